What follows belongs to an exercise in optimizing a design on an open flow for small area, a short achievable clock period and few clock cycles per item; a production flow would make more cautious choices.
At most, simulation tests tie the RTL to the original design; equivalence was not proved.
The runs stand in the order in which they began. Some may have run side by side, so a run need not build on the results above it, and the first need not be the original design.
The series may have gaps, and a smaller design here may also do less where the tests do not look.
Only the layout flow was run in runs 3, 4, 21 and 27; the RTL was not checked for function there.
The flow treats the clock pin as an ideal source, which a real chip does not have.

$ cat flow/config.mk
export PLATFORM = sky130hd
export DESIGN_NAME = mac_operand_scatter
export DESIGN_NICKNAME = mac_operand_scatter
export VERILOG_FILES = /design/flow/design.v
export SDC_FILE = /design/flow/constraint.sdc
export NUM_CORES = 4
export LEC_CHECK = 0
export CAP_MARGIN = 20
export CORE_MARGIN = 2
export CORE_UTILIZATION = 40
export SLEW_MARGIN = 20
$ cat flow/design.v
package conv_pkg;
   localparam int DATA_W = 14;
   localparam int ACC_W  = 28;
   localparam int LANES  = 8;
   typedef logic signed [DATA_W-1:0] data_t;
   typedef enum logic [2:0] {
      S_FILL,
      S_ISSUE,
      S_DRAIN,
      S_CAPTURE,
      S_SLIDE
   } scatter_state_t;
endpackage
module weight_regfile
#(
   parameter int N_TAPS = 16,
   parameter int BEAT_W = 1
) (
   input  logic                      clk,
   input  logic                      reset,
   input  logic                      we,
   input  logic                      lock,
   input  logic [$clog2(N_TAPS)-1:0] addr,
   input  conv_pkg::data_t                     wdata,
   input  logic [BEAT_W-1:0]         rd_beat,
   output conv_pkg::data_t [conv_pkg::LANES-1:0]         rd_data
);
   localparam int ADDR_W = $clog2(N_TAPS);
   conv_pkg::data_t r_w [N_TAPS];
   logic  w_wr;
   assign w_wr = we & ~lock;
   always_ff @(posedge clk) begin
      if (reset) begin
         for (int i = 0; i < N_TAPS; i++) r_w[i] <= '0;
      end else if (w_wr) begin
         r_w[addr] <= wdata;
      end
   end
   for (genvar gi = 0; gi < conv_pkg::LANES; gi++) begin : g_rd
      logic [ADDR_W-1:0] w_idx;
      assign w_idx       = ADDR_W'(rd_beat * conv_pkg::LANES + gi);
      assign rd_data[gi] = (w_wr && addr == w_idx) ? wdata : r_w[w_idx];
   end
endmodule
module mac_operand_scatter
#(
   parameter int N_TAPS   = 16,
   parameter int TREE_LAT = 5
) (
   input  logic                      clk,
   input  logic                      reset,
   input  conv_pkg::data_t                     in_data,
   input  logic                      in_valid,
   output logic                      in_ready,
   input  logic                      flush,
   input  logic                      w_we,
   input  logic [$clog2(N_TAPS)-1:0] w_addr,
   input  conv_pkg::data_t                     w_data,
   output logic                      w_err,
   output conv_pkg::data_t [conv_pkg::LANES-1:0]         lane_a,
   output conv_pkg::data_t [conv_pkg::LANES-1:0]         lane_b,
   output logic                      mac_en,
   output logic                      mac_clear,
   output logic                      sum_capture
);
   localparam int BEATS  = N_TAPS / conv_pkg::LANES;
   localparam int BEAT_W = (BEATS > 1) ? $clog2(BEATS) : 1;
   localparam int CNT_W  = $clog2(N_TAPS);
   localparam int DRN_W  = (TREE_LAT > 1) ? $clog2(TREE_LAT) : 1;
   conv_pkg::scatter_state_t    r_state, w_state_next;
   logic [CNT_W-1:0]  r_fill_cnt;
   logic [BEAT_W-1:0] r_beat, w_beat_next;
   logic [DRN_W-1:0]  r_drain_cnt;
   conv_pkg::data_t             r_window [N_TAPS];
   conv_pkg::data_t             w_window_next [N_TAPS];
   conv_pkg::data_t [conv_pkg::LANES-1:0] w_a_sel;
   conv_pkg::data_t [conv_pkg::LANES-1:0] w_b_sel;
   logic              w_accept;
   logic              w_lock;
   assign in_ready = ~reset & (r_state == conv_pkg::S_FILL || r_state == conv_pkg::S_SLIDE);
   assign w_accept = in_valid & in_ready;
   assign w_lock   = (r_state == conv_pkg::S_ISSUE) || (r_state == conv_pkg::S_DRAIN);
   for (genvar gi = 0; gi < N_TAPS - 1; gi++) begin : g_shift
      assign w_window_next[gi] = w_accept ? r_window[gi+1] : r_window[gi];
   end
   assign w_window_next[N_TAPS-1] = w_accept ? in_data : r_window[N_TAPS-1];
   for (genvar gi = 0; gi < conv_pkg::LANES; gi++) begin : g_lane
      logic [CNT_W-1:0] w_idx;
      assign w_idx       = CNT_W'(w_beat_next * conv_pkg::LANES + gi);
      assign w_a_sel[gi] = w_window_next[w_idx];
   end
   weight_regfile #(
      .N_TAPS (N_TAPS),
      .BEAT_W (BEAT_W)
   ) u_weights (
      .clk     (clk),
      .reset   (reset),
      .we      (w_we),
      .lock    (w_lock),
      .addr    (w_addr),
      .wdata   (w_data),
      .rd_beat (w_beat_next),
      .rd_data (w_b_sel)
   );
   always_comb begin
      w_state_next = r_state;
      w_beat_next  = r_beat;
      case (r_state)
         conv_pkg::S_FILL: begin
            if (w_accept && r_fill_cnt == CNT_W'(N_TAPS - 1)) begin
               w_state_next = conv_pkg::S_ISSUE;
               w_beat_next  = '0;
            end
         end
         conv_pkg::S_ISSUE: begin
            if (r_beat == BEAT_W'(BEATS - 1)) w_state_next = conv_pkg::S_DRAIN;
            else                              w_beat_next  = r_beat + 1'b1;
         end
         conv_pkg::S_DRAIN: begin
            if (r_drain_cnt == DRN_W'(TREE_LAT - 1)) w_state_next = conv_pkg::S_CAPTURE;
         end
         conv_pkg::S_CAPTURE: w_state_next = conv_pkg::S_SLIDE;
         conv_pkg::S_SLIDE: begin
            if (w_accept) begin
               w_state_next = conv_pkg::S_ISSUE;
               w_beat_next  = '0;
            end
         end
         default: w_state_next = conv_pkg::S_FILL;
      endcase
      if (flush) w_state_next = conv_pkg::S_FILL;
   end
   always_ff @(posedge clk) begin
      for (int i = 0; i < N_TAPS; i++) begin
         if (reset || flush) r_window[i] <= '0;
         else                r_window[i] <= w_window_next[i];
      end
   end
   always_ff @(posedge clk) begin
      if (reset) begin
         r_state     <= conv_pkg::S_FILL;
         r_beat      <= '0;
         r_fill_cnt  <= '0;
         r_drain_cnt <= '0;
         lane_a      <= '0;
         lane_b      <= '0;
         mac_en      <= 1'b0;
         mac_clear   <= 1'b0;
         sum_capture <= 1'b0;
         w_err       <= 1'b0;
      end else begin
         r_state <= w_state_next;
         r_beat  <= w_beat_next;
         if (flush || w_state_next != conv_pkg::S_FILL) r_fill_cnt <= '0;
         else if (w_accept)                   r_fill_cnt <= r_fill_cnt + 1'b1;
         if (r_state == conv_pkg::S_DRAIN && w_state_next == conv_pkg::S_DRAIN) r_drain_cnt <= r_drain_cnt + 1'b1;
         else                                               r_drain_cnt <= '0;
         if (w_state_next == conv_pkg::S_ISSUE) begin
            lane_a <= w_a_sel;
            lane_b <= w_b_sel;
         end
         mac_en      <= (w_state_next == conv_pkg::S_ISSUE);
         mac_clear   <= (w_state_next == conv_pkg::S_ISSUE) && (r_state != conv_pkg::S_ISSUE);
         sum_capture <= (w_state_next == conv_pkg::S_CAPTURE);
         w_err       <= w_we & w_lock;
      end
   end
endmodule
$ cat flow/run.sh
#!/bin/bash
# synth_recipe.tcl (not shown) runs the flow's synth.tcl, then flattens the netlist and writes it again
# the make line also repeats each setting of config.mk as NAME=value (left out here)
make -C /OpenROAD-flow-scripts/flow DESIGN_CONFIG=/design/flow/config.mk WORK_HOME=/design/flow/orfs CLKGATE_MAP_FILE= SYNTH_SCRIPT=/design/flow/synth_recipe.tcl finish
$ cat flow/constraint.sdc
create_clock -name core_clock -period 5.0 [get_ports {clk}]
set_input_delay 1.0000 -clock core_clock [delete_from_list [all_inputs] [get_ports {clk}]]
set_output_delay 1.0000 -clock core_clock [all_outputs]
set_load 0.01 [all_outputs]
==> flow_summary.yaml, run 1 <==
layout:
  num-nets-final: 3521
  fill_cells: 6957
  final_common_cell: "nand2_1"
  seq_area_um2: 16000
  drive_above_1_share_pct: 6.01
  mostFrequentLayoutCells: "nand2_1 (911), dfxtp_1 (463), nand3_1 (281)"
  area_delta_synth_final_pct: 20.1
  multiInputGateArea_um2: 12200
  fin_cells: 4502
cts:
  root_buffer: "clkbuf_16"
  cts_buffers: 77
  clock_sinks: 687
  clk_latency_ns: 0.63
  cts_tree: "done"
  cts_resized: 0
  clkTransAtPathRegs_ns: 0.05
  htreeDepth: 3
  post-cts-setup-buffers: 0
  clock_path_buffers: 3
  cts_hold_buf: 0
routing:
  drc_errors: 0
  totalWireLength_um: 95800
  via_per_inst: 5.63
  drt_iter0_drc: 2816
  wl_per_cell_um: 21.3
  vias: 25400
  first_pass_iters: 6
  detail-route-antenna-nets: 0
sta:
  skew_ns: 0.0333
  setup_slack_ns: 1.41
  rsz0062_at_grt: "false"
  fin_setup_tns_ns: 0
  fin_crit_ns: 3.59
  max_freq_mhz: 279
  setup_viol: 0
  timing.hold.ws_ns: 0.448
  relSlewSlack_pct: 21.4
  fin_crit_sh_pct: 71.8
  drv_slew: 0
  max_slew.worst_pin.slew_ns: 1.18
  final_hold_viol_count: 0
floorplanning:
  io_pins: 266
  coreArea_um2: 73000
  fp-row-count: 99
  start_util_pct: 40.4
  die-area_um2: 75900
  die_w_um: 275
  fp.dieH_um: 275
synthesis:
  yosys.area.top_type: "dfxtp_1"
  ys_ff_latch: 687
  async_flop_share_pct: 0
  synth.area.top_cells: "dfxtp_1 (31%), edfxtp_1 (23%), nand2_1 (12%), a32o_1 (7.6%), nand3_1 (4.8%)"
  yosys.area.top_type_share_pct: 31.4
  synth_edf_count: 224
  syn_avg_cell_area_um2: 8.69
  netlist_area_um2: 29500
  netlist_instances: 3392
  synthesis.nets: 3432
  synth_ff_type: "dfxtp_1"
  ys_seq_area_share_pct: 54.3
  yosysUniqueCellTypes: 45
  yosysWarnings: 4
critical_path:
  setup.worst_path.start_class: "primary input"
  crit_chain: "clkdlybuf4s50_1 -> nor3_1 -> clkdlybuf4s50_1"
  worstSetupPathType: "in -> out"
  crit_required_ns: 4.00
  path_depth: 3
  cpMostUsedCell: "clkdlybuf4s50_1"
  worst_setup_path_end_kind: "output port"
  cp_slowest_stage_delay_ns: 0.68
  crit_family: "buffers and inverters"
  cp_max_fo: 10
  arrival_ns: 2.59
  r2r_cells: 5
  path_buf_inv: 2
  crit_slowest_cell: "clkdlybuf4s50_1"
global_routing:
  overflow: 0
  grt_max_degree: 228
  grt_usage_pct: 24.5
  grt_pass1_wl_um: 144000
  grt_pass1_vias: 23400
  antenna_found_initial: 5
place:
  gp_congestion: 0.771
  dp_slack_ns: 0.893
  port_buffers: 265
  dp.cells: 4361
  hpwl_um: 56200
run_status:
  status: "no timing/DRC/antenna violations"
flow_run:
  drv_cap: 0
worst_hold_path:
  whs_path_depth: 1
  hold_path.class: "reg -> reg"
[Yosys cell counts, drive strengths merged, types with 3 or more instances]
cell type / instances
nand2: 912
dfxtp: 463
clkbuf: 286
nand3: 281
nor2: 266
a21oi: 228
a32o: 224
edfxtp: 224
and2: 169
o22ai: 112
or3: 60
and3: 57
buf: 46
o21ai: 13
inv: 5
nand2b: 5
nor3: 4
ha: 3
nand4b: 3
nor4b: 3
xnor2: 3
[routing by layer]
layer | GRT usage, % | up-vias | share of wire [%] | routed length (µm)
met3 | 4.16 | 171 | 6.4 | 6130
met1 | 33.3 | 12300 | 43 | 41300
li1 | - | 12000 | - | -
met2 | 39.3 | 847 | 47 | 44800
met4 | 9.19 | 8 | 3.6 | 3480
met5 | 0 | - | 0.055 | 53
[sequential cells by signal (all words and copies together) (netlist names)]
name           count
sum_capture        1
lane_b           112
mac_clear          1
r_beat             1
u_weights.r_w    224
r_fill_cnt         4
lane_a           112
r_drain_cnt        3
r_state            3
r_window         224
mac_en             1
w_err              1
[final timing paths]
check | from | endpoint | slack [ns]
worst max-delay path | reset | in_ready | 1.41
worst min register to register | r_drain_cnt[0] | r_drain_cnt[0] | 0.45
worst max register to register | r_state[1] | u_weights.r_w[4][13] | 1.84
worst min-delay path | r_drain_cnt[0] | r_drain_cnt[0] | 0.45
[cell families (layout without fill, tap and decap cells)]
kind of cell               count (synthesis)  count (layout)  synth area share, %
DFF                                      687             687                 54.3
xor gates and xnor gates                   5               5                0.149
AOI/OAI and AO/OA                        586             586                 14.3
other                                      0               1                    0
and+or+nand+nor                         1774            1774                 26.6
buffers and inverters                    337             487                 4.52
adders and majority gates                  3               3                0.127
[layout make-up]
type / instances / area share, %
Clock inverter: 28 / 0.862
Tap cell: 959 / 3.39
Multi-Input combinational cell: 2368 / 34.5
Clock buffer: 112 / 6.33
Inverter: 5 / 0.0530
Sequential cell: 687 / 45.2
Timing Repair Buffer: 342 / 9.65
Antenna cell: 1 / 0.00707
[through the flow]
step | cell area [µm²] | utilization (%)
5_1_grt | 35400 | 48.5
6_report | 35400 | 48.5
4_1_cts | 35400 | 48.5
2_1_floorplan | 29500 | -
3_5_place_dp | 32900 | 45.0
3_3_place_gp | 32900 | 45.0
Testbench counts, summed over its fixed seeds: cycles 18,552, items 2,048.
Power of run 1 is not shown: the default activity estimate is doubtful for this run.
==> inputs of run 2 (changes only) <==
==> flow/design.v (replaced) <==
package conv_pkg;
   localparam int DATA_W = 14;
   localparam int ACC_W  = 28;
   localparam int LANES  = 8;
   typedef logic signed [DATA_W-1:0] data_t;
endpackage
module weight_regfile (
   input  logic                                  clk,
   input  logic                                  reset,
   input  logic                                  r_ph,
   input  logic                                  wr,
   input  logic [3:0]                            addr,
   input  conv_pkg::data_t                       wdata,
   output conv_pkg::data_t [conv_pkg::LANES-1:0] rd_data
);
   conv_pkg::data_t r_a [conv_pkg::LANES];
   conv_pkg::data_t r_b [conv_pkg::LANES];
   conv_pkg::data_t w_d;
   assign w_d = reset ? '0 : wdata;
   for (genvar gi = 0; gi < conv_pkg::LANES; gi++) begin : g_w
      logic w_hit, w_ld_a, w_ld_b;
      assign w_hit  = wr && addr[2:0] == 3'(gi);
      assign w_ld_a = reset | (w_hit & (addr[3] != r_ph));
      assign w_ld_b = reset | (w_hit & (addr[3] == r_ph));
      always_ff @(posedge clk) begin
         r_a[gi] <= w_ld_a ? w_d : r_b[gi];
         r_b[gi] <= w_ld_b ? w_d : r_a[gi];
      end
      assign rd_data[gi] = r_a[gi];
   end
endmodule
module mac_operand_scatter
#(
   parameter int N_TAPS   = 16,
   parameter int TREE_LAT = 5
) (
   input  logic                      clk,
   input  logic                      reset,
   input  conv_pkg::data_t                     in_data,
   input  logic                      in_valid,
   output logic                      in_ready,
   input  logic                      flush,
   input  logic                      w_we,
   input  logic [$clog2(N_TAPS)-1:0] w_addr,
   input  conv_pkg::data_t                     w_data,
   output logic                      w_err,
   output conv_pkg::data_t [conv_pkg::LANES-1:0]         lane_a,
   output conv_pkg::data_t [conv_pkg::LANES-1:0]         lane_b,
   output logic                      mac_en,
   output logic                      mac_clear,
   output logic                      sum_capture
);
   localparam int L = conv_pkg::LANES;
   logic              r_ph;           
   logic [3:0]        r_cnt;          
   logic [TREE_LAT+2:0] r_pipe;       
   conv_pkg::data_t   r_a [L];
   conv_pkg::data_t   r_b [L];
   logic              w_full;
   logic              w_shift;
   logic              w_accept;
   logic              w_form;
   logic              w_wr;
   assign w_full   = (r_cnt == 4'd15);
   assign in_ready = ~w_full | r_ph;
   assign w_shift  = in_valid & in_ready;
   assign w_accept = w_shift & ~flush & ~reset;
   assign w_form   = w_accept & w_full;
   assign w_wr     = w_we & ~(r_pipe[0] & w_addr[3]);
   for (genvar gi = 0; gi < L; gi++) begin : g_win
      conv_pkg::data_t w_sa, w_sb;
      if (gi < L - 1) begin : g_mid
         assign w_sa = r_b[gi+1];
         assign w_sb = r_a[gi+1];
      end else begin : g_top
         assign w_sa = r_ph ? r_a[0] : in_data;
         assign w_sb = r_ph ? in_data : r_b[0];
      end
      always_ff @(posedge clk) begin
         r_a[gi] <= w_shift ? w_sa : r_b[gi];
         r_b[gi] <= w_shift ? w_sb : r_a[gi];
      end
      assign lane_a[gi] = r_a[gi];
   end
   weight_regfile u_weights (
      .clk     (clk),
      .reset   (reset),
      .r_ph    (r_ph),
      .wr      (w_wr),
      .addr    (w_addr),
      .wdata   (w_data),
      .rd_data (lane_b)
   );
   always_ff @(posedge clk) begin
      if (reset) begin
         r_ph   <= 1'b0;
         r_cnt  <= '0;
         r_pipe <= '0;
         w_err  <= 1'b0;
      end else begin
         r_ph <= ~r_ph;
         if (flush)                  r_cnt <= '0;
         else if (w_accept & ~w_full) r_cnt <= r_cnt + 1'b1;
         if (flush) r_pipe <= '0;
         else       r_pipe <= {r_pipe[TREE_LAT+1:0], w_form};
         w_err <= w_we & ~w_wr;
      end
   end
   assign mac_en      = r_pipe[0] | r_pipe[1];
   assign mac_clear   = r_pipe[0];
   assign sum_capture = r_pipe[TREE_LAT+2];
endmodule
==> run 2 against run 1 <==
Clock-buffer cell count is 32 lower. Highest routed layer is now met4. Hold slack worse by 0.019 ns. Cell area is 40% lower. Maximum frequency is 14% higher. First-iteration DRC count is 84% lower. Critical endpoint unchanged.
==> flow_summary.yaml, run 2 <==
run_status:
  status: "no timing/DRC/antenna violations"
routing:
  totalWireLength_um: 39100
  drt_iter0_drc: 462
  drc_errors: 0
  vias: 10300
  wl_per_cell_um: 18.3
  first_pass_iters: 4
  detail-route-antenna-nets: 0
  via_per_inst: 4.80
sta:
  rsz0062_at_grt: "false"
  max_freq_mhz: 318
  fin_crit_sh_pct: 62.9
  final_hold_viol_count: 0
  fin_crit_ns: 3.15
  fin_setup_tns_ns: 0
  setup_viol: 0
  skew_ns: 0.0200
  relSlewSlack_pct: 27.4
  max_slew.worst_pin.slew_ns: 1.09
  drv_slew: 0
synthesis:
  netlist_instances: 1342
  synthesis.nets: 1380
  yosys.area.top_type: "dfxtp_1"
  yosys.area.top_type_share_pct: 54.6
  synth_ff_type: "dfxtp_1"
  yosysUniqueCellTypes: 35
  synth_most_common_cell: "dfxtp_1"
  netlist_area_um2: 16900
  ys_seq_area_share_pct: 54.6
  async_flop_share_pct: 0
  ys_ff_latch: 462
  yosysWarnings: 6
  synth_commonest_cells: "dfxtp_1 (462), mux2_2 (243), nand2b_1 (239)"
  synth.area.top_cells: "dfxtp_1 (55%), mux2_2 (16%), mux2i_1 (13%), nand2b_1 (8.8%), buf_6 (1.9%)"
  synth_edf_count: 0
  syn_avg_cell_area_um2: 12.6
global_routing:
  antenna_found_initial: 1
  met3_usage_pct: 5.45
  grt_pass1_wl_um: 60600
  grt_pass1_vias: 10500
  overflow: 0
  use_met1_pct: 22.2
  grt-busiest-layer: "met2"
  gr-usage-met2_pct: 28.8
  grt_max_degree: 169
  grt_usage_pct: 17.6
place:
  hpwl_um: 25600
  port_buffers: 265
  gp_congestion: 0.713
cts:
  clk_latency_ns: 0.57
  cts_resized: 0
  post-cts-setup-buffers: 0
  clkTransAtPathRegs_ns: 0.06
  cts_buffers: 50
  clock_sinks: 462
  cts_tree: "done"
  cts_hold_buf: 0
  clock_path_buffers: 3
  root_buffer: "clkbuf_16"
  htreeDepth: 2
floorplanning:
  die_w_um: 210
  fp-row-count: 75
  die-area_um2: 44000
  start_util_pct: 40.5
  io_pins: 266
  fp.dieH_um: 210
  coreArea_um2: 41900
critical_path:
  rrSetupSlack_ns: 2.32
  r2r_end: "r_a[1][6]"
  worst_setup_path_end_kind: "output port"
  r2r_start: "r_cnt[0]"
  crit_required_ns: 4.00
  worstSetupPathType: "reg -> out"
  cp_max_fo: 31
  r2r_cells: 5
  setup.worst_path.start_class: "flip-flop"
  arrival_ns: 2.15
layout:
  final_core_util_pct: 50.9
  final_common_cell: "dfxtp_1"
  area_delta_synth_final_pct: 25.6
  num-nets-final: 1600
  fill_cells: 3732
  mostFrequentLayoutCells: "dfxtp_1 (461), clkdlybuf4s50_1 (264), mux2_2 (243)"
  drive_above_1_share_pct: 21.5
flow_run:
  drv_cap: 0
worst_hold_path:
  hold_end: "r_pipe[5]"
  whs_path_depth: 1
  hold_path.class: "reg -> reg"
  hold_start: "r_pipe[4]"
## run 2: cell types whose count changed in the layout (fill, tap and decap cells not counted), moves of 112 or more
cell and change:
mux2_2 +243, nand2_1 -910, nor2_1 -261, a21oi_1 -225
and2_1 -161, edfxtp_1 -224, a32o_1 -224, mux2i_1 +224
nand3_1 -278, nand2b_1 +235, o22ai_1 -112
## run 2: layout make-up
type	instances	area, µm²	area share (%)
sequential	462	9250	43.5
inverter	1	3.75	0.0176
clock inverter	6	61.3	0.288
multi-input combinational	776	7100	33.4
timing repair buffer	271	2710	12.7
antenna	1	2.50	0.0118
tap	539	674	3.17
clock buffer	80	1490	6.98
## run 2: how the worst max path moves through the flow
stage	depth (start not counted)	start	to
2_1_floorplan	6	reset	u_weights.r_b[4][0]
3_3_place_gp	4	w_addr[3]	u_weights.r_a[0][8]
3_5_place_dp	4	w_addr[3]	u_weights.r_a[0][11]
4_1_cts	3	r_ph	in_ready
5_1_grt	3	r_ph	in_ready
6_report	3	r_ph	in_ready
## run 2: cells by family after synthesis
| family | count (synthesis) | synth area share [%] |
|---|---|---|
| muxes | 476 | 30.0 |
| DFF | 462 | 54.6 |
| and+or+nand+nor | 273 | 10.3 |
| buffers and inverters | 104 | 3.83 |
| AOI/OAI and AO/OA | 26 | 1.29 |
| adders and majority gates | 1 | 0.0738 |
## run 2: metal layers
layer / share of wire, % / up-vias
li1: - / 5004
met1: 46 / 5008
met2: 46 / 195
met3: 6.5 / 54
met4: 1.8 / 0
met5: 0 / -
## run 2: through the flow
step                hold WS [ns]  setup WS, ns  area, µm²  instances
floorplan                  0.406          2.91      16900       1342
global placement           0.412          1.51      19700       2049
detailed placement         0.417          1.45      19700       2049
CTS                        0.430          1.76      21200       2135
global route               0.451          1.73      21300       2135
finish                     0.429          1.85      21300       2136
## run 2: worst max-delay path, stage by stage (launching register included)
cell	delay, ns
dfxtp_2	0.38
buf_4	0.47
nand2b_1	0.18
clkdlybuf4s50_1	0.54
Testbench counts for the RTL of run 2, summed over its fixed seeds: cycles 4,272, items 2,048.
Power of run 2 is not shown: the default activity estimate is doubtful for this run.
==> inputs of run 3 (changes only) <==
==> flow/design.v (replaced) <==
package conv_pkg;
   localparam int DATA_W = 14;
   localparam int ACC_W  = 28;
   localparam int LANES  = 8;
   typedef logic signed [DATA_W-1:0] data_t;
endpackage
module sel_cell (
   input  logic            sel_n,
   input  logic            keep_n,
   input  conv_pkg::data_t nw,
   input  conv_pkg::data_t old,
   output conv_pkg::data_t y
);
   assign y = ~(({conv_pkg::DATA_W{sel_n}} | nw) & ({conv_pkg::DATA_W{keep_n}} | old));
endmodule
module mac_operand_scatter
#(
   parameter int N_TAPS   = 16,
   parameter int TREE_LAT = 5
) (
   input  logic                      clk,
   input  logic                      reset,
   input  conv_pkg::data_t                     in_data,
   input  logic                      in_valid,
   output logic                      in_ready,
   input  logic                      flush,
   input  logic                      w_we,
   input  logic [$clog2(N_TAPS)-1:0] w_addr,
   input  conv_pkg::data_t                     w_data,
   output logic                      w_err,
   output conv_pkg::data_t [conv_pkg::LANES-1:0]         lane_a,
   output conv_pkg::data_t [conv_pkg::LANES-1:0]         lane_b,
   output logic                      mac_en,
   output logic                      mac_clear,
   output logic                      sum_capture
);
   localparam int L = conv_pkg::LANES;
   logic              r_ph;           
   logic              r_rdy;          
   logic              r_en;           
   logic [3:0]        r_cnt;          
   logic [TREE_LAT+2:0] r_pipe;       
   conv_pkg::data_t   r_a [L];        
   conv_pkg::data_t   r_b [L];        
   conv_pkg::data_t   r_wa [L];       
   conv_pkg::data_t   r_wb [L];       
   logic              w_full;
   logic              w_shift;
   logic              w_sel_n, w_keep_n;
   logic              w_accept;
   logic              w_form;
   logic              w_wr;
   conv_pkg::data_t   w_dn, w_dz;
   assign w_full   = (r_cnt == 4'd15);
   assign in_ready = r_rdy;
   assign w_shift  = in_valid & r_rdy;
   assign w_sel_n  = ~w_shift | reset;
   assign w_keep_n = w_shift | reset;
   assign w_accept = w_shift & ~flush & ~reset;
   assign w_form   = w_accept & w_full;
   assign w_wr     = w_we & ~(r_pipe[0] & w_addr[3]);
   assign w_dn     = ~w_data;
   assign w_dz     = reset ? '0 : w_data;
   for (genvar gi = 0; gi < L; gi++) begin : g_bank
      conv_pkg::data_t w_sa, w_sb, w_na, w_nb;
      if (gi < L - 1) begin : g_mid
         assign w_sa = r_b[gi+1];
         assign w_sb = r_a[gi+1];
      end else begin : g_top
         assign w_sa = r_ph ? ~r_a[0] : ~in_data;
         assign w_sb = r_ph ? in_data : ~r_b[0];
      end
      sel_cell u_na (.sel_n(w_sel_n), .keep_n(w_keep_n), .nw(w_sa), .old(r_b[gi]), .y(w_na));
      sel_cell u_nb (.sel_n(w_sel_n), .keep_n(w_keep_n), .nw(w_sb), .old(r_a[gi]), .y(w_nb));
      logic w_hit, w_hit_a, w_hit_b;
      logic w_sel_a_n, w_keep_a_n, w_sel_b_n, w_keep_b_n;
      conv_pkg::data_t w_wna, w_wnb;
      assign w_hit      = w_wr && w_addr[2:0] == 3'(gi);
      assign w_hit_a    = w_hit & (w_addr[3] != r_ph);
      assign w_hit_b    = w_hit & (w_addr[3] == r_ph);
      assign w_sel_a_n  = ~w_hit_a | reset;
      assign w_keep_a_n = w_hit_a | reset;
      assign w_sel_b_n  = ~w_hit_b & ~reset;
      assign w_keep_b_n = w_hit_b;
      sel_cell u_wna (.sel_n(w_sel_a_n), .keep_n(w_keep_a_n), .nw(w_dn), .old(r_wb[gi]), .y(w_wna));
      sel_cell u_wnb (.sel_n(w_sel_b_n), .keep_n(w_keep_b_n), .nw(w_dz), .old(r_wa[gi]), .y(w_wnb));
      always_ff @(posedge clk) begin
         r_a[gi]  <= w_na;
         r_b[gi]  <= w_nb;
         r_wa[gi] <= w_wna;
         r_wb[gi] <= w_wnb;
      end
      assign lane_a[gi] = r_a[gi];
      assign lane_b[gi] = r_wa[gi];
   end
   always_ff @(posedge clk) begin
      if (reset) begin
         r_ph   <= 1'b0;
         r_rdy  <= 1'b1;
         r_en   <= 1'b0;
         r_cnt  <= '0;
         r_pipe <= '0;
         w_err  <= 1'b0;
      end else begin
         r_ph  <= ~r_ph;
         r_rdy <= flush | ~r_ph | ~(w_full | (w_accept & r_cnt == 4'd14));
         r_en  <= ~flush & (w_form | r_pipe[0]);
         if (flush)                   r_cnt <= '0;
         else if (w_accept & ~w_full) r_cnt <= r_cnt + 1'b1;
         if (flush) r_pipe <= '0;
         else       r_pipe <= {r_pipe[TREE_LAT+1:0], w_form};
         w_err <= w_we & ~w_wr;
      end
   end
   assign mac_en      = r_en;
   assign mac_clear   = r_pipe[0];
   assign sum_capture = r_pipe[TREE_LAT+2];
endmodule
--- a/flow/config.mk
+++ b/flow/config.mk
@@ -9,3 +9,5 @@
 export CORE_MARGIN = 2
 export CORE_UTILIZATION = 40
 export SLEW_MARGIN = 20
+export SYNTH_HIERARCHICAL = 1
+export SYNTH_MINIMUM_KEEP_SIZE = 0
==> run 3 against run 2 <==
Clock skew decreased by 0.0020 ns. Die area shrank 19%. Clock-buffer cell count fell by 15. Wire length grew 3.7%. Via count up 3.2%. Worst setup slack better by 0.49 ns. Global-route usage increased by 4.4 points. Cell count shrank 12%. Cell area is 16% lower. Synthesized area is 19% lower. First-iteration DRC count rose by 72%. Critical endpoint is now r_a[4][2]. Largest cell class unchanged. Highest routed layer unchanged.
==> flow_summary.yaml, run 3 <==
run_status:
  status: "no timing/DRC/antenna violations"
sta:
  skew_ns: 0.0180
  drv_slew: 0
  rsz0062_at_grt: "false"
  fin_crit_sh_pct: 53.1
  setup_slack_ns: 2.34
  max_slew.worst_pin.slew_ns: 0.984
  relSlewSlack_pct: 34.2
  fin_setup_tns_ns: 0
  max_freq_mhz: 376
  final_hold_viol_count: 0
  timing.hold.ws_ns: 0.402
  setup_viol: 0
  fin_crit_ns: 2.66
worst_hold_path:
  hold_path.class: "reg -> reg"
routing:
  wl_per_cell_um: 21.6
  via_per_inst: 5.66
  drt_iter0_drc: 796
  totalWireLength_um: 40500
  drc_errors: 0
  detail-route-antenna-nets: 0
  first_pass_iters: 4
  vias: 10600
critical_path:
  worst_setup_path_end_kind: "flip-flop"
  crit_required_ns: 5.40
  setup.worst_path.start_class: "primary input"
  cp_max_fo: 48
  arrival_ns: 3.05
  worstSetupPathType: "in -> reg"
layout:
  diodes: 0
  fin_cells: 1872
  mostFrequentLayoutCells: "dfxtp_1 (463), o22ai_1 (448), clkdlybuf4s50_1 (265)"
  final_common_cell: "dfxtp_1"
  area_delta_synth_final_pct: 30.3
  num-nets-final: 1436
  drive_above_1_share_pct: 5.97
synthesis:
  yosys.area.top_type: "dfxtp_1"
  yosysWarnings: 15
  synth_most_common_cell: "dfxtp_1"
  synth_ff_type: "dfxtp_1"
  synth_edf_count: 0
  async_flop_share_pct: 0
  yosys.area.top_type_share_pct: 68.0
  syn_avg_cell_area_um2: 11.9
  synth_commonest_cells: "dfxtp_1 (464), o22ai_1 (448), buf_6 (33)"
  netlist_area_um2: 13700
  ys_seq_area_share_pct: 68.0
  ys_ff_latch: 464
  netlist_instances: 1147
  synthesis.nets: 1186
  synth.area.top_cells: "dfxtp_1 (68%), o22ai_1 (21%), buf_6 (2.7%), buf_4 (1.8%), mux2i_1 (1.1%)"
  yosysUniqueCellTypes: 34
cts:
  post-cts-setup-buffers: 0
  cts_resized: 0
  cts_buffers: 44
  htreeDepth: 2
  cts_tree: "done"
  clkTransAtPathRegs_ns: 0.07
  clk_latency_ns: 0.55
  root_buffer: "clkbuf_16"
  clock_path_buffers: 3
  cts_hold_buf: 0
  clock_sinks: 464
global_routing:
  grt_pass1_vias: 10100
  antenna_found_initial: 0
  grt_pass1_wl_um: 61600
  grt_max_degree: 98
  grt_usage_pct: 22.0
  overflow: 0
floorplanning:
  coreArea_um2: 33500
  die-area_um2: 35600
  io_pins: 266
  die_w_um: 189
  start_util_pct: 40.7
  fp.dieH_um: 189
  fp-row-count: 67
place:
  dp.cells: 1798
  hpwl_um: 27300
  dp_slack_ns: 1.76
  gp_congestion: 0.812
  port_buffers: 265
flow_run:
  drv_cap: 0
==> run 3: cell count changes after synthesis, sizes merged, moves of 25 or more <==
cell and delta:
nand2 +25, o22ai +448, clkbuf -40, mux2 -252
mux2i -209, nand2b -233
==> run 3: stage by stage <==
step / utilization [%] / instance area (µm²)
2_1_floorplan: - / 13700
3_3_place_gp: 48.7 / 16300
3_5_place_dp: 48.7 / 16300
4_1_cts: 53.0 / 17800
5_1_grt: 53.0 / 17800
6_report: 53.0 / 17800
==> run 3: final cells by class <==
type	count	area (µm²)
tap	448	561
clock inverter	8	120
multi-input combinational	592	3670
clock buffer	65	1300
sequential	464	9290
fill	2943	15800
inverter	16	60.1
timing repair buffer	279	2780
==> run 3: final timing paths <==
| kind | start | end | slack (ns) | cells past startpoint |
|---|---|---|---|---|
| min | r_wb[3][8] | r_wa[3][8] | 0.40 | 1 |
| max | reset | r_a[4][2] | 2.34 | 5 |
| max reg2reg | r_pipe[0] | r_wa[3][5] | 3.04 | 4 |
| min reg2reg | r_wb[3][8] | r_wa[3][8] | 0.40 | 1 |
==> run 3: critical path, cell delays in order <==
cell,delay [ns]
clkdlybuf4s50_1,0.45
buf_4,0.38
or2_4,0.55
buf_4,0.48
o22ai_1,0.17
==> run 3: kinds of logic after synthesis <==
| logic type | count (synthesis) | share of synthesized area [%] |
|---|---|---|
| flops | 464 | 68.0 |
| simple gates | 87 | 3.09 |
| buf+inv | 91 | 5.24 |
| compound gates | 488 | 22.3 |
| fa+ha+maj | 2 | 0.183 |
| mux | 15 | 1.10 |
==> run 3: Yosys stat by module, one instance, submodules excluded <==
module | flops+latches | cell area [µm²] | copies in the design | cells inside
mac_operand_scatter | 464 | 10200 | 1 | 635
sel_cell | 0 | 106 | 32 | 16
==> run 3: metal layers <==
layer | global-route usage (%) | up-vias | wire (µm)
li1 | - | 4932 | -
met5 | 0 | - | 0
met3 | 5.49 | 65 | 3340
met4 | 6.76 | 0 | 1070
met1 | 29.2 | 5188 | 17400
met2 | 35.4 | 407 | 18700
Power of run 3 is not shown: the default activity estimate is doubtful for this run.
==> inputs of run 4 (changes only) <==
==> flow/flow/run.sh (new file) <==
#!/bin/bash
# The standard layout, with the port buffers made of the smallest buffer
# cell instead of the one ORFS picks by default.
set -euo pipefail
export BUFFER_PORTS_ARGS="-buffer_cell sky130_fd_sc_hd__buf_1"
bash standard.sh > standard_flow.log 2>&1
==> flow/standard.sh (new file) <==
#!/bin/bash
# synth_recipe.tcl (not shown) runs the flow's synth.tcl, then flattens the netlist and writes it again
# the make line also repeats each setting of config.mk as NAME=value (left out here)
make -C /OpenROAD-flow-scripts/flow DESIGN_CONFIG=/design/flow/config.mk WORK_HOME=/design/flow/orfs CLKGATE_MAP_FILE= SYNTH_SCRIPT=/design/flow/synth_recipe.tcl "${@:-finish}"
removed: flow/run.sh
==> run 4 against run 3 <==
Cell area is 8.8% lower. Via count increased by 0.21%. Clock-buffer cell count increased by 4. Clock skew is 0.0032 ns higher. Core utilization down 4.7 points. Critical path depth down 1. First-iteration DRC count is 7.8% higher. Global-route usage fell by 0.61 points. Die area unchanged. Worst setup slack got worse by 0.039 ns. Sequential cell count unchanged. Largest cell class unchanged. Highest routed layer unchanged.
==> flow_summary.yaml, run 4 <==
run_status:
  status: "no timing/DRC/antenna violations"
flow_run:
  drv_cap: 0
global_routing:
  antenna_found_initial: 0
  grt_usage_pct: 21.4
  grt_max_degree: 90
  overflow: 0
  grt_pass1_vias: 10000
  grt_pass1_wl_um: 60100
routing:
  drc_errors: 0
  totalWireLength_um: 39800
  wl_per_cell_um: 21.1
  drt_iter0_drc: 858
  vias: 10600
  via_per_inst: 5.65
  detail-route-antenna-nets: 0
  first_pass_iters: 5
sta:
  max_freq_mhz: 371
  fin_crit_ns: 2.70
  skew_ns: 0.0212
  rsz0062_at_grt: "false"
  max_slew.worst_pin.slew_ns: 1.08
  final_hold_viol_count: 0
  relSlewSlack_pct: 27.8
  fin_crit_sh_pct: 53.9
  setup_viol: 0
  drv_slew: 0
  fin_setup_tns_ns: 0
cts:
  clock_path_buffers: 3
  htreeDepth: 2
  clock_sinks: 464
  root_buffer: "clkbuf_16"
  cts_resized: 0
  post-cts-setup-buffers: 0
  clkTransAtPathRegs_ns: 0.06
  clk_latency_ns: 0.56
  cts_buffers: 46
  cts_hold_buf: 0
  cts_tree: "done"
layout:
  drive_above_1_share_pct: 6.42
  final_common_cell: "dfxtp_1"
  mostFrequentLayoutCells: "dfxtp_1 (463), o22ai_1 (448), buf_1 (264)"
  num-nets-final: 1435
  diodes: 0
  area_delta_synth_final_pct: 18.8
  fin_area_um2: 16200
worst_hold_path:
  hold_path.class: "reg -> reg"
synthesis:
  netlist_instances: 1147
  async_flop_share_pct: 0
  yosysUniqueCellTypes: 34
  netlist_area_um2: 13700
  ys_ff_latch: 464
  syn_avg_cell_area_um2: 11.9
  synth_commonest_cells: "dfxtp_1 (464), o22ai_1 (448), buf_6 (33)"
  synth.area.top_cells: "dfxtp_1 (68%), o22ai_1 (21%), buf_6 (2.7%), buf_4 (1.8%), mux2i_1 (1.1%)"
  ys_seq_area_share_pct: 68.0
  synthesis.nets: 1186
  synth_edf_count: 0
  synth_most_common_cell: "dfxtp_1"
  yosysWarnings: 15
  yosys.area.top_type: "dfxtp_1"
  synth_ff_type: "dfxtp_1"
  yosys.area.top_type_share_pct: 68.0
floorplanning:
  io_pins: 266
  fp.dieH_um: 189
  die_w_um: 189
  coreArea_um2: 33500
  fp-row-count: 67
  start_util_pct: 40.7
  die-area_um2: 35600
critical_path:
  rrSetupSlack_ns: 2.47
  r2r_cells: 3
  arrival_ns: 3.10
  setup.worst_path.start_class: "primary input"
  worst_setup_path_end_kind: "flip-flop"
  cp_max_fo: 64
  crit_start: "reset"
  worstSetupPathType: "in -> reg"
  endpoint: "r_b[2][0]"
  r2r_end: "r_wb[7][7]"
  crit_required_ns: 5.40
  r2r_start: "r_ph"
place:
  hpwl_um: 26500
  dpl_cell_area_um2: 14700
  gp_congestion: 0.791
  port_buffers: 265
-- run 4: cell count changes in the layout (fill, tap and decap cells not counted), sizes merged --
cell	change
clkinv	+6
clkinvlp	+3
clkdlybuf4s50	-265
clkbuf	+4
buf	+262
inv	-2
-- run 4: how the worst min path moves through the flow --
stage	to	cells after the start	slack [ns]	start
after global routing	r_wa[2][12]	1	0.41	r_wb[2][12]
after global placement	r_wa[4][12]	1	0.39	r_wb[4][12]
after detailed placement	r_wa[3][12]	1	0.40	r_wb[3][12]
after floorplan	r_wa[0][12]	1	0.39	r_wb[0][12]
after CTS	r_wa[5][2]	1	0.41	r_wb[5][2]
final	r_wa[5][2]	1	0.40	r_wb[5][2]
-- run 4: kinds of logic after synthesis --
| family | share of synthesized area (%) |
|---|---|
| AOI/OAI and AO/OA | 22.3 |
| DFF | 68.0 |
| buffers and inverters | 5.24 |
| and+or+nand+nor | 3.09 |
| muxes | 1.10 |
| adders and majority gates | 0.183 |
-- run 4: stage by stage --
stage | util (%) | instances | hold slack, ns | worst slack, ns
2_1_floorplan | - | 1147 | 0.388 | 1.84
3_3_place_gp | 43.8 | 1796 | 0.390 | 1.84
3_5_place_dp | 43.8 | 1796 | 0.398 | 1.80
4_1_cts | 48.3 | 1880 | 0.407 | 1.88
5_1_grt | 48.4 | 1880 | 0.414 | 2.15
6_report | 48.4 | 1880 | 0.402 | 2.30
-- run 4: cell type report --
| class | instances | area [µm²] |
|---|---|---|
| fill | 3147 | 17300 |
| sequential | 464 | 9290 |
| multi-input combinational | 592 | 3670 |
| clock buffer | 69 | 1350 |
| timing repair buffer | 276 | 1100 |
| tap | 448 | 561 |
| clock inverter | 15 | 186 |
| inverter | 16 | 60.1 |
-- run 4: modules after synthesis, one instance, submodules excluded --
module	area, µm²	flip-flops and latches	times used	cells
sel_cell	106	0	32	16
mac_operand_scatter	10200	464	1	635
-- run 4: per-layer routing --
metal  global-route usage [%]  wire length [µm]
met3                     6.11              3230
met1                     28.4             17100
met2                     33.1             18100
met4                     7.90              1290
met5                        0                 0
-- run 4: critical path, cell delays in order --
cell and delay [ns]:
clkbuf_2 0.63, or2_4 0.72, buf_4 0.55, o22ai_1 0.18
Power of run 4 is not shown: the default activity estimate is doubtful for this run.
==> inputs of run 5 (changes only) <==
--- a/flow/design.v
+++ b/flow/design.v
@@ -54,8 +54,8 @@
    assign w_full   = (r_cnt == 4'd15);
    assign in_ready = r_rdy;
    assign w_shift  = in_valid & r_rdy;
-   assign w_sel_n  = ~w_shift | reset;
-   assign w_keep_n = w_shift | reset;
+   assign w_sel_n  = ~w_shift;
+   assign w_keep_n = w_shift;
    assign w_accept = w_shift & ~flush & ~reset;
    assign w_form   = w_accept & w_full;
    assign w_wr     = w_we & ~(r_pipe[0] & w_addr[3]);
--- a/flow/config.mk
+++ b/flow/config.mk
@@ -8,6 +8,7 @@
 export CAP_MARGIN = 20
 export CORE_MARGIN = 2
 export CORE_UTILIZATION = 40
+export SETUP_SLACK_MARGIN = 2.8
 export SLEW_MARGIN = 20
 export SYNTH_HIERARCHICAL = 1
 export SYNTH_MINIMUM_KEEP_SIZE = 0
==> run 5 against run 4 <==
Maximum frequency rose by 22%. Clock-buffer cell count rose by 1. Cell area rose by 0.51%. Critical endpoint is now r_wb[3][11]. Global-route usage fell by 0.088 points. Cell count barely moved. Highest routed layer is now met5. Largest cell class unchanged.
==> flow_summary.yaml, run 5 <==
place:
  hpwl_um: 26100
  dp.cells: 1793
  gp_congestion: 0.813
  port_buffers: 265
cts:
  htreeDepth: 2
  cts_buffers: 46
  cts_tree: "done"
  cts_hold_buf: 0
  clk_latency_ns: 0.57
  root_buffer: "clkbuf_16"
  clock_sinks: 464
  clkTransAtPathRegs_ns: 0.06
  clock_path_buffers: 3
global_routing:
  use_met1_pct: 27.7
  grt_usage_pct: 21.3
  grt-busiest-layer: "met2"
  met3_usage_pct: 6.52
  grt_pass1_vias: 9886
  grt_max_degree: 117
  gr-usage-met2_pct: 34.0
  overflow: 0
  grt_pass1_wl_um: 59500
  antenna_found_initial: 3
floorplanning:
  fp-row-count: 67
  start_util_pct: 40.6
  io_pins: 266
  die-area_um2: 35600
  coreArea_um2: 33500
  die_w_um: 189
  fp.dieH_um: 189
synthesis:
  synth_most_common_cell: "dfxtp_1"
  synth_ff_type: "dfxtp_1"
  yosysWarnings: 15
  ys_seq_area_share_pct: 68.1
  yosysUniqueCellTypes: 31
  synthesis.nets: 1186
  yosys.area.top_type_share_pct: 68.1
  ys_ff_latch: 464
  synth_edf_count: 0
  synth.area.top_cells: "dfxtp_1 (68%), o22ai_1 (21%), buf_6 (2.7%), buf_4 (1.8%), mux2i_1 (1.1%)"
  yosys.area.top_type: "dfxtp_1"
  async_flop_share_pct: 0
  netlist_area_um2: 13600
  netlist_instances: 1147
  syn_avg_cell_area_um2: 11.9
  synth_commonest_cells: "dfxtp_1 (464), o22ai_1 (448), buf_6 (33)"
sta:
  final_hold_viol_count: 0
  timing.hold.ws_ns: 0.402
  drv_slew: 0
  max_freq_mhz: 452
  setup_viol: 0
  max_slew.worst_pin.slew_ns: 1.13
  relSlewSlack_pct: 24.1
  skew_ns: 0.0306
  fin_crit_sh_pct: 44.2
  rsz0062_at_grt: "true"
  fin_crit_ns: 2.21
  fin_setup_tns_ns: 0
critical_path:
  setup.worst_path.start_class: "primary input"
  rrSetupSlack_ns: 2.89
  arrival_ns: 2.61
  crit_required_ns: 5.40
  r2r_cells: 5
  cp_slowest_stage_delay_ns: 0.87
  r2r_start: "r_ph"
  crit_start: "reset"
  crit_slowest_cell: "nor2_1"
  crit_family: "simple AND/OR/NAND/NOR gates"
  path_depth: 4
  path_buf_inv: 2
  endpoint: "r_wb[3][11]"
  worstSetupPathType: "in -> reg"
  worst_setup_path_end_kind: "flip-flop"
  crit_chain: "buf_1 -> buf_4 -> nor2_1 -> o22ai_1"
  cp_max_fo: 12
  r2r_end: "r_wa[4][12]"
routing:
  totalWireLength_um: 39500
  drt_iter0_drc: 703
  vias: 10500
  drc_errors: 0
  detail-route-antenna-nets: 0
  first_pass_iters: 5
  wl_per_cell_um: 21.0
  via_per_inst: 5.61
layout:
  fin_cells: 1881
  mostFrequentLayoutCells: "dfxtp_1 (453), o22ai_1 (448), buf_1 (242)"
  area_delta_synth_final_pct: 19.6
  fill_cells: 3145
  num-nets-final: 1436
  final_common_cell: "dfxtp_1"
  drive_above_1_share_pct: 10.6
flow_run:
  drv_cap: 0
run_status:
  status: "no timing/DRC/antenna violations"
worst_hold_path:
  hold_path.class: "reg -> reg"
  whs_path_depth: 1
[run 5: cell count changes after synthesis, moves of 2 or more]
cell      previous run  this run
a21oi_1              9        13
or3_1                2         0
a31oi_1              4         0
nand2b_1             6         4
[run 5: worst min path at each step]
stage,startpoint,end
final,r_wb[1][12],r_wa[1][12]
after global routing,r_wb[4][12],r_wa[4][12]
after CTS,r_wb[1][12],r_wa[1][12]
after detailed placement,r_wb[1][12],r_wa[1][12]
after global placement,r_wb[1][12],r_wa[1][12]
after floorplan,r_wb[0][12],r_wa[0][12]
[run 5: metrics by stage]
step,worst slack [ns],area [µm²],util [%]
final,2.79,16300,48.6
after global routing,2.73,16300,48.6
after CTS,2.61,16200,48.2
after detailed placement,1.81,14600,43.6
after global placement,1.90,14600,43.5
after floorplan,2.11,13700,-
[run 5: cells by family (layout without fill, tap and decap cells)]
group	Yosys count	in the layout	synth area share, %
and+or+nand+nor	86	86	3.05
muxes	15	15	1.10
buffers and inverters	93	378	5.31
DFF	464	464	68.1
adders and majority gates	2	2	0.184
AOI/OAI and AO/OA	487	487	22.2
other	0	1	0
[run 5: modules after synthesis (local to each module, per instance)]
module,cells,cell area (µm²),times used
mac_operand_scatter,635,10200,1
sel_cell,16,106,32
[run 5: layer usage]
layer / wire length (µm) / up-vias
met5: 26 / -
met4: 920 / 4
met3: 3720 / 68
met2: 18200 / 452
met1: 16600 / 5076
li1: - / 4946
[run 5: final cells by class]
cell class / instances / area, µm² / share of cell area [%]
diodes: 1 / 2.50 / 0.0153
clock buffers: 70 / 1360 / 8.35
clock inverters: 13 / 138 / 0.844
inverters: 17 / 67.6 / 0.414
multi-input cells: 590 / 3710 / 22.8
flip-flops and latches: 464 / 9300 / 57.1
well taps: 448 / 561 / 3.44
repair buffers: 276 / 1150 / 7.03
repair inverters: 2 / 10.0 / 0.0614
[run 5: repair_timing]
item	CTS	global route
setup endpoints to repair	413	342
gates resized for setup	31	39
cloned	1	1
setup buffers	0	1
pin swaps	0	1
Testbench counts for the RTL of run 5, summed over its fixed seeds: cycles 4,272, items 2,048.
Power of run 5 is not shown: the default activity estimate is doubtful for this run.
==> inputs of run 6 (changes only) <==
--- a/flow/config.mk
+++ b/flow/config.mk
@@ -8,7 +8,6 @@
 export CAP_MARGIN = 20
 export CORE_MARGIN = 2
 export CORE_UTILIZATION = 40
-export SETUP_SLACK_MARGIN = 2.8
 export SLEW_MARGIN = 20
 export SYNTH_HIERARCHICAL = 1
 export SYNTH_MINIMUM_KEEP_SIZE = 0
==> run 6 against run 5 <==
Die area did not move. Critical path depth is 1 lower. Worst setup slack worse by 0.70 ns. Clock-buffer cell count fell by 6. Maximum frequency is 24% lower. Synthesized cell count unchanged. Highest routed layer is now met4.
==> flow_summary.yaml, run 6 <==
critical_path:
  crit_chain: "o21ai_1 -> a21oi_1 -> o22ai_1"
  crit_slowest_cell: "a21oi_1"
  worst_setup_path_end_kind: "flip-flop"
  crit_start: "r_ph"
  crit_family: "compound AO/OA/AOI/OAI gates"
  cp_slowest_stage_delay_ns: 1.00
  cp_max_fo: 47
  worstSetupPathType: "reg -> reg"
  setup.worst_path.start_class: "flip-flop"
  arrival_ns: 3.29
  crit_required_ns: 5.38
  path_buf_inv: 0
  r2r_start: "r_ph"
cts:
  clk_latency_ns: 0.55
  cts_hold_buf: 0
  cts_tree: "done"
  clock_path_buffers: 3
  post-cts-setup-buffers: 0
  root_buffer: "clkbuf_16"
  clkTransAtPathRegs_ns: 0.06
  htreeDepth: 2
  cts_buffers: 46
  cts_resized: 0
  clock_sinks: 464
worst_hold_path:
  hold_start: "r_wb[4][12]"
  hold_path.class: "reg -> reg"
floorplanning:
  die-area_um2: 35600
  io_pins: 266
  fp.dieH_um: 189
  start_util_pct: 40.6
  coreArea_um2: 33500
  fp-row-count: 67
  die_w_um: 189
synthesis:
  synth.area.top_cells: "dfxtp_1 (68%), o22ai_1 (21%), buf_6 (2.7%), buf_4 (1.8%), mux2i_1 (1.1%)"
  ys_ff_latch: 464
  yosys.area.top_type_share_pct: 68.1
  synthesis.nets: 1186
  synth_most_common_cell: "dfxtp_1"
  yosys.area.top_type: "dfxtp_1"
  synth_commonest_cells: "dfxtp_1 (464), o22ai_1 (448), buf_6 (33)"
  async_flop_share_pct: 0
  ys_seq_area_share_pct: 68.1
  yosysUniqueCellTypes: 31
  synth_ff_type: "dfxtp_1"
  syn_avg_cell_area_um2: 11.9
  synth_edf_count: 0
  netlist_instances: 1147
  netlist_area_um2: 13600
  yosysWarnings: 15
sta:
  skew_ns: 0.0173
  rsz0062_at_grt: "false"
  fin_setup_tns_ns: 0
  max_slew.worst_pin.slew_ns: 1.22
  fin_crit_sh_pct: 58.3
  relSlewSlack_pct: 18.9
  setup_viol: 0
  final_hold_viol_count: 0
  fin_crit_ns: 2.91
  max_freq_mhz: 343
  drv_slew: 0
layout:
  drive_above_1_share_pct: 6.65
  area_delta_synth_final_pct: 19.0
  multiInputGateArea_um2: 3620
  mostFrequentLayoutCells: "dfxtp_1 (463), o22ai_1 (448), buf_1 (265)"
  num-nets-final: 1433
  seq_area_um2: 9290
  fill_cells: 3216
  final_common_cell: "dfxtp_1"
global_routing:
  met3_usage_pct: 7.21
  grt_max_degree: 231
  antenna_found_initial: 2
  grt_pass1_vias: 9716
  overflow: 0
  use_met1_pct: 26.1
  grt-busiest-layer: "met2"
  grt_usage_pct: 20.9
  grt_pass1_wl_um: 58600
  gr-usage-met2_pct: 34.4
routing:
  totalWireLength_um: 39200
  detail-route-antenna-nets: 0
  first_pass_iters: 4
  drt_iter0_drc: 606
  wl_per_cell_um: 20.9
  vias: 10500
  drc_errors: 0
  via_per_inst: 5.60
place:
  gp_congestion: 0.797
  hpwl_um: 25800
  port_buffers: 265
run_status:
  status: "no timing/DRC/antenna violations"
flow_run:
  drv_cap: 0
-- run 6: cell counts after synthesis --
Identical to the previous run, type by type.
-- run 6: path summary, 6_finish.rpt --
kind,end,slack (ns),cells past startpoint
worst max-delay path,r_wb[7][2],2.09,3
worst min-delay path,r_wa[4][12],0.41,1
worst max register to register,r_wb[7][2],2.09,3
worst min register to register,r_wa[4][12],0.41,1
-- run 6: routing by layer --
| layer | wire, µm | vias to the layer above |
|---|---|---|
| met2 | 18300 | 379 |
| met4 | 877 | 0 |
| met1 | 16300 | 5150 |
| li1 | - | 4922 |
| met5 | 0 | - |
| met3 | 3720 | 57 |
-- run 6: cells by family after synthesis --
kind of cell    count (synthesis)  share of synthesized area [%]
compound gates                487                           22.2
flops                         464                           68.1
buf+inv                        93                           5.31
simple gates                   86                           3.05
mux                            15                           1.10
fa+ha+maj                       2                          0.184
-- run 6: final cells by class --
cell class	count	share of cell area, %
clock inverter	19	1.37
antenna	1	0.0154
sequential	464	57.3
clock buffer	64	8.44
tap	448	3.46
multi-input combinational	590	22.3
timing repair buffer	275	6.67
inverter	17	0.424
-- run 6: through the flow --
stage | util, % | cell area [µm²] | std cells | hold slack [ns] | setup WS [ns]
floorplan | - | 13600 | 1147 | 0.388 | 1.25
global placement | 43.6 | 14600 | 1793 | 0.390 | 2.01
detailed placement | 43.6 | 14600 | 1794 | 0.395 | 2.03
CTS | 48.4 | 16200 | 1877 | 0.403 | 2.06
global route | 48.4 | 16200 | 1877 | 0.407 | 1.74
finish | 48.4 | 16200 | 1878 | 0.406 | 2.09
-- run 6: Yosys stat by module (local to each module, per instance) --
module / flip-flops and latches / area [µm²] / cells
mac_operand_scatter: 464 / 10200 / 635
sel_cell: 0 / 106 / 16
Power of run 6 is not shown: the default activity estimate is doubtful for this run.
==> inputs of run 7 (changes only) <==
--- a/flow/config.mk
+++ b/flow/config.mk
@@ -8,6 +8,7 @@
 export CAP_MARGIN = 20
 export CORE_MARGIN = 2
 export CORE_UTILIZATION = 40
+export SETUP_SLACK_MARGIN = 3.2
 export SLEW_MARGIN = 20
 export SYNTH_HIERARCHICAL = 1
 export SYNTH_MINIMUM_KEEP_SIZE = 0
==> run 7 against run 6 <==
Hold slack got worse by 0.0056 ns. Critical path type is now reg -> out. Wire length rose by 26%. Critical endpoint is now lane_a[9]. Register-to-register slack gained 1.0 ns. First-iteration DRC count grew 23%. Cell count rose by 13%.
==> flow_summary.yaml, run 7 <==
sta:
  max_slew.worst_pin.slew_ns: 0.725
  rsz0062_at_grt: "true"
  relSlewSlack_pct: 51.6
  fin_setup_tns_ns: 0
  setup_viol: 0
  final_hold_viol_count: 0
  skew_ns: 0.0270
  fin_crit_sh_pct: 41.4
  drv_slew: 0
  max_freq_mhz: 484
  fin_crit_ns: 2.07
global_routing:
  grt_max_degree: 116
  grt_pass1_wl_um: 68200
  antenna_found_initial: 3
  grt_pass1_vias: 11600
  overflow: 0
  grt_usage_pct: 24.3
flow_run:
  drv_cap: 0
cts:
  htreeDepth: 2
  clkTransAtPathRegs_ns: 0.07
  clock_path_buffers: 3
  clk_latency_ns: 0.55
  cts_hold_buf: 0
  root_buffer: "clkbuf_16"
  cts_tree: "done"
  cts_buffers: 46
  clock_sinks: 464
synthesis:
  netlist_area_um2: 13600
  yosysUniqueCellTypes: 31
  async_flop_share_pct: 0
  ys_seq_area_share_pct: 68.1
  synth_ff_type: "dfxtp_1"
  netlist_instances: 1147
  yosys.area.top_type: "dfxtp_1"
  synth_edf_count: 0
  synth_most_common_cell: "dfxtp_1"
  yosysWarnings: 15
  syn_avg_cell_area_um2: 11.9
  synth_commonest_cells: "dfxtp_1 (464), o22ai_1 (448), buf_6 (33)"
  yosys.area.top_type_share_pct: 68.1
  ys_ff_latch: 464
  synth.area.top_cells: "dfxtp_1 (68%), o22ai_1 (21%), buf_6 (2.7%), buf_4 (1.8%), mux2i_1 (1.1%)"
  synthesis.nets: 1186
critical_path:
  cp_max_fo: 3
  arrival_ns: 1.07
  crit_chain: "buf_6"
  crit_family: "flip-flops"
  worstSetupPathType: "reg -> out"
  worst_setup_path_end_kind: "output port"
  setup.worst_path.start_class: "flip-flop"
  path_buf_inv: 1
  cp_slowest_stage_delay_ns: 0.40
  crit_slowest_cell: "dfxtp_4"
  crit_required_ns: 4.00
layout:
  drive_above_1_share_pct: 55.2
  fin_area_um2: 21300
  fill_cells: 2472
  mostFrequentLayoutCells: "o22ai_1 (375), dfxtp_1 (236), buf_6 (229)"
  final_common_cell: "o22ai_1"
  num-nets-final: 1671
  area_delta_synth_final_pct: 56.5
routing:
  first_pass_iters: 5
  totalWireLength_um: 49400
  vias: 12100
  drt_iter0_drc: 743
  drc_errors: 0
  via_per_inst: 5.72
  wl_per_cell_um: 23.4
  detail-route-antenna-nets: 0
floorplanning:
  coreArea_um2: 33500
  start_util_pct: 40.6
  io_pins: 266
  fp-row-count: 67
  die-area_um2: 35600
  fp.dieH_um: 189
  die_w_um: 189
run_status:
  status: "no timing/DRC/antenna violations"
worst_hold_path:
  hold_path.class: "reg -> reg"
place:
  gp_congestion: 0.831
  dpl_cell_area_um2: 15000
  port_buffers: 265
  hpwl_um: 26000
run 7: cell counts after synthesis:
Identical to the previous run, type by type.
run 7: per-layer routing:
| metal | track usage [%] | up-vias | share of wire (%) | routed length, µm |
|---|---|---|---|---|
| li1 | - | 5420 | - | - |
| met1 | 29.9 | 5980 | 38 | 18900 |
| met4 | 8.29 | 4 | 3.9 | 1930 |
| met2 | 41.0 | 564 | 49 | 24500 |
| met3 | 6.69 | 120 | 8.4 | 4160 |
| met5 | 0 | - | 0.047 | 23 |
run 7: kinds of logic after synthesis:
group	Yosys count	share of synthesized area [%]
AO/OA/AOI/OAI	487	22.2
flip-flops	464	68.1
buffers and inverters	93	5.31
AND/OR/NAND/NOR	86	3.05
multiplexers	15	1.10
adder cells (fa/ha/maj)	2	0.184
run 7: worst paths after layout:
kind	start	endpoint	slack (ns)	cells past startpoint
worst min register to register	r_wb[0][12]	r_wa[0][12]	0.40	1
worst max-delay path	r_a[0][9]	lane_a[9]	2.93	1
worst min-delay path	r_wb[0][12]	r_wa[0][12]	0.40	1
worst max register to register	r_ph	r_wa[5][6]	3.12	6
run 7: layout make-up:
| cell class | instances | area, µm² | share of cell area, % |
|---|---|---|---|
| Sequential cell | 464 | 9620 | 45.1 |
| Multi-Input combinational cell | 599 | 4780 | 22.4 |
| Timing Repair Buffer | 501 | 4750 | 22.2 |
| Clock buffer | 72 | 1410 | 6.61 |
| Tap cell | 448 | 561 | 2.63 |
| Clock inverter | 9 | 124 | 0.581 |
| Inverter | 17 | 67.6 | 0.317 |
| Timing Repair inverter | 3 | 22.5 | 0.106 |
| Antenna cell | 1 | 2.50 | 0.0117 |
run 7: what timing repair did:
action | in CTS | in global routing
endpoints found under the setup margin | 682 | 413
cloned | 5 | 14
setup buffers | 175 | 47
pin swaps | 2 | 10
resized for setup | 778 | 108
run 7: per-stage QoR:
stage	hold WS, ns	utilization, %	instances	setup slack (ns)
6_report	0.401	63.6	2114	2.93
5_1_grt	0.410	63.6	2113	2.91
4_1_cts	0.396	59.9	2052	2.92
3_5_place_dp	0.395	44.6	1791	2.06
3_3_place_gp	0.391	44.6	1791	2.14
2_1_floorplan	0.388	-	1147	2.11
run 7: modules after synthesis, one instance, submodules excluded:
| module | copies in the design | flip-flops and latches | cells |
|---|---|---|---|
| mac_operand_scatter | 1 | 464 | 635 |
| sel_cell | 32 | 0 | 16 |
Power of run 7 is not shown: the default activity estimate is doubtful for this run.
==> inputs of run 8 (changes only) <==
--- a/flow/config.mk
+++ b/flow/config.mk
@@ -8,6 +8,8 @@
 export CAP_MARGIN = 20
 export CORE_MARGIN = 2
 export CORE_UTILIZATION = 40
+export CTS_CLUSTER_DIAMETER = 60
+export CTS_CLUSTER_SIZE = 30
 export SETUP_SLACK_MARGIN = 3.2
 export SLEW_MARGIN = 20
 export SYNTH_HIERARCHICAL = 1
==> run 8 against run 7 <==
Still clean. Register-to-register slack improved by 0.05 ns. Hold slack got worse by 0.0019 ns. First-iteration DRC count increased by 7.8%. Cell area decreased by 4.0%. Wire length decreased by 5.0%. Sequential cell count unchanged. Highest routed layer unchanged.
==> flow_summary.yaml, run 8 <==
cts:
  clk_latency_ns: 0.58
  clock_sinks: 464
  cts_tree: "done"
  cts_buffers: 29
  root_buffer: "clkbuf_16"
  cts_hold_buf: 0
  htreeDepth: 1
  clock_path_buffers: 3
  clkTransAtPathRegs_ns: 0.09
floorplanning:
  die_w_um: 189
  die-area_um2: 35600
  start_util_pct: 40.6
  io_pins: 266
  coreArea_um2: 33500
  fp.dieH_um: 189
  fp-row-count: 67
sta:
  fin_setup_tns_ns: 0
  fin_crit_sh_pct: 42.4
  rsz0062_at_grt: "true"
  final_hold_viol_count: 0
  max_freq_mhz: 472
  max_slew.worst_pin.slew_ns: 0.688
  skew_ns: 0.0188
  relSlewSlack_pct: 54.1
  setup_viol: 0
  drv_slew: 0
  setup_slack_ns: 2.88
  fin_crit_ns: 2.12
layout:
  fill_cells: 2615
  drive_above_1_share_pct: 52.3
  area_delta_synth_final_pct: 50.2
  fin_cells: 2074
  final_common_cell: "o22ai_1"
  num-nets-final: 1641
  mostFrequentLayoutCells: "o22ai_1 (415), dfxtp_1 (235), buf_6 (230)"
  fin_area_um2: 20500
synthesis:
  netlist_instances: 1147
  synthesis.nets: 1186
  synth_comb_area_leader: "compound AO/OA/AOI/OAI gates"
  netlist_area_um2: 13600
  ys_seq_area_share_pct: 68.1
  synthSimpleGateAreaFrac_pct: 3.05
  synth-xor-area-share_pct: 0
  synth_most_common_cell: "dfxtp_1"
  synth.area.top_cells: "dfxtp_1 (68%), o22ai_1 (21%), buf_6 (2.7%), buf_4 (1.8%), mux2i_1 (1.1%)"
  synth_commonest_cells: "dfxtp_1 (464), o22ai_1 (448), buf_6 (33)"
  async_flop_share_pct: 0
  synthAdderAreaFrac_pct: 0.184
  synth_edf_count: 0
  yosysWarnings: 15
  synth_compound_area_share_pct: 22.2
  syn_avg_cell_area_um2: 11.9
  ys_ff_latch: 464
  yosys.area.top_type: "dfxtp_1"
  yosys.area.top_type_share_pct: 68.1
  synth_ff_type: "dfxtp_1"
  muxShareOfSynthArea_pct: 1.10
  yosysUniqueCellTypes: 31
critical_path:
  crit_start: "r_a[0][7]"
  r2r_start: "r_pipe[0]"
  setup.worst_path.start_class: "flip-flop"
  crit_required_ns: 4.00
  cp_max_fo: 3
  crit_slowest_cell: "dfxtp_4"
  path_buf_inv: 1
  arrival_ns: 1.12
  cp_slowest_stage_delay_ns: 0.42
  worst_setup_path_end_kind: "output port"
  crit_chain: "buf_6"
  worstSetupPathType: "reg -> out"
  crit_family: "flip-flops"
place:
  dpl_cell_area_um2: 15000
  dp_slack_ns: 2.06
  hpwl_um: 26000
  port_buffers: 265
  gp_congestion: 0.831
  dp.cells: 1791
routing:
  via_per_inst: 5.69
  vias: 11800
  wl_per_cell_um: 22.6
  detail-route-antenna-nets: 0
  drc_errors: 0
  drt_iter0_drc: 801
  first_pass_iters: 6
  totalWireLength_um: 46900
global_routing:
  grt_max_degree: 116
  grt_pass1_wl_um: 66900
  overflow: 0
  antenna_found_initial: 3
  grt_usage_pct: 23.6
  grt_pass1_vias: 11200
worst_hold_path:
  hold_path.class: "reg -> reg"
  hold_start: "r_wb[6][3]"
flow_run:
  drv_cap: 0
run_status:
  status: "no timing/DRC/antenna violations"
==> run 8: metal layers <==
layer	vias to the layer above	global-route usage [%]	wire length [µm]	share of wire [%]
met5	-	0	27	0.058
met4	4	5.35	1380	2.9
met3	93	5.57	3710	7.9
met2	547	40.9	23100	49
met1	5806	29.9	18700	40
li1	5357	-	-	-
==> run 8: final cells by class <==
type                            instances  area (µm²)  share of cell area (%)
Tap cell                              448         561                    2.74
Timing Repair Buffer                  492        4690                    22.9
Timing Repair inverter                  3        20.0                  0.0978
Clock inverter                         22         319                    1.56
Multi-Input combinational cell        595        4420                    21.6
Antenna cell                            1        2.50                  0.0122
Clock buffer                           32         767                    3.75
Inverter                               17        67.6                   0.330
Sequential cell                       464        9620                    47.0
==> run 8: cell families (layout without fill, tap and decap cells) <==
family	after synthesis	count (layout)
adder cells (fa/ha/maj)	2	2
multiplexers	15	15
buffers and inverters	93	566
flip-flops	464	464
AO/OA/AOI/OAI	487	487
AND/OR/NAND/NOR	86	91
other	0	1
==> run 8: metrics by stage <==
step                      util (%)  hold WS [ns]
after CTS                     58.4         0.400
after global placement        44.6         0.391
after global routing          61.1         0.410
final                         61.1         0.399
after detailed placement      44.6         0.395
after floorplan                  -         0.388
==> run 8: path summary, 6_finish.rpt <==
| path | cells past startpoint | endpoint | slack (ns) |
|---|---|---|---|
| hold reg to reg | 1 | r_wa[6][3] | 0.40 |
| setup / recovery | 1 | lane_a[7] | 2.88 |
| setup reg to reg | 7 | r_wa[1][7] | 3.17 |
| hold / removal | 1 | r_wa[6][3] | 0.40 |
==> run 8: modules after synthesis, one instance, submodules excluded <==
module,flip-flops and latches,cell area (µm²),cells inside,times used
mac_operand_scatter,464,10200,635,1
sel_cell,0,106,16,32
==> run 8: timing repair <==
action	CTS	global route
setup endpoints to repair	681	376
setup buffers	172	42
hold endpoints to repair	0	0
gates resized for setup	777	63
pin swaps	3	9
cloned	4	10
Power of run 8 is not shown: the default activity estimate is doubtful for this run.
==> inputs of run 9 (changes only) <==
--- a/flow/config.mk
+++ b/flow/config.mk
@@ -10,7 +10,7 @@
 export CORE_UTILIZATION = 40
 export CTS_CLUSTER_DIAMETER = 60
 export CTS_CLUSTER_SIZE = 30
-export SETUP_SLACK_MARGIN = 3.2
+export SETUP_SLACK_MARGIN = 2.9
 export SLEW_MARGIN = 20
 export SYNTH_HIERARCHICAL = 1
 export SYNTH_MINIMUM_KEEP_SIZE = 0
==> run 9 against run 8 <==
Synthesized cell count did not move. Non-clock buffer count fell by 135. Clock-buffer cell count increased by 1. Sequential cell count unchanged. Worst setup slack improved by 0.024 ns. Critical path type unchanged. Highest routed layer is now met4.
==> flow_summary.yaml, run 9 <==
run_status:
  status: "no timing/DRC/antenna violations"
synthesis:
  syn_avg_cell_area_um2: 11.9
  ys_ff_latch: 464
  yosys.area.top_type_share_pct: 68.1
  ys_seq_area_share_pct: 68.1
  synth_ff_type: "dfxtp_1"
  yosys.area.top_type: "dfxtp_1"
  netlist_area_um2: 13600
  synth_most_common_cell: "dfxtp_1"
  synth_commonest_cells: "dfxtp_1 (464), o22ai_1 (448), buf_6 (33)"
  synthesis.nets: 1186
  synth.area.top_cells: "dfxtp_1 (68%), o22ai_1 (21%), buf_6 (2.7%), buf_4 (1.8%), mux2i_1 (1.1%)"
  yosysWarnings: 15
  async_flop_share_pct: 0
  yosysUniqueCellTypes: 31
  netlist_instances: 1147
  synth_edf_count: 0
floorplanning:
  fp.dieH_um: 189
  start_util_pct: 40.6
  io_pins: 266
  die-area_um2: 35600
  coreArea_um2: 33500
  fp-row-count: 67
  die_w_um: 189
layout:
  multiInputGateArea_um2: 3710
  mostFrequentLayoutCells: "o22ai_1 (448), dfxtp_1 (257), dfxtp_2 (196)"
  num-nets-final: 1500
  area_delta_synth_final_pct: 29.2
  drive_above_1_share_pct: 41.4
  final_common_cell: "o22ai_1"
  seq_area_um2: 9580
  fill_cells: 3020
routing:
  via_per_inst: 5.57
  wl_per_cell_um: 20.8
  totalWireLength_um: 40300
  drc_errors: 0
  drt_iter0_drc: 778
  detail-route-antenna-nets: 0
  vias: 10800
  first_pass_iters: 5
cts:
  clk_latency_ns: 0.59
  clkTransAtPathRegs_ns: 0.11
  cts_hold_buf: 0
  clock_sinks: 464
  cts_buffers: 31
  htreeDepth: 1
  cts_tree: "done"
  clock_path_buffers: 3
  root_buffer: "clkbuf_16"
flow_run:
  drv_cap: 0
global_routing:
  antenna_found_initial: 2
  grt_pass1_wl_um: 59800
  grt_usage_pct: 21.3
  grt_pass1_vias: 10100
  grt_max_degree: 225
  overflow: 0
critical_path:
  setup.worst_path.start_class: "flip-flop"
  crit_chain: "buf_6"
  path_buf_inv: 1
  crit_required_ns: 4.00
  r2r_start: "r_ph"
  worstSetupPathType: "reg -> out"
  cp_max_fo: 2
  crit_family: "flip-flops"
  cp_slowest_stage_delay_ns: 0.38
  arrival_ns: 1.09
  crit_start: "r_a[1][5]"
  worst_setup_path_end_kind: "output port"
  crit_slowest_cell: "dfxtp_4"
place:
  hpwl_um: 26300
  gp_congestion: 0.819
  port_buffers: 265
sta:
  skew_ns: 0.0224
  drv_slew: 0
  relSlewSlack_pct: 31.4
  fin_setup_tns_ns: 0
  fin_crit_sh_pct: 41.9
  final_hold_viol_count: 0
  max_freq_mhz: 477
  max_slew.worst_pin.slew_ns: 1.02
  timing.hold.ws_ns: 0.403
  rsz0062_at_grt: "true"
  setup_viol: 0
  fin_crit_ns: 2.09
worst_hold_path:
  hold_start: "r_wb[3][12]"
  hold_path.class: "reg -> reg"
## run 9: metal layers
layer | wire length (µm) | GRT usage (%) | share of wire (%) | vias to the layer above
met2 | 19000 | 35.2 | 47 | 401
met3 | 3640 | 6.11 | 9.0 | 65
li1 | - | - | - | 5047
met1 | 16500 | 26.8 | 41 | 5268
met4 | 1220 | 6.76 | 3.0 | 0
met5 | 0 | 0 | 0 | -
## run 9: Yosys stat by module, one instance, submodules excluded
module / cells inside / cell area (µm²) / copies in the design / flops+latches
sel_cell: 16 / 106 / 32 / 0
mac_operand_scatter: 635 / 10200 / 1 / 464
## run 9: kinds of logic (layout without fill, tap and decap cells)
family | Yosys count | in the layout | share of synthesized area [%]
AO/OA/AOI/OAI | 487 | 487 | 22.2
adder cells (fa/ha/maj) | 2 | 2 | 0.184
buffers and inverters | 93 | 432 | 5.31
flip-flops | 464 | 464 | 68.1
multiplexers | 15 | 15 | 1.10
other | 0 | 1 | 0
AND/OR/NAND/NOR | 86 | 86 | 3.05
## run 9: area by class of cell
cell class / instances / area share, %
sequential: 464 / 54.4
multi-input combinational: 590 / 21.1
antenna: 1 / 0.0142
timing repair buffer: 357 / 14.4
inverter: 17 / 0.384
clock buffer: 33 / 4.51
clock inverter: 25 / 2.04
tap: 448 / 3.18
## run 9: per-stage QoR
stage / utilization (%) / cell area [µm²] / setup slack, ns / cells
6_report: 52.5 / 17600 / 2.91 / 1935
5_1_grt: 52.5 / 17600 / 2.87 / 1934
2_1_floorplan: - / 13700 / 2.11 / 1147
4_1_cts: 51.1 / 17100 / 2.88 / 1913
3_5_place_dp: 43.7 / 14600 / 1.96 / 1791
3_3_place_gp: 43.7 / 14600 / 2.06 / 1791
## run 9: path summary, 6_finish.rpt
check | to | slack, ns | cells past startpoint
setup / recovery | lane_a[19] | 2.91 | 1
hold / removal | r_wa[3][12] | 0.40 | 1
setup reg to reg | r_wa[5][8] | 3.00 | 5
hold reg to reg | r_wa[3][12] | 0.40 | 1
## run 9: repair_timing
action                                 CTS  global route
endpoints found under the hold margin    0             0
setup endpoints to repair              338           332
setup buffers                           64            21
resized for setup                      514            91
Power of run 9 is not shown: the default activity estimate is doubtful for this run.
==> inputs of run 10 (changes only) <==
--- a/flow/config.mk
+++ b/flow/config.mk
@@ -10,7 +10,7 @@
 export CORE_UTILIZATION = 40
 export CTS_CLUSTER_DIAMETER = 60
 export CTS_CLUSTER_SIZE = 30
-export SETUP_SLACK_MARGIN = 2.9
+export SETUP_SLACK_MARGIN = 3.0
 export SLEW_MARGIN = 20
 export SYNTH_HIERARCHICAL = 1
 export SYNTH_MINIMUM_KEEP_SIZE = 0
==> run 10 against run 9 <==
Hold slack got worse by 0.0034 ns. Via count rose by 6.2%. Sequential cell count did not move. Wire length rose by 8.9%. Sequential share of layout area fell by 5.7 points. Synthesized area did not move. Core utilization rose by 6.4 points. Die area did not move. Still clean. Clock skew barely moved. First-iteration DRC count fell by 11%. Synthesized cell count did not move. Critical path depth did not move. Largest cell class unchanged. Critical endpoint is now lane_b[73].
==> flow_summary.yaml, run 10 <==
run_status:
  status: "no timing/DRC/antenna violations"
cts:
  cts_tree: "done"
  root_buffer: "clkbuf_16"
  clk_latency_ns: 0.59
  clkTransAtPathRegs_ns: 0.11
  cts_hold_buf: 0
  clock_path_buffers: 3
  htreeDepth: 1
  cts_buffers: 30
  clock_sinks: 464
routing:
  vias: 11400
  wl_per_cell_um: 21.3
  via_per_inst: 5.55
  detail-route-antenna-nets: 0
  drc_errors: 0
  first_pass_iters: 7
  drt_iter0_drc: 690
  totalWireLength_um: 43900
layout:
  area_delta_synth_final_pct: 44.9
  final_common_cell: "o22ai_1"
  drive_above_1_share_pct: 48.5
  seq_area_um2: 9610
  num-nets-final: 1626
  fill_cells: 2666
  mostFrequentLayoutCells: "o22ai_1 (447), dfxtp_1 (237), buf_6 (226)"
  multiInputGateArea_um2: 3860
sta:
  fin_crit_sh_pct: 41.9
  max_slew.worst_pin.slew_ns: 0.936
  max_freq_mhz: 478
  fin_crit_ns: 2.09
  setup_viol: 0
  final_hold_viol_count: 0
  drv_slew: 0
  fin_setup_tns_ns: 0
  rsz0062_at_grt: "true"
  relSlewSlack_pct: 37.4
  skew_ns: 0.0220
synthesis:
  synth_most_common_cell: "dfxtp_1"
  netlist_area_um2: 13600
  synthSimpleGateAreaFrac_pct: 3.05
  synth_commonest_cells: "dfxtp_1 (464), o22ai_1 (448), buf_6 (33)"
  synth-xor-area-share_pct: 0
  synth_compound_area_share_pct: 22.2
  yosysUniqueCellTypes: 31
  muxShareOfSynthArea_pct: 1.10
  syn_avg_cell_area_um2: 11.9
  async_flop_share_pct: 0
  synthAdderAreaFrac_pct: 0.184
  ys_seq_area_share_pct: 68.1
  yosys.area.top_type_share_pct: 68.1
  yosys.area.top_type: "dfxtp_1"
  netlist_instances: 1147
  synth_edf_count: 0
  synth.area.top_cells: "dfxtp_1 (68%), o22ai_1 (21%), buf_6 (2.7%), buf_4 (1.8%), mux2i_1 (1.1%)"
  ys_ff_latch: 464
  yosysWarnings: 15
  synthesis.nets: 1186
  synth_comb_area_leader: "compound AO/OA/AOI/OAI gates"
  synth_ff_type: "dfxtp_1"
floorplanning:
  die-area_um2: 35600
  fp-row-count: 67
  start_util_pct: 40.6
  io_pins: 266
  fp.dieH_um: 189
  die_w_um: 189
  coreArea_um2: 33500
critical_path:
  path_buf_inv: 1
  setup.worst_path.start_class: "flip-flop"
  r2r_cells: 6
  path_depth: 1
  r2r_start: "r_ph"
  r2r_end: "r_wa[0][4]"
  arrival_ns: 1.09
  crit_required_ns: 4.00
  worstSetupPathType: "reg -> out"
  worst_setup_path_end_kind: "output port"
  crit_chain: "buf_6"
  endpoint: "lane_b[73]"
  rrSetupSlack_ns: 3.06
  cp_slowest_stage_delay_ns: 0.39
  crit_slowest_cell: "dfxtp_2"
  crit_start: "r_wa[5][3]"
  crit_family: "flip-flops"
  cp_max_fo: 2
global_routing:
  antenna_found_initial: 3
  grt_usage_pct: 23.1
  grt_pass1_wl_um: 65100
  grt_max_degree: 108
  overflow: 0
  grt_pass1_vias: 11000
place:
  gp_congestion: 0.805
  port_buffers: 265
  hpwl_um: 26400
flow_run:
  drv_cap: 0
worst_hold_path:
  hold_path.class: "reg -> reg"
[run 10: cell types whose count changed in the layout (fill, tap and decap cells not counted), moves of 7 or more]
cell	before	now
dfxtp_1	257	237
nand2_4	0	9
a21oi_2	7	0
a21oi_4	2	9
dfxtp_2	196	211
nand2_2	9	0
buf_4	129	209
nor2_1	24	15
buf_2	116	3
nor2_2	0	9
buf_6	71	226
[run 10: repair_timing]
action | in CTS | in global routing
setup buffers | 167 | 41
pin swaps | 0 | 2
gates resized for setup | 768 | 52
setup endpoints to repair | 682 | 470
cloned | 2 | 2
[run 10: how the worst min path moves through the flow]
stage                      from          end  slack, ns  depth (start not counted)
global route        r_wb[1][12]  r_wa[1][12]       0.41                          1
finish               r_wb[6][5]   r_wa[6][5]       0.40                          1
floorplan           r_wb[0][12]  r_wa[0][12]       0.39                          1
CTS                 r_wb[5][12]  r_wa[5][12]       0.40                          1
detailed placement  r_wb[5][12]  r_wa[5][12]       0.39                          1
global placement    r_wb[5][12]  r_wa[5][12]       0.39                          1
[run 10: metal layers]
layer | vias to the layer above | global-route usage [%] | wire (µm)
met5 | - | 0 | 0
met4 | 0 | 6.07 | 1110
met3 | 60 | 6.69 | 3550
met2 | 422 | 39.0 | 21300
met1 | 5675 | 28.9 | 18000
li1 | 5290 | - | -
[run 10: final cells by class]
cell class                 instances  share of cell area, %
multi-input combinational        591                   19.6
sequential                       464                   48.7
inverter                          17                  0.342
tap                              448                   2.84
timing repair inverter             2                 0.0760
timing repair buffer             481                   22.3
clock buffer                      31                   3.93
clock inverter                    25                   2.19
antenna                            2                 0.0253
[run 10: cell families (layout without fill, tap and decap cells)]
family	Yosys count	in the layout
AND/OR/NAND/NOR	86	87
adder cells (fa/ha/maj)	2	2
buffers and inverters	93	556
AO/OA/AOI/OAI	487	487
multiplexers	15	15
flip-flops	464	464
other	0	2
[run 10: metrics by stage]
stage                     instances  hold slack (ns)  cell area, µm²  setup slack, ns  util [%]
final                          2061            0.400           19700             2.91      58.9
after global routing           2059            0.410           19700             2.88      58.9
after CTS                      2016            0.401           19200             2.79      57.3
after detailed placement       1791            0.394           14700             1.91      43.8
after global placement         1791            0.390           14700             1.93      43.8
after floorplan                1147            0.388           13700             2.11         -
[run 10: Yosys stat by module (local to each module, per instance)]
module | area (µm²) | flip-flops and latches | copies in the design | cells inside
mac_operand_scatter | 10200 | 464 | 1 | 635
sel_cell | 106 | 0 | 32 | 16
Power of run 10 is not shown: the default activity estimate is doubtful for this run.
==> inputs of run 11 (changes only) <==
--- a/flow/config.mk
+++ b/flow/config.mk
@@ -7,10 +7,9 @@
 export LEC_CHECK = 0
 export CAP_MARGIN = 20
 export CORE_MARGIN = 2
-export CORE_UTILIZATION = 40
-export CTS_CLUSTER_DIAMETER = 60
-export CTS_CLUSTER_SIZE = 30
-export SETUP_SLACK_MARGIN = 3.0
+export CORE_UTILIZATION = 70
+export PLACE_DENSITY = 0.8
+export SETUP_SLACK_MARGIN = 2.8
 export SLEW_MARGIN = 20
 export SYNTH_HIERARCHICAL = 1
 export SYNTH_MINIMUM_KEEP_SIZE = 0
==> run 11 against run 10 <==
Clock-buffer cell count up 36. Register-to-register slack worse by 0.21 ns. Core utilization up 24 points. Via count down 5.7%. Wire length down 15%. Maximum frequency down 3.8%. Synthesized cell count unchanged. Sequential share of layout area up 9.5 points. Synthesized area unchanged. Cell area down 19%. Critical endpoint is now r_wa[1][2]. Largest cell class unchanged. Highest routed layer unchanged.
==> flow_summary.yaml, run 11 <==
run_status:
  status: "no timing/DRC/antenna violations"
routing:
  drc_errors: 0
  totalWireLength_um: 37300
  vias: 10800
  via_per_inst: 6.38
  detail-route-antenna-nets: 0
  first_pass_iters: 6
  wl_per_cell_um: 22.1
  drt_iter0_drc: 984
synthesis:
  synth_commonest_cells: "dfxtp_1 (464), o22ai_1 (448), buf_6 (33)"
  ys_seq_area_share_pct: 68.1
  yosys.area.top_type_share_pct: 68.1
  synthesis.nets: 1186
  synth_comb_area_leader: "compound AO/OA/AOI/OAI gates"
  yosys.area.top_type: "dfxtp_1"
  yosysUniqueCellTypes: 31
  muxShareOfSynthArea_pct: 1.10
  yosysWarnings: 15
  synthAdderAreaFrac_pct: 0.184
  netlist_instances: 1147
  synthSimpleGateAreaFrac_pct: 3.05
  ys_ff_latch: 464
  async_flop_share_pct: 0
  synth_edf_count: 0
  netlist_area_um2: 13600
  synth_most_common_cell: "dfxtp_1"
  synth_compound_area_share_pct: 22.2
  syn_avg_cell_area_um2: 11.9
  synth.area.top_cells: "dfxtp_1 (68%), o22ai_1 (21%), buf_6 (2.7%), buf_4 (1.8%), mux2i_1 (1.1%)"
  synth-xor-area-share_pct: 0
  synth_ff_type: "dfxtp_1"
sta:
  fin_crit_ns: 2.18
  setup_viol: 0
  fin_setup_tns_ns: 0
  skew_ns: 0.0236
  max_slew.worst_pin.slew_ns: 0.851
  fin_crit_sh_pct: 43.5
  relSlewSlack_pct: 43.3
  final_hold_viol_count: 0
  rsz0062_at_grt: "true"
  max_freq_mhz: 459
  drv_slew: 0
place:
  hpwl_um: 23600
  port_buffers: 265
  gp_congestion: 0.846
cts:
  htreeDepth: 2
  clk_latency_ns: 0.53
  clock_sinks: 464
  clkTransAtPathRegs_ns: 0.06
  cts_tree: "done"
  clock_path_buffers: 3
  root_buffer: "clkbuf_16"
  cts_hold_buf: 0
  cts_buffers: 42
critical_path:
  r2r_end: "r_wb[4][2]"
  worstSetupPathType: "in -> reg"
  worst_setup_path_end_kind: "flip-flop"
  crit_start: "w_addr[3]"
  cp_max_fo: 14
  r2r_start: "r_ph"
  rrSetupSlack_ns: 2.85
  setup.worst_path.start_class: "primary input"
  arrival_ns: 2.60
  r2r_cells: 3
  crit_required_ns: 5.43
layout:
  num-nets-final: 1433
  area_delta_synth_final_pct: 17.1
  multiInputGateArea_um2: 3740
  seq_area_um2: 9290
  diodes: 0
  mostFrequentLayoutCells: "dfxtp_1 (463), o22ai_1 (448), buf_1 (264)"
  drive_above_1_share_pct: 8.84
  final_common_cell: "dfxtp_1"
  fill_cells: 1178
global_routing:
  antenna_found_initial: 0
  grt_max_degree: 120
  overflow: 0
  grt_usage_pct: 34.1
  grt_pass1_vias: 9931
  grt_pass1_wl_um: 54600
worst_hold_path:
  hold_path.class: "reg -> reg"
  whs_path_depth: 1
  hold_start: "r_wb[5][3]"
  hold_end: "r_wa[5][3]"
floorplanning:
  start_util_pct: 70.7
  die_w_um: 144
  fp-row-count: 51
  io_pins: 266
  fp.dieH_um: 144
  coreArea_um2: 19300
  die-area_um2: 20600
flow_run:
  drv_cap: 0
==> run 11: cell counts after synthesis <==
No cell type changed its count.
==> run 11: routing by layer <==
layer	share of wire (%)	GRT usage, %	routed length, µm
met1	39	42.0	14600
met2	49	58.6	18400
met3	8.7	8.43	3230
met4	3.0	12.0	1130
met5	0	0	0
==> run 11: worst max path at each step <==
stage / to / slack, ns
global route: r_wb[6][0] / 2.73
global placement: r_cnt[0] / 1.90
floorplan: r_a[0][10] / 2.11
CTS: r_wa[1][2] / 2.72
detailed placement: r_cnt[0] / 1.87
finish: r_wa[1][2] / 2.82
==> run 11: what timing repair did <==
item                                    in CTS  in global routing
setup buffers                                0                  7
gates resized for setup                     20                 27
pin swaps                                    1                  2
cloned                                       2                  0
endpoints found under the setup margin     443                209
endpoints found under the hold margin        0                  0
==> run 11: Yosys stat by module, one instance, submodules excluded <==
module / flip-flops and latches / area (µm²) / times used / cells
sel_cell: 0 / 106 / 32 / 16
mac_operand_scatter: 464 / 10200 / 1 / 635
==> run 11: per-stage QoR <==
step | hold WS (ns) | instances | instance area (µm²) | setup WS (ns) | utilization [%]
after floorplan | 0.388 | 1147 | 13700 | 2.11 | -
after global placement | 0.390 | 1606 | 14300 | 1.90 | 74.4
after detailed placement | 0.394 | 1606 | 14400 | 1.87 | 74.5
after CTS | 0.402 | 1684 | 15900 | 2.72 | 82.3
after global routing | 0.412 | 1691 | 16000 | 2.73 | 82.8
final | 0.401 | 1691 | 16000 | 2.82 | 82.8
==> run 11: layout make-up <==
cell class / instances / share of cell area (%)
clock buffer: 67 / 8.18
inverter: 17 / 0.423
sequential: 464 / 58.2
multi-input combinational: 592 / 23.4
clock inverter: 9 / 0.776
timing repair buffer: 277 / 6.91
tap: 265 / 2.08
==> run 11: cell families after synthesis <==
kind of cell               count (synthesis)
AOI/OAI and AO/OA                        487
adders and majority gates                  2
DFF                                      464
and+or+nand+nor                           86
muxes                                     15
buffers and inverters                     93
==> run 11: worst max-delay path: stages <==
cell	delay [ns]
buf_1	0.18
or3b_1	0.44
a21oi_4	0.39
nand2_2	0.29
o22ai_1	0.29
Power of run 11 is not shown: the default activity estimate is doubtful for this run.
==> inputs of run 12 (changes only) <==
--- a/flow/config.mk
+++ b/flow/config.mk
@@ -8,6 +8,8 @@
 export CAP_MARGIN = 20
 export CORE_MARGIN = 2
 export CORE_UTILIZATION = 70
+export CTS_CLUSTER_DIAMETER = 60
+export CTS_CLUSTER_SIZE = 30
 export PLACE_DENSITY = 0.8
 export SETUP_SLACK_MARGIN = 2.8
 export SLEW_MARGIN = 20
==> run 12 against run 11 <==
Still clean. Core utilization shrank 3.9 points. First-iteration DRC count decreased by 4.3%. Worst setup slack improved by 0.011 ns. Via count down 2.2%. Cell count is 2.6% lower. Critical path depth down 4. Synthesized cell count is the same. Critical endpoint is now lane_a[39]. Highest routed layer unchanged.
==> flow_summary.yaml, run 12 <==
global_routing:
  grt_pass1_wl_um: 52400
  grt_usage_pct: 32.5
  grt_pass1_vias: 9483
  antenna_found_initial: 0
  overflow: 0
  grt_max_degree: 120
sta:
  final_hold_viol_count: 0
  relSlewSlack_pct: 43.8
  rsz0062_at_grt: "false"
  fin_crit_ns: 2.17
  max_slew.worst_pin.slew_ns: 0.843
  fin_crit_sh_pct: 43.3
  fin_setup_tns_ns: 0
  setup_viol: 0
  drv_slew: 0
  skew_ns: 0.0194
  max_freq_mhz: 462
cts:
  root_buffer: "clkbuf_16"
  htreeDepth: 1
  cts_tree: "done"
  cts_hold_buf: 0
  clk_latency_ns: 0.54
  clkTransAtPathRegs_ns: 0.11
  cts_buffers: 21
  clock_sinks: 464
  clock_path_buffers: 3
synthesis:
  syn_avg_cell_area_um2: 11.9
  netlist_instances: 1147
  yosys.area.top_type: "dfxtp_1"
  synth-xor-area-share_pct: 0
  synth.area.top_cells: "dfxtp_1 (68%), o22ai_1 (21%), buf_6 (2.7%), buf_4 (1.8%), mux2i_1 (1.1%)"
  muxShareOfSynthArea_pct: 1.10
  ys_ff_latch: 464
  ys_seq_area_share_pct: 68.1
  synthAdderAreaFrac_pct: 0.184
  yosys.area.top_type_share_pct: 68.1
  netlist_area_um2: 13600
  synth_commonest_cells: "dfxtp_1 (464), o22ai_1 (448), buf_6 (33)"
  synth_compound_area_share_pct: 22.2
  synthSimpleGateAreaFrac_pct: 3.05
  yosysWarnings: 15
  synthesis.nets: 1186
  synth_ff_type: "dfxtp_1"
  synth_comb_area_leader: "compound AO/OA/AOI/OAI gates"
  yosysUniqueCellTypes: 31
  async_flop_share_pct: 0
  synth_most_common_cell: "dfxtp_1"
  synth_edf_count: 0
layout:
  diodes: 0
  num-nets-final: 1412
  mostFrequentLayoutCells: "dfxtp_1 (462), o22ai_1 (448), buf_1 (257)"
  final_common_cell: "dfxtp_1"
  drive_above_1_share_pct: 7.09
  area_delta_synth_final_pct: 11.5
floorplanning:
  fp.dieH_um: 144
  coreArea_um2: 19300
  die-area_um2: 20600
  fp-row-count: 51
  die_w_um: 144
  io_pins: 266
  start_util_pct: 70.7
critical_path:
  cp_slowest_stage_delay_ns: 0.44
  cp_max_fo: 3
  arrival_ns: 1.17
  path_buf_inv: 1
  setup.worst_path.start_class: "flip-flop"
  crit_chain: "buf_1"
  worstSetupPathType: "reg -> out"
  crit_slowest_cell: "dfxtp_1"
  crit_required_ns: 4.00
  worst_setup_path_end_kind: "output port"
  crit_family: "flip-flops"
place:
  hpwl_um: 23600
  port_buffers: 265
  gp_congestion: 0.846
worst_hold_path:
  hold_path.class: "reg -> reg"
routing:
  drt_iter0_drc: 942
  first_pass_iters: 7
  vias: 10600
  detail-route-antenna-nets: 0
  wl_per_cell_um: 21.7
  totalWireLength_um: 35800
  via_per_inst: 6.41
  drc_errors: 0
run_status:
  status: "no timing/DRC/antenna violations"
flow_run:
  drv_cap: 0
## run 12: logic make-up (layout without fill, tap and decap cells)
family | after synthesis | in the layout
flip-flops | 464 | 464
buffers and inverters | 93 | 326
AO/OA/AOI/OAI | 487 | 487
AND/OR/NAND/NOR | 86 | 88
adder cells (fa/ha/maj) | 2 | 2
multiplexers | 15 | 15
## run 12: cell type report
cell class	instances	area [µm²]
Timing Repair Buffer	277	1110
Sequential cell	464	9290
Fill cell	1297	4070
Clock inverter	10	100
Tap cell	265	332
Inverter	17	67.6
Clock buffer	22	539
Multi-Input combinational cell	592	3760
## run 12: path summary, 6_finish.rpt
path / start / endpoint / slack, ns / depth (start not counted)
min reg2reg: r_wb[5][3] / r_wa[5][3] / 0.40 / 1
max: r_a[2][11] / lane_a[39] / 2.83 / 1
max reg2reg: r_ph / r_wb[2][12] / 2.87 / 4
min: r_wb[5][3] / r_wa[5][3] / 0.40 / 1
## run 12: per-module statistics from Yosys (local to each module, per instance)
module,copies in the design,area [µm²]
mac_operand_scatter,1,10200
sel_cell,32,106
## run 12: metal layers
layer / vias to the layer above / wire, µm / track usage, %
met5: - / 0 / 0
met4: 0 / 876 / 9.18
met3: 72 / 2940 / 6.83
met2: 471 / 17700 / 56.1
met1: 5134 / 14300 / 41.4
li1: 4875 / - / -
## run 12: what timing repair did
action | in CTS | in global routing
endpoints found under the hold margin | 0 | 0
pin swaps | 1 | 2
setup buffers | 0 | 7
gates resized for setup | 23 | 33
gates cloned | 2 | 0
endpoints found under the setup margin | 446 | 196
## run 12: per-stage QoR
step | hold WS (ns) | cells | instance area (µm²) | utilization [%] | setup WS [ns]
CTS | 0.409 | 1640 | 15100 | 78.2 | 2.71
global placement | 0.390 | 1606 | 14300 | 74.4 | 1.90
global route | 0.421 | 1647 | 15200 | 78.9 | 2.76
floorplan | 0.388 | 1147 | 13700 | - | 2.11
finish | 0.404 | 1647 | 15200 | 78.9 | 2.83
detailed placement | 0.394 | 1606 | 14400 | 74.5 | 1.87
Power of run 12 is not shown: the default activity estimate is doubtful for this run.
==> inputs of run 13 (changes only) <==
--- a/flow/config.mk
+++ b/flow/config.mk
@@ -7,11 +7,11 @@
 export LEC_CHECK = 0
 export CAP_MARGIN = 20
 export CORE_MARGIN = 2
-export CORE_UTILIZATION = 70
+export CORE_UTILIZATION = 80
 export CTS_CLUSTER_DIAMETER = 60
 export CTS_CLUSTER_SIZE = 30
-export PLACE_DENSITY = 0.8
-export SETUP_SLACK_MARGIN = 2.8
+export PLACE_DENSITY = 0.88
+export SETUP_SLACK_MARGIN = 2.9
 export SLEW_MARGIN = 20
 export SYNTH_HIERARCHICAL = 1
 export SYNTH_MINIMUM_KEEP_SIZE = 0
==> run 13 against run 12 <==
Cell area grew 1.2%. Die area shrank 12%. Cell count down 3.6%. First-iteration DRC count grew 76%. Synthesized area stayed put. Non-clock buffer count fell by 4. Hold slack better by 0.018 ns. Wire length up 17%. Synthesized cell count is the same. Sequential share of layout area increased by 0.078 points. Via count is 9.9% higher. Worst setup slack gained 0.026 ns. Critical path type unchanged.
==> flow_summary.yaml, run 13 <==
run_status:
  status: "no timing/DRC/antenna violations"
cts:
  clkTransAtPathRegs_ns: 0.11
  cts_buffers: 19
  htreeDepth: 1
  root_buffer: "clkbuf_16"
  clk_latency_ns: 0.54
  clock_path_buffers: 3
  cts_tree: "done"
  clock_sinks: 464
routing:
  drt_iter0_drc: 1654
  first_pass_iters: 8
  vias: 11600
  via_per_inst: 7.30
  totalWireLength_um: 41800
  drc_errors: 0
  detail-route-antenna-nets: 0
  wl_per_cell_um: 26.3
synthesis:
  yosysUniqueCellTypes: 31
  ys_ff_latch: 464
  netlist_instances: 1147
  yosysWarnings: 15
  ys_seq_area_share_pct: 68.1
  synth_ff_type: "dfxtp_1"
  synth_most_common_cell: "dfxtp_1"
  synth.area.top_cells: "dfxtp_1 (68%), o22ai_1 (21%), buf_6 (2.7%), buf_4 (1.8%), mux2i_1 (1.1%)"
  syn_avg_cell_area_um2: 11.9
  synth_commonest_cells: "dfxtp_1 (464), o22ai_1 (448), buf_6 (33)"
  async_flop_share_pct: 0
  yosys.area.top_type: "dfxtp_1"
  synthesis.nets: 1186
  netlist_area_um2: 13600
  yosys.area.top_type_share_pct: 68.1
  synth_edf_count: 0
critical_path:
  worstSetupPathType: "reg -> out"
  arrival_ns: 1.14
  crit_family: "flip-flops"
  setup.worst_path.start_class: "flip-flop"
  worst_setup_path_end_kind: "output port"
  crit_slowest_cell: "dfxtp_1"
  cp_max_fo: 3
  cp_slowest_stage_delay_ns: 0.43
  crit_required_ns: 4.00
  path_buf_inv: 1
  crit_chain: "clkbuf_2"
global_routing:
  grt_pass1_vias: 10500
  overflow: 0
  grt_max_degree: 131
  antenna_found_initial: 0
  grt_pass1_wl_um: 59500
  grt_usage_pct: 42.1
layout:
  multiInputGateArea_um2: 3770
  drive_above_1_share_pct: 20.8
  num-nets-final: 1404
  area_delta_synth_final_pct: 12.9
  fin_cells: 1588
  final_core_util_pct: 92.4
  diodes: 0
  fill_cells: 586
  mostFrequentLayoutCells: "o22ai_1 (445), dfxtp_1 (373), buf_1 (147)"
  final_common_cell: "o22ai_1"
  seq_area_um2: 9420
floorplanning:
  io_pins: 266
  die_w_um: 135
  start_util_pct: 81.9
  fp.dieH_um: 135
  die-area_um2: 18100
  coreArea_um2: 16600
  fp-row-count: 47
place:
  gp_congestion: 0.868
  dp.cells: 1560
  port_buffers: 265
  hpwl_um: 24400
  dp_slack_ns: 1.95
sta:
  max_freq_mhz: 467
  skew_ns: 0.0319
  fin_crit_sh_pct: 42.8
  relSlewSlack_pct: 34.3
  rsz0062_at_grt: "false"
  fin_crit_ns: 2.14
  final_hold_viol_count: 0
  setup_slack_ns: 2.86
  drv_slew: 0
  fin_setup_tns_ns: 0
  setup_viol: 0
  max_slew.worst_pin.slew_ns: 0.981
worst_hold_path:
  hold_path.class: "reg -> reg"
flow_run:
  drv_cap: 0
[run 13: per-module statistics from Yosys, one instance, submodules excluded]
module	flops+latches	area [µm²]
mac_operand_scatter	464	10200
sel_cell	0	106
[run 13: cell type report]
type	instances	area share (%)
Sequential cell	464	61.2
Clock inverter	4	0.504
Timing Repair Buffer	273	8.43
Multi-Input combinational cell	590	24.5
Clock buffer	20	3.12
Tap cell	220	1.79
Inverter	17	0.439
[run 13: logic make-up (layout without fill, tap and decap cells)]
logic type	Yosys count	in the layout	share of synthesized area (%)
AOI/OAI and AO/OA	487	487	22.2
DFF	464	464	68.1
buffers and inverters	93	314	5.31
and+or+nand+nor	86	86	3.05
muxes	15	15	1.10
adders and majority gates	2	2	0.184
[run 13: worst paths after layout]
path / start / end / slack (ns) / cells after the start
setup / recovery: r_a[3][7] / lane_a[49] / 2.86 / 1
hold / removal: r_wb[0][12] / r_wa[0][12] / 0.42 / 1
hold reg to reg: r_wb[0][12] / r_wa[0][12] / 0.42 / 1
setup reg to reg: r_ph / r_wb[6][13] / 2.96 / 3
[run 13: through the flow]
step | instance area [µm²] | hold WS, ns
after CTS | 15100 | 0.403
after global placement | 14300 | 0.389
after detailed placement | 14300 | 0.395
after floorplan | 13700 | 0.388
final | 15400 | 0.422
after global routing | 15400 | 0.430
[run 13: per-layer routing]
layer	GRT usage, %	vias to the layer above	wire length (µm)
met1	51.6	5507	14300
met4	18.0	0	2260
met3	7.39	237	4510
met2	73.6	1025	20700
li1	-	4825	-
met5	0	-	0
[run 13: timing repair]
| item | in CTS | in global routing |
|---|---|---|
| resized for setup | 119 | 137 |
| hold buffers | 0 | 0 |
| pin swaps | 1 | 0 |
| setup buffers | 1 | 2 |
| gates cloned | 1 | 0 |
| setup endpoints to repair | 421 | 310 |
Power of run 13 is not shown: the default activity estimate is doubtful for this run.
==> inputs of run 14 (changes only) <==
--- a/flow/config.mk
+++ b/flow/config.mk
@@ -7,11 +7,11 @@
 export LEC_CHECK = 0
 export CAP_MARGIN = 20
 export CORE_MARGIN = 2
-export CORE_UTILIZATION = 80
+export CORE_UTILIZATION = 70
 export CTS_CLUSTER_DIAMETER = 60
 export CTS_CLUSTER_SIZE = 30
-export PLACE_DENSITY = 0.88
-export SETUP_SLACK_MARGIN = 2.9
+export PLACE_DENSITY = 0.8
+export SETUP_SLACK_MARGIN = 2.7
 export SLEW_MARGIN = 20
 export SYNTH_HIERARCHICAL = 1
 export SYNTH_MINIMUM_KEEP_SIZE = 0
==> run 14 against run 13 <==
Core utilization decreased by 14 points. Synthesized area unchanged. Still clean. Highest routed layer unchanged. Non-clock buffer count shrank 3. Largest cell class unchanged.
==> flow_summary.yaml, run 14 <==
layout:
  diodes: 0
  final_common_cell: "dfxtp_1"
  drive_above_1_share_pct: 4.07
  area_delta_synth_final_pct: 10.5
  num-nets-final: 1405
  mostFrequentLayoutCells: "dfxtp_1 (463), o22ai_1 (448), buf_1 (264)"
synthesis:
  syn_avg_cell_area_um2: 11.9
  yosys.area.top_type_share_pct: 68.1
  muxShareOfSynthArea_pct: 1.10
  synth.area.top_cells: "dfxtp_1 (68%), o22ai_1 (21%), buf_6 (2.7%), buf_4 (1.8%), mux2i_1 (1.1%)"
  synth_edf_count: 0
  synth_compound_area_share_pct: 22.2
  netlist_instances: 1147
  synthesis.nets: 1186
  synthSimpleGateAreaFrac_pct: 3.05
  netlist_area_um2: 13600
  ys_ff_latch: 464
  ys_seq_area_share_pct: 68.1
  synth_ff_type: "dfxtp_1"
  synth_commonest_cells: "dfxtp_1 (464), o22ai_1 (448), buf_6 (33)"
  synth-xor-area-share_pct: 0
  yosys.area.top_type: "dfxtp_1"
  synthAdderAreaFrac_pct: 0.184
  synth_comb_area_leader: "compound AO/OA/AOI/OAI gates"
  synth_most_common_cell: "dfxtp_1"
  async_flop_share_pct: 0
  yosysWarnings: 15
  yosysUniqueCellTypes: 31
sta:
  max_freq_mhz: 440
  setup_viol: 0
  fin_setup_tns_ns: 0
  final_hold_viol_count: 0
  fin_crit_sh_pct: 45.5
  skew_ns: 0.0212
  drv_slew: 0
  fin_crit_ns: 2.27
  rsz0062_at_grt: "false"
  max_slew.worst_pin.slew_ns: 0.873
  relSlewSlack_pct: 41.6
critical_path:
  worstSetupPathType: "in -> reg"
  crit_required_ns: 5.40
  arrival_ns: 2.67
  cp_max_fo: 24
  path_buf_inv: 2
  cp_slowest_stage_delay_ns: 0.69
  setup.worst_path.start_class: "primary input"
  worst_setup_path_end_kind: "flip-flop"
  crit_family: "buffers and inverters"
  crit_chain: "clkdlybuf4s15_2 -> buf_4 -> nor2_1 -> o22ai_1"
  rrSetupSlack_ns: 2.82
  crit_slowest_cell: "nor2_1"
cts:
  root_buffer: "clkbuf_16"
  clk_latency_ns: 0.55
  clkTransAtPathRegs_ns: 0.11
  clock_path_buffers: 3
  clock_sinks: 464
  htreeDepth: 1
  cts_tree: "done"
  cts_buffers: 21
routing:
  detail-route-antenna-nets: 0
  totalWireLength_um: 35600
  drc_errors: 0
  first_pass_iters: 6
  drt_iter0_drc: 1038
  via_per_inst: 6.34
  vias: 10400
  wl_per_cell_um: 21.7
floorplanning:
  io_pins: 266
  start_util_pct: 70.7
  coreArea_um2: 19300
  die_w_um: 144
  die-area_um2: 20600
  fp.dieH_um: 144
  fp-row-count: 51
place:
  gp_congestion: 0.846
  port_buffers: 265
  hpwl_um: 23600
run_status:
  status: "no timing/DRC/antenna violations"
global_routing:
  grt_pass1_vias: 9448
  overflow: 0
  grt_max_degree: 120
  antenna_found_initial: 0
  grt_usage_pct: 32.4
  grt_pass1_wl_um: 52300
worst_hold_path:
  hold_path.class: "reg -> reg"
flow_run:
  drv_cap: 0
## run 14: cell types whose count changed in the layout (fill, tap and decap cells not counted), sizes merged
cell,before,now
and2,16,18
buf,208,269
bufbuf,1,0
bufinv,2,0
clkbuf,84,22
clkdlybuf4s15,0,1
clkinv,0,3
inv,18,23
## run 14: cells by family (layout without fill, tap and decap cells)
group	Yosys count	count (layout)
buffers and inverters	93	319
adder cells (fa/ha/maj)	2	2
AND/OR/NAND/NOR	86	88
AO/OA/AOI/OAI	487	487
multiplexers	15	15
flip-flops	464	464
## run 14: area by class of cell
cell class	instances	area (µm²)
Clock inverter	10	100
Fill cell	1321	4210
Sequential cell	464	9290
Clock buffer	22	539
Multi-Input combinational cell	592	3680
Inverter	17	67.6
Timing Repair Buffer	270	1050
Tap cell	265	332
## run 14: timing repair
action | in CTS | in global routing
pin swaps | 1 | 1
setup buffers | 0 | 0
endpoints found under the setup margin | 442 | 123
cloned | 1 | 1
gates resized for setup | 13 | 3
hold buffers | 0 | 0
## run 14: metal layers
layer | wire, µm | vias to the layer above | GRT usage (%) | part of all wire [%]
li1 | - | 4859 | - | -
met1 | 14000 | 5025 | 41.4 | 39
met2 | 17800 | 465 | 56.3 | 50
met3 | 3040 | 52 | 6.83 | 8.6
met4 | 688 | 0 | 8.26 | 1.9
met5 | 0 | - | 0 | 0
## run 14: final timing paths
check	from	endpoint	cells after the start
worst max register to register	r_ph	r_wa[6][3]	4
worst min register to register	r_wb[5][3]	r_wa[5][3]	1
worst max-delay path	reset	r_wb[7][11]	4
worst min-delay path	r_wb[5][3]	r_wa[5][3]	1
## run 14: worst reg2reg max path: stages (launching register included)
cell and delay, ns:
dfxtp_4 0.53, or3b_1 0.51, a21oi_4 0.30, nand2_1 0.42, o22ai_1 0.34
## run 14: per-stage QoR
stage	util, %	area (µm²)	hold WS, ns	std cells	worst slack [ns]
after floorplan	-	13700	0.388	1147	2.11
after global placement	74.4	14300	0.390	1606	1.90
after detailed placement	74.5	14400	0.394	1606	1.87
after CTS	78.1	15000	0.409	1639	2.75
after global routing	78.2	15100	0.421	1640	2.70
final	78.2	15100	0.403	1640	2.73
## run 14: per-module statistics from Yosys (local to each module, per instance)
| module | cells inside | flops+latches |
|---|---|---|
| sel_cell | 16 | 0 |
| mac_operand_scatter | 635 | 464 |
Power of run 14 is not shown: the default activity estimate is doubtful for this run.
==> inputs of run 15 (changes only) <==
--- a/flow/config.mk
+++ b/flow/config.mk
@@ -11,7 +11,7 @@
 export CTS_CLUSTER_DIAMETER = 60
 export CTS_CLUSTER_SIZE = 30
 export PLACE_DENSITY = 0.8
-export SETUP_SLACK_MARGIN = 2.7
+export SETUP_SLACK_MARGIN = 2.9
 export SLEW_MARGIN = 20
 export SYNTH_HIERARCHICAL = 1
 export SYNTH_MINIMUM_KEEP_SIZE = 0
==> run 15 against run 14 <==
Still clean on timing, DRC and antenna. Sequential share of layout area down 1.5 points. Cell count rose by 0.12%. Cell area is 4.2% higher. Critical endpoint is now lane_a[93]. Highest routed layer is now met5.
==> flow_summary.yaml, run 15 <==
place:
  gp_congestion: 0.858
  hpwl_um: 23300
  port_buffers: 265
sta:
  fin_crit_ns: 2.09
  max_slew.worst_pin.slew_ns: 0.971
  relSlewSlack_pct: 35.0
  rsz0062_at_grt: "false"
  skew_ns: 0.0252
  final_hold_viol_count: 0
  setup_viol: 0
  drv_slew: 0
  fin_setup_tns_ns: 0
  fin_crit_sh_pct: 41.9
  max_freq_mhz: 478
synthesis:
  synth_commonest_cells: "dfxtp_1 (464), o22ai_1 (448), buf_6 (33)"
  yosysUniqueCellTypes: 31
  synth_most_common_cell: "dfxtp_1"
  async_flop_share_pct: 0
  netlist_area_um2: 13600
  synth_ff_type: "dfxtp_1"
  netlist_instances: 1147
  yosys.area.top_type_share_pct: 68.1
  synthesis.nets: 1186
  ys_seq_area_share_pct: 68.1
  yosysWarnings: 15
  syn_avg_cell_area_um2: 11.9
  synth.area.top_cells: "dfxtp_1 (68%), o22ai_1 (21%), buf_6 (2.7%), buf_4 (1.8%), mux2i_1 (1.1%)"
  ys_ff_latch: 464
  yosys.area.top_type: "dfxtp_1"
  synth_edf_count: 0
critical_path:
  arrival_ns: 1.09
  crit_family: "flip-flops"
  crit_slowest_cell: "dfxtp_1"
  r2r_start: "r_ph"
  worst_setup_path_end_kind: "output port"
  crit_chain: "buf_2"
  crit_start: "r_a[6][9]"
  worstSetupPathType: "reg -> out"
  path_buf_inv: 1
  cp_max_fo: 3
  cp_slowest_stage_delay_ns: 0.39
  setup.worst_path.start_class: "flip-flop"
  crit_required_ns: 4.00
cts:
  cts_tree: "done"
  cts_buffers: 21
  clk_latency_ns: 0.55
  root_buffer: "clkbuf_16"
  clock_sinks: 464
  htreeDepth: 1
  clkTransAtPathRegs_ns: 0.11
  clock_path_buffers: 3
floorplanning:
  io_pins: 266
  fp-row-count: 51
  die_w_um: 144
  start_util_pct: 70.7
  coreArea_um2: 19300
  fp.dieH_um: 144
  die-area_um2: 20600
routing:
  via_per_inst: 6.47
  first_pass_iters: 6
  wl_per_cell_um: 22.4
  totalWireLength_um: 36800
  drt_iter0_drc: 995
  detail-route-antenna-nets: 0
  drc_errors: 0
  vias: 10600
global_routing:
  overflow: 0
  grt_max_degree: 173
  grt_pass1_vias: 9565
  antenna_found_initial: 1
  grt_usage_pct: 33.4
  grt_pass1_wl_um: 53700
layout:
  drive_above_1_share_pct: 27.5
  num-nets-final: 1409
  mostFrequentLayoutCells: "o22ai_1 (448), dfxtp_1 (353), clkbuf_2 (104)"
  area_delta_synth_final_pct: 15.1
  final_common_cell: "o22ai_1"
  diodes: 0
run_status:
  status: "no timing/DRC/antenna violations"
worst_hold_path:
  hold_start: "r_wb[4][3]"
  hold_path.class: "reg -> reg"
flow_run:
  drv_cap: 0
run 15: cell counts after synthesis:
No cell type changed its count.
run 15: cell type report:
cell class                 instances  area, µm²
multi-input combinational        590       3770
tap                              265        332
inverter                          17       67.6
clock inverter                     9        108
timing repair buffer             276       1440
fill                            1198       3580
sequential                       464       9450
clock buffer                      21        526
run 15: cell families after synthesis:
kind of cell	count (synthesis)	synth area share [%]
muxes	15	1.10
and+or+nand+nor	86	3.05
buffers and inverters	93	5.31
adders and majority gates	2	0.184
DFF	464	68.1
AOI/OAI and AO/OA	487	22.2
run 15: path summary, 6_finish.rpt:
kind,to,slack (ns),cells after the start
worst max-delay path,lane_a[93],2.91,1
worst min-delay path,r_wa[4][3],0.41,1
worst max register to register,r_wb[6][12],3.05,4
worst min register to register,r_wa[4][3],0.41,1
run 15: Yosys stat by module (local to each module, per instance):
module               flops+latches  area, µm²  cells
sel_cell                         0        106     16
mac_operand_scatter            464      10200    635
run 15: repair_timing:
action	4_1_cts	5_1_grt
setup endpoints to repair	333	355
resized for setup	155	200
setup buffers	0	5
cloned	1	0
hold endpoints to repair	0	0
hold buffers	0	0
pin swaps	0	1
run 15: metrics by stage:
stage / setup slack [ns] / cells / hold WS (ns) / instance area (µm²) / util, %
floorplan: 2.11 / 1147 / 0.388 / 13700 / -
global placement: 2.13 / 1606 / 0.390 / 14400 / 74.7
detailed placement: 2.02 / 1606 / 0.402 / 14400 / 74.7
CTS: 2.90 / 1637 / 0.406 / 15300 / 79.4
global route: 2.88 / 1642 / 0.407 / 15700 / 81.4
finish: 2.91 / 1642 / 0.409 / 15700 / 81.4
run 15: per-layer routing:
layer | routed length [µm] | track usage [%] | vias up
met5 | 13 | 0 | -
met4 | 1600 | 14.3 | 2
met3 | 3460 | 7.03 | 99
met2 | 17500 | 54.3 | 593
met1 | 14300 | 43.5 | 5068
li1 | - | - | 4858
Power of run 15 is not shown: the default activity estimate is doubtful for this run.
==> inputs of run 16 (changes only) <==
==> flow/flow/run.sh (replaced) <==
#!/bin/bash
# The standard layout with two changes:
# - the port buffers are made of the smallest buffer cell instead of the one
#   ORFS picks by default;
# - after clock tree synthesis the tree's root buffer is removed, so the clock
#   port drives the tree's first level (two buffers) directly; timing is then
#   repaired again before the rest of the flow (post_cts.tcl).
set -euo pipefail
export BUFFER_PORTS_ARGS="-buffer_cell sky130_fd_sc_hd__buf_1"
export POST_CTS_TCL="$PWD/flow/post_cts.tcl"
bash standard.sh > standard_flow.log 2>&1
==> flow/flow/post_cts.tcl (new file) <==
proc remove_clock_root {} {
  set block [ord::get_db_block]
  set clk [$block findNet clk]
  set root ""
  foreach it [$clk getITerms] { if {[$it isInputSignal]} { set root [$it getInst] } }
  if {$root eq ""} { puts "remove_clock_root: no root buffer"; return }
  set rootout ""
  foreach it [$root getITerms] { if {[$it isOutputSignal]} { set rootout [$it getNet] } }
  set loads {}
  foreach it [$rootout getITerms] { if {[$it isInputSignal]} { lappend loads $it } }
  if {[llength $loads] + [llength [$clk getITerms]] - 1 > 4} {
    puts "remove_clock_root: root buffer drives [llength $loads] pins, kept"
    return
  }
  foreach it $loads { $it disconnect; $it connect $clk }
  puts "remove_clock_root: removed [$root getName], moved [llength $loads] loads to clk"
  odb::dbInst_destroy $root
  odb::dbNet_destroy $rootout
}

remove_clock_root
estimate_parasitics -placement
report_clock_latency
repair_timing_helper
detailed_placement
check_placement -verbose
estimate_parasitics -placement
report_worst_slack
==> run 16 against run 15 <==
Worst setup slack better by 0.039 ns. Cell count fell by 0.12%. Critical path depth increased by 3. Non-clock buffer count shrank 2. Die area stayed put. Critical endpoint is now r_wb[1][8].
==> flow_summary.yaml, run 16 <==
run_status:
  status: "no timing/DRC/antenna violations"
synthesis:
  yosysWarnings: 15
  async_flop_share_pct: 0
  netlist_area_um2: 13600
  synth_ff_type: "dfxtp_1"
  synth_commonest_cells: "dfxtp_1 (464), o22ai_1 (448), buf_6 (33)"
  yosys.area.top_type_share_pct: 68.1
  yosys.area.top_type: "dfxtp_1"
  ys_seq_area_share_pct: 68.1
  synth.area.top_cells: "dfxtp_1 (68%), o22ai_1 (21%), buf_6 (2.7%), buf_4 (1.8%), mux2i_1 (1.1%)"
  synth_most_common_cell: "dfxtp_1"
  ys_ff_latch: 464
  netlist_instances: 1147
  synth_edf_count: 0
  yosysUniqueCellTypes: 31
  synthesis.nets: 1186
  syn_avg_cell_area_um2: 11.9
place:
  port_buffers: 265
  hpwl_um: 23300
  dpl_cell_area_um2: 14400
  gp_congestion: 0.858
routing:
  drt_iter0_drc: 1011
  drc_errors: 0
  wl_per_cell_um: 22.5
  via_per_inst: 6.51
  totalWireLength_um: 36900
  detail-route-antenna-nets: 0
  first_pass_iters: 5
  vias: 10700
cts:
  clock_sinks: 464
  cts_tree: "done"
  clk_latency_ns: 0.41
  clkTransAtPathRegs_ns: 0.11
sta:
  setup_viol: 0
  final_hold_viol_count: 0
  fin_crit_sh_pct: 41.1
  max_slew.worst_pin.slew_ns: 0.966
  max_freq_mhz: 487
  fin_setup_tns_ns: 0
  skew_ns: 0.0251
  drv_slew: 0
  rsz0062_at_grt: "true"
  relSlewSlack_pct: 35.3
  fin_crit_ns: 2.05
layout:
  multiInputGateArea_um2: 3730
  diodes: 0
  final_common_cell: "o22ai_1"
  seq_area_um2: 9360
  fin_area_um2: 15400
  mostFrequentLayoutCells: "o22ai_1 (447), dfxtp_1 (414), buf_1 (180)"
  fill_cells: 1263
  num-nets-final: 1407
  area_delta_synth_final_pct: 13.0
  drive_above_1_share_pct: 15.5
global_routing:
  grt_pass1_wl_um: 53800
  overflow: 0
  grt_max_degree: 173
  grt_pass1_vias: 9534
  grt_usage_pct: 33.3
  antenna_found_initial: 1
critical_path:
  rrSetupSlack_ns: 2.97
  crit_required_ns: 5.27
  endpoint: "r_wb[1][8]"
  worstSetupPathType: "in -> reg"
  setup.worst_path.start_class: "primary input"
  cp_max_fo: 35
  r2r_cells: 3
  r2r_end: "r_wb[1][7]"
  crit_start: "reset"
  worst_setup_path_end_kind: "flip-flop"
  arrival_ns: 2.32
  r2r_start: "r_ph"
floorplanning:
  fp.dieH_um: 144
  die_w_um: 144
  start_util_pct: 70.7
  coreArea_um2: 19300
  die-area_um2: 20600
  io_pins: 266
  fp-row-count: 51
worst_hold_path:
  hold_start: "r_wb[4][3]"
  hold_path.class: "reg -> reg"
flow_run:
  drv_cap: 0
-- run 16: cell counts after synthesis --
Identical to the previous run, type by type.
-- run 16: worst max-delay path, stage by stage --
cell and delay (ns):
buf_1 0.07, buf_4 0.26, nor2_1 0.79, o22ai_1 0.18
-- run 16: worst min path at each step --
stage	cells past startpoint	to	slack (ns)
6_report	1	r_wa[4][3]	0.41
5_1_grt	1	r_wa[6][12]	0.41
3_5_place_dp	1	r_wa[2][12]	0.40
3_3_place_gp	1	r_wa[3][12]	0.39
2_1_floorplan	1	r_wa[0][12]	0.39
-- run 16: cell type report --
class                      instances  area share (%)
clock buffer                      20            3.25
clock inverter                     9           0.698
inverter                          17           0.439
multi-input combinational        590            24.2
sequential                       464            60.7
tap                              265            2.15
timing repair buffer             274            8.45
timing repair inverter             1          0.0325
-- run 16: cell families after synthesis --
family	share of synthesized area, %
buffers and inverters	5.31
adders and majority gates	0.184
and+or+nand+nor	3.05
DFF	68.1
AOI/OAI and AO/OA	22.2
muxes	1.10
-- run 16: Yosys stat by module (local to each module, per instance) --
module,copies in the design,area (µm²),flip-flops and latches,cells inside
mac_operand_scatter,1,10200,464,635
sel_cell,32,106,0,16
-- run 16: per-stage QoR --
stage	utilization, %	cells	hold WS, ns	worst slack (ns)
6_report	80.0	1640	0.406	2.95
3_5_place_dp	74.7	1606	0.402	2.02
3_3_place_gp	74.7	1606	0.390	2.13
2_1_floorplan	-	1147	0.388	2.11
5_1_grt	80.0	1640	0.408	2.88
-- run 16: routing by layer --
metal	part of all wire, %	track usage, %	routed length (µm)
met4	3.9	11.2	1440
met2	48	55.5	17700
met5	0.033	0	12
met3	9.4	6.06	3460
met1	39	44.2	14300
Power of run 16 is not shown: the default activity estimate is doubtful for this run.
==> inputs of run 17 (changes only) <==
==> flow/flow/run.sh (replaced) <==
#!/bin/bash
# The standard layout with two changes:
# - the port buffers are made of the smallest buffer cell instead of the one
#   ORFS picks by default;
# - after clock tree synthesis the tree's root buffer is removed, so the clock
#   port drives the tree's first level (two buffers) directly; timing is then
#   repaired (post_cts.tcl) instead of before the removal.
set -euo pipefail
export BUFFER_PORTS_ARGS="-buffer_cell sky130_fd_sc_hd__buf_1"
export SKIP_CTS_REPAIR_TIMING=1
export POST_CTS_TCL="$PWD/flow/post_cts.tcl"
bash standard.sh > standard_flow.log 2>&1
--- a/flow/config.mk
+++ b/flow/config.mk
@@ -11,7 +11,7 @@
 export CTS_CLUSTER_DIAMETER = 60
 export CTS_CLUSTER_SIZE = 30
 export PLACE_DENSITY = 0.8
-export SETUP_SLACK_MARGIN = 2.9
+export SETUP_SLACK_MARGIN = 3.0
 export SLEW_MARGIN = 20
 export SYNTH_HIERARCHICAL = 1
 export SYNTH_MINIMUM_KEEP_SIZE = 0
==> run 17 against run 16 <==
Via count grew 1.2%. Wire length grew 3.3%. Sequential cell count is the same. First-iteration DRC count shrank 13%. Core utilization grew 2.5 points. Critical path depth grew 1. Worst setup slack gained 0.015 ns. Non-clock buffer count grew 3. Clock-buffer cell count grew 6. Sequential share of layout area shrank 1.8 points. Die area is the same. Clock skew grew 0.0017 ns. Critical endpoint is now r_wa[5][12]. Largest cell class unchanged. Highest routed layer is now met4.
==> flow_summary.yaml, run 17 <==
run_status:
  status: "no timing/DRC/antenna violations"
synthesis:
  yosys.area.top_type: "dfxtp_1"
  synth_edf_count: 0
  synth.area.top_cells: "dfxtp_1 (68%), o22ai_1 (21%), buf_6 (2.7%), buf_4 (1.8%), mux2i_1 (1.1%)"
  yosysUniqueCellTypes: 31
  synthesis.nets: 1186
  synth_most_common_cell: "dfxtp_1"
  synth_ff_type: "dfxtp_1"
  syn_avg_cell_area_um2: 11.9
  ys_ff_latch: 464
  netlist_instances: 1147
  async_flop_share_pct: 0
  yosys.area.top_type_share_pct: 68.1
  netlist_area_um2: 13600
  ys_seq_area_share_pct: 68.1
  synth_commonest_cells: "dfxtp_1 (464), o22ai_1 (448), buf_6 (33)"
  yosysWarnings: 15
cts:
  clk_latency_ns: 0.42
  clock_sinks: 464
  clkTransAtPathRegs_ns: 0.11
  cts_tree: "done"
floorplanning:
  coreArea_um2: 19300
  io_pins: 266
  die-area_um2: 20600
  die_w_um: 144
  fp-row-count: 51
  start_util_pct: 70.7
  fp.dieH_um: 144
sta:
  rsz0062_at_grt: "true"
  fin_setup_tns_ns: 0
  fin_crit_ns: 2.04
  drv_slew: 0
  timing.hold.ws_ns: 0.411
  final_hold_viol_count: 0
  fin_crit_sh_pct: 40.8
  max_freq_mhz: 490
  relSlewSlack_pct: 36.8
  setup_viol: 0
  skew_ns: 0.0269
  max_slew.worst_pin.slew_ns: 0.944
flow_run:
  drv_cap: 0
critical_path:
  crit_required_ns: 5.29
  worst_setup_path_end_kind: "flip-flop"
  setup.worst_path.start_class: "primary input"
  worstSetupPathType: "in -> reg"
  rrSetupSlack_ns: 3.20
  arrival_ns: 2.33
  cp_max_fo: 14
layout:
  drive_above_1_share_pct: 18.3
  fin_area_um2: 15900
  num-nets-final: 1414
  area_delta_synth_final_pct: 16.6
  fin_cells: 1654
  final_common_cell: "o22ai_1"
  mostFrequentLayoutCells: "o22ai_1 (445), dfxtp_1 (414), buf_1 (165)"
  diodes: 0
worst_hold_path:
  hold_path.class: "reg -> reg"
routing:
  wl_per_cell_um: 23.0
  detail-route-antenna-nets: 0
  drt_iter0_drc: 879
  drc_errors: 0
  totalWireLength_um: 38100
  first_pass_iters: 5
  vias: 10800
  via_per_inst: 6.53
global_routing:
  overflow: 0
  grt_pass1_wl_um: 56500
  grt_usage_pct: 35.0
  grt_max_degree: 66
  antenna_found_initial: 0
  grt_pass1_vias: 10000
place:
  dpl_cell_area_um2: 14400
  port_buffers: 265
  dp.cells: 1607
  hpwl_um: 23800
  gp_congestion: 0.883
-- run 17: cell counts after synthesis --
Identical to the previous run, type by type.
-- run 17: area by class of cell --
type	count	area, µm²
Sequential cell	464	9360
Multi-Input combinational cell	592	3910
Fill cell	1126	3380
Timing Repair Buffer	277	1350
Clock buffer	26	628
Tap cell	265	332
Clock inverter	13	248
Inverter	17	67.6
-- run 17: per-module statistics from Yosys, one instance, submodules excluded --
module | flops+latches | cells inside | times used
mac_operand_scatter | 464 | 635 | 1
sel_cell | 0 | 16 | 32
-- run 17: routing by layer --
| layer | global-route usage (%) | up-vias | routed length, µm |
|---|---|---|---|
| met5 | 0 | - | 0 |
| met4 | 9.86 | 0 | 979 |
| met3 | 6.46 | 70 | 3260 |
| met2 | 60.3 | 589 | 19100 |
| met1 | 45.4 | 5264 | 14800 |
| li1 | - | 4874 | - |
-- run 17: worst max-delay path, stage by stage --
cell	delay, ns
buf_1	0.29
nand2b_1	0.16
nor2_2	0.34
a21o_2	0.40
o22ai_1	0.14
-- run 17: worst paths after layout --
check                                 start          end  depth (start not counted)
worst max-delay path              w_addr[2]  r_wa[5][12]                          5
worst min-delay path            r_wb[0][12]  r_wa[0][12]                          1
worst max register to register         r_ph   r_wb[0][9]                          5
worst min register to register  r_wb[0][12]  r_wa[0][12]                          1
-- run 17: stage by stage --
stage	util, %	setup WS (ns)
2_1_floorplan	-	2.11
3_3_place_gp	74.9	1.47
3_5_place_dp	74.9	1.45
5_1_grt	82.5	2.90
6_report	82.5	2.96
-- run 17: logic make-up (layout without fill, tap and decap cells) --
family,count (synthesis),in the layout,synth area share (%)
buf+inv,93,333,5.31
mux,15,15,1.10
simple gates,86,88,3.05
flops,464,464,68.1
fa+ha+maj,2,2,0.184
compound gates,487,487,22.2
Power of run 17 is not shown: the default activity estimate is doubtful for this run.
==> inputs of run 18 (changes only) <==
--- a/flow/config.mk
+++ b/flow/config.mk
@@ -11,7 +11,7 @@
 export CTS_CLUSTER_DIAMETER = 60
 export CTS_CLUSTER_SIZE = 30
 export PLACE_DENSITY = 0.8
-export SETUP_SLACK_MARGIN = 3.0
+export SETUP_SLACK_MARGIN = 2.9
 export SLEW_MARGIN = 20
 export SYNTH_HIERARCHICAL = 1
 export SYNTH_MINIMUM_KEEP_SIZE = 0
==> run 18 against run 17 <==
Non-clock buffer count is 3 lower. Critical path depth is 1 lower. Via count fell by 2.4%. Hold slack got worse by 0.0015 ns. Critical endpoint is now r_wb[0][8]. Largest cell class unchanged.
==> flow_summary.yaml, run 18 <==
synthesis:
  synthesis.nets: 1186
  synth_edf_count: 0
  ys_seq_area_share_pct: 68.1
  muxShareOfSynthArea_pct: 1.10
  yosys.area.top_type_share_pct: 68.1
  synthSimpleGateAreaFrac_pct: 3.05
  yosysWarnings: 15
  netlist_instances: 1147
  synth_ff_type: "dfxtp_1"
  synth.area.top_cells: "dfxtp_1 (68%), o22ai_1 (21%), buf_6 (2.7%), buf_4 (1.8%), mux2i_1 (1.1%)"
  synth_compound_area_share_pct: 22.2
  syn_avg_cell_area_um2: 11.9
  synth_most_common_cell: "dfxtp_1"
  synth_commonest_cells: "dfxtp_1 (464), o22ai_1 (448), buf_6 (33)"
  synth_comb_area_leader: "compound AO/OA/AOI/OAI gates"
  synth-xor-area-share_pct: 0
  synthAdderAreaFrac_pct: 0.184
  yosysUniqueCellTypes: 31
  netlist_area_um2: 13600
  ys_ff_latch: 464
  async_flop_share_pct: 0
  yosys.area.top_type: "dfxtp_1"
worst_hold_path:
  hold_path.class: "reg -> reg"
  hold_start: "r_wb[4][3]"
floorplanning:
  die-area_um2: 20600
  fp-row-count: 51
  die_w_um: 144
  io_pins: 266
  start_util_pct: 70.7
  fp.dieH_um: 144
  coreArea_um2: 19300
place:
  hpwl_um: 23300
  port_buffers: 265
  gp_congestion: 0.858
  dpl_cell_area_um2: 14400
  dp.cells: 1606
layout:
  num-nets-final: 1406
  area_delta_synth_final_pct: 11.8
  diodes: 0
  mostFrequentLayoutCells: "dfxtp_1 (462), o22ai_1 (448), buf_1 (261)"
  drive_above_1_share_pct: 5.97
  final_common_cell: "dfxtp_1"
  fill_cells: 1286
  fin_cells: 1639
  fin_area_um2: 15200
global_routing:
  overflow: 0
  grt_usage_pct: 33.2
  grt_pass1_wl_um: 53600
  antenna_found_initial: 1
  grt_pass1_vias: 9553
  grt_max_degree: 173
critical_path:
  cp_max_fo: 35
  arrival_ns: 2.32
  crit_chain: "buf_1 -> buf_4 -> nor2_1 -> o22ai_1"
  worst_setup_path_end_kind: "flip-flop"
  crit_slowest_cell: "nor2_1"
  crit_required_ns: 5.25
  crit_start: "reset"
  r2r_start: "r_ph"
  worstSetupPathType: "in -> reg"
  setup.worst_path.start_class: "primary input"
  cp_slowest_stage_delay_ns: 0.78
routing:
  wl_per_cell_um: 22.2
  drt_iter0_drc: 998
  vias: 10500
  detail-route-antenna-nets: 0
  totalWireLength_um: 36400
  first_pass_iters: 5
  drc_errors: 0
  via_per_inst: 6.43
sta:
  drv_slew: 0
  fin_crit_sh_pct: 41.5
  fin_setup_tns_ns: 0
  max_freq_mhz: 482
  skew_ns: 0.0221
  max_slew.worst_pin.slew_ns: 0.931
  fin_crit_ns: 2.07
  final_hold_viol_count: 0
  setup_viol: 0
  rsz0062_at_grt: "true"
  relSlewSlack_pct: 37.7
cts:
  cts_tree: "done"
  clkTransAtPathRegs_ns: 0.10
  clock_sinks: 464
  clk_latency_ns: 0.41
flow_run:
  drv_cap: 0
run_status:
  status: "no timing/DRC/antenna violations"
## run 18: cell counts after synthesis
No cell type changed its count.
## run 18: metrics by stage
stage	hold slack (ns)	utilization (%)	worst slack, ns
floorplan	0.388	-	2.11
global placement	0.390	74.7	2.13
detailed placement	0.402	74.7	2.02
global route	0.409	79.1	2.87
finish	0.410	79.1	2.93
## run 18: cells by family after synthesis
logic type	count (synthesis)
adder cells (fa/ha/maj)	2
buffers and inverters	93
flip-flops	464
AO/OA/AOI/OAI	487
multiplexers	15
AND/OR/NAND/NOR	86
## run 18: final timing paths
kind / end / slack, ns / depth (start not counted)
worst max-delay path: r_wb[0][8] / 2.93 / 4
worst min register to register: r_wa[4][3] / 0.41 / 1
worst max register to register: r_wb[1][7] / 3.06 / 3
worst min-delay path: r_wa[4][3] / 0.41 / 1
## run 18: layer usage
layer	track usage [%]	wire (µm)	up-vias
li1	-	-	4850
met1	43.6	14300	5067
met2	54.8	17400	544
met3	6.56	3350	80
met4	12.1	1350	2
met5	0	12	-
## run 18: modules after synthesis, one instance, submodules excluded
module | cells | flip-flops and latches | times used
mac_operand_scatter | 635 | 464 | 1
sel_cell | 16 | 0 | 32
## run 18: critical path, delay by kind of cell
family	cells	cell delay, ns
compound gates	1	0.19
buf+inv	2	0.34
simple gates	1	0.78
## run 18: cell type report
cell class | count | area [µm²] | share of cell area [%]
sequential | 464 | 9290 | 61.0
multi-input combinational | 590 | 3750 | 24.6
timing repair buffer | 274 | 1180 | 7.76
clock buffer | 20 | 500 | 3.28
tap | 265 | 332 | 2.18
clock inverter | 9 | 108 | 0.706
inverter | 17 | 67.6 | 0.443
Power of run 18 is not shown: the default activity estimate is doubtful for this run.
==> inputs of run 19 (changes only) <==
--- a/flow/config.mk
+++ b/flow/config.mk
@@ -11,7 +11,8 @@
 export CTS_CLUSTER_DIAMETER = 60
 export CTS_CLUSTER_SIZE = 30
 export PLACE_DENSITY = 0.8
-export SETUP_SLACK_MARGIN = 2.9
+export SETUP_SLACK_MARGIN = 3.0
 export SLEW_MARGIN = 20
 export SYNTH_HIERARCHICAL = 1
 export SYNTH_MINIMUM_KEEP_SIZE = 0
+export TNS_END_PERCENT = 0
==> run 19 against run 18 <==
Sequential share of layout area decreased by 0.69 points. Hold slack lost 0.0065 ns. Worst setup slack improved by 0.0043 ns. Clock skew down 0.0038 ns. Wire length down 0.54%. Clock-buffer cell count increased by 4. Synthesized cell count is the same. Non-clock buffer count is 3 higher. Synthesized area did not move. Die area unchanged. Via count rose by 0.45%. Register-to-register slack gained 0.03 ns.
==> flow_summary.yaml, run 19 <==
run_status:
  status: "no timing/DRC/antenna violations"
sta:
  fin_crit_ns: 2.07
  max_slew.worst_pin.slew_ns: 0.812
  skew_ns: 0.0183
  max_freq_mhz: 483
  setup_slack_ns: 2.93
  relSlewSlack_pct: 45.7
  drv_slew: 0
  rsz0062_at_grt: "true"
  setup_viol: 0
  fin_crit_sh_pct: 41.4
  final_hold_viol_count: 0
  fin_setup_tns_ns: 0
floorplanning:
  io_pins: 266
  die-area_um2: 20600
  fp-row-count: 51
  coreArea_um2: 19300
  die_w_um: 144
  start_util_pct: 70.7
  fp.dieH_um: 144
critical_path:
  path_buf_inv: 1
  rrSetupSlack_ns: 3.09
  r2r_cells: 3
  crit_family: "flip-flops"
  cp_max_fo: 3
  cp_slowest_stage_delay_ns: 0.44
  crit_slowest_cell: "dfxtp_1"
  setup.worst_path.start_class: "flip-flop"
  crit_chain: "buf_1"
  crit_required_ns: 4.00
  arrival_ns: 1.07
  r2r_start: "r_ph"
  r2r_end: "r_wb[3][1]"
  worst_setup_path_end_kind: "output port"
  worstSetupPathType: "reg -> out"
synthesis:
  netlist_instances: 1147
  synth.area.top_cells: "dfxtp_1 (68%), o22ai_1 (21%), buf_6 (2.7%), buf_4 (1.8%), mux2i_1 (1.1%)"
  yosysWarnings: 15
  synth_most_common_cell: "dfxtp_1"
  async_flop_share_pct: 0
  ys_seq_area_share_pct: 68.1
  synth_ff_type: "dfxtp_1"
  netlist_area_um2: 13600
  yosys.area.top_type_share_pct: 68.1
  syn_avg_cell_area_um2: 11.9
  yosys.area.top_type: "dfxtp_1"
  ys_ff_latch: 464
  yosysUniqueCellTypes: 31
  synth_edf_count: 0
  synthesis.nets: 1186
  synth_commonest_cells: "dfxtp_1 (464), o22ai_1 (448), buf_6 (33)"
place:
  hpwl_um: 23200
  dp_slack_ns: 2.02
  dpl_cell_area_um2: 14400
  gp_congestion: 0.849
  port_buffers: 265
layout:
  diodes: 0
  fill_cells: 1252
  drive_above_1_share_pct: 7.52
  mostFrequentLayoutCells: "dfxtp_1 (462), o22ai_1 (445), buf_1 (262)"
  fin_area_um2: 15400
  area_delta_synth_final_pct: 13.1
  num-nets-final: 1412
  final_core_util_pct: 80.0
  final_common_cell: "dfxtp_1"
  multiInputGateArea_um2: 3860
  seq_area_um2: 9290
worst_hold_path:
  hold_end: "r_wa[7][4]"
  hold_path.class: "reg -> reg"
  whs_path_depth: 1
  hold_start: "r_wb[7][4]"
global_routing:
  overflow: 0
  grt_usage_pct: 33.1
  grt_pass1_vias: 9496
  grt_pass1_wl_um: 53100
  antenna_found_initial: 0
  grt_max_degree: 177
routing:
  detail-route-antenna-nets: 0
  drt_iter0_drc: 1093
  vias: 10600
  totalWireLength_um: 36200
  drc_errors: 0
  first_pass_iters: 5
  wl_per_cell_um: 22.0
  via_per_inst: 6.43
flow_run:
  drv_cap: 0
cts:
  clk_latency_ns: 0.42
  cts_tree: "done"
  clock_sinks: 464
  clkTransAtPathRegs_ns: 0.11
[run 19: cell counts after synthesis]
Identical to the previous run, type by type.
[run 19: through the flow]
stage / hold slack, ns / std cells
6_report: 0.403 / 1648
5_1_grt: 0.416 / 1648
3_5_place_dp: 0.397 / 1606
3_3_place_gp: 0.391 / 1606
2_1_floorplan: 0.388 / 1147
[run 19: cell families after synthesis]
kind of cell	share of synthesized area, %
AOI/OAI and AO/OA	22.2
adders and majority gates	0.184
and+or+nand+nor	3.05
buffers and inverters	5.31
DFF	68.1
muxes	1.10
[run 19: Yosys stat by module, one instance, submodules excluded]
module	times used	area (µm²)
sel_cell	32	106
mac_operand_scatter	1	10200
[run 19: final cells by class]
type	count	area share, %
Tap cell	265	2.15
Sequential cell	464	60.3
Multi-Input combinational cell	592	25.0
Timing Repair Buffer	277	7.66
Clock buffer	24	3.62
Inverter	17	0.438
Clock inverter	9	0.788
[run 19: how the worst max path moves through the flow]
stage	start	end	slack, ns	cells after the start
floorplan	in_valid	r_a[0][10]	2.10	5
global placement	w_addr[3]	r_wb[3][8]	2.13	5
detailed placement	r_ph	r_wb[5][11]	2.02	3
global route	w_addr[3]	r_wa[4][12]	2.89	5
finish	r_a[6][10]	lane_a[94]	2.93	1
[run 19: metal layers]
metal | part of all wire (%) | vias up | GRT usage, %
met4 | 3.1 | 0 | 9.91
li1 | - | 4870 | -
met1 | 39 | 5104 | 42.6
met2 | 48 | 539 | 56.1
met5 | 0 | - | 0
met3 | 9.1 | 77 | 7.66
Power of run 19 is not shown: the default activity estimate is doubtful for this run.
==> inputs of run 20 (changes only) <==
--- a/flow/config.mk
+++ b/flow/config.mk
@@ -11,7 +11,7 @@
 export CTS_CLUSTER_DIAMETER = 60
 export CTS_CLUSTER_SIZE = 30
 export PLACE_DENSITY = 0.8
-export SETUP_SLACK_MARGIN = 3.0
+export SETUP_SLACK_MARGIN = 2.9
 export SLEW_MARGIN = 20
 export SYNTH_HIERARCHICAL = 1
 export SYNTH_MINIMUM_KEEP_SIZE = 0
==> run 20 against run 19 <==
Via count shrank 0.52%. Wire length is 1.1% lower. Synthesized cell count unchanged. Critical endpoint is now r_wb[1][7]. Largest cell class unchanged.
==> flow_summary.yaml, run 20 <==
routing:
  drt_iter0_drc: 1002
  via_per_inst: 6.41
  totalWireLength_um: 35800
  wl_per_cell_um: 21.8
  detail-route-antenna-nets: 0
  vias: 10500
  drc_errors: 0
  first_pass_iters: 6
global_routing:
  overflow: 0
  antenna_found_initial: 0
  grt_pass1_vias: 9312
  grt_max_degree: 177
  grt_pass1_wl_um: 51800
  grt_usage_pct: 32.3
floorplanning:
  start_util_pct: 70.7
  coreArea_um2: 19300
  die-area_um2: 20600
  fp-row-count: 51
  fp.dieH_um: 144
  die_w_um: 144
  io_pins: 266
place:
  hpwl_um: 23200
  dp.cells: 1606
  gp_congestion: 0.849
  dp_slack_ns: 2.02
  port_buffers: 265
sta:
  fin_setup_tns_ns: 0
  rsz0062_at_grt: "true"
  timing.hold.ws_ns: 0.404
  fin_crit_ns: 2.17
  max_slew.worst_pin.slew_ns: 0.829
  skew_ns: 0.0190
  relSlewSlack_pct: 44.5
  max_freq_mhz: 460
  setup_viol: 0
  final_hold_viol_count: 0
  setup_slack_ns: 2.83
  drv_slew: 0
  fin_crit_sh_pct: 43.5
layout:
  num-nets-final: 1407
  diodes: 0
  fin_cells: 1643
  mostFrequentLayoutCells: "dfxtp_1 (463), o22ai_1 (447), buf_1 (263)"
  drive_above_1_share_pct: 6.68
  area_delta_synth_final_pct: 12.0
  final_common_cell: "dfxtp_1"
critical_path:
  crit_slowest_cell: "nor2_2"
  r2r_cells: 3
  cp_slowest_stage_delay_ns: 0.51
  setup.worst_path.start_class: "primary input"
  crit_required_ns: 5.28
  arrival_ns: 2.45
  crit_chain: "clkdlybuf4s15_2 -> buf_4 -> nor2_2 -> o22ai_1"
  r2r_end: "r_wb[5][3]"
  worst_setup_path_end_kind: "flip-flop"
  worstSetupPathType: "in -> reg"
  cp_max_fo: 20
  r2r_start: "r_ph"
  rrSetupSlack_ns: 2.95
synthesis:
  netlist_instances: 1147
  yosysUniqueCellTypes: 31
  async_flop_share_pct: 0
  syn_avg_cell_area_um2: 11.9
  ys_ff_latch: 464
  synth.area.top_cells: "dfxtp_1 (68%), o22ai_1 (21%), buf_6 (2.7%), buf_4 (1.8%), mux2i_1 (1.1%)"
  synth_commonest_cells: "dfxtp_1 (464), o22ai_1 (448), buf_6 (33)"
  ys_seq_area_share_pct: 68.1
  synthesis.nets: 1186
  yosys.area.top_type: "dfxtp_1"
  yosys.area.top_type_share_pct: 68.1
  yosysWarnings: 15
  synth_edf_count: 0
  synth_most_common_cell: "dfxtp_1"
  synth_ff_type: "dfxtp_1"
  netlist_area_um2: 13600
cts:
  clk_latency_ns: 0.41
  cts_tree: "done"
  clock_sinks: 464
  clkTransAtPathRegs_ns: 0.11
run_status:
  status: "no timing/DRC/antenna violations"
worst_hold_path:
  hold_path.class: "reg -> reg"
  hold_start: "r_wb[7][4]"
  hold_end: "r_wa[7][4]"
  whs_path_depth: 1
flow_run:
  drv_cap: 0
[run 20: changes by cell type in the layout (fill, tap and decap cells not counted), sizes merged]
cell,change
clkdlybuf4s15,+1
clkbuf,-1
buf,-4
bufbuf,-1
[run 20: worst max path at each step]
stage	from	endpoint	slack [ns]	cells after the start
final	reset	r_wb[1][7]	2.83	4
after global routing	in_valid	r_cnt[3]	2.78	6
after detailed placement	r_ph	r_wb[5][11]	2.02	3
after global placement	w_addr[3]	r_wb[3][8]	2.13	5
after floorplan	in_valid	r_a[0][10]	2.10	5
[run 20: Yosys stat by module, one instance, submodules excluded]
module / copies in the design / cells inside
mac_operand_scatter: 1 / 635
sel_cell: 32 / 16
[run 20: metal layers]
metal | GRT usage, % | vias up | share of wire, %
met5 | 0 | - | 0
met4 | 9.13 | 0 | 2.8
met3 | 7.56 | 64 | 9.0
met2 | 54.6 | 532 | 48
met1 | 41.8 | 5082 | 40
li1 | - | 4857 | -
[run 20: layout make-up]
type	instances	area [µm²]
sequential	464	9290
multi-input combinational	592	3780
clock inverter	9	121
clock buffer	24	558
fill	1262	4000
inverter	17	67.6
tap	265	332
timing repair buffer	272	1120
[run 20: through the flow]
step | cell area (µm²) | utilization [%]
after detailed placement | 14400 | 74.6
final | 15300 | 79.2
after floorplan | 13700 | -
after global routing | 15300 | 79.2
after global placement | 14400 | 74.6
[run 20: logic make-up after synthesis]
group	Yosys count	synth area share [%]
and+or+nand+nor	86	3.05
DFF	464	68.1
muxes	15	1.10
adders and majority gates	2	0.184
AOI/OAI and AO/OA	487	22.2
buffers and inverters	93	5.31
[run 20: critical path, delay by kind of cell]
family                 cells  cell delay (ns)
AOI/OAI and AO/OA          1             0.17
and+or+nand+nor            1             0.51
buffers and inverters      2             0.75
Power of run 20 is not shown: the default activity estimate is doubtful for this run.
==> inputs of run 21 (changes only) <==
--- a/flow/design.v
+++ b/flow/design.v
@@ -38,6 +38,7 @@
    logic              r_ph;           
    logic              r_rdy;          
    logic              r_en;           
+   logic              r_rst1;         
    logic [3:0]        r_cnt;          
    logic [TREE_LAT+2:0] r_pipe;       
    conv_pkg::data_t   r_a [L];        
@@ -50,7 +51,7 @@
    logic              w_accept;
    logic              w_form;
    logic              w_wr;
-   conv_pkg::data_t   w_dn, w_dz;
+   conv_pkg::data_t   w_dn;
    assign w_full   = (r_cnt == 4'd15);
    assign in_ready = r_rdy;
    assign w_shift  = in_valid & r_rdy;
@@ -60,7 +61,6 @@
    assign w_form   = w_accept & w_full;
    assign w_wr     = w_we & ~(r_pipe[0] & w_addr[3]);
    assign w_dn     = ~w_data;
-   assign w_dz     = reset ? '0 : w_data;
    for (genvar gi = 0; gi < L; gi++) begin : g_bank
       conv_pkg::data_t w_sa, w_sb, w_na, w_nb;
       if (gi < L - 1) begin : g_mid
@@ -79,11 +79,11 @@
       assign w_hit_a    = w_hit & (w_addr[3] != r_ph);
       assign w_hit_b    = w_hit & (w_addr[3] == r_ph);
       assign w_sel_a_n  = ~w_hit_a | reset;
-      assign w_keep_a_n = w_hit_a | reset;
-      assign w_sel_b_n  = ~w_hit_b & ~reset;
+      assign w_keep_a_n = w_hit_a | reset | r_rst1;
+      assign w_sel_b_n  = ~w_hit_b;
       assign w_keep_b_n = w_hit_b;
       sel_cell u_wna (.sel_n(w_sel_a_n), .keep_n(w_keep_a_n), .nw(w_dn), .old(r_wb[gi]), .y(w_wna));
-      sel_cell u_wnb (.sel_n(w_sel_b_n), .keep_n(w_keep_b_n), .nw(w_dz), .old(r_wa[gi]), .y(w_wnb));
+      sel_cell u_wnb (.sel_n(w_sel_b_n), .keep_n(w_keep_b_n), .nw(w_data), .old(r_wa[gi]), .y(w_wnb));
       always_ff @(posedge clk) begin
          r_a[gi]  <= w_na;
          r_b[gi]  <= w_nb;
@@ -93,6 +93,7 @@
       assign lane_a[gi] = r_a[gi];
       assign lane_b[gi] = r_wa[gi];
    end
+   always_ff @(posedge clk) r_rst1 <= reset;
    always_ff @(posedge clk) begin
       if (reset) begin
          r_ph   <= 1'b0;
--- a/flow/config.mk
+++ b/flow/config.mk
@@ -15,4 +15,3 @@
 export SLEW_MARGIN = 20
 export SYNTH_HIERARCHICAL = 1
 export SYNTH_MINIMUM_KEEP_SIZE = 0
-export TNS_END_PERCENT = 0
==> run 21 against run 20 <==
Clock-buffer cell count grew 1. Worst setup slack better by 0.068 ns. Synthesized area up 0.13%. Die area grew 0.13%. Via count rose by 1.1%. Core utilization is 0.82 points higher. First-iteration DRC count is 4.8% lower. Sequential share of layout area decreased by 0.51 points. Critical endpoint is now r_wb[5][8]. Largest cell class unchanged.
==> flow_summary.yaml, run 21 <==
cts:
  cts_tree: "done"
  clkTransAtPathRegs_ns: 0.10
  clk_latency_ns: 0.41
  clock_sinks: 465
synthesis:
  ys_seq_area_share_pct: 68.2
  synth_compound_area_share_pct: 22.0
  synthSimpleGateAreaFrac_pct: 3.16
  synth_edf_count: 0
  synth.area.top_cells: "dfxtp_1 (68%), o22ai_1 (21%), buf_6 (2.7%), buf_4 (1.9%), mux2i_1 (1.1%)"
  synth_comb_area_leader: "compound AO/OA/AOI/OAI gates"
  synth_ff_type: "dfxtp_1"
  muxShareOfSynthArea_pct: 1.10
  synthesis.nets: 1185
  synthAdderAreaFrac_pct: 0.183
  yosys.area.top_type: "dfxtp_1"
  async_flop_share_pct: 0
  yosysUniqueCellTypes: 32
  yosysWarnings: 15
  synth_commonest_cells: "dfxtp_1 (465), o22ai_1 (448), buf_4 (35)"
  netlist_area_um2: 13600
  netlist_instances: 1146
  syn_avg_cell_area_um2: 11.9
  synth_most_common_cell: "dfxtp_1"
  synth-xor-area-share_pct: 0
  yosys.area.top_type_share_pct: 68.2
  ys_ff_latch: 465
routing:
  via_per_inst: 6.46
  wl_per_cell_um: 22.1
  totalWireLength_um: 36500
  first_pass_iters: 5
  vias: 10700
  drt_iter0_drc: 954
  drc_errors: 0
  detail-route-antenna-nets: 0
floorplanning:
  coreArea_um2: 19300
  die-area_um2: 20600
  die_w_um: 144
  fp-row-count: 51
  fp.dieH_um: 144
  io_pins: 266
  start_util_pct: 70.8
critical_path:
  cp_max_fo: 14
  setup.worst_path.start_class: "primary input"
  worst_setup_path_end_kind: "flip-flop"
  arrival_ns: 2.42
  crit_start: "w_addr[3]"
  r2r_start: "r_ph"
  crit_required_ns: 5.32
  worstSetupPathType: "in -> reg"
sta:
  drv_slew: 0
  max_slew.worst_pin.slew_ns: 0.806
  relSlewSlack_pct: 46.3
  fin_crit_sh_pct: 42.1
  fin_crit_ns: 2.10
  setup_viol: 0
  max_freq_mhz: 475
  skew_ns: 0.0199
  final_hold_viol_count: 0
  fin_setup_tns_ns: 0
  rsz0062_at_grt: "true"
layout:
  area_delta_synth_final_pct: 13.0
  fill_cells: 1273
  num-nets-final: 1412
  multiInputGateArea_um2: 3810
  drive_above_1_share_pct: 6.72
  seq_area_um2: 9310
  final_common_cell: "dfxtp_1"
  mostFrequentLayoutCells: "dfxtp_1 (463), o22ai_1 (448), buf_1 (261)"
global_routing:
  grt_pass1_wl_um: 53400
  grt_usage_pct: 33.1
  antenna_found_initial: 1
  overflow: 0
  grt_max_degree: 228
  grt_pass1_vias: 9629
place:
  gp_congestion: 0.916
  port_buffers: 265
  hpwl_um: 23300
worst_hold_path:
  hold_path.class: "reg -> reg"
  hold_start: "r_wb[1][1]"
flow_run:
  drv_cap: 0
run_status:
  status: "no timing/DRC/antenna violations"
run 21: logic make-up after synthesis:
kind of cell / after synthesis
flip-flops: 465
AND/OR/NAND/NOR: 91
buffers and inverters: 92
adder cells (fa/ha/maj): 2
AO/OA/AOI/OAI: 481
multiplexers: 15
run 21: area by class of cell:
class	count	area share, %
inverters	17	0.519
diodes	1	0.0162
clock inverters	8	0.762
multi-input cells	591	24.7
clock buffers	25	3.84
flip-flops and latches	465	60.4
repair buffers	277	7.66
well taps	265	2.15
run 21: final timing paths:
path | end | slack [ns] | cells past startpoint
worst min register to register | r_wa[1][1] | 0.42 | 1
worst max register to register | r_wa[5][0] | 3.05 | 5
worst max-delay path | r_wb[5][8] | 2.90 | 5
worst min-delay path | r_wa[1][1] | 0.42 | 1
run 21: worst max-delay path, stage by stage:
cell     delay [ns]
buf_1          0.16
nor2b_1        0.33
a21o_2         0.37
nand2_2        0.28
o22ai_1        0.28
run 21: metrics by stage:
step / instances / hold slack [ns] / setup slack, ns / utilization (%) / area (µm²)
after floorplan: 1146 / 0.388 / 2.89 / - / 13700
after global placement: 1607 / 0.390 / 2.11 / 74.6 / 14400
after detailed placement: 1607 / 0.397 / 2.04 / 74.6 / 14400
after global routing: 1648 / 0.422 / 2.84 / 80.0 / 15400
final: 1649 / 0.415 / 2.90 / 80.1 / 15400
run 21: Yosys stat by module, one instance, submodules excluded:
module	times used	flip-flops and latches	cells
mac_operand_scatter	1	465	634
sel_cell	32	0	16
run 21: per-layer routing:
| layer | vias up | share of wire, % | GRT usage [%] |
|---|---|---|---|
| met2 | 551 | 47 | 55.1 |
| met5 | - | 0 | 0 |
| met4 | 0 | 3.9 | 11.1 |
| li1 | 4886 | - | - |
| met1 | 5101 | 40 | 43.2 |
| met3 | 112 | 9.1 | 7.26 |
Power of run 21 is not shown: the default activity estimate is doubtful for this run.
==> inputs of run 22 (changes only) <==
--- a/flow/design.v
+++ b/flow/design.v
@@ -38,7 +38,6 @@
    logic              r_ph;           
    logic              r_rdy;          
    logic              r_en;           
-   logic              r_rst1;         
    logic [3:0]        r_cnt;          
    logic [TREE_LAT+2:0] r_pipe;       
    conv_pkg::data_t   r_a [L];        
@@ -51,7 +50,7 @@
    logic              w_accept;
    logic              w_form;
    logic              w_wr;
-   conv_pkg::data_t   w_dn;
+   conv_pkg::data_t   w_dn, w_dz;
    assign w_full   = (r_cnt == 4'd15);
    assign in_ready = r_rdy;
    assign w_shift  = in_valid & r_rdy;
@@ -61,6 +60,7 @@
    assign w_form   = w_accept & w_full;
    assign w_wr     = w_we & ~(r_pipe[0] & w_addr[3]);
    assign w_dn     = ~w_data;
+   assign w_dz     = reset ? '0 : w_data;
    for (genvar gi = 0; gi < L; gi++) begin : g_bank
       conv_pkg::data_t w_sa, w_sb, w_na, w_nb;
       if (gi < L - 1) begin : g_mid
@@ -79,11 +79,11 @@
       assign w_hit_a    = w_hit & (w_addr[3] != r_ph);
       assign w_hit_b    = w_hit & (w_addr[3] == r_ph);
       assign w_sel_a_n  = ~w_hit_a | reset;
-      assign w_keep_a_n = w_hit_a | reset | r_rst1;
-      assign w_sel_b_n  = ~w_hit_b;
+      assign w_keep_a_n = w_hit_a | reset;
+      assign w_sel_b_n  = ~w_hit_b & ~reset;
       assign w_keep_b_n = w_hit_b;
       sel_cell u_wna (.sel_n(w_sel_a_n), .keep_n(w_keep_a_n), .nw(w_dn), .old(r_wb[gi]), .y(w_wna));
-      sel_cell u_wnb (.sel_n(w_sel_b_n), .keep_n(w_keep_b_n), .nw(w_data), .old(r_wa[gi]), .y(w_wnb));
+      sel_cell u_wnb (.sel_n(w_sel_b_n), .keep_n(w_keep_b_n), .nw(w_dz), .old(r_wa[gi]), .y(w_wnb));
       always_ff @(posedge clk) begin
          r_a[gi]  <= w_na;
          r_b[gi]  <= w_nb;
@@ -93,7 +93,6 @@
       assign lane_a[gi] = r_a[gi];
       assign lane_b[gi] = r_wa[gi];
    end
-   always_ff @(posedge clk) r_rst1 <= reset;
    always_ff @(posedge clk) begin
       if (reset) begin
          r_ph   <= 1'b0;
--- a/flow/config.mk
+++ b/flow/config.mk
@@ -7,11 +7,11 @@
 export LEC_CHECK = 0
 export CAP_MARGIN = 20
 export CORE_MARGIN = 2
-export CORE_UTILIZATION = 70
+export CORE_UTILIZATION = 75
 export CTS_CLUSTER_DIAMETER = 60
 export CTS_CLUSTER_SIZE = 30
-export PLACE_DENSITY = 0.8
-export SETUP_SLACK_MARGIN = 2.9
+export PLACE_DENSITY = 0.85
+export SETUP_SLACK_MARGIN = 2.95
 export SLEW_MARGIN = 20
 export SYNTH_HIERARCHICAL = 1
 export SYNTH_MINIMUM_KEEP_SIZE = 0
==> run 22 against run 21 <==
Non-clock buffer count is 7 higher. Sequential share of layout area is 0.29 points lower. Still clean. Critical endpoint is now r_wb[4][6]. First-iteration DRC count increased by 24%. Highest routed layer unchanged. Hold slack got worse by 0.0061 ns. Global-route usage rose by 3.9 points. Worst setup slack worse by 0.052 ns. Wire length grew 8.9%. Cell count is 1.9% lower. Clock-buffer cell count is 3 lower.
==> flow_summary.yaml, run 22 <==
run_status:
  status: "no timing/DRC/antenna violations"
critical_path:
  r2r_cells: 5
  cp_max_fo: 14
  crit_required_ns: 5.29
  rrSetupSlack_ns: 3.11
  r2r_end: "r_wa[7][10]"
  worst_setup_path_end_kind: "flip-flop"
  r2r_start: "r_ph"
  crit_start: "w_addr[0]"
  arrival_ns: 2.45
  setup.worst_path.start_class: "primary input"
  worstSetupPathType: "in -> reg"
  endpoint: "r_wb[4][6]"
cts:
  clock_sinks: 464
  clk_latency_ns: 0.42
  cts_tree: "done"
  clkTransAtPathRegs_ns: 0.11
layout:
  mostFrequentLayoutCells: "dfxtp_1 (458), o22ai_1 (445), buf_1 (241)"
  area_delta_synth_final_pct: 13.6
  num-nets-final: 1419
  fin_area_um2: 15500
  drive_above_1_share_pct: 9.87
  diodes: 0
  final_common_cell: "dfxtp_1"
  fin_cells: 1617
synthesis:
  ys_seq_area_share_pct: 68.1
  yosys.area.top_type: "dfxtp_1"
  synth.area.top_cells: "dfxtp_1 (68%), o22ai_1 (21%), buf_6 (2.7%), buf_4 (1.8%), mux2i_1 (1.1%)"
  synthesis.nets: 1186
  synth_edf_count: 0
  syn_avg_cell_area_um2: 11.9
  async_flop_share_pct: 0
  synth_ff_type: "dfxtp_1"
  yosysWarnings: 15
  yosysUniqueCellTypes: 31
  synth_most_common_cell: "dfxtp_1"
  netlist_instances: 1147
  synth_commonest_cells: "dfxtp_1 (464), o22ai_1 (448), buf_6 (33)"
  yosys.area.top_type_share_pct: 68.1
  ys_ff_latch: 464
  netlist_area_um2: 13600
routing:
  vias: 11100
  wl_per_cell_um: 24.6
  totalWireLength_um: 39700
  drc_errors: 0
  via_per_inst: 6.89
  detail-route-antenna-nets: 0
  first_pass_iters: 7
  drt_iter0_drc: 1179
floorplanning:
  die_w_um: 139
  coreArea_um2: 17900
  io_pins: 266
  start_util_pct: 76.1
  fp-row-count: 49
  fp.dieH_um: 139
  die-area_um2: 19300
sta:
  fin_crit_ns: 2.16
  max_slew.worst_pin.slew_ns: 0.831
  skew_ns: 0.0294
  final_hold_viol_count: 0
  max_freq_mhz: 464
  relSlewSlack_pct: 44.4
  fin_crit_sh_pct: 43.1
  drv_slew: 0
  setup_viol: 0
  rsz0062_at_grt: "true"
  fin_setup_tns_ns: 0
global_routing:
  grt-busiest-layer: "met2"
  gr-usage-met2_pct: 62.3
  met3_usage_pct: 7.80
  antenna_found_initial: 0
  grt_usage_pct: 37.0
  grt_pass1_wl_um: 57200
  grt_pass1_vias: 10100
  use_met1_pct: 47.0
  grt_max_degree: 193
  overflow: 0
place:
  dp.cells: 1569
  port_buffers: 265
  hpwl_um: 23500
  dpl_cell_area_um2: 14300
  gp_congestion: 0.869
flow_run:
  drv_cap: 0
worst_hold_path:
  hold_path.class: "reg -> reg"
  hold_start: "r_wb[3][12]"
-- run 22: logic make-up after synthesis --
logic type	share of synthesized area, %
mux	1.10
buf+inv	5.31
simple gates	3.05
fa+ha+maj	0.184
compound gates	22.2
flops	68.1
-- run 22: cell type report --
class	instances	area, µm²
Timing Repair Buffer	284	1260
Timing Repair inverter	1	7.51
Clock inverter	8	96.3
Tap cell	229	287
Sequential cell	464	9300
Clock buffer	22	508
Inverter	17	67.6
Fill cell	938	2420
Multi-Input combinational cell	592	3950
-- run 22: worst min-delay path by stage --
stage	endpoint	slack, ns	depth (start not counted)
after global routing	r_wa[1][12]	0.42	1
after floorplan	r_wa[0][12]	0.39	1
after global placement	r_wa[6][12]	0.39	1
final	r_wa[3][12]	0.41	1
after detailed placement	r_wa[1][12]	0.39	1
-- run 22: per-stage QoR --
stage / setup WS (ns) / utilization [%] / hold WS (ns)
floorplan: 2.11 / - / 0.388
global placement: 1.83 / 80.1 / 0.390
detailed placement: 1.75 / 80.1 / 0.394
global route: 2.78 / 86.5 / 0.416
finish: 2.84 / 86.5 / 0.409
-- run 22: metal layers --
layer / vias up / wire, µm
li1: 4873 / -
met1: 5322 / 14500
met2: 796 / 19100
met3: 157 / 4280
met4: 0 / 1860
met5: - / 0
-- run 22: Yosys stat by module, one instance, submodules excluded --
module | cell area (µm²) | cells inside | flip-flops and latches | times used
mac_operand_scatter | 10200 | 635 | 464 | 1
sel_cell | 106 | 16 | 0 | 32
-- run 22: worst max-delay path: stages --
cell and delay [ns]:
buf_1 0.09, nand2b_1 0.26, nor2_1 0.51, and2_2 0.44, o22ai_1 0.14
Testbench counts for the RTL of run 22, summed over its fixed seeds: cycles 4,272, items 2,048.
Power of run 22 is not shown: the default activity estimate is doubtful for this run.
==> inputs of run 23 (changes only) <==
==> flow/config.mk (replaced) <==
export PLATFORM = sky130hd
export DESIGN_NAME = mac_operand_scatter
export DESIGN_NICKNAME = mac_operand_scatter
export VERILOG_FILES = /design/flow/design.v
export SDC_FILE = /design/flow/constraint.sdc
export NUM_CORES = 4
export LEC_CHECK = 0
export CAP_MARGIN = 0
export CORE_MARGIN = 2
export CORE_UTILIZATION = 70
export CTS_CLUSTER_DIAMETER = 60
export CTS_CLUSTER_SIZE = 30
export PLACE_DENSITY = 0.8
export SETUP_SLACK_MARGIN = 2.9
export SLEW_MARGIN = 0
export SYNTH_HIERARCHICAL = 1
export SYNTH_MINIMUM_KEEP_SIZE = 0
==> run 23 against run 22 <==
Still clean. Sequential share of layout area is 0.93 points higher. First-iteration DRC count decreased by 15%. Global-route usage fell by 3.8 points. Critical path depth decreased by 1. Clock-buffer cell count down 2. Die area grew 6.9%. Clock skew shrank 0.0073 ns. Synthesized area is the same. Non-clock buffer count fell by 10. Synthesized cell count stayed put. Largest cell class unchanged.
==> flow_summary.yaml, run 23 <==
synthesis:
  yosysWarnings: 15
  synth.area.top_cells: "dfxtp_1 (68%), o22ai_1 (21%), buf_6 (2.7%), buf_4 (1.8%), mux2i_1 (1.1%)"
  synth-xor-area-share_pct: 0
  ys_seq_area_share_pct: 68.1
  synth_ff_type: "dfxtp_1"
  synth_most_common_cell: "dfxtp_1"
  synthesis.nets: 1186
  muxShareOfSynthArea_pct: 1.10
  synth_edf_count: 0
  async_flop_share_pct: 0
  yosys.area.top_type: "dfxtp_1"
  netlist_instances: 1147
  yosysUniqueCellTypes: 31
  synthSimpleGateAreaFrac_pct: 3.05
  ys_ff_latch: 464
  synthAdderAreaFrac_pct: 0.184
  synth_compound_area_share_pct: 22.2
  syn_avg_cell_area_um2: 11.9
  netlist_area_um2: 13600
  yosys.area.top_type_share_pct: 68.1
  synth_comb_area_leader: "compound AO/OA/AOI/OAI gates"
  synth_commonest_cells: "dfxtp_1 (464), o22ai_1 (448), buf_6 (33)"
critical_path:
  setup.worst_path.start_class: "primary input"
  r2r_end: "r_wb[1][7]"
  r2r_start: "r_ph"
  worstSetupPathType: "in -> reg"
  r2r_cells: 3
  worst_setup_path_end_kind: "flip-flop"
  crit_start: "reset"
  arrival_ns: 2.32
  crit_required_ns: 5.25
  cp_max_fo: 35
  rrSetupSlack_ns: 3.06
sta:
  max_slew.worst_pin.slew_ns: 0.931
  fin_crit_sh_pct: 41.5
  skew_ns: 0.0221
  relSlewSlack_pct: 37.7
  drv_slew: 0
  fin_setup_tns_ns: 0
  rsz0062_at_grt: "true"
  fin_crit_ns: 2.07
  final_hold_viol_count: 0
  setup_viol: 0
  max_freq_mhz: 482
cts:
  cts_tree: "done"
  clkTransAtPathRegs_ns: 0.10
  clk_latency_ns: 0.41
  clock_sinks: 464
place:
  hpwl_um: 23300
  dp.cells: 1606
  port_buffers: 265
  gp_congestion: 0.858
global_routing:
  grt_pass1_vias: 9553
  grt_usage_pct: 33.2
  grt_max_degree: 173
  overflow: 0
  grt_pass1_wl_um: 53600
  antenna_found_initial: 1
layout:
  mostFrequentLayoutCells: "dfxtp_1 (462), o22ai_1 (448), buf_1 (261)"
  final_common_cell: "dfxtp_1"
  area_delta_synth_final_pct: 11.8
  drive_above_1_share_pct: 5.97
  num-nets-final: 1406
  diodes: 0
  fin_cells: 1639
routing:
  drc_errors: 0
  totalWireLength_um: 36400
  first_pass_iters: 5
  drt_iter0_drc: 998
  wl_per_cell_um: 22.2
  detail-route-antenna-nets: 0
  vias: 10500
  via_per_inst: 6.43
run_status:
  status: "no timing/DRC/antenna violations"
flow_run:
  drv_cap: 0
floorplanning:
  fp-row-count: 51
  io_pins: 266
  start_util_pct: 70.7
  fp.dieH_um: 144
  die-area_um2: 20600
  die_w_um: 144
  coreArea_um2: 19300
worst_hold_path:
  hold_start: "r_wb[4][3]"
  whs_path_depth: 1
  hold_path.class: "reg -> reg"
  hold_end: "r_wa[4][3]"
==> run 23: cell counts after synthesis <==
No cell type changed its count.
==> run 23: worst max-delay path, cell delays in order <==
cell	delay (ns)
buf_1	0.07
buf_4	0.27
nor2_1	0.78
o22ai_1	0.19
==> run 23: routing by layer <==
layer | GRT usage [%] | share of wire (%)
met1 | 43.6 | 39
met2 | 54.8 | 48
met3 | 6.56 | 9.2
met4 | 12.1 | 3.7
met5 | 0 | 0.033
==> run 23: metrics by stage <==
step | hold slack (ns) | cell area (µm²) | utilization, % | setup slack (ns)
6_report | 0.410 | 15200 | 79.1 | 2.93
5_1_grt | 0.409 | 15200 | 79.1 | 2.87
3_5_place_dp | 0.402 | 14400 | 74.7 | 2.02
3_3_place_gp | 0.390 | 14400 | 74.7 | 2.13
2_1_floorplan | 0.388 | 13700 | - | 2.11
==> run 23: Yosys stat by module, one instance, submodules excluded <==
| module | flops+latches | cells inside | copies in the design | cell area [µm²] |
|---|---|---|---|---|
| mac_operand_scatter | 464 | 635 | 1 | 10200 |
| sel_cell | 0 | 16 | 32 | 106 |
==> run 23: kinds of logic (layout without fill, tap and decap cells) <==
group                      count (synthesis)  in the layout
AOI/OAI and AO/OA                        487            487
adders and majority gates                  2              2
buffers and inverters                     93            320
DFF                                      464            464
muxes                                     15             15
and+or+nand+nor                           86             86
==> run 23: worst max-delay path by stage <==
| stage | endpoint | slack (ns) | depth (start not counted) |
|---|---|---|---|
| after global placement | r_wb[5][6] | 2.13 | 5 |
| final | r_wb[0][8] | 2.93 | 4 |
| after global routing | r_a[6][5] | 2.87 | 5 |
| after detailed placement | r_wb[1][8] | 2.02 | 5 |
| after floorplan | r_a[0][10] | 2.11 | 5 |
==> run 23: cell type report <==
type,instances,area [µm²]
Clock inverter,9,108
Clock buffer,20,500
Timing Repair Buffer,274,1180
Inverter,17,67.6
Sequential cell,464,9290
Tap cell,265,332
Fill cell,1286,4030
Multi-Input combinational cell,590,3750
Power of run 23 is not shown: the default activity estimate is doubtful for this run.
==> inputs of run 24 (changes only) <==
==> flow/flow/run.sh (replaced) <==
#!/bin/bash
# The standard layout with these changes:
# - the port buffers are made of the smallest buffer cell instead of the one
#   ORFS picks by default;
# - clock tree synthesis makes clusters of at most 20 registers, each driven
#   by a clkbuf_8;
set -euo pipefail
export BUFFER_PORTS_ARGS="-buffer_cell sky130_fd_sc_hd__buf_1"
export CTS_ARGS="-sink_clustering_enable -repair_clock_nets -sink_clustering_size 20 -sink_clustering_max_diameter 40 -sink_clustering_buffer sky130_fd_sc_hd__clkbuf_8"
export SKIP_CTS_REPAIR_TIMING=1
export POST_CTS_TCL="$PWD/flow/post_cts.tcl"
bash standard.sh > standard_flow.log 2>&1
==> flow/config.mk (replaced) <==
export PLATFORM = sky130hd
export DESIGN_NAME = mac_operand_scatter
export DESIGN_NICKNAME = mac_operand_scatter
export VERILOG_FILES = /design/flow/design.v
export SDC_FILE = /design/flow/constraint.sdc
export NUM_CORES = 4
export LEC_CHECK = 0
export CAP_MARGIN = 20
export CORE_MARGIN = 2
export CORE_UTILIZATION = 70
export PLACE_DENSITY = 0.8
export SETUP_SLACK_MARGIN = 2.95
export SLEW_MARGIN = 20
export SYNTH_HIERARCHICAL = 1
export SYNTH_MINIMUM_KEEP_SIZE = 0
==> run 24 against run 23 <==
Sequential share of layout area shrank 2.2 points. Register-to-register slack lost 0.02 ns. Still clean. Cell count grew 2.6%.
==> flow_summary.yaml, run 24 <==
global_routing:
  grt_pass1_vias: 9778
  overflow: 0
  met3_usage_pct: 7.56
  grt_max_degree: 171
  use_met1_pct: 42.5
  grt_pass1_wl_um: 54100
  grt_usage_pct: 33.5
  grt-busiest-layer: "met2"
  antenna_found_initial: 0
  gr-usage-met2_pct: 54.9
floorplanning:
  coreArea_um2: 19300
  io_pins: 266
  die_w_um: 144
  fp.dieH_um: 144
  start_util_pct: 70.7
  fp-row-count: 51
  die-area_um2: 20600
layout:
  drive_above_1_share_pct: 10.2
  diodes: 0
  seq_area_um2: 9290
  mostFrequentLayoutCells: "dfxtp_1 (463), o22ai_1 (440), buf_1 (262)"
  final_common_cell: "dfxtp_1"
  multiInputGateArea_um2: 3930
  num-nets-final: 1428
  area_delta_synth_final_pct: 15.9
  fill_cells: 1182
sta:
  max_freq_mhz: 471
  fin_crit_ns: 2.12
  skew_ns: 0.0223
  setup_viol: 0
  drv_slew: 0
  relSlewSlack_pct: 47.7
  fin_crit_sh_pct: 42.5
  fin_setup_tns_ns: 0
  final_hold_viol_count: 0
  rsz0062_at_grt: "true"
  max_slew.worst_pin.slew_ns: 0.781
place:
  port_buffers: 265
  hpwl_um: 23700
  gp_congestion: 0.834
critical_path:
  worst_setup_path_end_kind: "flip-flop"
  arrival_ns: 2.31
  setup.worst_path.start_class: "primary input"
  crit_required_ns: 5.18
  worstSetupPathType: "in -> reg"
  cp_max_fo: 15
synthesis:
  yosys.area.top_type: "dfxtp_1"
  yosysUniqueCellTypes: 31
  synth_commonest_cells: "dfxtp_1 (464), o22ai_1 (448), buf_6 (33)"
  yosysWarnings: 15
  synth.area.top_cells: "dfxtp_1 (68%), o22ai_1 (21%), buf_6 (2.7%), buf_4 (1.8%), mux2i_1 (1.1%)"
  netlist_area_um2: 13600
  netlist_instances: 1147
  yosys.area.top_type_share_pct: 68.1
  synthesis.nets: 1186
  synth_edf_count: 0
  async_flop_share_pct: 0
  synth_ff_type: "dfxtp_1"
  ys_ff_latch: 464
  ys_seq_area_share_pct: 68.1
  synth_most_common_cell: "dfxtp_1"
  syn_avg_cell_area_um2: 11.9
cts:
  clk_latency_ns: 0.35
  clkTransAtPathRegs_ns: 0.11
  clock_sinks: 464
  cts_tree: "done"
routing:
  via_per_inst: 6.45
  totalWireLength_um: 38100
  wl_per_cell_um: 22.7
  first_pass_iters: 5
  detail-route-antenna-nets: 0
  drc_errors: 0
  drt_iter0_drc: 967
  vias: 10800
flow_run:
  drv_cap: 0
worst_hold_path:
  hold_path.class: "reg -> reg"
run_status:
  status: "no timing/DRC/antenna violations"
run 24: cells by family (layout without fill, tap and decap cells):
logic type	after synthesis	after routing	share of synthesized area [%]
buffers and inverters	93	362	5.31
and+or+nand+nor	86	86	3.05
AOI/OAI and AO/OA	487	487	22.2
adders and majority gates	2	2	0.184
DFF	464	464	68.1
muxes	15	15	1.10
run 24: worst paths after layout:
kind,depth (start not counted),endpoint,slack (ns),startpoint
worst max-delay path,5,r_wb[5][13],2.88,w_addr[3]
worst min-delay path,1,r_wa[6][1],0.40,r_wb[6][1]
worst max register to register,4,r_wb[5][13],3.04,r_ph
worst min register to register,1,r_wa[6][1],0.40,r_wb[6][1]
run 24: area by class of cell:
type / count / share of cell area (%)
timing repair buffer: 278 / 7.88
multi-input combinational: 590 / 24.9
sequential: 464 / 58.8
timing repair inverter: 2 / 0.0792
inverter: 17 / 0.428
tap: 265 / 2.10
clock buffer: 48 / 4.22
clock inverter: 17 / 1.64
run 24: Yosys stat by module (local to each module, per instance):
module / cell area, µm² / flops+latches
mac_operand_scatter: 10200 / 464
sel_cell: 106 / 0
run 24: per-stage QoR:
step | worst slack (ns) | area (µm²) | util [%] | hold slack (ns) | cells
floorplan | 2.11 | 13700 | - | 0.388 | 1147
global placement | 1.57 | 14400 | 74.7 | 0.390 | 1607
detailed placement | 1.51 | 14400 | 74.7 | 0.397 | 1607
global route | 2.85 | 15800 | 82.0 | 0.414 | 1681
finish | 2.88 | 15800 | 82.0 | 0.402 | 1681
run 24: worst max-delay path: stages:
cell,delay (ns)
buf_2,0.14
nand3b_1,0.13
o21ai_4,0.18
a21oi_2,0.63
o22ai_1,0.23
run 24: metal layers:
metal / up-vias / share of wire, %
met1: 5218 / 38
met3: 108 / 8.7
li1: 4911 / -
met2: 612 / 49
met5: - / 0
met4: 0 / 4.0
Power of run 24 is not shown: the default activity estimate is doubtful for this run.
==> inputs of run 25 (changes only) <==
--- a/flow/config.mk
+++ b/flow/config.mk
@@ -9,7 +9,7 @@
 export CORE_MARGIN = 2
 export CORE_UTILIZATION = 70
 export PLACE_DENSITY = 0.8
-export SETUP_SLACK_MARGIN = 2.95
+export SETUP_SLACK_MARGIN = 3.05
 export SLEW_MARGIN = 20
 export SYNTH_HIERARCHICAL = 1
 export SYNTH_MINIMUM_KEEP_SIZE = 0
==> run 25 against run 24 <==
Global-route usage up 0.85 points. Die area stayed put. Register-to-register slack better by 0.04 ns. First-iteration DRC count rose by 31%. Core utilization grew 4.8 points. Critical path type unchanged. Critical endpoint is now r_wb[2][9]. Highest routed layer unchanged.
==> flow_summary.yaml, run 25 <==
run_status:
  status: "no timing/DRC/antenna violations"
synthesis:
  synth_edf_count: 0
  netlist_area_um2: 13600
  ys_ff_latch: 464
  synth_most_common_cell: "dfxtp_1"
  synth_ff_type: "dfxtp_1"
  yosysWarnings: 15
  async_flop_share_pct: 0
  ys_seq_area_share_pct: 68.1
  synth.area.top_cells: "dfxtp_1 (68%), o22ai_1 (21%), buf_6 (2.7%), buf_4 (1.8%), mux2i_1 (1.1%)"
  yosys.area.top_type_share_pct: 68.1
  netlist_instances: 1147
  synthesis.nets: 1186
  yosys.area.top_type: "dfxtp_1"
  synth_commonest_cells: "dfxtp_1 (464), o22ai_1 (448), buf_6 (33)"
  syn_avg_cell_area_um2: 11.9
  yosysUniqueCellTypes: 31
routing:
  drc_errors: 0
  drt_iter0_drc: 1270
  first_pass_iters: 6
  wl_per_cell_um: 24.3
  totalWireLength_um: 41800
  detail-route-antenna-nets: 0
  vias: 11300
  via_per_inst: 6.61
layout:
  num-nets-final: 1461
  area_delta_synth_final_pct: 22.7
  mostFrequentLayoutCells: "dfxtp_1 (434), o22ai_1 (392), buf_1 (213)"
  final_common_cell: "dfxtp_1"
  drive_above_1_share_pct: 21.3
  diodes: 0
critical_path:
  arrival_ns: 2.34
  r2r_start: "r_ph"
  crit_start: "w_data[9]"
  worstSetupPathType: "in -> reg"
  setup.worst_path.start_class: "primary input"
  crit_required_ns: 5.20
  cp_max_fo: 9
  worst_setup_path_end_kind: "flip-flop"
worst_hold_path:
  hold_start: "r_wb[6][1]"
  hold_path.class: "reg -> reg"
sta:
  fin_crit_ns: 2.14
  rsz0062_at_grt: "true"
  fin_setup_tns_ns: 0
  drv_slew: 0
  setup_viol: 0
  fin_crit_sh_pct: 42.9
  max_freq_mhz: 467
  final_hold_viol_count: 0
  relSlewSlack_pct: 35.2
  max_slew.worst_pin.slew_ns: 0.969
  skew_ns: 0.0211
floorplanning:
  die-area_um2: 20600
  coreArea_um2: 19300
  io_pins: 266
  die_w_um: 144
  start_util_pct: 70.7
  fp.dieH_um: 144
  fp-row-count: 51
place:
  hpwl_um: 23400
  port_buffers: 265
  gp_congestion: 0.962
global_routing:
  grt_pass1_vias: 9754
  antenna_found_initial: 0
  grt_usage_pct: 34.3
  grt_pass1_wl_um: 54900
  grt_max_degree: 106
  overflow: 0
cts:
  clock_sinks: 464
  clk_latency_ns: 0.35
  clkTransAtPathRegs_ns: 0.11
  cts_tree: "done"
flow_run:
  drv_cap: 0
-- run 25: path summary, 6_finish.rpt --
path | endpoint | cells past startpoint | slack [ns]
worst max-delay path | r_wb[2][9] | 4 | 2.86
worst min-delay path | r_wa[6][1] | 1 | 0.41
worst max register to register | r_wa[6][12] | 5 | 3.08
worst min register to register | r_wa[6][1] | 1 | 0.41
-- run 25: metal layers --
metal / global-route usage [%] / up-vias / wire length [µm] / share of wire [%]
li1: - / 4981 / - / -
met4: 13.5 / 0 / 2130 / 5.1
met3: 8.06 / 168 / 4040 / 9.7
met1: 43.8 / 5470 / 15100 / 36
met2: 56.9 / 726 / 20500 / 49
met5: 0 / - / 0 / 0
-- run 25: worst max-delay path, stage by stage --
cell and delay, ns:
buf_1 0.07, inv_1 0.24, nor2_1 0.83, o22ai_1 0.20
-- run 25: metrics by stage --
step | instances | hold slack (ns) | setup slack (ns) | area [µm²] | util (%)
after global placement | 1606 | 0.389 | 2.07 | 14400 | 75.0
after detailed placement | 1606 | 0.400 | 2.04 | 14400 | 75.0
after global routing | 1717 | 0.428 | 2.88 | 16700 | 86.8
final | 1717 | 0.411 | 2.86 | 16700 | 86.8
after floorplan | 1147 | 0.388 | 2.11 | 13800 | -
-- run 25: cell type report --
class / instances / area (µm²)
clock buffer: 47 / 672
clock inverter: 22 / 226
fill: 991 / 2540
inverter: 17 / 67.6
multi-input combinational: 598 / 4510
sequential: 464 / 9330
tap: 265 / 332
timing repair buffer: 304 / 1600
-- run 25: logic make-up (layout without fill, tap and decap cells) --
| family | count (synthesis) | count (layout) | share of synthesized area [%] |
|---|---|---|---|
| muxes | 15 | 15 | 1.10 |
| and+or+nand+nor | 86 | 94 | 3.05 |
| adders and majority gates | 2 | 2 | 0.184 |
| DFF | 464 | 464 | 68.1 |
| buffers and inverters | 93 | 390 | 5.31 |
| AOI/OAI and AO/OA | 487 | 487 | 22.2 |
-- run 25: per-module statistics from Yosys, one instance, submodules excluded --
module | flops+latches | cell area [µm²] | copies in the design
sel_cell | 0 | 106 | 32
mac_operand_scatter | 464 | 10200 | 1
Power of run 25 is not shown: the default activity estimate is doubtful for this run.
==> inputs of run 26 (changes only) <==
==> flow/flow/run.sh (replaced) <==
#!/bin/bash
# The standard layout with two changes:
# - the port buffers are made of the smallest buffer cell instead of the one
#   ORFS picks by default;
# - after clock tree synthesis the tree's root buffer is removed, so the clock
#   port drives the tree's first level (two buffers) directly; timing is then
#   repaired (post_cts.tcl) instead of before the removal.
set -euo pipefail
export BUFFER_PORTS_ARGS="-buffer_cell sky130_fd_sc_hd__buf_1"
export SKIP_CTS_REPAIR_TIMING=1
export POST_CTS_TCL="$PWD/flow/post_cts.tcl"
bash standard.sh > standard_flow.log 2>&1
--- a/flow/config.mk
+++ b/flow/config.mk
@@ -8,8 +8,10 @@
 export CAP_MARGIN = 20
 export CORE_MARGIN = 2
 export CORE_UTILIZATION = 70
+export CTS_CLUSTER_DIAMETER = 60
+export CTS_CLUSTER_SIZE = 30
 export PLACE_DENSITY = 0.8
-export SETUP_SLACK_MARGIN = 3.05
+export SETUP_SLACK_MARGIN = 2.85
 export SLEW_MARGIN = 20
 export SYNTH_HIERARCHICAL = 1
 export SYNTH_MINIMUM_KEEP_SIZE = 0
==> run 26 against run 25 <==
Cell area decreased by 8.7%. Sequential share of layout area increased by 5.1 points. Hold slack got worse by 0.0026 ns. Clock-buffer cell count decreased by 26. Register-to-register slack got worse by 0.10 ns. Wire length decreased by 14%. Largest cell class unchanged. Highest routed layer unchanged.
==> flow_summary.yaml, run 26 <==
floorplanning:
  fp.dieH_um: 144
  io_pins: 266
  start_util_pct: 70.7
  coreArea_um2: 19300
  fp-row-count: 51
  die-area_um2: 20600
  die_w_um: 144
synthesis:
  yosys.area.top_type_share_pct: 68.1
  yosys.area.top_type: "dfxtp_1"
  synth_commonest_cells: "dfxtp_1 (464), o22ai_1 (448), buf_6 (33)"
  netlist_instances: 1147
  netlist_area_um2: 13600
  synthesis.nets: 1186
  yosysWarnings: 15
  yosysUniqueCellTypes: 31
  synth.area.top_cells: "dfxtp_1 (68%), o22ai_1 (21%), buf_6 (2.7%), buf_4 (1.8%), mux2i_1 (1.1%)"
  syn_avg_cell_area_um2: 11.9
  ys_ff_latch: 464
  async_flop_share_pct: 0
  ys_seq_area_share_pct: 68.1
  synth_edf_count: 0
  synth_most_common_cell: "dfxtp_1"
  synth_ff_type: "dfxtp_1"
sta:
  final_hold_viol_count: 0
  setup_viol: 0
  relSlewSlack_pct: 42.6
  rsz0062_at_grt: "true"
  fin_crit_sh_pct: 42.9
  max_freq_mhz: 466
  skew_ns: 0.0363
  fin_setup_tns_ns: 0
  drv_slew: 0
  fin_crit_ns: 2.15
  max_slew.worst_pin.slew_ns: 0.857
routing:
  wl_per_cell_um: 21.8
  totalWireLength_um: 35700
  drc_errors: 0
  vias: 10600
  via_per_inst: 6.46
  detail-route-antenna-nets: 0
  first_pass_iters: 5
  drt_iter0_drc: 1035
critical_path:
  crit_required_ns: 5.27
  worstSetupPathType: "in -> reg"
  worst_setup_path_end_kind: "flip-flop"
  arrival_ns: 2.42
  cp_max_fo: 14
  setup.worst_path.start_class: "primary input"
  rrSetupSlack_ns: 2.98
cts:
  clkTransAtPathRegs_ns: 0.11
  clk_latency_ns: 0.42
  cts_tree: "done"
  clock_sinks: 464
layout:
  fin_cells: 1642
  mostFrequentLayoutCells: "dfxtp_1 (463), o22ai_1 (448), buf_1 (263)"
  final_common_cell: "dfxtp_1"
  final_core_util_pct: 79.2
  area_delta_synth_final_pct: 12.0
  drive_above_1_share_pct: 6.69
  num-nets-final: 1408
place:
  port_buffers: 265
  dp.cells: 1608
  hpwl_um: 23400
  gp_congestion: 0.862
flow_run:
  drv_cap: 0
global_routing:
  grt_pass1_vias: 9415
  grt_pass1_wl_um: 52700
  antenna_found_initial: 1
  overflow: 0
  grt_max_degree: 231
  grt_usage_pct: 32.7
run_status:
  status: "no timing/DRC/antenna violations"
worst_hold_path:
  hold_path.class: "reg -> reg"
-- run 26: Yosys stat by module, one instance, submodules excluded --
| module | copies in the design | area, µm² |
|---|---|---|
| mac_operand_scatter | 1 | 10200 |
| sel_cell | 32 | 106 |
-- run 26: layout make-up --
| class | instances | area, µm² |
|---|---|---|
| flip-flops and latches | 464 | 9290 |
| fillers | 1309 | 4000 |
| multi-input cells | 590 | 3810 |
| repair buffers | 274 | 1140 |
| clock buffers | 21 | 514 |
| well taps | 265 | 332 |
| clock inverters | 8 | 98.8 |
| inverters | 17 | 67.6 |
| repair inverters | 2 | 12.5 |
| diodes | 1 | 2.50 |
-- run 26: final timing paths --
check,start,to,depth (start not counted)
setup / recovery,w_addr[3],r_wa[4][12],5
hold / removal,r_wb[2][12],r_wa[2][12],1
setup reg to reg,r_ph,r_wa[4][12],5
hold reg to reg,r_wb[2][12],r_wa[2][12],1
-- run 26: per-layer routing --
| metal | GRT usage [%] | part of all wire [%] | up-vias |
|---|---|---|---|
| li1 | - | - | 4859 |
| met3 | 6.70 | 8.9 | 67 |
| met4 | 10.7 | 3.4 | 0 |
| met2 | 54.8 | 48 | 527 |
| met1 | 42.7 | 39 | 5149 |
| met5 | 0 | 0 | - |
-- run 26: kinds of logic after synthesis --
| kind of cell | share of synthesized area [%] |
|---|---|
| multiplexers | 1.10 |
| AND/OR/NAND/NOR | 3.05 |
| flip-flops | 68.1 |
| buffers and inverters | 5.31 |
| adder cells (fa/ha/maj) | 0.184 |
| AO/OA/AOI/OAI | 22.2 |
-- run 26: critical path: stages --
cell and delay [ns]:
clkbuf_2 0.14, or3b_1 0.42, nand2_1 0.32, a21o_2 0.38
o22ai_1 0.15
-- run 26: per-stage QoR --
step | area [µm²] | setup slack (ns) | hold slack [ns]
after global placement | 14400 | 2.13 | 0.390
after global routing | 15300 | 2.82 | 0.416
after detailed placement | 14400 | 2.03 | 0.397
after floorplan | 13700 | 2.11 | 0.388
final | 15300 | 2.85 | 0.408
Power of run 26 is not shown: the default activity estimate is doubtful for this run.
==> inputs of run 27 (changes only) <==
--- a/flow/design.v
+++ b/flow/design.v
@@ -38,6 +38,7 @@
    logic              r_ph;           
    logic              r_rdy;          
    logic              r_en;           
+   logic              r_rst1;         
    logic [3:0]        r_cnt;          
    logic [TREE_LAT+2:0] r_pipe;       
    conv_pkg::data_t   r_a [L];        
@@ -50,7 +51,7 @@
    logic              w_accept;
    logic              w_form;
    logic              w_wr;
-   conv_pkg::data_t   w_dn, w_dz;
+   conv_pkg::data_t   w_dn;
    assign w_full   = (r_cnt == 4'd15);
    assign in_ready = r_rdy;
    assign w_shift  = in_valid & r_rdy;
@@ -60,7 +61,6 @@
    assign w_form   = w_accept & w_full;
    assign w_wr     = w_we & ~(r_pipe[0] & w_addr[3]);
    assign w_dn     = ~w_data;
-   assign w_dz     = reset ? '0 : w_data;
    for (genvar gi = 0; gi < L; gi++) begin : g_bank
       conv_pkg::data_t w_sa, w_sb, w_na, w_nb;
       if (gi < L - 1) begin : g_mid
@@ -79,11 +79,11 @@
       assign w_hit_a    = w_hit & (w_addr[3] != r_ph);
       assign w_hit_b    = w_hit & (w_addr[3] == r_ph);
       assign w_sel_a_n  = ~w_hit_a | reset;
-      assign w_keep_a_n = w_hit_a | reset;
-      assign w_sel_b_n  = ~w_hit_b & ~reset;
+      assign w_keep_a_n = w_hit_a | reset | r_rst1;
+      assign w_sel_b_n  = ~w_hit_b;
       assign w_keep_b_n = w_hit_b;
       sel_cell u_wna (.sel_n(w_sel_a_n), .keep_n(w_keep_a_n), .nw(w_dn), .old(r_wb[gi]), .y(w_wna));
-      sel_cell u_wnb (.sel_n(w_sel_b_n), .keep_n(w_keep_b_n), .nw(w_dz), .old(r_wa[gi]), .y(w_wnb));
+      sel_cell u_wnb (.sel_n(w_sel_b_n), .keep_n(w_keep_b_n), .nw(w_data), .old(r_wa[gi]), .y(w_wnb));
       always_ff @(posedge clk) begin
          r_a[gi]  <= w_na;
          r_b[gi]  <= w_nb;
@@ -93,6 +93,7 @@
       assign lane_a[gi] = r_a[gi];
       assign lane_b[gi] = r_wa[gi];
    end
+   always_ff @(posedge clk) r_rst1 <= reset;
    always_ff @(posedge clk) begin
       if (reset) begin
          r_ph   <= 1'b0;
==> flow/flow/run.sh (replaced) <==
#!/bin/bash
# The standard layout with these changes:
# - the port buffers are made of the smallest buffer cell instead of the one
#   ORFS picks by default;
# - clock tree synthesis makes clusters of at most 20 registers, each driven
#   by a clkbuf_8;
set -euo pipefail
export BUFFER_PORTS_ARGS="-buffer_cell sky130_fd_sc_hd__buf_1"
export CTS_ARGS="-sink_clustering_enable -repair_clock_nets -sink_clustering_size 20 -sink_clustering_max_diameter 40 -sink_clustering_buffer sky130_fd_sc_hd__clkbuf_8"
export SKIP_CTS_REPAIR_TIMING=1
export POST_CTS_TCL="$PWD/flow/post_cts.tcl"
bash standard.sh > standard_flow.log 2>&1
--- a/flow/config.mk
+++ b/flow/config.mk
@@ -8,10 +8,8 @@
 export CAP_MARGIN = 20
 export CORE_MARGIN = 2
 export CORE_UTILIZATION = 70
-export CTS_CLUSTER_DIAMETER = 60
-export CTS_CLUSTER_SIZE = 30
 export PLACE_DENSITY = 0.8
-export SETUP_SLACK_MARGIN = 2.85
+export SETUP_SLACK_MARGIN = 2.95
 export SLEW_MARGIN = 20
 export SYNTH_HIERARCHICAL = 1
 export SYNTH_MINIMUM_KEEP_SIZE = 0
==> run 27 against run 26 <==
Via count is 6.8% higher. Non-clock buffer count rose by 20. Worst setup slack got worse by 0.071 ns. Clock-buffer cell count grew 23. Cell area grew 4.7%. Register-to-register slack is essentially flat. Critical endpoint is now r_wa[3][4]. Highest routed layer unchanged.
==> flow_summary.yaml, run 27 <==
routing:
  drc_errors: 0
  detail-route-antenna-nets: 0
  via_per_inst: 6.64
  drt_iter0_drc: 1406
  wl_per_cell_um: 23.8
  totalWireLength_um: 40500
  first_pass_iters: 6
  vias: 11300
global_routing:
  grt_pass1_vias: 9902
  overflow: 0
  grt_pass1_wl_um: 55000
  grt_max_degree: 115
  antenna_found_initial: 2
  grt_usage_pct: 34.2
critical_path:
  crit_start: "w_addr[0]"
  r2r_start: "r_ph"
  cp_max_fo: 14
  setup.worst_path.start_class: "primary input"
  arrival_ns: 2.47
  crit_required_ns: 5.25
  r2r_cells: 6
  r2r_end: "r_wa[1][5]"
  worstSetupPathType: "in -> reg"
  rrSetupSlack_ns: 2.99
  worst_setup_path_end_kind: "flip-flop"
  endpoint: "r_wa[3][4]"
sta:
  final_hold_viol_count: 0
  rsz0062_at_grt: "true"
  max_slew.worst_pin.slew_ns: 0.763
  setup_slack_ns: 2.78
  fin_crit_ns: 2.22
  setup_viol: 0
  fin_crit_sh_pct: 44.3
  skew_ns: 0.0177
  fin_setup_tns_ns: 0
  drv_slew: 0
  relSlewSlack_pct: 49.2
  max_freq_mhz: 451
layout:
  area_delta_synth_final_pct: 17.1
  multiInputGateArea_um2: 3940
  mostFrequentLayoutCells: "dfxtp_1 (463), o22ai_1 (442), buf_1 (259)"
  seq_area_um2: 9310
  fin_area_um2: 16000
  drive_above_1_share_pct: 11.4
  num-nets-final: 1448
  final_core_util_pct: 83.0
  final_common_cell: "dfxtp_1"
  fill_cells: 1147
cts:
  cts_tree: "done"
  clk_latency_ns: 0.35
  clkTransAtPathRegs_ns: 0.11
  clock_sinks: 465
synthesis:
  netlist_area_um2: 13600
  synth_commonest_cells: "dfxtp_1 (465), o22ai_1 (448), buf_4 (35)"
  yosys.area.top_type: "dfxtp_1"
  yosys.area.top_type_share_pct: 68.2
  synthesis.nets: 1185
  synth.area.top_cells: "dfxtp_1 (68%), o22ai_1 (21%), buf_6 (2.7%), buf_4 (1.9%), mux2i_1 (1.1%)"
  synth_most_common_cell: "dfxtp_1"
  syn_avg_cell_area_um2: 11.9
  netlist_instances: 1146
  ys_ff_latch: 465
  synth_ff_type: "dfxtp_1"
  yosysWarnings: 15
  synth_edf_count: 0
  async_flop_share_pct: 0
  ys_seq_area_share_pct: 68.2
  yosysUniqueCellTypes: 32
place:
  dp_slack_ns: 2.11
  port_buffers: 265
  hpwl_um: 23500
  dpl_cell_area_um2: 14400
  gp_congestion: 0.883
floorplanning:
  coreArea_um2: 19300
  io_pins: 266
  start_util_pct: 70.8
  fp.dieH_um: 144
  die-area_um2: 20600
  die_w_um: 144
  fp-row-count: 51
run_status:
  status: "no timing/DRC/antenna violations"
worst_hold_path:
  hold_path.class: "reg -> reg"
  whs_path_depth: 1
flow_run:
  drv_cap: 0
run 27: kinds of logic after synthesis:
| logic type | Yosys count | synth area share, % |
|---|---|---|
| and+or+nand+nor | 91 | 3.16 |
| adders and majority gates | 2 | 0.183 |
| AOI/OAI and AO/OA | 481 | 22.0 |
| DFF | 465 | 68.2 |
| muxes | 15 | 1.10 |
| buffers and inverters | 92 | 5.37 |
run 27: worst max-delay path, cell delays in order:
cell and delay (ns):
buf_1 0.29, nand2_2 0.22, nor2_1 0.34, nand2_2 0.28, o22ai_1 0.33
run 27: worst min-delay path by stage:
stage                            from          end
after detailed placement  r_wb[2][12]  r_wa[2][12]
after global routing      r_wb[1][12]  r_wa[1][12]
after global placement    r_wb[1][12]  r_wa[1][12]
after floorplan           r_wb[0][12]  r_wa[0][12]
final                     r_wb[3][11]  r_wa[3][11]
run 27: area by class of cell:
type,instances,share of cell area [%]
antenna,1,0.0157
clock buffer,44,4.16
clock inverter,26,1.67
inverter,17,0.501
multi-input combinational,592,24.6
sequential,465,58.3
tap,265,2.07
timing repair buffer,294,8.62
timing repair inverter,1,0.0704
run 27: metrics by stage:
stage,hold WS [ns],cells
5_1_grt,0.422,1704
3_3_place_gp,0.391,1608
6_report,0.415,1705
2_1_floorplan,0.388,1146
3_5_place_dp,0.399,1608
run 27: per-module statistics from Yosys, one instance, submodules excluded:
module               flip-flops and latches  cells inside  area (µm²)  copies in the design
mac_operand_scatter                     465           634       10200                     1
sel_cell                                  0            16         106                    32
run 27: per-layer routing:
layer | GRT usage [%] | part of all wire [%] | vias to the layer above
met5 | 0 | 0 | -
met2 | 55.7 | 47 | 776
met3 | 7.56 | 9.8 | 162
met1 | 44.7 | 38 | 5431
met4 | 14.0 | 5.4 | 0
li1 | - | - | 4958
Power of run 27 is not shown: the default activity estimate is doubtful for this run.
==> inputs of run 28 (changes only) <==
--- a/flow/design.v
+++ b/flow/design.v
@@ -38,7 +38,6 @@
    logic              r_ph;           
    logic              r_rdy;          
    logic              r_en;           
-   logic              r_rst1;         
    logic [3:0]        r_cnt;          
    logic [TREE_LAT+2:0] r_pipe;       
    conv_pkg::data_t   r_a [L];        
@@ -51,7 +50,7 @@
    logic              w_accept;
    logic              w_form;
    logic              w_wr;
-   conv_pkg::data_t   w_dn;
+   conv_pkg::data_t   w_dn, w_dz;
    assign w_full   = (r_cnt == 4'd15);
    assign in_ready = r_rdy;
    assign w_shift  = in_valid & r_rdy;
@@ -61,6 +60,7 @@
    assign w_form   = w_accept & w_full;
    assign w_wr     = w_we & ~(r_pipe[0] & w_addr[3]);
    assign w_dn     = ~w_data;
+   assign w_dz     = reset ? '0 : w_data;
    for (genvar gi = 0; gi < L; gi++) begin : g_bank
       conv_pkg::data_t w_sa, w_sb, w_na, w_nb;
       if (gi < L - 1) begin : g_mid
@@ -79,11 +79,11 @@
       assign w_hit_a    = w_hit & (w_addr[3] != r_ph);
       assign w_hit_b    = w_hit & (w_addr[3] == r_ph);
       assign w_sel_a_n  = ~w_hit_a | reset;
-      assign w_keep_a_n = w_hit_a | reset | r_rst1;
-      assign w_sel_b_n  = ~w_hit_b;
+      assign w_keep_a_n = w_hit_a | reset;
+      assign w_sel_b_n  = ~w_hit_b & ~reset;
       assign w_keep_b_n = w_hit_b;
       sel_cell u_wna (.sel_n(w_sel_a_n), .keep_n(w_keep_a_n), .nw(w_dn), .old(r_wb[gi]), .y(w_wna));
-      sel_cell u_wnb (.sel_n(w_sel_b_n), .keep_n(w_keep_b_n), .nw(w_data), .old(r_wa[gi]), .y(w_wnb));
+      sel_cell u_wnb (.sel_n(w_sel_b_n), .keep_n(w_keep_b_n), .nw(w_dz), .old(r_wa[gi]), .y(w_wnb));
       always_ff @(posedge clk) begin
          r_a[gi]  <= w_na;
          r_b[gi]  <= w_nb;
@@ -93,7 +93,6 @@
       assign lane_a[gi] = r_a[gi];
       assign lane_b[gi] = r_wa[gi];
    end
-   always_ff @(posedge clk) r_rst1 <= reset;
    always_ff @(posedge clk) begin
       if (reset) begin
          r_ph   <= 1'b0;
==> flow/flow/run.sh (replaced) <==
#!/bin/bash
# The standard layout with two changes:
# - the port buffers are made of the smallest buffer cell instead of the one
#   ORFS picks by default;
# - after clock tree synthesis the tree's root buffer is removed, so the clock
#   port drives the tree's first level (two buffers) directly; timing is then
#   repaired (post_cts.tcl) instead of before the removal.
set -euo pipefail
export BUFFER_PORTS_ARGS="-buffer_cell sky130_fd_sc_hd__buf_1"
export SKIP_CTS_REPAIR_TIMING=1
export POST_CTS_TCL="$PWD/flow/post_cts.tcl"
bash standard.sh > standard_flow.log 2>&1
--- a/flow/config.mk
+++ b/flow/config.mk
@@ -8,8 +8,10 @@
 export CAP_MARGIN = 20
 export CORE_MARGIN = 2
 export CORE_UTILIZATION = 70
+export CTS_CLUSTER_DIAMETER = 60
+export CTS_CLUSTER_SIZE = 30
 export PLACE_DENSITY = 0.8
-export SETUP_SLACK_MARGIN = 2.95
-export SLEW_MARGIN = 20
+export SETUP_SLACK_MARGIN = 2.9
+export SLEW_MARGIN = 70
 export SYNTH_HIERARCHICAL = 1
 export SYNTH_MINIMUM_KEEP_SIZE = 0
==> run 28 against run 27 <==
Synthesized area fell by 0.13%. Register-to-register slack better by 0.29 ns. Worst setup slack improved by 0.13 ns. Core utilization shrank 1.9 points. Highest routed layer is now met5. Sequential share of layout area grew 1.2 points. Non-clock buffer count is 6 lower. Global-route usage fell by 0.080 points.
==> flow_summary.yaml, run 28 <==
global_routing:
  antenna_found_initial: 1
  grt_pass1_wl_um: 54900
  overflow: 0
  grt_max_degree: 53
  grt_pass1_vias: 9790
  grt_usage_pct: 34.2
layout:
  drive_above_1_share_pct: 8.54
  fin_cells: 1659
  fill_cells: 1201
  diodes: 0
  mostFrequentLayoutCells: "dfxtp_1 (463), o22ai_1 (448), buf_1 (263)"
  area_delta_synth_final_pct: 14.6
  final_common_cell: "dfxtp_1"
  num-nets-final: 1421
routing:
  via_per_inst: 6.42
  totalWireLength_um: 36700
  drt_iter0_drc: 1003
  detail-route-antenna-nets: 0
  vias: 10700
  drc_errors: 0
  wl_per_cell_um: 22.1
  first_pass_iters: 5
floorplanning:
  die-area_um2: 20600
  die_w_um: 144
  io_pins: 266
  fp-row-count: 51
  fp.dieH_um: 144
  coreArea_um2: 19300
  start_util_pct: 70.7
cts:
  clock_sinks: 464
  clkTransAtPathRegs_ns: 0.11
  clk_latency_ns: 0.41
  cts_tree: "done"
synthesis:
  synth-xor-area-share_pct: 0
  muxShareOfSynthArea_pct: 1.10
  netlist_area_um2: 13600
  synthesis.nets: 1186
  syn_avg_cell_area_um2: 11.9
  ys_seq_area_share_pct: 68.1
  synth_comb_area_leader: "compound AO/OA/AOI/OAI gates"
  synth_commonest_cells: "dfxtp_1 (464), o22ai_1 (448), buf_6 (33)"
  netlist_instances: 1147
  synth_ff_type: "dfxtp_1"
  synth_most_common_cell: "dfxtp_1"
  synth_edf_count: 0
  yosys.area.top_type_share_pct: 68.1
  synth_compound_area_share_pct: 22.2
  yosys.area.top_type: "dfxtp_1"
  async_flop_share_pct: 0
  yosysUniqueCellTypes: 31
  synthSimpleGateAreaFrac_pct: 3.05
  ys_ff_latch: 464
  yosysWarnings: 15
  synth.area.top_cells: "dfxtp_1 (68%), o22ai_1 (21%), buf_6 (2.7%), buf_4 (1.8%), mux2i_1 (1.1%)"
  synthAdderAreaFrac_pct: 0.184
sta:
  skew_ns: 0.0155
  timing.hold.ws_ns: 0.410
  final_hold_viol_count: 0
  rsz0062_at_grt: "false"
  max_slew.worst_pin.slew_ns: 0.441
  fin_crit_ns: 2.09
  fin_setup_tns_ns: 0
  fin_crit_sh_pct: 41.8
  drv_slew: 0
  relSlewSlack_pct: 70.4
  setup_viol: 0
  max_freq_mhz: 479
worst_hold_path:
  hold_path.class: "reg -> reg"
  hold_end: "r_wa[6][12]"
  whs_path_depth: 1
  hold_start: "r_wb[6][12]"
critical_path:
  r2r_start: "r_ph"
  crit_chain: "buf_1"
  setup.worst_path.start_class: "flip-flop"
  cp_max_fo: 3
  r2r_end: "r_wa[7][2]"
  cp_slowest_stage_delay_ns: 0.39
  rrSetupSlack_ns: 3.28
  worst_setup_path_end_kind: "output port"
  path_buf_inv: 1
  crit_family: "flip-flops"
  arrival_ns: 1.09
  r2r_cells: 5
  worstSetupPathType: "reg -> out"
  crit_required_ns: 4.00
  crit_slowest_cell: "dfxtp_1"
place:
  port_buffers: 265
  dp.cells: 1615
  hpwl_um: 24400
  gp_congestion: 0.858
flow_run:
  drv_cap: 0
run_status:
  status: "no timing/DRC/antenna violations"
## run 28: changes by cell type in the layout (fill, tap and decap cells not counted), moves of 5 or more
cell	before	now
and2_2	2	8
o22ai_2	5	0
a21oi_4	1	8
clkbuf_16	8	21
buf_12	9	4
inv_6	7	2
nand2_2	14	9
clkinvlp_4	7	2
inv_1	16	6
inv_2	0	8
buf_16	0	6
a21o_2	1	8
o22ai_1	442	448
clkbuf_8	35	0
## run 28: logic make-up (layout without fill, tap and decap cells)
kind of cell,Yosys count,in the layout
compound gates,487,487
fa+ha+maj,2,2
buf+inv,93,340
flops,464,464
mux,15,15
simple gates,86,86
## run 28: worst max path at each step
stage | from | end | cells past startpoint
3_3_place_gp | w_addr[3] | r_wb[5][6] | 5
6_report | r_a[2][3] | lane_a[31] | 1
3_5_place_dp | in_valid | r_a[4][9] | 7
5_1_grt | in_valid | r_a[7][9] | 7
2_1_floorplan | in_valid | r_a[0][10] | 5
## run 28: per-layer routing
layer	share of wire [%]	vias to the layer above	wire [µm]	track usage, %
met4	4.2	2	1540	13.4
met1	39	5076	14200	44.0
met3	9.1	90	3330	6.73
met5	0.033	-	12	0
met2	48	589	17600	57.1
li1	-	4898	-	-
## run 28: modules after synthesis, one instance, submodules excluded
module	times used	flip-flops and latches
sel_cell	32	0
mac_operand_scatter	1	464
## run 28: per-stage QoR
step | setup slack (ns) | utilization, % | area, µm²
after floorplan | 2.11 | - | 13700
after global placement | 2.13 | 74.7 | 14400
after detailed placement | 2.34 | 76.7 | 14800
after global routing | 2.90 | 81.1 | 15600
final | 2.91 | 81.1 | 15600
## run 28: cell type report
cell class / count / area (µm²) / area share, %
well taps: 265 / 332 / 2.12
inverters: 17 / 67.6 / 0.432
clock buffers: 23 / 512 / 3.27
clock inverters: 11 / 108 / 0.689
multi-input cells: 590 / 3870 / 24.8
repair buffers: 288 / 1440 / 9.22
flip-flops and latches: 464 / 9290 / 59.5
repair inverters: 1 / 5.00 / 0.0320
Testbench counts for the RTL of run 28, summed over its fixed seeds: cycles 4,272, items 2,048.
Power of run 28 is not shown: the default activity estimate is doubtful for this run.

re-timing with driven ports:
No port has a modelled driver above. Below, the same layouts with a new extraction and two added sets of constraints.
Step 1 (the two cells are an assumption about what drives the block):
set clk [get_ports {clk}]
set_driving_cell -lib_cell sky130_fd_sc_hd__clkbuf_16 $clk
set_driving_cell -lib_cell sky130_fd_sc_hd__buf_2 [delete_from_list [all_inputs] $clk]
Step 2, shift: input delay + t, output delay - t, t = (earliest + latest rising clock arrival at the registers) / 2. This alone moves slack from input paths to output paths.
a / b / c = no drivers / after step 1 / after step 2; a / b = the first two.
| run | t (ns) | setup WS [ns] | worst hold slack (ns) | worst setup path after step 2 | pins driven straight from the clock port |
|---|---|---|---|---|---|
| run 1 | 0.684 | 1.410 / 1.349 / 0.803 | 0.448 / 0.448 / 0.448 | input to register | 1 |
| run 2 | 0.612 | 1.855 / 1.803 / 1.461 | 0.429 / 0.429 / 0.429 | input to register | 1 |
| run 3 | 0.589 | 2.344 / 2.343 / 1.754 | 0.402 / 0.402 / 0.402 | input to register | 1 |
| run 4 | 0.597 | 2.305 / 2.302 / 1.704 | 0.402 / 0.402 / 0.402 | input to register | 1 |
| run 5 | 0.603 | 2.789 / 2.779 / 2.217 | 0.402 / 0.402 / 0.402 | input to register | 1 |
| run 6 | 0.585 | 2.087 / 2.087 / 2.020 | 0.406 / 0.406 / 0.406 | input to register | 1 |
| run 7 | 0.593 | 2.932 / 2.879 / 2.496 | 0.401 / 0.401 / 0.401 | input to register | 1 |
| run 8 | 0.631 | 2.882 / 2.829 / 2.536 | 0.399 / 0.399 / 0.399 | input to register | 1 |
| run 9 | 0.631 | 2.906 / 2.857 / 2.337 | 0.403 / 0.403 / 0.403 | input to register | 1 |
| run 10 | 0.627 | 2.906 / 2.854 / 2.427 | 0.400 / 0.400 / 0.400 | input to register | 1 |
| run 11 | 0.566 | 2.824 / 2.785 / 2.281 | 0.401 / 0.401 / 0.401 | input to register | 1 |
| run 12 | 0.580 | 2.835 / 2.787 / 2.302 | 0.404 / 0.404 / 0.404 | input to register | 1 |
| run 13 | 0.571 | 2.860 / 2.813 / 2.318 | 0.422 / 0.422 / 0.422 | input to register | 1 |
| run 14 | 0.581 | 2.727 / 2.747 / 2.166 | 0.403 / 0.403 / 0.403 | input to register | 1 |
| run 15 | 0.587 | 2.907 / 2.856 / 2.441 | 0.409 / 0.409 / 0.409 | input to register | 1 |
| run 16 | 0.465 | 2.945 / 2.959 / 2.521 | 0.406 / 0.406 / 0.406 | input to register | 2 |
| run 17 | 0.471 | 2.960 / 2.944 / 2.528 | 0.411 / 0.411 / 0.411 | input to register | 2 |
| run 18 | 0.466 | 2.926 / 2.876 / 2.501 | 0.410 / 0.410 / 0.410 | input to register | 2 |
| run 19 | 0.469 | 2.930 / 2.869 / 2.505 | 0.403 / 0.403 / 0.403 | input to register | 2 |
| run 20 | 0.468 | 2.827 / 2.866 / 2.398 | 0.404 / 0.404 / 0.404 | input to register | 2 |
| run 21 | 0.465 | 2.896 / 2.870 / 2.464 | 0.415 / 0.415 / 0.415 | input to register | 2 |
| run 22 | 0.470 | 2.844 / 2.846 / 2.418 | 0.409 / 0.409 / 0.409 | input to register | 2 |
| run 23 | 0.466 | 2.926 / 2.876 / 2.501 | 0.410 / 0.410 / 0.410 | input to register | 2 |
| run 24 | 0.423 | 2.876 / 2.907 / 2.499 | 0.402 / 0.402 / 0.402 | input to register | 4 |
| run 25 | 0.432 | 2.857 / 2.913 / 2.485 | 0.411 / 0.411 / 0.411 | input to register | 4 |
| run 26 | 0.460 | 2.854 / 2.864 / 2.432 | 0.408 / 0.408 / 0.408 | input to register | 2 |
| run 27 | 0.432 | 2.784 / 2.815 / 2.392 | 0.415 / 0.415 / 0.415 | input to register | 4 |
| run 28 | 0.461 | 2.911 / 2.851 / 2.528 | 0.410 / 0.410 / 0.410 | input to register | 2 |
After both steps every run listed still meets setup and hold. For run 1, which loses most, drivers alone change the setup slack by -0.061 ns; drivers and shift together by -0.607 ns.
